From an optimization exercise on the open Yosys and OpenROAD flow, aimed at small area, a short achievable clock period and few clock cycles per item; shortcuts taken in it are not production practice.
Where RTL was checked, it was by simulation tests only, not by an equivalence proof against the original.
The runs stand in the order in which they began. Some may have run side by side, so a run need not build on the results above it, and the first need not be the original design.
Some runs may be left out. An edit can pass the tests and still lose a function that they never use.
The RTL of runs 3, 6, 8, 10, 16, 17, 22 to 24, 26 and 29 was laid out without a check of its function.
Power and IR drop assume default switching activity.

==> flow/design.v <==
`timescale 1ns/1ps
module huff_enc_top (
    input  logic        clk,
    input  logic        n_rst,
    input  logic        i_tbl_we,
    input  logic [7:0]  i_tbl_addr,
    input  logic [15:0] i_tbl_code,
    input  logic [4:0]  i_tbl_len,
    input  logic        i_start,
    input  logic        i_wait,
    input  logic [1:0]  i_comp,
    input  logic [31:0] i_data,
    output logic        o_valid,
    output logic [7:0]  o_data,
    output logic        o_done
);
    logic [16:0] dc_tab  [0:8];
    logic [16:0] ac_tab  [0:23];    
    logic [16:0] eob_tab;
    logic [16:0] wval;
    always_comb begin
        for (int i = 0; i < 17; i++) begin
            wval[i] = ((i_tbl_len == 5'(i)) ||
                       ((i < 16) && (i_tbl_len > 5'(i)) && i_tbl_code[i % 16]));
        end
    end
    always_ff @(posedge clk) begin
        if (n_rst && i_tbl_we) begin
            for (int c = 0; c < 9; c++)
                if (i_tbl_addr == 8'(c)) dc_tab[c] <= wval;
            for (int r = 0; r < 3; r++)
                for (int s = 1; s <= 8; s++)
                    if (i_tbl_addr == 8'(8'h40 | (r << 4) | s)) ac_tab[8*r + s - 1] <= wval;
            if (i_tbl_addr == 8'h80) eob_tab <= wval;
        end
    end
    logic               busy;
    logic [7:0]         pred [0:2];
    logic [7:0]         psel;
    logic [8:0]         diff, dones;
    logic [8:0]         dmag;
    logic [3:0]         dcat;
    logic [7:0]         damp;
    logic [3:0]         acsz [1:3];
    logic [7:0]         acamp [1:3];
    logic [3:1]         nz;
    logic [8:0]         acv [1:3];
    logic [8:0]         aco [1:3];
    logic [8:0]         acm [1:3];
    logic               start;
    function automatic logic [3:0] bitlen9(input logic [8:0] m);
        bitlen9 = '0;
        for (int b = 0; b < 9; b++) if (m[b]) bitlen9 = 4'(b + 1);
    endfunction
    function automatic logic [7:0] lowmask(input logic [3:0] n);
        for (int b = 0; b < 8; b++) lowmask[b] = (n > 4'(b));
    endfunction
    assign start = i_start && !busy && !i_wait;
    always_comb begin
        case (i_comp)
            2'd0:    psel = pred[0];
            2'd1:    psel = pred[1];
            2'd2:    psel = pred[2];
            default: psel = '0;
        endcase
        diff  = {i_data[7], i_data[7:0]} - {psel[7], psel};
        dones = {i_data[7], i_data[7:0]} + ~{psel[7], psel};
        dmag  = diff[8] ? ~dones : diff;
        dcat  = bitlen9(dmag);
        damp  = (diff[8] ? dones[7:0] : diff[7:0]) & lowmask(dcat);
        for (int k = 1; k < 4; k++) begin
            acv[k]   = {i_data[8*k+7], i_data[8*k +: 8]};
            aco[k]   = acv[k] - 9'd1;
            acm[k]   = acv[k][8] ? -acv[k] : acv[k];
            nz[k]    = (i_data[8*k +: 8] != 8'd0);
            acsz[k]  = bitlen9(acm[k]);
            acamp[k] = (acv[k][8] ? aco[k][7:0] : acv[k][7:0]) & lowmask(acsz[k]);
        end
    end
    always_ff @(posedge clk) begin
        if (!n_rst) begin
            pred[0] <= '0;
            pred[1] <= '0;
            pred[2] <= '0;
        end else if (start) begin
            if (i_comp == 2'd0) pred[0] <= i_data[7:0];
            if (i_comp == 2'd1) pred[1] <= i_data[7:0];
            if (i_comp == 2'd2) pred[2] <= i_data[7:0];
        end
    end
    logic [24:0] fs_dc;
    always_comb begin
        fs_dc = 25'(damp);
        for (int c = 0; c < 9; c++)
            if (dcat == 4'(c)) fs_dc = fs_dc | (25'(dc_tab[c]) << c);
    end
    logic [2:0]  rem;           
    logic [3:0]  sym;           
    logic [2:0]  rem_start;
    logic [2:0]  rem_next;
    logic [1:0]  run [1:3];
    logic [1:0]  s_run;
    logic [3:0]  s_size;
    logic [7:0]  s_amp;
    logic [24:0] fs_ac;
    always_comb begin
        run[1] = 2'd0;
        run[2] = nz[1] ? 2'd0 : 2'd1;
        run[3] = nz[2] ? 2'd0 : (nz[1] ? 2'd1 : 2'd2);
        if (start) begin
            if (nz[1]) begin
                sym       = 4'b0001;
                rem_start = {!nz[3], nz[3], nz[2]};
            end else if (nz[2]) begin
                sym       = 4'b0010;
                rem_start = {!nz[3], nz[3], 1'b0};
            end else if (nz[3]) begin
                sym       = 4'b0100;
                rem_start = 3'b000;
            end else begin
                sym       = 4'b1000;
                rem_start = 3'b000;
            end
            rem_next = rem_start;
        end else begin
            rem_start = 3'b000;
            if (rem[0]) begin
                sym      = 4'b0010;
                rem_next = {rem[2:1], 1'b0};
            end else if (rem[1]) begin
                sym      = 4'b0100;
                rem_next = {rem[2], 2'b00};
            end else begin
                sym      = {rem[2], 3'b000};
                rem_next = 3'b000;
            end
        end
        s_run  = '0;
        s_size = '0;
        s_amp  = '0;
        for (int k = 1; k < 4; k++) begin
            if (sym[k-1]) begin
                s_run  = s_run  | run[k];
                s_size = s_size | acsz[k];
                s_amp  = s_amp  | acamp[k];
            end
        end
        fs_ac = 25'(s_amp);
        for (int r = 0; r < 3; r++)
            for (int s = 1; s <= 8; s++)
                if (!sym[3] && s_run == 2'(r) && s_size == 4'(s))
                    fs_ac = fs_ac | (25'(ac_tab[8*r + s - 1]) << s);
        if (sym[3]) fs_ac = fs_ac | 25'(eob_tab);
    end
    logic [24:0] a_q, p_q;
    logic [25:0] ga, gp;
    logic [24:0] oha, ohp;
    logic [4:0]  na, np;
    logic [7:0]  a_l8, p_l8;
    logic        ge8;
    logic        more;
    logic [5:0]  t;
    logic [31:0] w;
    logic [24:0] a_x, a_y, a_d;
    logic        emit, fin;
    logic [7:0]  pad;
    always_comb begin
        ga[25] = 1'b0;
        gp[25] = 1'b0;
        for (int i = 24; i >= 0; i--) begin
            ga[i] = ga[i+1] | a_q[i];
            gp[i] = gp[i+1] | p_q[i];
        end
        for (int i = 0; i < 25; i++) begin
            oha[i] = a_q[i] & !ga[i+1];
            ohp[i] = p_q[i] & !gp[i+1];
        end
        na = '0;
        np = '0;
        for (int i = 0; i < 25; i++) begin
            if (oha[i]) na = na | 5'(i);
            if (ohp[i]) np = np | 5'(i);
        end
        a_l8 = '0;
        p_l8 = '0;
        for (int k = 0; k < 8; k++)
            for (int j = 1; j < 25; j++)
                if (j - 8 + k >= 0) begin
                    a_l8[k] = a_l8[k] | (oha[j] & a_q[(j - 8 + k) % 25]);
                    p_l8[k] = p_l8[k] | (ohp[j] & p_q[(j - 8 + k) % 25]);
                end
        ge8  = ga[8];
        more = (rem != 3'b000);
        t    = 6'(na) + 6'(np);
        w    = (32'(a_q[7:0]) << np) | 32'(p_q & ~ohp);
        for (int j = 0; j < 25; j++)
            a_x[j] = (a_q[j] & ga[(j + 9) % 26] & (j + 9 <= 25)) | ((j + 8 < 25) ? oha[(j + 8) % 25] : 1'b0);
        for (int j = 0; j < 25; j++) begin
            if (t >= 6'd8)
                a_y[j] = (w[j] & (6'(j) < t - 6'd8)) | (6'(j) == t - 6'd8);
            else
                a_y[j] = w[j];
        end
        if (ge8) begin
            emit = 1'b1;
            fin  = (na == 5'd8) && (np == 5'd0) && !more;
            a_d  = a_x;
        end else begin
            emit = (t >= 6'd8) || !more;
            fin  = !more && (t <= 6'd8);
            a_d  = a_y;
        end
        pad = (!ge8 && !more) ? (8'hff >> t) : 8'h00;
    end
    assign o_valid = busy && !i_wait && emit;
    assign o_done  = busy && !i_wait && fin;
    assign o_data  = a_l8 | (ge8 ? 8'h00 : (p_l8 >> na[2:0])) | pad;
    always_ff @(posedge clk) begin
        if (!n_rst) begin
            busy <= 1'b0;
        end else if (start) begin
            busy <= 1'b1;
        end else if (busy && !i_wait && fin) begin
            busy <= 1'b0;
        end
    end
    always_ff @(posedge clk) begin
        if (start) begin
            a_q <= fs_dc;
            p_q <= fs_ac;
            rem <= rem_next;
        end else if (busy && !i_wait) begin
            a_q <= a_d;
            if (!ge8) begin
                p_q <= more ? fs_ac : 25'd1;
                rem <= rem_next;
            end
        end
    end
endmodule
==> flow/run.sh <==
#!/bin/bash
# synth_recipe.tcl (not shown) runs the flow's synth.tcl, then flattens the netlist and writes it again
# the make line also repeats each setting of config.mk as NAME=value (left out here)
make -C /OpenROAD-flow-scripts/flow DESIGN_CONFIG=/design/flow/config.mk WORK_HOME=/design/flow/orfs CLKGATE_MAP_FILE= SYNTH_SCRIPT=/design/flow/synth_recipe.tcl finish
==> flow/config.mk <==
export PLATFORM = sky130hd
export DESIGN_NAME = huff_enc_top
export DESIGN_NICKNAME = huff_enc_top
export VERILOG_FILES = /design/flow/design.v
export SDC_FILE = /design/flow/constraint.sdc
export NUM_CORES = 4
export LEC_CHECK = 0
export CAP_MARGIN = 20
export CORE_MARGIN = 2
export CORE_UTILIZATION = 40
export SLEW_MARGIN = 20
==> flow/constraint.sdc <==
create_clock -name core_clock -period 12.0 [get_ports {clk}]
set_input_delay 2.4000 -clock core_clock [delete_from_list [all_inputs] [get_ports {clk}]]
set_output_delay 2.4000 -clock core_clock [all_outputs]
set_load 0.01 [all_outputs]
==> results.txt, run 1 <==
Max Cap Viol=0; Clk network pwr share=39.3%; first-iteration detailed-routing DRC count=3658; maximum number of buffers from clock root to sink=3; Core ar.=81720 um^2; Worst EP arrival=6.95 ns; design internal power=3.888 mW; vias per cell=6.368; DRC violation count after routing=0; sequential share of power=48.7%; maximum clock rate=0.1069 GHz; maximum vdd ir drop=0.1256 mV; async set-or-reset flop fraction in the synthesized netlist=0%; Die X=290.6 um; Top Ports=78; PnR Total Power=5.274 mW; power spent charging and discharging nets=1.385 mW; startpoint types=flip-flop; Final Hold Vio Count=0; number of cells upsized or downsized after cts=0; Placement Cell Area=34990 um^2; Relative slew margins=20.25%; via count of the first global-routing pass=24310; IO buf count=77; initial antenna violation count=3; clock slew seen by the registers of the worst setup and hold paths=0.06 ns; final critical-path share of the clock period=77.94%; count of synthesis-stage warnings from yosys=10; Min Hold Slack=0.4645 ns; post-placement worst setup slack=3.371 ns; proportion of total power due to net switching=26.27%; Post-Synthesis Net Count=2900; Pwr Density=141.7 nW/um^2; post-CTS setup-driven buffer insertion count=0; number of levels in the clock H-tree=3; post-layout min period=9.353 ns; category of the most critical setup path=reg -> out; clock buffers created by TritonCTS=70; TritonCTS clock tree=built; commonest cells after routing, fill and taps aside=edfxtp_1, nand2_1, nor2_1; starting density of the core=40.21%; Post-Synthesis Cell Area=32860 um^2; biggest fanout along the worst timing path=22; largest net degree at the start of global routing=56; leading cell type in the layout, fill and taps excluded=edfxtp_1; worst endpoint required time=9.60 ns; Antenna Violating Nets Remaining=0; number of buffers added to fix hold violations after cts=0; clk sink count=656; latest clock arrival within the worst-skew pair=0.63 ns; max-slew violation count=0; fraction of the yosys area taken by sequential cells=59.19%; final core occ=45.55%; synthesized instance count=2807; worst min path class=reg -> reg; worst setup skew after layout=0.04990 ns; final setup violation count=0; total instance count after detailed placement=3858; summed negative setup slack over all endpoints=0 ns; number of fill cells in the layout=7463; area growth from synthesis to final layout=13.26%; global-route wire length before repair=167.2 mm; overall track demand over capacity in global routing=26.33%; Main synth FF type=edfxtp_1; RSZ-0062 raised after global routing=no; final standard cell area without fillers=37220 um^2; Final Wtd Congestion=0.9409; EDFF count, synth=631; final cell count without fillers=3989; overflow left after global routing=0; estimated wirelength of the detail-placed design=74.97 mm; final routed wire length divided by cell count=28.50 um; First-pass DRT Iterations=9; std cell rows=105; Final Routed Wirelength=113.7 mm; via count=25400; die extent in y=290.6 um; Leak Pwr=12.02 nW; layout cell share with drive strength beyond 1=10.29%; post-synthesis cell type count=107; die area=84460 um^2; number of nets in the final layout=2954; portion of total power attributed to combinational logic=12.1%; slew at the pin with the worst max-slew slack=1.191 ns; element type at the critical path end=primary output; buffer cell driving the clock tree root=clkbuf_16; result of the run=complete, no violations; synthesized area per cell=11.71 um^2; Worst Setup Slack, final=2.647 ns; register bit count reported by yosys=656
-- power by group through the flow --
stage | Clock [mW] | Combinational, mW | Sequential, mW
finish | 2.07 | 0.637 | 2.57
CTS | 2.09 | 0.626 | 2.56
global placement | 0 | 0.622 | 2.61
global route | 2.18 | 0.678 | 2.57
detailed placement | 0 | 0.623 | 2.61
floorplan | 0 | 0.392 | 2.59
-- worst max-delay path, cell delays in order (launching register included) --
cell,delay [ns]
edfxtp_1,0.66
nor4_4,0.39
nand3_2,0.18
nor2b_2,0.45
inv_2,0.21
or4_4,0.65
or4_4,0.48
nor2_4,0.20
o21a_1,0.17
nor3_2,0.10
inv_2,0.13
ha_1,0.24
a21o_1,0.18
a21oi_1,0.25
nor2_1,0.07
nor2_1,0.46
inv_1,0.31
nand2_1,0.22
nor2_1,0.12
a221o_1,0.36
clkdlybuf4s50_1,0.48
-- final timing paths --
check	startpoint	end	slack [ns]	cells past startpoint
worst max-delay path	a_q[24]	o_data[7]	2.65	20
worst min-delay path	pred[1][4]	pred[1][4]	0.46	2
worst max register to register	a_q[24]	flip-flop	4.02	25
worst min register to register	pred[1][4]	pred[1][4]	0.46	2
-- sequential cells by signal, indices dropped and copies added, names as in the netlist, named ones only --
register / cells
ac_tab: 408
pred: 24
p_q: 25
busy: 1
eob_tab: 17
a_q: 9
rem: 3
dc_tab: 153
-- metal layers --
| layer | track usage, % | share of wire, % |
|---|---|---|
| met4 | 7.785 | 3.0 |
| met5 | 0 | 0.024 |
| met1 | 36.10 | 41 |
| met2 | 43.25 | 48 |
| met3 | 4.038 | 8.5 |
-- synth_stat cells (21+ instances only) --
| library cell | instances | area, um^2 |
|---|---|---|
| a211oi_1 | 24 | 180.2 |
| a21o_1 | 24 | 180.2 |
| a21oi_1 | 172 | 860.8 |
| a221oi_1 | 65 | 569.3 |
| a222oi_1 | 44 | 440.4 |
| a22o_1 | 43 | 376.6 |
| a22oi_1 | 95 | 713.2 |
| a31oi_1 | 21 | 131.4 |
| and2_1 | 24 | 150.1 |
| and3_1 | 22 | 137.6 |
| buf_2 | 35 | 175.2 |
| clkbuf_1 | 129 | 484.2 |
| dfxtp_1 | 25 | 500.5 |
| edfxtp_1 | 631 | 18950 |
| ha_1 | 22 | 275.3 |
| inv_1 | 59 | 221.5 |
| mux2_2 | 27 | 304.0 |
| mux2i_1 | 88 | 880.8 |
| nand2_1 | 248 | 930.9 |
| nand3_1 | 86 | 430.4 |
| nand4_1 | 27 | 168.9 |
| nor2_1 | 232 | 870.8 |
| nor2b_1 | 43 | 269.0 |
| nor3_1 | 61 | 305.3 |
| o21ai_0 | 113 | 565.5 |
| or3_1 | 21 | 131.4 |
| xnor2_1 | 25 | 219.0 |
-- area by class of cell --
class	instances	area, um^2	area share [%]
diodes	3	7.507	0.02017
clock buffers	83	1822	4.895
clock inverters	44	384.1	1.032
inverters	64	240.2	0.6455
multi-input cells	1901	12520	33.65
flip-flops and latches	656	19450	52.26
well taps	1070	1339	3.597
repair buffers	168	1454	3.906
-- cell families (layout without fill, tap and decap cells) --
logic type | Yosys count | after routing | share of synthesized area (%)
AO/OA/AOI/OAI | 836 | 836 | 18.43
XOR/XNOR | 41 | 41 | 1.093
adder cells (fa/ha/maj) | 25 | 25 | 1.020
buffers and inverters | 250 | 359 | 3.202
flip-flops | 656 | 656 | 59.19
multiplexers | 116 | 116 | 3.640
other | 0 | 3 | 0
AND/OR/NAND/NOR | 883 | 883 | 13.43
Testbench counts, summed over its fixed seeds: cycles 9,294, blocks 2,400.
==> inputs of run 2 (changes only) <==
--- a/flow/config.mk
+++ b/flow/config.mk
@@ -7,5 +7,6 @@
 export LEC_CHECK = 0
 export CAP_MARGIN = 20
 export CORE_MARGIN = 2
-export CORE_UTILIZATION = 40
+export CORE_UTILIZATION = 55
+export SETUP_SLACK_MARGIN = 5
 export SLEW_MARGIN = 20
==> run 2 against run 1 <==
Net effect: register-to-register slack better by 1.3 ns; combinational power is 9.6% higher; sequential cell count unchanged; via count is 3.3% higher; worst setup slack improved by 1.9 ns; hold slack improved by 0.014 ns; critical path type unchanged; largest power group unchanged; fmax grew 25%; clock skew fell by 0.0030 ns; cell area grew 2.1%; sequential power barely moved; utilization is 19 points higher; critical path depth grew 3.
==> results.txt, run 2 <==
post-placement worst setup slack=3.261 ns; die area=61720 um^2; Leak Pwr=12.58 nW; Compound-Gate Fraction of Synth Area=18.43%; clk sink count=656; maximum vdd ir drop=0.1333 mV; starting density of the core=55.68%; Worst EP arrival=5.09 ns; TritonCTS clock tree=built; simple logic cell fraction of the synthesized area=13.43%; Yosys top cell area share=57.66%; layout cell share with drive strength beyond 1=15.59%; post-synthesis cell type count=107; mux cell area share after synthesis=3.640%; std cell rows=89; category of the most critical setup path=reg -> out; Final Wtd Congestion=0.9671; First-pass DRT Iterations=11; via count of the first global-routing pass=25070; async set-or-reset flop fraction in the synthesized netlist=0%; category of cells accounting for the largest share of critical-path delay=simple AND/OR/NAND/NOR gates; Antenna Violating Nets Remaining=0; worst r2r path cells=27; IO buf count=77; synthesized instance count=2807; element type at the critical path end=primary output; worst setup skew after layout=0.04689 ns; number of buffers added to fix hold violations after cts=0; slew at the pin with the worst max-slew slack=1.183 ns; reg-to-reg slack, setup=5.35 ns; latest clock arrival within the worst-skew pair=0.64 ns; overall track demand over capacity in global routing=35.34%; RSZ-0062 raised after global routing=yes; Post-Synthesis Net Count=2900; Main synth FF type=edfxtp_1; reg-to-reg critical path startpoint=a_q[24]; most common cell in the netlist=edfxtp_1; Top Ports=78; startpoint types=flip-flop; Top reg by flops=ac_tab; via count=26240; result of the run=complete, no violations; synthesized area per cell=11.71 um^2; combinational family with the most area after synthesis=compound AO/OA/AOI/OAI gates; buffer cell driving the clock tree root=clkbuf_16; Final Hold Vio Count=0; Worst Setup Slack, final=4.506 ns; global-route wire length before repair=164.6 mm; register bit count reported by yosys=656; die extent in y=248.4 um; initial antenna violation count=4; final setup violation count=0; worst endpoint required time=9.60 ns; Relative slew margins=21.10%; post-layout min period=7.494 ns; Max Cap Viol=0; hold path startpoint=pred[1][1]; adder and majority gate portion of the synthesized area=1.020%; number of diodes=0; max FFs per register=408; Bufs and invs on worst path=6; PnR Total Power=5.324 mW; vias per cell=6.962; Cells on Worst Hold Path=2; fraction of the yosys area taken by sequential cells=59.19%; Core ar.=59020 um^2; Post-Synthesis Cell Area=32860 um^2; overflow left after global routing=0; final core occ=64.37%; Placement Cell Area=34670 um^2; delay of the slowest critical-path stage=0.45 ns; largest net degree at the start of global routing=56; final standard cell area without fillers=37990 um^2; Top Registers=ac_tab: 408 flops, dc_tab: 153 flops, p_q: 25 flops; Pwr Density=140.1 nW/um^2; worst min path class=reg -> reg; biggest fanout along the worst timing path=5; maximum number of buffers from clock root to sink=3; DRC violation count after routing=0; Synth area leader=edfxtp_1; leading cell type in the layout, fill and taps excluded=edfxtp_1; crit path max-delay cell type=or4_4; commonest cells after routing, fill and taps aside=edfxtp_1, nand2_1, nor2_1; clock slew seen by the registers of the worst setup and hold paths=0.06 ns; count of synthesis-stage warnings from yosys=10; first-iteration detailed-routing DRC count=3897; ranking of synthesized cells by instance count=edfxtp_1, nand2_1, nor2_1, a21oi_1, clkbuf_1; clock buffers created by TritonCTS=69; Final Routed Wirelength=111.6 mm; final routed wire length divided by cell count=29.61 um; number of nets in the final layout=3038; EDFF count, synth=631; number of levels in the clock H-tree=3; final critical-path share of the clock period=62.45%; xor and xnor area share after synthesis=1.093%; estimated wirelength of the detail-placed design=71.08 mm; max-slew violation count=0; maximum clock rate=0.1334 GHz; worst path cell trace=nor4_4 -> nand3_4 -> nor2b_4 -> inv_4 -> or4_4 -> or4_4 -> nor2_4 -> buf_6 -> o21a_1 -> nor3_4 -> inv_2 -> ha_4 -> a21o_1 -> a21oi_4 -> buf_4 -> and2_4 -> nor2_4 -> buf_4 -> ha_4 -> nand4_1 -> a21oi_2 -> o21a_1 -> buf_2; end of the worst hold path=pred[1][1]; Die X=248.4 um; summed negative setup slack over all endpoints=0 ns; cell types with the largest area share after synthesis=edfxtp_1, nand2_1, mux2i_1; area growth from synthesis to final layout=15.60%
==> run 2: changes by cell type in the layout (fill, tap and decap cells not counted), sizes merged <==
cell / previous run / this run
a211o: 7 / 8
clkdlybuf4s50: 77 / 66
clkinvlp: 4 / 3
bufinv: 2 / 3
o31ai: 19 / 20
buf: 91 / 184
diode: 3 / 0
dlygate4sd2: 0 / 1
clkinv: 39 / 34
==> run 2: layer usage <==
metal / track usage, % / vias to the layer above / wire (um)
li1: - / 11320 / -
met1: 47.07 / 12820 / 42030
met2: 56.80 / 1773 / 52790
met3: 6.124 / 317 / 11210
met4: 16.41 / 4 / 5561
met5: 0 / - / 29
==> run 2: cell type report <==
| cell class | instances | area [um^2] |
|---|---|---|
| fill | 4531 | 21030 |
| sequential | 656 | 19450 |
| multi-input combinational | 1903 | 13010 |
| timing repair buffer | 251 | 2111 |
| clock buffer | 83 | 1810 |
| tap | 773 | 967.2 |
| clock inverter | 39 | 387.9 |
| inverter | 64 | 251.5 |
==> run 2: what timing repair did <==
item                       4_1_cts  5_1_grt
setup buffers                   43       40
setup endpoints to repair       40       50
cloned                           1        1
gates resized for setup        106       46
pin swaps                       25       23
==> run 2: cells by family after synthesis <==
kind of cell,count (synthesis)
adder cells (fa/ha/maj),25
flip-flops,656
multiplexers,116
AO/OA/AOI/OAI,836
XOR/XNOR,41
AND/OR/NAND/NOR,883
buffers and inverters,250
==> run 2: per-stage QoR <==
| stage | hold WS (ns) | cells |
|---|---|---|
| global route | 0.4873 | 3769 |
| floorplan | 0.4437 | 2807 |
| detailed placement | 0.4650 | 3562 |
| finish | 0.4785 | 3769 |
| CTS | 0.4732 | 3728 |
| global placement | 0.4562 | 3559 |
==> run 2: worst max-delay path by stage <==
stage	endpoint	startpoint	slack, ns	depth (start not counted)
floorplan	o_data[3]	a_q[24]	5.09	23
global placement	o_done	a_q[24]	3.37	21
detailed placement	o_done	a_q[24]	3.26	21
CTS	o_done	a_q[21]	4.43	22
global route	o_data[4]	a_q[24]	4.37	22
finish	o_done	a_q[24]	4.51	23
==> run 2: report_power, final <==
group / internal (mW) / leakage, nW / switching, mW
Combinational: 0.234 / 5.90 / 0.464
Sequential: 2.54 / 5.60 / 0.0190
Clock: 1.16 / 1.07 / 0.909
Total: 3.93 / 12.6 / 1.39
==> run 2: worst reg2reg max path, stage by stage (launching register included) <==
cell and delay [ns]:
edfxtp_1 0.44, nor4_4 0.41, nand3_4 0.14, nor2b_4 0.17, inv_4 0.06, or4_4 0.43
or4_4 0.45, nor2_4 0.14, a2111oi_4 0.10, nand3b_4 0.13, ha_4 0.14, inv_2 0.04
fa_2 0.40, inv_2 0.06, a21o_1 0.13, a21oi_2 0.07, xor2_2 0.15, buf_4 0.15
buf_4 0.12, buf_4 0.14, ha_1 0.22, xor2_2 0.37, nor2b_1 0.39, nand2_1 0.30
nor2_1 0.34, a21oi_1 0.14, a222oi_1 0.51, o21ai_0 0.20
==> inputs of run 3 (changes only) <==
==> flow/design.v (replaced) <==
`timescale 1ns/1ps
module huff_enc_top (
    input  logic        clk,
    input  logic        n_rst,
    input  logic        i_tbl_we,
    input  logic [7:0]  i_tbl_addr,
    input  logic [15:0] i_tbl_code,
    input  logic [4:0]  i_tbl_len,
    input  logic        i_start,
    input  logic        i_wait,
    input  logic [1:0]  i_comp,
    input  logic [31:0] i_data,
    output logic        o_valid,
    output logic [7:0]  o_data,
    output logic        o_done
);
    logic [16:0] dc_tab  [0:8];
    logic [16:0] ac_tab  [0:23];    
    logic [16:0] eob_tab;
    logic [16:0] wval;
    always_comb begin
        for (int i = 0; i < 17; i++) begin
            wval[i] = ((i_tbl_len == 5'(i)) ||
                       ((i < 16) && (i_tbl_len > 5'(i)) && i_tbl_code[i % 16]));
        end
    end
    always_ff @(posedge clk) begin
        if (n_rst && i_tbl_we) begin
            for (int c = 0; c < 9; c++)
                if (i_tbl_addr == 8'(c)) dc_tab[c] <= wval;
            for (int r = 0; r < 3; r++)
                for (int s = 1; s <= 8; s++)
                    if (i_tbl_addr == 8'(8'h40 | (r << 4) | s)) ac_tab[8*r + s - 1] <= wval;
            if (i_tbl_addr == 8'h80) eob_tab <= wval;
        end
    end
    logic               busy;
    logic               start;
    logic [7:0]         pred [0:2];
    logic [7:0]         psel;
    logic [8:0]         dx, dy, dg, dp, dt;
    logic [8:0]         gg [0:4];
    logic [8:0]         pp [0:4];
    logic [8:0]         diff, dones;
    logic [8:0]         dmag;
    logic [9:0]         dhi;
    logic [8:0]         dsel;
    logic [7:0]         damp;
    logic [7:0]         acmag [1:3];
    logic [7:0]         acdec [1:3];
    logic [8:0]         achi  [1:3];
    logic [8:1]         acsz  [1:3];
    logic [7:0]         acamp [1:3];
    logic [3:1]         nz;
    assign start = i_start && !busy && !i_wait;
    always_comb begin
        case (i_comp)
            2'd0:    psel = pred[0];
            2'd1:    psel = pred[1];
            2'd2:    psel = pred[2];
            default: psel = '0;
        endcase
        dx = {i_data[7], i_data[7:0]};
        dy = ~{psel[7], psel};
        dg = dx & dy;
        dt = dx | dy;
        dp = dx ^ dy;
        gg[0] = dg;
        pp[0] = dt;
        for (int l = 0; l < 4; l++) begin
            for (int i = 0; i < 9; i++) begin
                if (i >= (1 << l)) begin
                    gg[l+1][i] = gg[l][i] | (pp[l][i] & gg[l][i - (1 << l)]);
                    pp[l+1][i] = pp[l][i] & pp[l][i - (1 << l)];
                end else begin
                    gg[l+1][i] = gg[l][i];
                    pp[l+1][i] = pp[l][i];
                end
            end
        end
        dones[0] = dp[0];
        diff[0]  = !dp[0];
        for (int i = 1; i < 9; i++) begin
            dones[i] = dp[i] ^ gg[4][i-1];
            diff[i]  = dp[i] ^ (gg[4][i-1] | pp[4][i-1]);
        end
        dmag = diff[8] ? ~dones : diff;
        dhi[9] = 1'b0;
        for (int b = 8; b >= 0; b--) dhi[b] = dhi[b+1] | dmag[b];
        dsel[0] = !dhi[0];
        for (int c = 1; c < 9; c++) dsel[c] = dhi[c-1] & !dhi[c];
        for (int b = 0; b < 8; b++) damp[b] = (diff[8] ? dones[b] : diff[b]) & dhi[b];
        for (int k = 1; k < 4; k++) begin
            for (int b = 0; b < 8; b++)
                acdec[k][b] = i_data[8*k + b] ^ (i_data[8*k +: 8] & ((8'd1 << b) - 8'd1)) == 8'd0;
            acmag[k] = i_data[8*k + 7] ? ~acdec[k] : i_data[8*k +: 8];
            achi[k][8] = 1'b0;
            for (int b = 7; b >= 0; b--) achi[k][b] = achi[k][b+1] | acmag[k][b];
            nz[k] = achi[k][0];
            for (int sz = 1; sz < 9; sz++) acsz[k][sz] = achi[k][sz-1] & !achi[k][sz];
            for (int b = 0; b < 8; b++)
                acamp[k][b] = (i_data[8*k + 7] ? acdec[k][b] : i_data[8*k + b]) & achi[k][b];
        end
    end
    always_ff @(posedge clk) begin
        if (!n_rst) begin
            pred[0] <= '0;
            pred[1] <= '0;
            pred[2] <= '0;
        end else if (start) begin
            if (i_comp == 2'd0) pred[0] <= i_data[7:0];
            if (i_comp == 2'd1) pred[1] <= i_data[7:0];
            if (i_comp == 2'd2) pred[2] <= i_data[7:0];
        end
    end
    logic [24:0] fs_dc;
    always_comb begin
        fs_dc = 25'(damp);
        for (int c = 0; c < 9; c++)
            if (dsel[c]) fs_dc = fs_dc | (25'(dc_tab[c]) << c);
    end
    logic [2:0]  rem;           
    logic [3:0]  sym;           
    logic [2:0]  rem_next;
    logic [2:0]  runs [1:3];    
    logic [23:0] asel;
    logic [7:0]  s_amp;
    logic [24:0] fs_ac;
    always_comb begin
        runs[1] = 3'b001;
        runs[2] = nz[1] ? 3'b001 : 3'b010;
        runs[3] = nz[2] ? 3'b001 : (nz[1] ? 3'b010 : 3'b100);
        if (start) begin
            if (nz[1]) begin
                sym      = 4'b0001;
                rem_next = {!nz[3], nz[3], nz[2]};
            end else if (nz[2]) begin
                sym      = 4'b0010;
                rem_next = {!nz[3], nz[3], 1'b0};
            end else if (nz[3]) begin
                sym      = 4'b0100;
                rem_next = 3'b000;
            end else begin
                sym      = 4'b1000;
                rem_next = 3'b000;
            end
        end else begin
            if (rem[0]) begin
                sym      = 4'b0010;
                rem_next = {rem[2:1], 1'b0};
            end else if (rem[1]) begin
                sym      = 4'b0100;
                rem_next = {rem[2], 2'b00};
            end else begin
                sym      = {rem[2], 3'b000};
                rem_next = 3'b000;
            end
        end
        s_amp = '0;
        asel  = '0;
        for (int k = 1; k < 4; k++) begin
            if (sym[k-1]) s_amp = s_amp | acamp[k];
            for (int r = 0; r < 3; r++)
                for (int sz = 1; sz <= 8; sz++)
                    asel[8*r + sz - 1] = asel[8*r + sz - 1] | (sym[k-1] & runs[k][r] & acsz[k][sz]);
        end
        fs_ac = 25'(s_amp);
        for (int e = 0; e < 24; e++)
            if (asel[e]) fs_ac = fs_ac | (25'(ac_tab[e]) << (e % 8 + 1));
        if (sym[3]) fs_ac = fs_ac | 25'(eob_tab);
    end
    logic [24:0] a_q, p_q;
    logic [25:0] ga, gp;
    logic [24:0] oha, ohp;
    logic [7:0]  galo;
    logic [2:0]  nalo;
    logic [4:0]  np;
    logic [7:0]  a_l8, p_l8, amask, pmask;
    logic [8:0]  pbeyond_v;
    logic [7:0]  p_sh, pm_sh;
    logic        pbeyond;
    logic        ge8, more, pempty;
    logic [31:0] w, x;
    logic [32:0] gx;
    logic [31:0] ohx;
    logic [24:0] x_drop, a_d;
    logic        emit, fin, emit_y;
    logic [7:0]  validm;
    always_comb begin
        ga[25] = 1'b0;
        gp[25] = 1'b0;
        for (int i = 24; i >= 0; i--) begin
            ga[i] = ga[i+1] | a_q[i];
            gp[i] = gp[i+1] | p_q[i];
        end
        for (int i = 0; i < 25; i++) begin
            oha[i] = a_q[i] & !ga[i+1];
            ohp[i] = p_q[i] & !gp[i+1];
        end
        a_l8 = '0;
        p_l8 = '0;
        for (int k = 0; k < 8; k++)
            for (int j = 1; j < 25; j++)
                if (j - 8 + k >= 0) begin
                    a_l8[k] = a_l8[k] | (oha[j] & a_q[(j - 8 + k) % 25]);
                    p_l8[k] = p_l8[k] | (ohp[j] & p_q[(j - 8 + k) % 25]);
                end
        for (int k = 0; k < 8; k++) begin
            amask[k] = ga[8 - k];
            pmask[k] = gp[8 - k];
        end
        pbeyond_v = gp[9:1];
        galo[7] = a_q[7];
        for (int i = 6; i >= 0; i--) galo[i] = galo[i+1] | a_q[i];
        nalo = '0;
        for (int i = 0; i < 8; i++)
            if (galo[i] && !((i < 7) ? galo[(i + 1) % 8] : 1'b0)) nalo = nalo | 3'(i);
        np = '0;
        for (int i = 0; i < 25; i++)
            if (ohp[i]) np = np | 5'(i);
        p_sh    = p_l8 >> nalo;
        pm_sh   = pmask >> nalo;
        pbeyond = pbeyond_v[8 - nalo];
        ge8    = ga[8];
        more   = (rem != 3'b000);
        pempty = !gp[1];
        validm = amask | pm_sh;
        emit_y = validm[0];
        if (ge8) begin
            emit = 1'b1;
            fin  = !ga[9] && pempty && !more;
        end else begin
            emit = emit_y || !more;
            fin  = !more && !pbeyond;
        end
        w = (32'(a_q[7:0]) << np) | 32'(p_q & ~ohp);
        x = ge8 ? 32'(a_q) : w;
        gx[32] = 1'b0;
        for (int i = 31; i >= 0; i--) gx[i] = gx[i+1] | x[i];
        for (int i = 0; i < 32; i++) ohx[i] = x[i] & !gx[i+1];
        for (int j = 0; j < 25; j++)
            x_drop[j] = (x[j] & gx[j + 9]) | ohx[j + 8];
        a_d = (ge8 || emit_y) ? x_drop : x[24:0];
    end
    assign o_valid = busy && !i_wait && emit;
    assign o_done  = busy && !i_wait && fin;
    assign o_data  = ge8 ? a_l8 : ((a_l8 | p_sh) | (more ? 8'h00 : ~validm));
    always_ff @(posedge clk) begin
        if (!n_rst) begin
            busy <= 1'b0;
        end else if (start) begin
            busy <= 1'b1;
        end else if (busy && !i_wait && fin) begin
            busy <= 1'b0;
        end
    end
    always_ff @(posedge clk) begin
        if (start) begin
            a_q <= fs_dc;
            p_q <= fs_ac;
            rem <= rem_next;
        end else if (busy && !i_wait) begin
            a_q <= a_d;
            if (!ge8) begin
                p_q <= more ? fs_ac : 25'd1;
                rem <= rem_next;
            end
        end
    end
endmodule
==> flow/flow/run.sh (new file) <==
#!/bin/bash
# Standard ORFS layout (standard.sh) with stronger timing repair:
# a larger setup repair target, sizing not limited to same-footprint cells,
# and plain buffers on the ports instead of delay buffers.
set -euo pipefail
bash standard.sh finish \
  SETUP_SLACK_MARGIN=6.5 \
  MATCH_CELL_FOOTPRINT=0 \
  "BUFFER_PORTS_ARGS=-buffer_cell sky130_fd_sc_hd__buf_4" \
  > standard_flow.log 2>&1
==> flow/standard.sh (new file) <==
#!/bin/bash
# synth_recipe.tcl (not shown) runs the flow's synth.tcl, then flattens the netlist and writes it again
# the make line also repeats each setting of config.mk as NAME=value (left out here)
make -C /OpenROAD-flow-scripts/flow DESIGN_CONFIG=/design/flow/config.mk WORK_HOME=/design/flow/orfs CLKGATE_MAP_FILE= SYNTH_SCRIPT=/design/flow/synth_recipe.tcl "${@:-finish}"
--- a/flow/config.mk
+++ b/flow/config.mk
@@ -8,5 +8,4 @@
 export CAP_MARGIN = 20
 export CORE_MARGIN = 2
 export CORE_UTILIZATION = 55
-export SETUP_SLACK_MARGIN = 5
 export SLEW_MARGIN = 20
removed: flow/run.sh
==> run 3 against run 2 <==
Net effect: die area fell by 2.3%; critical path depth fell by 9; sequential share of layout area fell by 3.2 points; largest power group unchanged; worst setup slack improved by 0.80 ns; clock power rose by 2%; final cell count rose by 1.6%; area after synthesis fell by 2.3%; first-iteration DRC count fell by 0.44%; highest routed layer unchanged; global-route usage rose by 3.3 points; non-clock buffer count rose by 188; via count rose by 3.4%.
==> results.txt, run 3 <==
Synth area leader=edfxtp_1; Leak Pwr=13.74 nW; power spent charging and discharging nets=1.438 mW; area growth from synthesis to final layout=26.12%; Top reg by flops=ac_tab; Final Wtd Congestion=0.9755; DRC violation count after routing=0; worst endpoint required time=9.60 ns; first-iteration detailed-routing DRC count=3880; initial antenna violation count=3; Top Registers=ac_tab: 408 flops, dc_tab: 153 flops; post-layout min period=6.696 ns; maximum number of buffers from clock root to sink=3; metal1 wirelength=42.73 mm; Worst EP arrival=4.30 ns; Final Routed Wirelength=118.8 mm; post-synthesis cell type count=98; synthesized area per cell=11.97 um^2; category of the most critical setup path=reg -> out; detailed-routed wire length on met2=56.11 mm; cell types with the largest area share after synthesis=edfxtp_1, a221oi_1, nand2_1; via count=27120; Pwr Density=135.4 nW/um^2; TritonCTS clock tree=built; number of nets in the final layout=3105; combined area of the multi-input logic cells=13590 um^2; First-pass DRT Iterations=10; via count of the first global-routing pass=26140; uppermost routed layer=met5; portion of total power attributed to combinational logic=14.2%; slew at the pin with the worst max-slew slack=1.061 ns; Core ar.=57700 um^2; die area=60310 um^2; overflow left after global routing=0; worst setup skew after layout=0.04473 ns; Placement Cell Area=34280 um^2; IO buf count=77; synthesized instance count=2681; Final Hold Vio Count=0; Yosys top cell area share=59.03%; Min Hold Slack=0.4795 ns; Main synth FF type=edfxtp_1; fraction of the yosys area taken by sequential cells=60.59%; biggest fanout along the worst timing path=7; ranking of synthesized cells by instance count=edfxtp_1, nand2_1, nor2_1, clkbuf_1, a21oi_1; final standard cell area without fillers=40490 um^2; register bit count reported by yosys=656; startpoint types=flip-flop; clock buffers created by TritonCTS=68; starting density of the core=55.64%; async set-or-reset flop fraction in the synthesized netlist=0%; final routed wire length divided by cell count=31.02 um; max-slew violation count=0; estimated wirelength of the detail-placed design=70.49 mm; maximum vdd ir drop=0.2764 mV; commonest cells after routing, fill and taps aside=edfxtp_1, buf_4, nand2_1; Worst Setup Slack, final=5.304 ns; Post-Synthesis Cell Area=32100 um^2; worst min path class=reg -> reg; max FFs per register=408; maximum clock rate=0.1493 GHz; hold path startpoint=pred[1][7]; number of fill cells in the layout=3950; proportion of total power due to net switching=26.23%; EDFF count, synth=631; leading cell type in the layout, fill and taps excluded=edfxtp_1; count of synthesis-stage warnings from yosys=14; PnR Total Power=5.482 mW; clock slew seen by the registers of the worst setup and hold paths=0.06 ns; buffer cell driving the clock tree root=clkbuf_16; layout cell share with drive strength beyond 1=28.95%; latest clock arrival within the worst-skew pair=0.63 ns; overall track demand over capacity in global routing=38.67%; FF/Latch Area=19450 um^2; most common cell in the netlist=edfxtp_1; wire length on met3=12.83 mm; final critical-path share of the clock period=55.80%; Relative slew margins=29.28%; global-route wire length before repair=171.8 mm; reg-to-reg slack, setup=6.66 ns; number of diodes=0; design internal power=4.044 mW; Post-Synthesis Net Count=2776; largest net degree at the start of global routing=41; Die X=245.6 um; final setup violation count=0; reg-to-reg critical path startpoint=p_q[23]; vias per cell=7.083; clk sink count=656; sequential share of power=47.1%; RSZ-0062 raised after global routing=yes; number of levels in the clock H-tree=3; result of the run=complete, no violations; Antenna Violating Nets Remaining=0; element type at the critical path end=primary output; Max Cap Viol=0; summed negative setup slack over all endpoints=0 ns; Clk network pwr share=38.7%; std cell rows=88; post-placement worst setup slack=4.056 ns; Top Ports=78; die extent in y=245.6 um; worst setup path startpoint=p_q[23]
run 3: metrics by stage:
stage                     std cells  utilization [%]
after detailed placement       3434            59.41
final                          3829            70.17
after floorplan                2681                -
after CTS                      3763            68.19
after global placement         3434            59.38
after global routing           3829            70.17
run 3: power groups by stage:
| stage | Sequential, mW | Clock, mW | Combinational [mW] |
|---|---|---|---|
| finish | 2.58 | 2.12 | 0.780 |
| global route | 2.58 | 2.22 | 0.811 |
| CTS | 2.58 | 2.13 | 0.709 |
| detailed placement | 2.64 | 0 | 0.571 |
| global placement | 2.64 | 0 | 0.568 |
| floorplan | 2.60 | 0 | 0.372 |
run 3: what timing repair did:
action,in CTS,in global routing
pin swaps,124,101
gates resized for setup,252,130
cloned,5,1
hold buffers,0,0
setup endpoints to repair,60,54
setup buffers,200,63
run 3: per-layer routing:
metal	vias to the layer above	GRT usage (%)
met5	-	0
met2	2029	63.12
li1	11410	-
met4	2	19.47
met1	13290	50.20
met3	389	6.395
run 3: critical path, cell delays in order (launching register included):
cell	delay [ns]
edfxtp_1	0.44
buf_6	0.15
or4_4	0.62
nor4_4	0.36
buf_6	0.16
o31a_1	0.17
a211o_4	0.13
nor2_4	0.04
and3_4	0.21
a221oi_4	0.35
mux2i_2	0.15
mux2_4	0.31
buf_4	0.14
a221o_1	0.30
buf_6	0.13
run 3: logic make-up (layout without fill, tap and decap cells):
family / after synthesis / in the layout / share of synthesized area (%)
AND/OR/NAND/NOR: 806 / 808 / 12.68
adder cells (fa/ha/maj): 28 / 28 / 1.107
flip-flops: 656 / 656 / 60.59
AO/OA/AOI/OAI: 845 / 845 / 19.72
buffers and inverters: 262 / 643 / 3.325
XOR/XNOR: 23 / 23 / 0.6275
multiplexers: 61 / 61 / 1.953
run 3: path summary, 6_finish.rpt:
kind	end	depth (start not counted)
max	o_data[5]	14
min reg2reg	pred[1][7]	2
max reg2reg	a_q[7]	16
min	pred[1][7]	2
run 3: final cells by class:
class	count	share of cell area (%)
tap	765	2.364
multi-input combinational	1765	33.58
clock buffer	86	4.497
clock inverter	38	1.063
inverter	80	0.8592
sequential	656	48.04
timing repair buffer	439	9.602
==> inputs of run 4 (changes only) <==
--- a/flow/design.v
+++ b/flow/design.v
@@ -239,7 +239,8 @@
         for (int i = 31; i >= 0; i--) gx[i] = gx[i+1] | x[i];
         for (int i = 0; i < 32; i++) ohx[i] = x[i] & !gx[i+1];
         for (int j = 0; j < 25; j++)
-            x_drop[j] = (x[j] & gx[j + 9]) | ohx[j + 8];
+            x_drop[j] = (x[j] & ((j + 9 < 33) ? gx[(j + 9) % 33] : 1'b0)) |
+                        ((j + 8 < 32) ? ohx[(j + 8) % 32] : 1'b0);
         a_d = (ge8 || emit_y) ? x_drop : x[24:0];
     end
     assign o_valid = busy && !i_wait && emit;
==> run 4 against run 3 <==
Net effect: still clean; fmax did not move; worst setup slack unchanged; first-iteration DRC count unchanged; combinational power about the same; highest routed layer unchanged; critical endpoint unchanged; sequential power hardly changed.
==> results.txt, run 4 <==
result of the run=complete, no violations; starting density of the core=55.64%; number of nets in the final layout=3105; Top Registers=ac_tab: 408 flops, dc_tab: 153 flops; worst min path class=reg -> reg; most common cell in the netlist=edfxtp_1; crit path max-delay cell type=or4_4; synthesized instance count=2681; Worst EP arrival=4.30 ns; Pwr Density=135.4 nW/um^2; number of buffers added to fix hold violations after cts=0; clk sink count=656; worst r2r path cells=16; estimated wirelength of the detail-placed design=70.49 mm; delay of the slowest critical-path stage=0.62 ns; final critical-path share of the clock period=55.80%; Yosys top cell area share=59.03%; portion of total power attributed to combinational logic=14.2%; fraction of the yosys area taken by sequential cells=60.59%; largest net degree at the start of global routing=41; Clk network pwr share=38.7%; via count of the first global-routing pass=26140; count of synthesis-stage warnings from yosys=12; overall track demand over capacity in global routing=38.67%; Post-Synthesis Cell Area=32100 um^2; Core ar.=57700 um^2; Main synth FF type=edfxtp_1; std cell rows=88; Leak Pwr=13.74 nW; IO buf count=77; biggest fanout along the worst timing path=7; Relative slew margins=29.28%; Final Routed Wirelength=118.8 mm; max FFs per register=408; worst path cell trace=buf_6 -> or4_4 -> nor4_4 -> buf_6 -> o31a_1 -> a211o_4 -> nor2_4 -> and3_4 -> a221oi_4 -> mux2i_2 -> mux2_4 -> buf_4 -> a221o_1 -> buf_6; cell types with the largest area share after synthesis=edfxtp_1, a221oi_1, nand2_1; number of diodes=0; worst setup skew after layout=0.04473 ns; EDFF count, synth=631; number of levels in the clock H-tree=3; element type at the critical path end=primary output; Final Wtd Congestion=0.9755; RSZ-0062 raised after global routing=yes; Post-Synthesis Net Count=2776; category of the most critical setup path=reg -> out; slew at the pin with the worst max-slew slack=1.061 ns; layout cell share with drive strength beyond 1=28.95%; die area=60310 um^2; power spent charging and discharging nets=1.438 mW; commonest cells after routing, fill and taps aside=edfxtp_1, buf_4, nand2_1; buffer cell driving the clock tree root=clkbuf_16; initial antenna violation count=3; worst endpoint required time=9.60 ns; clock slew seen by the registers of the worst setup and hold paths=0.06 ns; maximum number of buffers from clock root to sink=3; post-layout min period=6.696 ns; leading cell type in the layout, fill and taps excluded=edfxtp_1; TritonCTS clock tree=built; post-synthesis cell type count=98; design internal power=4.044 mW; ranking of synthesized cells by instance count=edfxtp_1, nand2_1, nor2_1, clkbuf_1, a21oi_1; Die X=245.6 um; Max Cap Viol=0; synthesized area per cell=11.97 um^2; area growth from synthesis to final layout=26.12%; final setup violation count=0; vias per cell=7.083; summed negative setup slack over all endpoints=0 ns; first-iteration detailed-routing DRC count=3880; Top reg by flops=ac_tab; register bit count reported by yosys=656; final routed wire length divided by cell count=31.02 um; latest clock arrival within the worst-skew pair=0.63 ns; async set-or-reset flop fraction in the synthesized netlist=0%; global-route wire length before repair=171.8 mm; Min Hold Slack=0.4795 ns; Antenna Violating Nets Remaining=0; via count=27120; die extent in y=245.6 um; First-pass DRT Iterations=10; DRC violation count after routing=0; overflow left after global routing=0; clock buffers created by TritonCTS=68; maximum vdd ir drop=0.2764 mV; max-slew violation count=0; Cells on Worst Hold Path=2; sequential share of power=47.1%; Top Ports=78; maximum clock rate=0.1493 GHz; Synth area leader=edfxtp_1; cell repeated most along the worst path=buf_6; Final Hold Vio Count=0; startpoint types=flip-flop; proportion of total power due to net switching=26.23%
[run 4: logic make-up (layout without fill, tap and decap cells)]
logic type | after synthesis | after routing | share of synthesized area (%)
AND/OR/NAND/NOR | 806 | 808 | 12.68
XOR/XNOR | 23 | 23 | 0.6275
buffers and inverters | 262 | 643 | 3.325
adder cells (fa/ha/maj) | 28 | 28 | 1.107
flip-flops | 656 | 656 | 60.59
AO/OA/AOI/OAI | 845 | 845 | 19.72
multiplexers | 61 | 61 | 1.953
[run 4: routing by layer]
| metal | share of wire [%] | global-route usage (%) | vias up |
|---|---|---|---|
| li1 | - | - | 11410 |
| met1 | 36 | 50.20 | 13290 |
| met2 | 47 | 63.12 | 2029 |
| met3 | 11 | 6.395 | 389 |
| met4 | 6.0 | 19.47 | 2 |
| met5 | 0.011 | 0 | - |
[run 4: metrics by stage]
step / area, um^2 / instances / power (mW) / setup WS, ns / utilization, %
floorplan: 32820 / 2681 / 2.977 / 5.902 / -
global placement: 34260 / 3434 / 3.211 / 4.188 / 59.38
detailed placement: 34280 / 3434 / 3.214 / 4.056 / 59.41
CTS: 39350 / 3763 / 5.416 / 5.353 / 68.19
global route: 40490 / 3829 / 5.607 / 5.199 / 70.17
finish: 40490 / 3829 / 5.482 / 5.304 / 70.17
[run 4: power by group through the flow]
stage | Sequential (mW) | Clock [mW] | Combinational [mW]
global route | 2.58 | 2.22 | 0.811
finish | 2.58 | 2.12 | 0.780
global placement | 2.64 | 0 | 0.568
floorplan | 2.60 | 0 | 0.372
detailed placement | 2.64 | 0 | 0.571
CTS | 2.58 | 2.13 | 0.709
[run 4: final timing paths]
path / from / endpoint / slack [ns]
setup / recovery: p_q[23] / o_data[5] / 5.30
hold reg to reg: pred[1][7] / pred[1][7] / 0.48
hold / removal: pred[1][7] / pred[1][7] / 0.48
setup reg to reg: p_q[23] / a_q[7] / 6.66
[run 4: area by class of cell]
cell class | count | area, um^2
Multi-Input combinational cell | 1765 | 13590
Inverter | 80 | 347.8
Clock buffer | 86 | 1821
Clock inverter | 38 | 430.4
Fill cell | 3950 | 17210
Tap cell | 765 | 957.2
Sequential cell | 656 | 19450
Timing Repair Buffer | 439 | 3887
[run 4: what timing repair did]
| item | in CTS | in global routing |
|---|---|---|
| cloned | 5 | 1 |
| endpoints found under the setup margin | 60 | 54 |
| setup buffers | 200 | 63 |
| pin swaps | 124 | 101 |
| resized for setup | 252 | 130 |
[run 4: critical path, delay by kind of cell, from the launching register on]
family / cells / cell delay, ns
muxes: 2 / 0.46
DFF: 1 / 0.44
AOI/OAI and AO/OA: 4 / 0.95
buffers and inverters: 4 / 0.58
and+or+nand+nor: 4 / 1.23
Testbench counts for the RTL of run 4, summed over its fixed seeds: cycles 9,294, blocks 2,400.
==> inputs of run 5 (changes only) <==
--- a/flow/config.mk
+++ b/flow/config.mk
@@ -5,7 +5,10 @@
 export SDC_FILE = /design/flow/constraint.sdc
 export NUM_CORES = 4
 export LEC_CHECK = 0
+export ABC_AREA = 1
 export CAP_MARGIN = 20
 export CORE_MARGIN = 2
-export CORE_UTILIZATION = 55
+export CORE_UTILIZATION = 65
+export CTS_BUF_LIST = sky130_fd_sc_hd__clkbuf_8
+export CTS_CLUSTER_SIZE = 30
 export SLEW_MARGIN = 20
==> run 5 against run 4 <==
Net effect: critical path type unchanged; fmax down 3.1%; power is 6.5% lower; clock-buffer cell count increased by 15; critical endpoint is now o_data[2]; synthesized cell count is 11% higher; largest power group unchanged.
==> results.txt, run 5 <==
result of the run=complete, no violations; Final Wtd Congestion=1.012; DRC violation count after routing=0; number of fill cells in the layout=2219; mux cell area share after synthesis=0.1963%; most common cell in the netlist=nand2_1; cell types with the largest area share after synthesis=edfxtp_1, nand2_1, nor2_1; estimated wirelength of the detail-placed design=68.58 mm; latest clock arrival within the worst-skew pair=0.76 ns; number of buffers added to fix hold violations after cts=0; Compound-Gate Fraction of Synth Area=12.80%; delay of the slowest critical-path stage=0.45 ns; overall track demand over capacity in global routing=46.25%; portion of total power attributed to combinational logic=14.8%; category of the most critical setup path=reg -> out; max FFs per register=408; number of nets in the final layout=3575; maximum clock rate=0.1446 GHz; post-synthesis cell type count=64; final routed wire length divided by cell count=31.89 um; number of levels in the clock H-tree=3; worst endpoint required time=9.60 ns; combinational family with the most area after synthesis=simple AND/OR/NAND/NOR gates; Final Hold Vio Count=0; IO buf count=77; via count=30950; slew at the pin with the worst max-slew slack=1.255 ns; clock buffers created by TritonCTS=99; Synth area leader=edfxtp_1; Yosys top cell area share=60.68%; Die X=223.2 um; initial antenna violation count=8; xor and xnor area share after synthesis=0.5329%; via count of the first global-routing pass=28020; Leak Pwr=14.72 nW; Max Cap Viol=0; starting density of the core=65.68%; register bit count reported by yosys=656; crit path max-delay cell type=edfxtp_1; post-layout min period=6.914 ns; layout cell share with drive strength beyond 1=28.89%; adder and majority gate portion of the synthesized area=1.106%; Top Registers=ac_tab: 408 flops, dc_tab: 153 flops; summed negative setup slack over all endpoints=0 ns; startpoint types=flip-flop; global-route wire length before repair=169.9 mm; largest net degree at the start of global routing=44; proportion of total power due to net switching=29.46%; RSZ-0062 raised after global routing=yes; leading cell type in the layout, fill and taps excluded=nand2_1; maximum number of buffers from clock root to sink=3; count of synthesis-stage warnings from yosys=12; power spent charging and discharging nets=1.510 mW; overflow left after global routing=0; Antenna Violating Nets Remaining=0; maximum vdd ir drop=0.1508 mV; first-iteration detailed-routing DRC count=6672; Clk network pwr share=35.0%; Worst EP arrival=4.51 ns; ranking of synthesized cells by instance count=nand2_1, edfxtp_1, nor2_1, inv_1, nand3_1; clk sink count=656; PnR Total Power=5.127 mW; simple logic cell fraction of the synthesized area=18.60%; clock slew seen by the registers of the worst setup and hold paths=0.06 ns; Post-Synthesis Cell Area=31230 um^2; Top Ports=78; max-slew violation count=0; First-pass DRT Iterations=24; async set-or-reset flop fraction in the synthesized netlist=0%; cell repeated most along the worst path=nor2_1; die area=49810 um^2; worst min path class=reg -> reg; TritonCTS clock tree=built; final critical-path share of the clock period=57.61%; buffer cell driving the clock tree root=clkbuf_8; worst setup skew after layout=0.06888 ns; Relative slew margins=16.35%; Post-Synthesis Net Count=3083; synthesized instance count=2988; Core ar.=47550 um^2; std cell rows=80; Pwr Density=128.2 nW/um^2; biggest fanout along the worst timing path=7; final setup violation count=0; synthesized area per cell=10.45 um^2; area growth from synthesis to final layout=28.07%; design internal power=3.617 mW; die extent in y=223.2 um; EDFF count, synth=631; sequential share of power=50.3%; fraction of the yosys area taken by sequential cells=62.28%; commonest cells after routing, fill and taps aside=nand2_1, edfxtp_1, buf_4; Final Routed Wirelength=133.2 mm; Main synth FF type=edfxtp_1; vias per cell=7.412; element type at the critical path end=primary output; Top reg by flops=ac_tab
run 5: cell count changes after synthesis, moves of 30 or more:
cell      before  now
and3_1        33    1
a221o_1       41    4
nor2_1       202  266
nand2_1      214  687
inv_1         79  253
nand3_1       66  185
a22oi_1       76    6
nor2b_1       40    0
o21ai_0       98  128
a222oi_1      47    0
clkbuf_1     158   64
nand4_1       37   84
mux2i_1       50    5
o221ai_1      10   60
run 5: power groups by stage:
stage | Combinational [mW] | Sequential (mW) | Clock (mW)
2_1_floorplan | 0.324 | 2.61 | 0
3_3_place_gp | 0.507 | 2.62 | 0
3_5_place_dp | 0.516 | 2.62 | 0
4_1_cts | 0.615 | 2.58 | 1.68
5_1_grt | 0.777 | 2.58 | 1.82
6_report | 0.757 | 2.58 | 1.79
run 5: what timing repair did:
| item | CTS | global route |
|---|---|---|
| setup buffers | 223 | 100 |
| setup endpoints to repair | 57 | 58 |
| cloned | 3 | 1 |
| pin swaps | 110 | 140 |
| gates resized for setup | 261 | 259 |
run 5: area by class of cell:
type | instances | area [um^2] | share of cell area, %
Sequential cell | 656 | 19450 | 48.63
Multi-Input combinational cell | 1974 | 12770 | 31.92
Timing Repair Buffer | 468 | 3983 | 9.958
Clock buffer | 101 | 1390 | 3.476
Inverter | 280 | 1226 | 3.066
Tap cell | 615 | 769.5 | 1.924
Clock inverter | 75 | 390.4 | 0.9761
Antenna cell | 5 | 12.51 | 0.03129
Timing Repair inverter | 1 | 5.005 | 0.01251
run 5: path summary, 6_finish.rpt:
| kind | from | to | slack (ns) | depth (start not counted) |
|---|---|---|---|---|
| max | a_q[21] | o_data[2] | 5.09 | 28 |
| min | ac_tab[23][16] | p_q[24] | 0.54 | 2 |
| max reg2reg | a_q[21] | a_q[5] | 6.70 | 31 |
| min reg2reg | ac_tab[23][16] | p_q[24] | 0.54 | 2 |
run 5: through the flow:
stage / std cells / instance area, um^2 / hold slack [ns] / utilization [%] / setup WS [ns]
3_3_place_gp: 3667 / 33360 / 0.5067 / 70.17 / 4.755
4_1_cts: 4069 / 37990 / 0.5297 / 79.89 / 5.504
6_report: 4175 / 39990 / 0.5373 / 84.11 / 5.086
3_5_place_dp: 3667 / 33380 / 0.5167 / 70.21 / 4.681
2_1_floorplan: 2988 / 31860 / 0.4943 / - / 6.176
5_1_grt: 4170 / 39980 / 0.5610 / 84.09 / 4.832
run 5: cells by family (layout without fill, tap and decap cells):
group / after synthesis / count (layout)
muxes: 6 / 6
and+or+nand+nor: 1327 / 1329
AOI/OAI and AO/OA: 593 / 593
adders and majority gates: 27 / 27
DFF: 656 / 656
xor gates and xnor gates: 19 / 19
buffers and inverters: 360 / 925
other: 0 / 5
run 5: critical path, delay by kind of cell, from the launching register on:
family                 cells  cell delay [ns]
flip-flops                 1             0.45
AND/OR/NAND/NOR           18             2.34
buffers and inverters      8             0.70
AO/OA/AOI/OAI              2             0.31
run 5: per-layer routing:
metal / vias to the layer above / routed length (um) / GRT usage, %
met3: 1264 / 21400 / 13.24
met5: - / 298 / 0.8798
met2: 3651 / 57660 / 72.48
met4: 14 / 14140 / 32.45
li1: 11930 / - / -
met1: 14090 / 39660 / 55.52
==> inputs of run 6 (changes only) <==
--- a/flow/design.v
+++ b/flow/design.v
@@ -38,21 +38,50 @@
     logic               start;
     logic [7:0]         pred [0:2];
     logic [7:0]         psel;
-    logic [8:0]         dx, dy, dg, dp, dt;
-    logic [8:0]         gg [0:4];
-    logic [8:0]         pp [0:4];
-    logic [8:0]         diff, dones;
-    logic [8:0]         dmag;
-    logic [9:0]         dhi;
+    logic [16:0]        dcr;
+    logic [8:0]         dhi;
     logic [8:0]         dsel;
     logic [7:0]         damp;
-    logic [7:0]         acmag [1:3];
-    logic [7:0]         acdec [1:3];
     logic [8:0]         achi  [1:3];
     logic [8:1]         acsz  [1:3];
     logic [7:0]         acamp [1:3];
     logic [3:1]         nz;
     assign start = i_start && !busy && !i_wait;
+    function automatic logic [16:0] dc_code(input logic [7:0] v, input logic [7:0] p);
+        logic [8:0] x, y, g, t, q, sum, sm1, u;
+        logic [8:0] gg, pp, gn, pn;
+        logic [8:0] thm;
+        logic [7:0] amp;
+        x = {v[7], v};
+        y = ~{p[7], p};
+        g = x & y;
+        t = x | y;
+        q = x ^ y;
+        gg = g;
+        pp = t;
+        for (int l = 0; l < 4; l++) begin
+            gn = gg;
+            pn = pp;
+            for (int i = 0; i < 9; i++)
+                if (i >= (1 << l)) begin
+                    gn[i] = gg[i] | (pp[i] & gg[i - (1 << l)]);
+                    pn[i] = pp[i] & pp[i - (1 << l)];
+                end
+            gg = gn;
+            pp = pn;
+        end
+        sm1[0] = q[0];
+        sum[0] = !q[0];
+        for (int i = 1; i < 9; i++) begin
+            sm1[i] = q[i] ^ gg[i-1];
+            sum[i] = q[i] ^ (gg[i-1] | pp[i-1]);
+        end
+        u = sum[8] ? ~sm1 : sum;
+        thm[8] = 1'b0;
+        for (int b = 7; b >= 0; b--) thm[b] = |(u[7:0] & (8'hff << b));
+        for (int b = 0; b < 8; b++) amp[b] = (sum[8] ? sm1[b] : sum[b]) & thm[b];
+        dc_code = {thm[7:0], amp, 1'b0};
+    endfunction
     always_comb begin
         case (i_comp)
             2'd0:    psel = pred[0];
@@ -60,46 +89,21 @@
             2'd2:    psel = pred[2];
             default: psel = '0;
         endcase
-        dx = {i_data[7], i_data[7:0]};
-        dy = ~{psel[7], psel};
-        dg = dx & dy;
-        dt = dx | dy;
-        dp = dx ^ dy;
-        gg[0] = dg;
-        pp[0] = dt;
-        for (int l = 0; l < 4; l++) begin
-            for (int i = 0; i < 9; i++) begin
-                if (i >= (1 << l)) begin
-                    gg[l+1][i] = gg[l][i] | (pp[l][i] & gg[l][i - (1 << l)]);
-                    pp[l+1][i] = pp[l][i] & pp[l][i - (1 << l)];
-                end else begin
-                    gg[l+1][i] = gg[l][i];
-                    pp[l+1][i] = pp[l][i];
-                end
-            end
-        end
-        dones[0] = dp[0];
-        diff[0]  = !dp[0];
-        for (int i = 1; i < 9; i++) begin
-            dones[i] = dp[i] ^ gg[4][i-1];
-            diff[i]  = dp[i] ^ (gg[4][i-1] | pp[4][i-1]);
-        end
-        dmag = diff[8] ? ~dones : diff;
-        dhi[9] = 1'b0;
-        for (int b = 8; b >= 0; b--) dhi[b] = dhi[b+1] | dmag[b];
+        dcr  = dc_code(i_data[7:0], psel);
+        dhi  = {1'b0, dcr[16:9]};
+        damp = dcr[8:1];
         dsel[0] = !dhi[0];
         for (int c = 1; c < 9; c++) dsel[c] = dhi[c-1] & !dhi[c];
-        for (int b = 0; b < 8; b++) damp[b] = (diff[8] ? dones[b] : diff[b]) & dhi[b];
         for (int k = 1; k < 4; k++) begin
-            for (int b = 0; b < 8; b++)
-                acdec[k][b] = i_data[8*k + b] ^ (i_data[8*k +: 8] & ((8'd1 << b) - 8'd1)) == 8'd0;
-            acmag[k] = i_data[8*k + 7] ? ~acdec[k] : i_data[8*k +: 8];
             achi[k][8] = 1'b0;
-            for (int b = 7; b >= 0; b--) achi[k][b] = achi[k][b+1] | acmag[k][b];
+            for (int b = 7; b >= 0; b--)
+                achi[k][b] = |((i_data[8*k +: 8] ^ {8{i_data[8*k + 7]}}) & (8'hff << b)) |
+                             (i_data[8*k + 7] && ((i_data[8*k +: 8] & ((8'd1 << b) - 8'd1)) == 8'd0));
             nz[k] = achi[k][0];
             for (int sz = 1; sz < 9; sz++) acsz[k][sz] = achi[k][sz-1] & !achi[k][sz];
             for (int b = 0; b < 8; b++)
-                acamp[k][b] = (i_data[8*k + 7] ? acdec[k][b] : i_data[8*k + b]) & achi[k][b];
+                acamp[k][b] = (i_data[8*k + b] ^ (i_data[8*k + 7] &&
+                               ((i_data[8*k +: 8] & ((8'd1 << b) - 8'd1)) == 8'd0))) & achi[k][b];
         end
     end
     always_ff @(posedge clk) begin
@@ -120,54 +124,43 @@
             if (dsel[c]) fs_dc = fs_dc | (25'(dc_tab[c]) << c);
     end
     logic [2:0]  rem;           
-    logic [3:0]  sym;           
     logic [2:0]  rem_next;
-    logic [2:0]  runs [1:3];    
-    logic [23:0] asel;
+    logic        nxt2, nxt3, nxte;
+    logic [23:0] asel;          
+    logic        esel;
     logic [7:0]  s_amp;
     logic [24:0] fs_ac;
     always_comb begin
-        runs[1] = 3'b001;
-        runs[2] = nz[1] ? 3'b001 : 3'b010;
-        runs[3] = nz[2] ? 3'b001 : (nz[1] ? 3'b010 : 3'b100);
-        if (start) begin
-            if (nz[1]) begin
-                sym      = 4'b0001;
-                rem_next = {!nz[3], nz[3], nz[2]};
-            end else if (nz[2]) begin
-                sym      = 4'b0010;
-                rem_next = {!nz[3], nz[3], 1'b0};
-            end else if (nz[3]) begin
-                sym      = 4'b0100;
-                rem_next = 3'b000;
+        nxt2 = rem[0];
+        nxt3 = !rem[0] && rem[1];
+        nxte = !rem[0] && !rem[1] && rem[2];
+        for (int sz = 1; sz < 9; sz++) begin
+            if (!busy) begin
+                asel[sz - 1]      = acsz[1][sz];
+                asel[8 + sz - 1]  = !nz[1] && acsz[2][sz];
+                asel[16 + sz - 1] = !nz[1] && !nz[2] && acsz[3][sz];
             end else begin
-                sym      = 4'b1000;
-                rem_next = 3'b000;
+                asel[sz - 1]      = (nxt2 && acsz[2][sz]) || (nxt3 && nz[2] && acsz[3][sz]);
+                asel[8 + sz - 1]  = nxt3 && !nz[2] && acsz[3][sz];
+                asel[16 + sz - 1] = 1'b0;
             end
+        end
+        if (!busy) begin
+            esel     = !nz[1] && !nz[2] && !nz[3];
+            s_amp    = acamp[1] | (nz[1] ? 8'h00 : (acamp[2] | (nz[2] ? 8'h00 : acamp[3])));
+            if (nz[1])      rem_next = {!nz[3], nz[3], nz[2]};
+            else if (nz[2]) rem_next = {!nz[3], nz[3], 1'b0};
+            else            rem_next = 3'b000;
         end else begin
-            if (rem[0]) begin
-                sym      = 4'b0010;
-                rem_next = {rem[2:1], 1'b0};
-            end else if (rem[1]) begin
-                sym      = 4'b0100;
-                rem_next = {rem[2], 2'b00};
-            end else begin
-                sym      = {rem[2], 3'b000};
-                rem_next = 3'b000;
-            end
-        end
-        s_amp = '0;
-        asel  = '0;
-        for (int k = 1; k < 4; k++) begin
-            if (sym[k-1]) s_amp = s_amp | acamp[k];
-            for (int r = 0; r < 3; r++)
-                for (int sz = 1; sz <= 8; sz++)
-                    asel[8*r + sz - 1] = asel[8*r + sz - 1] | (sym[k-1] & runs[k][r] & acsz[k][sz]);
+            esel     = nxte;
+            s_amp    = (nxt2 ? acamp[2] : 8'h00) | (nxt3 ? acamp[3] : 8'h00);
+            rem_next = nxt2 ? {rem[2:1], 1'b0} : 3'b000;
+            if (nxt3) rem_next = {rem[2], 2'b00};
         end
         fs_ac = 25'(s_amp);
         for (int e = 0; e < 24; e++)
             if (asel[e]) fs_ac = fs_ac | (25'(ac_tab[e]) << (e % 8 + 1));
-        if (sym[3]) fs_ac = fs_ac | 25'(eob_tab);
+        if (esel) fs_ac = fs_ac | 25'(eob_tab);
     end
     logic [24:0] a_q, p_q;
     logic [25:0] ga, gp;
@@ -190,8 +183,8 @@
         ga[25] = 1'b0;
         gp[25] = 1'b0;
         for (int i = 24; i >= 0; i--) begin
-            ga[i] = ga[i+1] | a_q[i];
-            gp[i] = gp[i+1] | p_q[i];
+            ga[i] = |(a_q & (25'h1ffffff << i));
+            gp[i] = |(p_q & (25'h1ffffff << i));
         end
         for (int i = 0; i < 25; i++) begin
             oha[i] = a_q[i] & !ga[i+1];
@@ -211,7 +204,7 @@
         end
         pbeyond_v = gp[9:1];
         galo[7] = a_q[7];
-        for (int i = 6; i >= 0; i--) galo[i] = galo[i+1] | a_q[i];
+        for (int i = 6; i >= 0; i--) galo[i] = |(a_q[7:0] & (8'hff << i));
         nalo = '0;
         for (int i = 0; i < 8; i++)
             if (galo[i] && !((i < 7) ? galo[(i + 1) % 8] : 1'b0)) nalo = nalo | 3'(i);
@@ -236,7 +229,7 @@
         w = (32'(a_q[7:0]) << np) | 32'(p_q & ~ohp);
         x = ge8 ? 32'(a_q) : w;
         gx[32] = 1'b0;
-        for (int i = 31; i >= 0; i--) gx[i] = gx[i+1] | x[i];
+        for (int i = 31; i >= 0; i--) gx[i] = |(x & (32'hffffffff << i));
         for (int i = 0; i < 32; i++) ohx[i] = x[i] & !gx[i+1];
         for (int j = 0; j < 25; j++)
             x_drop[j] = (x[j] & ((j + 9 < 33) ? gx[(j + 9) % 33] : 1'b0)) |
--- a/flow/config.mk
+++ b/flow/config.mk
@@ -8,7 +8,5 @@
 export ABC_AREA = 1
 export CAP_MARGIN = 20
 export CORE_MARGIN = 2
-export CORE_UTILIZATION = 65
-export CTS_BUF_LIST = sky130_fd_sc_hd__clkbuf_8
-export CTS_CLUSTER_SIZE = 30
+export CORE_UTILIZATION = 55
 export SLEW_MARGIN = 20
==> run 6 against run 5 <==
Net effect: sequential share of layout area fell by 2.1 points; via count fell by 3.9%; sequential cell count did not move; still clean on timing, DRC and antenna; largest cell class unchanged; critical endpoint is now o_data[0]; register-to-register slack got worse by 0.42 ns; cell area rose by 4.5%; critical path depth fell by 18; synthesized cell count rose by 9.3%; wire length fell by 7.0%.
==> results.txt, run 6 <==
result of the run=complete, no violations; die extent in y=248.6 um; final routed wire length divided by cell count=27.31 um; clk sink count=656; Yosys top cell area share=57.56%; vias per cell=6.559; Relative slew margins=25.24%; Top Registers=ac_tab: 408 flops, dc_tab: 153 flops; Post-Synthesis Cell Area=32920 um^2; TritonCTS clock tree=built; number of levels in the clock H-tree=3; RSZ-0062 raised after global routing=yes; Max Cap Viol=0; synthesized area per cell=10.08 um^2; hold path startpoint=pred[1][7]; Leak Pwr=15.70 nW; buffer cell driving the clock tree root=clkbuf_16; max-slew violation count=0; first-iteration detailed-routing DRC count=4674; clock buffers created by TritonCTS=70; reg-to-reg critical path startpoint=p_q[19]; biggest fanout along the worst timing path=11; final core occ=70.67%; cell types with the largest area share after synthesis=edfxtp_1, nand2_1, nand3_1; worst path cell trace=buf_4 -> inv_1 -> nand4_1 -> buf_4 -> o221ai_1 -> a2111oi_1 -> o21ai_0 -> a2111oi_1 -> nand3_2 -> buf_6; worst min path class=reg -> reg; Core ar.=59130 um^2; Min Hold Slack=0.5463 ns; number of diodes=0; commonest cells after routing, fill and taps aside=nand2_1, edfxtp_1, buf_4; end of the worst hold path=pred[1][7]; Top Ports=78; slew at the pin with the worst max-slew slack=1.121 ns; Antenna Violating Nets Remaining=0; routing layer with the top usage in global route=met2; overall track demand over capacity in global routing=38.06%; number of fill cells in the layout=4294; maximum vdd ir drop=0.1277 mV; starting density of the core=55.67%; post-layout min period=5.915 ns; max FFs per register=408; initial antenna violation count=1; Main synth FF type=edfxtp_1; fraction of the yosys area taken by sequential cells=59.08%; GR Layer Usage met2=57.04%; worst setup skew after layout=0.04876 ns; area growth from synthesis to final layout=26.94%; synthesized instance count=3266; layout cell share with drive strength beyond 1=29.18%; final critical-path share of the clock period=49.29%; DRC violation count after routing=0; via count of the first global-routing pass=27800; Worst EP arrival=3.51 ns; number of buffers added to fix hold violations after cts=0; latest clock arrival within the worst-skew pair=0.64 ns; final setup violation count=0; maximum clock rate=0.1691 GHz; Top reg by flops=ac_tab; element type at the critical path end=primary output; largest net degree at the start of global routing=37; number of nets in the final layout=3796; category of the most critical setup path=reg -> out; worst endpoint required time=9.60 ns; Post-Synthesis Net Count=3355; Final Hold Vio Count=0; clock slew seen by the registers of the worst setup and hold paths=0.06 ns; Worst Setup Slack, final=6.085 ns; delay of the slowest critical-path stage=0.54 ns; global-route wire length before repair=176.5 mm; via count=29730; PnR Total Power=5.634 mW; ranking of synthesized cells by instance count=nand2_1, edfxtp_1, inv_1, nor2_1, nand3_1; register bit count reported by yosys=656; Final Routed Wirelength=123.8 mm; worst r2r path cells=45; Pwr Density=134.8 nW/um^2; startpoint types=flip-flop; post-placement worst setup slack=4.985 ns; async set-or-reset flop fraction in the synthesized netlist=0%; Die X=248.6 um; reg-to-reg critical path endpoint=a_q[0]; Cells on Worst Hold Path=2; std cell rows=89; count of synthesis-stage warnings from yosys=7; EDFF count, synth=631; global routing usage on met3=10.17%; reg-to-reg slack, setup=6.28 ns; Synth area leader=edfxtp_1; leading cell type in the layout, fill and taps excluded=nand2_1; summed negative setup slack over all endpoints=0 ns; GR met1 Demand/Resource=53.91%; maximum number of buffers from clock root to sink=3; IO buf count=77; Final Wtd Congestion=0.9880; overflow left after global routing=0; most common cell in the netlist=nand2_1; post-synthesis cell type count=72; die area=61820 um^2; estimated wirelength of the detail-placed design=76.54 mm; First-pass DRT Iterations=25; crit path max-delay cell type=a2111oi_1
[run 6: final cells by class]
class	instances	area, um^2	share of cell area, %
Clock inverter	38	524.3	1.255
Multi-Input combinational cell	2167	13700	32.78
Tap cell	773	967.2	2.315
Timing Repair Buffer	459	3849	9.210
Sequential cell	656	19450	46.54
Inverter	349	1454	3.479
Clock buffer	87	1815	4.345
Timing Repair inverter	4	32.53	0.07785
[run 6: how the worst max path moves through the flow]
stage               startpoint        end  slack [ns]
finish                 a_q[24]  o_data[0]        6.09
detailed placement   i_comp[1]     a_q[9]        4.98
floorplan            i_comp[1]     a_q[5]        6.27
global placement     i_comp[1]     a_q[9]        5.17
global route           a_q[22]  o_data[6]        6.00
CTS                    a_q[24]  o_data[6]        6.23
[run 6: logic make-up (layout without fill, tap and decap cells)]
group / count (synthesis) / in the layout / synth area share (%)
mux: 2 / 2 / 0.06082
simple gates: 1475 / 1485 / 20.79
flops: 656 / 656 / 59.08
xor+xnor: 24 / 24 / 0.6386
fa+ha+maj: 21 / 21 / 0.8210
compound gates: 634 / 635 / 12.93
buf+inv: 454 / 937 / 5.679
[run 6: timing repair]
item,in CTS,in global routing
pin swaps,96,164
gates resized for setup,239,343
endpoints found under the setup margin,50,53
gates cloned,8,7
setup buffers,182,130
[run 6: layer usage]
metal  vias up  share of wire [%]  wire [um]
met5         -                  0          0
met4         0                4.1       5125
met3       411                 15      18230
met2      2415                 44      53870
met1     14290                 38      46560
li1      12620                  -          -
[run 6: power by group]
| part | total (mW) | switching (mW) | internal, mW |
|---|---|---|---|
| logic | 0.867 | 0.582 | 0.285 |
| registers | 2.58 | 0.0318 | 2.55 |
| clock network | 2.19 | 0.919 | 1.27 |
| total | 5.63 | 1.53 | 4.10 |
[run 6: critical path, delay by kind of cell, from the launching register on]
kind	cells	cell delay [ns]
AND/OR/NAND/NOR	2	0.47
flip-flops	1	0.39
AO/OA/AOI/OAI	4	1.36
buffers and inverters	4	0.66
[run 6: per-stage QoR]
stage          instances  area (um^2)
2_1_floorplan       3266        33030
3_3_place_gp        4080        34670
3_5_place_dp        4081        34700
4_1_cts             4396        39360
5_1_grt             4533        41790
6_report            4533        41790
==> inputs of run 7 (changes only) <==
--- a/flow/design.v
+++ b/flow/design.v
@@ -78,7 +78,7 @@
         end
         u = sum[8] ? ~sm1 : sum;
         thm[8] = 1'b0;
-        for (int b = 7; b >= 0; b--) thm[b] = |(u[7:0] & (8'hff << b));
+        for (int b = 7; b >= 0; b--) thm[b] = thm[b+1] | u[b];
         for (int b = 0; b < 8; b++) amp[b] = (sum[8] ? sm1[b] : sum[b]) & thm[b];
         dc_code = {thm[7:0], amp, 1'b0};
     endfunction
@@ -97,7 +97,7 @@
         for (int k = 1; k < 4; k++) begin
             achi[k][8] = 1'b0;
             for (int b = 7; b >= 0; b--)
-                achi[k][b] = |((i_data[8*k +: 8] ^ {8{i_data[8*k + 7]}}) & (8'hff << b)) |
+                achi[k][b] = achi[k][b+1] | (i_data[8*k + b] ^ i_data[8*k + 7]) |
                              (i_data[8*k + 7] && ((i_data[8*k +: 8] & ((8'd1 << b) - 8'd1)) == 8'd0));
             nz[k] = achi[k][0];
             for (int sz = 1; sz < 9; sz++) acsz[k][sz] = achi[k][sz-1] & !achi[k][sz];
@@ -183,8 +183,8 @@
         ga[25] = 1'b0;
         gp[25] = 1'b0;
         for (int i = 24; i >= 0; i--) begin
-            ga[i] = |(a_q & (25'h1ffffff << i));
-            gp[i] = |(p_q & (25'h1ffffff << i));
+            ga[i] = ga[i+1] | a_q[i];
+            gp[i] = gp[i+1] | p_q[i];
         end
         for (int i = 0; i < 25; i++) begin
             oha[i] = a_q[i] & !ga[i+1];
@@ -204,7 +204,7 @@
         end
         pbeyond_v = gp[9:1];
         galo[7] = a_q[7];
-        for (int i = 6; i >= 0; i--) galo[i] = |(a_q[7:0] & (8'hff << i));
+        for (int i = 6; i >= 0; i--) galo[i] = galo[i+1] | a_q[i];
         nalo = '0;
         for (int i = 0; i < 8; i++)
             if (galo[i] && !((i < 7) ? galo[(i + 1) % 8] : 1'b0)) nalo = nalo | 3'(i);
@@ -229,7 +229,7 @@
         w = (32'(a_q[7:0]) << np) | 32'(p_q & ~ohp);
         x = ge8 ? 32'(a_q) : w;
         gx[32] = 1'b0;
-        for (int i = 31; i >= 0; i--) gx[i] = |(x & (32'hffffffff << i));
+        for (int i = 31; i >= 0; i--) gx[i] = gx[i+1] | x[i];
         for (int i = 0; i < 32; i++) ohx[i] = x[i] & !gx[i+1];
         for (int j = 0; j < 25; j++)
             x_drop[j] = (x[j] & ((j + 9 < 33) ? gx[(j + 9) % 33] : 1'b0)) |
==> run 7 against run 6 <==
Net effect: still clean; power down 4.3%; first-iteration DRC count down 40%; critical path type unchanged; hold slack worse by 0.0056 ns; clock-buffer cell count down 4; non-clock buffer count down 83; register-to-register slack better by 0.53 ns; utilization down 1.4 points; highest routed layer is now met5; worst setup slack worse by 0.51 ns; sequential cell count unchanged.
==> results.txt, run 7 <==
startpoint types=flip-flop; total instance count after detailed placement=3760; die area=58650 um^2; synthesized instance count=2946; Main synth FF type=edfxtp_1; overflow left after global routing=0; ranking of synthesized cells by instance count=edfxtp_1, nand2_1, nor2_1, inv_1, nand3_1; number of nets in the final layout=3384; biggest fanout along the worst timing path=5; leading cell type in the layout, fill and taps excluded=edfxtp_1; most common cell in the netlist=edfxtp_1; register bit count reported by yosys=656; First-pass DRT Iterations=8; post-layout min period=6.426 ns; slew at the pin with the worst max-slew slack=1.204 ns; Yosys top cell area share=60.73%; clock buffers created by TritonCTS=69; starting density of the core=55.44%; wire length on met3=9.545 mm; commonest cells after routing, fill and taps aside=edfxtp_1, nand2_1, buf_4; synthesized area per cell=10.59 um^2; Top Ports=78; Post-Synthesis Net Count=3035; Leak Pwr=14.13 nW; final cell count without fillers=4105; worst endpoint required time=9.60 ns; cell types with the largest area share after synthesis=edfxtp_1, nand2_1, nor2_1; global-route wire length before repair=158.6 mm; estimated wirelength of the detail-placed design=67.06 mm; buffer cell driving the clock tree root=clkbuf_16; element type at the critical path end=primary output; Top Registers=ac_tab: 408 flops, dc_tab: 153 flops; clock slew seen by the registers of the worst setup and hold paths=0.06 ns; std cell rows=87; EDFF count, synth=631; layout cell share with drive strength beyond 1=25.08%; Pwr Density=138.2 nW/um^2; worst min path class=reg -> reg; crit path max-delay cell type=edfxtp_1; maximum clock rate=0.1556 GHz; RSZ-0062 raised after global routing=yes; vias per cell=6.415; final routed wire length divided by cell count=26.76 um; Top reg by flops=ac_tab; Post-Synthesis Cell Area=31200 um^2; summed negative setup slack over all endpoints=0 ns; clk sink count=656; count of synthesis-stage warnings from yosys=7; uppermost routed layer=met5; via count=26330; Final Routed Wirelength=109.8 mm; delay of the slowest critical-path stage=0.44 ns; Final Hold Vio Count=0; DRC violation count after routing=0; fraction of the yosys area taken by sequential cells=62.34%; result of the run=complete, no violations; worst setup skew after layout=0.02600 ns; metal1 wirelength=41.22 mm; die extent in y=242.2 um; Final Wtd Congestion=0.9820; Relative slew margins=19.72%; Antenna Violating Nets Remaining=0; latest clock arrival within the worst-skew pair=0.63 ns; final setup violation count=0; max FFs per register=408; TritonCTS clock tree=built; overall track demand over capacity in global routing=36.05%; Die X=242.2 um; maximum number of buffers from clock root to sink=3; final critical-path share of the clock period=53.55%; Worst EP arrival=4.03 ns; first-iteration detailed-routing DRC count=2810; max-slew violation count=0; area growth from synthesis to final layout=25.03%; async set-or-reset flop fraction in the synthesized netlist=0%; Max Cap Viol=0; number of diodes=0; category of the most critical setup path=reg -> out; Synth area leader=edfxtp_1; initial antenna violation count=1; post-synthesis cell type count=61; largest net degree at the start of global routing=35; maximum vdd ir drop=0.1747 mV; number of levels in the clock H-tree=3; detailed-routed wire length on met2=53.39 mm; Core ar.=56280 um^2; cell repeated most along the worst path=nor2_2; IO buf count=77; via count of the first global-routing pass=25500
[run 7: cell count changes after synthesis, sizes merged, moves of 9 or more]
cell,change
a221oi,+36
nor2,-27
nand3,-84
o22ai,-34
o21ai,-15
clkbuf,+34
a22o,+36
inv,-53
nand2,-144
o221ai,+17
buf,-40
nor3,+9
a21oi,-28
[run 7: power breakdown]
part,internal (mW),switching [mW],leakage (nW)
clock network,1.23,0.897,1.08
registers,2.55,0.0380,5.57
logic,0.228,0.451,7.48
[run 7: kinds of logic (layout without fill, tap and decap cells)]
kind of cell / Yosys count / in the layout / share of synthesized area, %
AND/OR/NAND/NOR: 1220 / 1221 / 17.00
XOR/XNOR: 22 / 22 / 0.6176
AO/OA/AOI/OAI: 629 / 629 / 14.21
buffers and inverters: 395 / 797 / 4.873
flip-flops: 656 / 656 / 62.34
adder cells (fa/ha/maj): 21 / 21 / 0.8663
multiplexers: 3 / 3 / 0.09625
[run 7: layer usage]
| layer | GRT usage (%) | up-vias |
|---|---|---|
| li1 | - | 11530 |
| met4 | 17.07 | 2 |
| met2 | 60.62 | 1652 |
| met1 | 46.26 | 12790 |
| met3 | 5.328 | 357 |
| met5 | 0 | - |
[run 7: final cells by class]
| cell class | count | area, um^2 |
|---|---|---|
| Clock buffer | 83 | 1800 |
| Fill cell | 4133 | 17270 |
| Inverter | 296 | 1195 |
| Multi-Input combinational cell | 1896 | 11950 |
| Timing Repair Buffer | 376 | 3218 |
| Clock inverter | 42 | 449.2 |
| Tap cell | 756 | 945.9 |
| Sequential cell | 656 | 19450 |
[run 7: path summary, 6_finish.rpt]
path	from	endpoint	slack, ns	cells after the start
worst max-delay path	a_q[23]	o_data[3]	5.57	27
worst min-delay path	dc_tab[8][16]	a_q[24]	0.54	2
worst max register to register	p_q[18]	a_q[16]	6.81	27
worst min register to register	dc_tab[8][16]	a_q[24]	0.54	2
[run 7: worst max-delay path, delay by kind of cell, from the launching register on]
family / cells / cell delay (ns)
DFF: 1 / 0.44
AOI/OAI and AO/OA: 3 / 0.41
and+or+nand+nor: 16 / 1.84
buffers and inverters: 8 / 0.74
[run 7: timing repair]
item / CTS / global route
setup buffers: 144 / 68
pin swaps: 84 / 107
hold endpoints to repair: 0 / 0
hold buffers: 0 / 0
gates resized for setup: 229 / 203
cloned: 3 / 4
setup endpoints to repair: 59 / 56
[run 7: metrics by stage]
| step | hold slack [ns] | instance area, um^2 | setup slack (ns) | total power, mW | utilization, % |
|---|---|---|---|---|---|
| floorplan | 0.5026 | 31410 | 5.988 | 2.941 | - |
| global placement | 0.5183 | 33210 | 4.834 | 3.167 | 59.00 |
| detailed placement | 0.5301 | 33210 | 4.745 | 3.169 | 59.01 |
| CTS | 0.5415 | 37520 | 5.608 | 5.336 | 66.66 |
| global route | 0.5719 | 39010 | 5.379 | 5.536 | 69.31 |
| finish | 0.5407 | 39010 | 5.574 | 5.393 | 69.31 |
Testbench counts for the RTL of run 7, summed over its fixed seeds: cycles 9,294, blocks 2,400.
==> inputs of run 8 (changes only) <==
--- a/flow/design.v
+++ b/flow/design.v
@@ -38,8 +38,6 @@
     logic               start;
     logic [7:0]         pred [0:2];
     logic [7:0]         psel;
-    logic [16:0]        dcr;
-    logic [8:0]         dhi;
     logic [8:0]         dsel;
     logic [7:0]         damp;
     logic [8:0]         achi  [1:3];
@@ -47,41 +45,6 @@
     logic [7:0]         acamp [1:3];
     logic [3:1]         nz;
     assign start = i_start && !busy && !i_wait;
-    function automatic logic [16:0] dc_code(input logic [7:0] v, input logic [7:0] p);
-        logic [8:0] x, y, g, t, q, sum, sm1, u;
-        logic [8:0] gg, pp, gn, pn;
-        logic [8:0] thm;
-        logic [7:0] amp;
-        x = {v[7], v};
-        y = ~{p[7], p};
-        g = x & y;
-        t = x | y;
-        q = x ^ y;
-        gg = g;
-        pp = t;
-        for (int l = 0; l < 4; l++) begin
-            gn = gg;
-            pn = pp;
-            for (int i = 0; i < 9; i++)
-                if (i >= (1 << l)) begin
-                    gn[i] = gg[i] | (pp[i] & gg[i - (1 << l)]);
-                    pn[i] = pp[i] & pp[i - (1 << l)];
-                end
-            gg = gn;
-            pp = pn;
-        end
-        sm1[0] = q[0];
-        sum[0] = !q[0];
-        for (int i = 1; i < 9; i++) begin
-            sm1[i] = q[i] ^ gg[i-1];
-            sum[i] = q[i] ^ (gg[i-1] | pp[i-1]);
-        end
-        u = sum[8] ? ~sm1 : sum;
-        thm[8] = 1'b0;
-        for (int b = 7; b >= 0; b--) thm[b] = thm[b+1] | u[b];
-        for (int b = 0; b < 8; b++) amp[b] = (sum[8] ? sm1[b] : sum[b]) & thm[b];
-        dc_code = {thm[7:0], amp, 1'b0};
-    endfunction
     always_comb begin
         case (i_comp)
             2'd0:    psel = pred[0];
@@ -89,15 +52,10 @@
             2'd2:    psel = pred[2];
             default: psel = '0;
         endcase
-        dcr  = dc_code(i_data[7:0], psel);
-        dhi  = {1'b0, dcr[16:9]};
-        damp = dcr[8:1];
-        dsel[0] = !dhi[0];
-        for (int c = 1; c < 9; c++) dsel[c] = dhi[c-1] & !dhi[c];
         for (int k = 1; k < 4; k++) begin
             achi[k][8] = 1'b0;
             for (int b = 7; b >= 0; b--)
-                achi[k][b] = achi[k][b+1] | (i_data[8*k + b] ^ i_data[8*k + 7]) |
+                achi[k][b] = |((i_data[8*k +: 8] ^ {8{i_data[8*k + 7]}}) & (8'hff << b)) |
                              (i_data[8*k + 7] && ((i_data[8*k +: 8] & ((8'd1 << b) - 8'd1)) == 8'd0));
             nz[k] = achi[k][0];
             for (int sz = 1; sz < 9; sz++) acsz[k][sz] = achi[k][sz-1] & !achi[k][sz];
@@ -106,6 +64,12 @@
                                ((i_data[8*k +: 8] & ((8'd1 << b) - 8'd1)) == 8'd0))) & achi[k][b];
         end
     end
+    huff_dc_cat u_dc (
+        .i_v    (i_data[7:0]),
+        .i_p    (psel),
+        .o_sel  (dsel),
+        .o_amp  (damp)
+    );
     always_ff @(posedge clk) begin
         if (!n_rst) begin
             pred[0] <= '0;
@@ -229,15 +193,21 @@
         w = (32'(a_q[7:0]) << np) | 32'(p_q & ~ohp);
         x = ge8 ? 32'(a_q) : w;
         gx[32] = 1'b0;
-        for (int i = 31; i >= 0; i--) gx[i] = gx[i+1] | x[i];
+        for (int i = 31; i >= 0; i--) gx[i] = |(x & (32'hffffffff << i));
         for (int i = 0; i < 32; i++) ohx[i] = x[i] & !gx[i+1];
         for (int j = 0; j < 25; j++)
             x_drop[j] = (x[j] & ((j + 9 < 33) ? gx[(j + 9) % 33] : 1'b0)) |
                         ((j + 8 < 32) ? ohx[(j + 8) % 32] : 1'b0);
         a_d = (ge8 || emit_y) ? x_drop : x[24:0];
     end
-    assign o_valid = busy && !i_wait && emit;
-    assign o_done  = busy && !i_wait && fin;
+    huff_out_gate u_gate (
+        .i_busy  (busy),
+        .i_wait  (i_wait),
+        .i_emit  (emit),
+        .i_fin   (fin),
+        .o_valid (o_valid),
+        .o_done  (o_done)
+    );
     assign o_data  = ge8 ? a_l8 : ((a_l8 | p_sh) | (more ? 8'h00 : ~validm));
     always_ff @(posedge clk) begin
         if (!n_rst) begin
@@ -262,3 +232,33 @@
         end
     end
 endmodule
+module huff_out_gate (
+    input  logic i_busy,
+    input  logic i_wait,
+    input  logic i_emit,
+    input  logic i_fin,
+    output logic o_valid,
+    output logic o_done
+);
+    assign o_valid = i_busy && !i_wait && i_emit;
+    assign o_done  = i_busy && !i_wait && i_fin;
+endmodule
+module huff_dc_cat (
+    input  logic [7:0] i_v,
+    input  logic [7:0] i_p,
+    output logic [8:0] o_sel,
+    output logic [7:0] o_amp
+);
+    logic [8:0] sum, sm1, u;
+    logic [8:0] thm;
+    always_comb begin
+        sum = {i_v[7], i_v} - {i_p[7], i_p};
+        sm1 = {i_v[7], i_v} + ~{i_p[7], i_p};
+        u = sum[8] ? ~sm1 : sum;
+        thm[8] = 1'b0;
+        for (int b = 7; b >= 0; b--) thm[b] = |(u[7:0] & (8'hff << b));
+        for (int b = 0; b < 8; b++) o_amp[b] = (sum[8] ? sm1[b] : sum[b]) & thm[b];
+        o_sel[0] = !thm[0];
+        for (int c = 1; c < 9; c++) o_sel[c] = thm[c-1] & !thm[c];
+    end
+endmodule
--- a/flow/config.mk
+++ b/flow/config.mk
@@ -10,3 +10,4 @@
 export CORE_MARGIN = 2
 export CORE_UTILIZATION = 55
 export SLEW_MARGIN = 20
+export SYNTH_HIERARCHICAL = 1
==> run 8 against run 7 <==
Net effect: still clean; cell area shrank 3.5%; sequential power barely moved; critical path depth is 4 higher; non-clock buffer count shrank 113; combinational power increased by 4.0%; area after synthesis rose by 2.1%; via count increased by 1.3%; sequential cell count unchanged; register-to-register slack better by 0.07 ns; final cell count rose by 0.97%.
==> results.txt, run 8 <==
register bit count reported by yosys=656; synthesized instance count=3088; reg-to-reg slack, setup=6.88 ns; clock buffers created by TritonCTS=69; delay of the slowest critical-path stage=0.45 ns; worst setup path startpoint=a_q[23]; Top Registers=ac_tab: 408 flops, dc_tab: 153 flops; std cell rows=88; Worst EP arrival=4.23 ns; EDFF count, synth=631; fraction of the yosys area taken by sequential cells=61.08%; async set-or-reset flop fraction in the synthesized netlist=0%; final routed wire length divided by cell count=26.51 um; worst endpoint required time=9.60 ns; summed negative setup slack over all endpoints=0 ns; Final Routed Wirelength=109.9 mm; Max Cap Viol=0; Leak Pwr=13.71 nW; via count of the first global-routing pass=25460; count of synthesis-stage warnings from yosys=14; most common cell in the netlist=nand2_1; largest net degree at the start of global routing=35; vias per cell=6.433; overall track demand over capacity in global routing=36.18%; startpoint types=flip-flop; layout cell share with drive strength beyond 1=18.83%; final standard cell area without fillers=37640 um^2; cell types with the largest area share after synthesis=edfxtp_1, nand2_1, nor2_1; final critical-path share of the clock period=55.24%; destination of the critical timing path=o_data[2]; post-layout min period=6.629 ns; result of the run=complete, no violations; Core ar.=57480 um^2; buffer cell driving the clock tree root=clkbuf_16; Synth area leader=edfxtp_1; Top Ports=78; Relative slew margins=20.13%; maximum clock rate=0.1509 GHz; First-pass DRT Iterations=7; Post-Synthesis Net Count=3171; number of nets in the final layout=3407; element type at the critical path end=primary output; hold path startpoint=pred[2][7]; max-slew violation count=0; worst setup skew after layout=0.02465 ns; area growth from synthesis to final layout=18.22%; die area=59840 um^2; Top reg by flops=ac_tab; Min Hold Slack=0.4865 ns; die extent in y=244.6 um; worst r2r path cells=25; commonest cells after routing, fill and taps aside=edfxtp_1, nand2_1, inv_1; latest clock arrival within the worst-skew pair=0.61 ns; Final Hold Vio Count=0; Placement Cell Area=33780 um^2; ranking of synthesized cells by instance count=nand2_1, edfxtp_1, nor2_1, inv_1, nand3_1; number of levels in the clock H-tree=3; overflow left after global routing=0; category of the most critical setup path=reg -> out; worst min path class=reg -> reg; number of fill cells in the layout=4521; estimated wirelength of the detail-placed design=71.00 mm; Pwr Density=142.3 nW/um^2; Final Wtd Congestion=0.9639; Die X=244.6 um; Antenna Violating Nets Remaining=0; synthesized area per cell=10.31 um^2; RSZ-0062 raised after global routing=yes; DRC violation count after routing=0; Main synth FF type=edfxtp_1; Post-Synthesis Cell Area=31840 um^2; crit path max-delay cell type=edfxtp_1; global-route wire length before repair=160.8 mm; max FFs per register=408; reg-to-reg critical path startpoint=p_q[21]; biggest fanout along the worst timing path=4; reg-to-reg critical path endpoint=a_q[2]; final setup violation count=0; IO buf count=77; clk sink count=656; clock slew seen by the registers of the worst setup and hold paths=0.06 ns; starting density of the core=55.40%; post-synthesis cell type count=64; maximum vdd ir drop=0.1630 mV; via count=26670; first-iteration detailed-routing DRC count=3485; maximum number of buffers from clock root to sink=3; Yosys top cell area share=59.50%; initial antenna violation count=2; leading cell type in the layout, fill and taps excluded=edfxtp_1; slew at the pin with the worst max-slew slack=1.198 ns; TritonCTS clock tree=built
run 8: cell count changes after synthesis, moves of 11 or more:
cell | previous run | this run
inv_1 | 276 | 312
nor2_1 | 281 | 313
nand2_2 | 4 | 32
nand2_1 | 607 | 641
a32o_1 | 4 | 15
a22o_1 | 99 | 73
nor3_1 | 45 | 34
nand3_2 | 3 | 15
nand3_1 | 173 | 202
a22oi_1 | 9 | 45
a221oi_1 | 97 | 72
run 8: layer usage:
layer	track usage, %	wire length, um
met1	46.91	40270
met2	60.17	52850
met3	5.970	11320
met4	16.18	5429
met5	0	12
run 8: through the flow:
step	setup slack, ns	cells	total power [mW]	utilization [%]
floorplan	6.385	3088	3.010	-
global placement	5.017	3910	3.249	58.74
detailed placement	4.806	3911	3.255	58.77
CTS	5.530	4107	5.319	64.24
global route	5.088	4143	5.502	65.49
finish	5.371	4145	5.357	65.50
run 8: repair_timing:
item,CTS,global route
pin swaps,34,38
cloned,3,3
gates resized for setup,110,105
setup buffers,68,33
hold buffers,0,0
endpoints found under the setup margin,47,46
run 8: modules after synthesis (local to each module, per instance):
module         cells inside  copies in the design  flops+latches  cell area, um^2
huff_enc_top           2867                     1            656            30620
huff_dc_cat             215                     1              0             1197
huff_out_gate             6                     1              0            22.52
run 8: worst min path at each step:
stage            endpoint  slack (ns)  depth (start not counted)
2_1_floorplan  pred[0][0]        0.46                          2
3_3_place_gp   pred[0][3]        0.47                          2
3_5_place_dp   pred[2][3]        0.48                          2
4_1_cts        pred[0][7]        0.49                          2
5_1_grt        pred[2][0]        0.52                          2
6_report       pred[2][7]        0.49                          2
run 8: final cells by class:
class | count | area, um^2 | area share, %
multi-input combinational | 2005 | 11600 | 30.81
antenna | 2 | 5.005 | 0.01330
timing repair inverter | 1 | 8.758 | 0.02327
tap | 765 | 957.2 | 2.543
clock buffer | 83 | 1864 | 4.952
clock inverter | 42 | 321.6 | 0.8542
sequential | 656 | 19450 | 51.67
inverter | 328 | 1308 | 3.473
timing repair buffer | 263 | 2132 | 5.664
run 8: worst max-delay path: cells and delay by family (launching register included):
kind	cells	cell delay [ns]
AO/OA/AOI/OAI	3	0.34
AND/OR/NAND/NOR	20	2.13
flip-flops	1	0.45
buffers and inverters	8	0.70
run 8: cell families (layout without fill, tap and decap cells):
family                     Yosys count  count (layout)  synth area share [%]
other                                0               2                     0
and+or+nand+nor                   1356            1358                 18.92
xor gates and xnor gates            16              16                0.4401
buffers and inverters              429             717                 5.375
adders and majority gates           15              15                0.6366
AOI/OAI and AO/OA                  616             616                 13.55
DFF                                656             656                 61.08
run 8: report_power, final:
part	switching, mW	leakage [nW]	total (mW)	internal, mW
Combinational	0.476	7.11	0.706	0.230
Clock	0.888	1.04	2.07	1.18
Sequential	0.0378	5.56	2.58	2.55
Total	1.40	13.7	5.36	3.95
==> inputs of run 9 (changes only) <==
--- a/flow/design.v
+++ b/flow/design.v
@@ -147,8 +147,8 @@
         ga[25] = 1'b0;
         gp[25] = 1'b0;
         for (int i = 24; i >= 0; i--) begin
-            ga[i] = ga[i+1] | a_q[i];
-            gp[i] = gp[i+1] | p_q[i];
+            ga[i] = |(a_q & (25'h1ffffff << i));
+            gp[i] = |(p_q & (25'h1ffffff << i));
         end
         for (int i = 0; i < 25; i++) begin
             oha[i] = a_q[i] & !ga[i+1];
@@ -168,7 +168,7 @@
         end
         pbeyond_v = gp[9:1];
         galo[7] = a_q[7];
-        for (int i = 6; i >= 0; i--) galo[i] = galo[i+1] | a_q[i];
+        for (int i = 6; i >= 0; i--) galo[i] = |(a_q[7:0] & (8'hff << i));
         nalo = '0;
         for (int i = 0; i < 8; i++)
             if (galo[i] && !((i < 7) ? galo[(i + 1) % 8] : 1'b0)) nalo = nalo | 3'(i);
==> run 9 against run 8 <==
Net effect: still clean on timing, DRC and antenna; first-iteration DRC count up 9.8%; clock power up 2%; global-route usage up 2.0 points; utilization up 1.4 points; area after synthesis up 2.9%; critical path depth down 12; sequential share of layout area down 2.4 points; wire length up 8.1%; hold slack worse by 0.0012 ns; non-clock buffer count up 74; combinational power up 14%; critical path type unchanged; largest power group unchanged.
==> results.txt, run 9 <==
Top Ports=78; via count of the first global-routing pass=26810; register bit count reported by yosys=656; Cells on Worst Hold Path=2; Post-Synthesis Net Count=3380; Max Cap Viol=0; Antenna Violating Nets Remaining=0; vias per cell=6.392; clock buffers created by TritonCTS=69; Final Routed Wirelength=118.8 mm; RSZ-0062 raised after global routing=yes; Die X=248.1 um; Worst Setup Slack, final=6.300 ns; overall track demand over capacity in global routing=38.14%; result of the run=complete, no violations; crit path max-delay cell type=edfxtp_1; end of the worst hold path=pred[0][5]; layout cell share with drive strength beyond 1=22.41%; worst setup skew after layout=0.04213 ns; element type at the critical path end=primary output; maximum clock rate=0.1754 GHz; category of the most critical setup path=reg -> out; max-slew violation count=0; delay of the slowest critical-path stage=0.45 ns; worst min path class=reg -> reg; initial antenna violation count=3; estimated wirelength of the detail-placed design=76.64 mm; worst r2r path cells=23; hold path startpoint=pred[0][5]; EDFF count, synth=631; leading cell type in the layout, fill and taps excluded=nand2_1; synthesized instance count=3297; final critical-path share of the clock period=47.50%; Post-Synthesis Cell Area=32780 um^2; synthesized area per cell=9.941 um^2; Core ar.=59020 um^2; reg-to-reg critical path endpoint=a_q[4]; reg-to-reg slack, setup=7.43 ns; number of nets in the final layout=3689; First-pass DRT Iterations=6; post-synthesis cell type count=73; maximum vdd ir drop=0.1755 mV; fraction of the yosys area taken by sequential cells=59.34%; maximum number of buffers from clock root to sink=3; max FFs per register=408; latest clock arrival within the worst-skew pair=0.64 ns; Pwr Density=139.1 nW/um^2; number of buffers added to fix hold violations after cts=0; via count=28300; final setup violation count=0; ranking of synthesized cells by instance count=nand2_1, edfxtp_1, inv_1, nor2_1, nand3_1; Yosys top cell area share=57.81%; clock slew seen by the registers of the worst setup and hold paths=0.06 ns; most common cell in the netlist=nand2_1; final routed wire length divided by cell count=26.83 um; first-iteration detailed-routing DRC count=3828; biggest fanout along the worst timing path=6; DRC violation count after routing=0; TritonCTS clock tree=built; Leak Pwr=14.55 nW; die extent in y=248.1 um; async set-or-reset flop fraction in the synthesized netlist=0%; global-route wire length before repair=171.0 mm; largest net degree at the start of global routing=35; category of cells accounting for the largest share of critical-path delay=simple AND/OR/NAND/NOR gates; Final Hold Vio Count=0; Synth area leader=edfxtp_1; post-layout min period=5.700 ns; std cell rows=89; Top reg by flops=ac_tab; Bufs and invs on worst path=2; buffer cell driving the clock tree root=clkbuf_16; overflow left after global routing=0; worst path cell trace=nor2_4 -> buf_4 -> nand2_4 -> nor2_4 -> a21oi_2 -> o211ai_1 -> a211oi_4 -> nand4_1 -> a21oi_1 -> nand2_1 -> nor3_4 -> nand2_1 -> nand2_1 -> nor2_1 -> nor2_1 -> o21ai_1 -> nand2_1 -> nand2_2 -> buf_6; Main synth FF type=edfxtp_1; Top Registers=ac_tab: 408 flops, dc_tab: 153 flops; Relative slew margins=25.70%; commonest cells after routing, fill and taps aside=nand2_1, edfxtp_1, buf_4; IO buf count=77; Worst EP arrival=3.30 ns; area growth from synthesis to final layout=20.41%; clk sink count=656; post-placement worst setup slack=4.939 ns; slew at the pin with the worst max-slew slack=1.113 ns; starting density of the core=55.53%; number of levels in the clock H-tree=3; summed negative setup slack over all endpoints=0 ns; reg-to-reg critical path startpoint=p_q[14]; worst endpoint required time=9.60 ns; cell types with the largest area share after synthesis=edfxtp_1, nand2_1, inv_1; Final Wtd Congestion=0.9869; startpoint types=flip-flop; die area=61560 um^2; PnR Total Power=5.490 mW; count of synthesis-stage warnings from yosys=14; cell repeated most along the worst path=nand2_1
## run 9: what timing repair did
action | CTS | global route
resized for setup | 194 | 135
setup buffers | 122 | 64
pin swaps | 65 | 62
setup endpoints to repair | 39 | 47
hold endpoints to repair | 0 | 0
gates cloned | 2 | 0
## run 9: where the power goes
| group | leakage (nW) | switching [mW] | internal, mW |
|---|---|---|---|
| logic | 7.92 | 0.545 | 0.262 |
| clock network | 1.07 | 0.888 | 1.22 |
| registers | 5.56 | 0.0293 | 2.55 |
| total | 14.5 | 1.46 | 4.03 |
## run 9: cells by family after synthesis
logic type,after synthesis,synth area share (%)
compound gates,609,12.38
xor+xnor,18,0.4810
buf+inv,444,5.543
fa+ha+maj,15,0.6185
simple gates,1555,21.64
flops,656,59.34
## run 9: final cells by class
cell class | count | area, um^2
Clock buffer | 84 | 1826
Sequential cell | 656 | 19450
Multi-Input combinational cell | 2199 | 12780
Inverter | 343 | 1365
Antenna cell | 1 | 2.502
Timing Repair Buffer | 337 | 2669
Clock inverter | 35 | 406.6
Tap cell | 773 | 967.2
Fill cell | 4624 | 19560
## run 9: how the worst max path moves through the flow
stage,start,slack [ns],cells after the start,to
5_1_grt,p_q[24],6.14,19,o_data[1]
3_5_place_dp,i_comp[0],4.94,21,a_q[15]
3_3_place_gp,i_comp[0],5.13,23,a_q[4]
4_1_cts,a_q[2],6.36,17,o_done
2_1_floorplan,i_comp[1],6.51,26,a_q[4]
6_report,p_q[24],6.30,19,o_data[1]
## run 9: worst reg2reg max path, cell delays in order (launching register included)
cell	delay, ns
edfxtp_1	0.40
buf_4	0.22
nor2_1	0.09
nand2_1	0.14
inv_1	0.12
nand3_4	0.14
buf_4	0.12
nand2_2	0.05
inv_2	0.08
nand3_1	0.12
nor2_2	0.74
clkinv_2	0.48
nand3_2	0.21
nand2_1	0.07
nand2_1	0.05
nand2_1	0.08
a21oi_2	0.33
nand3_1	0.23
nor2_4	0.21
nand2_1	0.11
o21ai_1	0.10
nand3_1	0.13
nand2_1	0.10
inv_1	0.04
## run 9: layer usage
| layer | share of wire, % | up-vias | track usage, % |
|---|---|---|---|
| li1 | - | 12390 | - |
| met1 | 36 | 13550 | 48.14 |
| met2 | 47 | 1917 | 63.03 |
| met3 | 11 | 438 | 6.583 |
| met4 | 6.3 | 4 | 20.54 |
| met5 | 0.023 | - | 0 |
## run 9: per-module statistics from Yosys (local to each module, per instance)
module / times used / cells inside / cell area [um^2]
huff_dc_cat: 1 / 215 / 1197
huff_enc_top: 1 / 3076 / 31560
huff_out_gate: 1 / 6 / 22.52
## run 9: per-stage QoR
| step | instance area [um^2] | instances | hold slack [ns] | util [%] |
|---|---|---|---|---|
| 6_report | 39460 | 4428 | 0.4853 | 66.87 |
| 5_1_grt | 39460 | 4428 | 0.5204 | 66.87 |
| 4_1_cts | 38390 | 4363 | 0.4891 | 65.04 |
| 3_5_place_dp | 34500 | 4120 | 0.4759 | 58.45 |
| 3_3_place_gp | 34470 | 4119 | 0.4698 | 58.41 |
| 2_1_floorplan | 32780 | 3297 | 0.4554 | - |
Testbench counts for the RTL of run 9, summed over its fixed seeds: cycles 9,294, blocks 2,400.
==> inputs of run 10 (changes only) <==
--- a/flow/design.v
+++ b/flow/design.v
@@ -82,11 +82,15 @@
         end
     end
     logic [24:0] fs_dc;
-    always_comb begin
-        fs_dc = 25'(damp);
-        for (int c = 0; c < 9; c++)
-            if (dsel[c]) fs_dc = fs_dc | (25'(dc_tab[c]) << c);
-    end
+    logic [9*17-1:0] dc_flat;
+    always_comb
+        for (int c = 0; c < 9; c++) dc_flat[17*c +: 17] = dc_tab[c];
+    huff_dc_lookup u_dclk (
+        .i_tab (dc_flat),
+        .i_sel (dsel),
+        .i_amp (damp),
+        .o_fs  (fs_dc)
+    );
     logic [2:0]  rem;           
     logic [2:0]  rem_next;
     logic        nxt2, nxt3, nxte;
@@ -121,11 +125,18 @@
             rem_next = nxt2 ? {rem[2:1], 1'b0} : 3'b000;
             if (nxt3) rem_next = {rem[2], 2'b00};
         end
-        fs_ac = 25'(s_amp);
-        for (int e = 0; e < 24; e++)
-            if (asel[e]) fs_ac = fs_ac | (25'(ac_tab[e]) << (e % 8 + 1));
-        if (esel) fs_ac = fs_ac | 25'(eob_tab);
-    end
+    end
+    logic [24*17-1:0] ac_flat;
+    always_comb
+        for (int e = 0; e < 24; e++) ac_flat[17*e +: 17] = ac_tab[e];
+    huff_ac_lookup u_aclk (
+        .i_tab  (ac_flat),
+        .i_eob  (eob_tab),
+        .i_sel  (asel),
+        .i_esel (esel),
+        .i_amp  (s_amp),
+        .o_fs   (fs_ac)
+    );
     logic [24:0] a_q, p_q;
     logic [25:0] ga, gp;
     logic [24:0] oha, ohp;
@@ -262,3 +273,30 @@
         for (int c = 1; c < 9; c++) o_sel[c] = thm[c-1] & !thm[c];
     end
 endmodule
+module huff_dc_lookup (
+    input  logic [9*17-1:0] i_tab,
+    input  logic [8:0]      i_sel,
+    input  logic [7:0]      i_amp,
+    output logic [24:0]     o_fs
+);
+    always_comb begin
+        o_fs = 25'(i_amp);
+        for (int c = 0; c < 9; c++)
+            if (i_sel[c]) o_fs = o_fs | (25'(i_tab[17*c +: 17]) << c);
+    end
+endmodule
+module huff_ac_lookup (
+    input  logic [24*17-1:0] i_tab,
+    input  logic [16:0]      i_eob,
+    input  logic [23:0]      i_sel,
+    input  logic             i_esel,
+    input  logic [7:0]       i_amp,
+    output logic [24:0]      o_fs
+);
+    always_comb begin
+        o_fs = 25'(i_amp);
+        for (int e = 0; e < 24; e++)
+            if (i_sel[e]) o_fs = o_fs | (25'(i_tab[17*e +: 17]) << (e % 8 + 1));
+        if (i_esel) o_fs = o_fs | 25'(i_eob);
+    end
+endmodule
==> run 10 against run 9 <==
Net effect: first-iteration DRC count fell by 9.7%; combinational power down 2%; sequential share of layout area shrank 0.38 points; register-to-register slack gained 0.44 ns; critical path depth shrank 2; area after synthesis is 3.6% higher; largest power group unchanged; synthesized cell count increased by 13%; die area rose by 3.5%; still clean on timing, DRC and antenna; clock-buffer cell count up 3.
==> results.txt, run 10 <==
result of the run=complete, no violations; vias per cell=5.955; initial antenna violation count=2; Final Routed Wirelength=113.9 mm; overall track demand over capacity in global routing=35.20%; Die X=252.5 um; worst min path class=reg -> reg; Max Cap Viol=0; reg-to-reg critical path startpoint=p_q[23]; number of buffers added to fix hold violations after cts=0; synthesized area per cell=9.105 um^2; leading cell type in the layout, fill and taps excluded=nand2_1; final critical-path share of the clock period=48.69%; slew at the pin with the worst max-slew slack=1.128 ns; ranking of synthesized cells by instance count=nand2_1, edfxtp_1, nor2_1, inv_1, nand3_1; synthesized instance count=3729; most common cell in the netlist=nand2_1; overflow left after global routing=0; buffer cell driving the clock tree root=clkbuf_16; Relative slew margins=24.83%; maximum number of buffers from clock root to sink=3; starting density of the core=55.32%; number of levels in the clock H-tree=3; Main synth FF type=edfxtp_1; Yosys top cell area share=55.81%; final setup violation count=0; area growth from synthesis to final layout=17.14%; max-slew violation count=0; Top reg by flops=ac_tab; RSZ-0062 raised after global routing=yes; Pwr Density=138.9 nW/um^2; count of synthesis-stage warnings from yosys=16; Final Hold Vio Count=0; Synth area leader=edfxtp_1; maximum vdd ir drop=0.1739 mV; EDFF count, synth=631; TritonCTS clock tree=built; global-route wire length before repair=167.8 mm; commonest cells after routing, fill and taps aside=nand2_1, edfxtp_1, nor2_1; clock buffers created by TritonCTS=70; worst r2r path cells=17; reg-to-reg slack, setup=7.87 ns; DRC violation count after routing=0; First-pass DRT Iterations=6; maximum clock rate=0.1712 GHz; startpoint types=flip-flop; via count=28740; summed negative setup slack over all endpoints=0 ns; Antenna Violating Nets Remaining=0; largest net degree at the start of global routing=35; fraction of the yosys area taken by sequential cells=57.28%; cell types with the largest area share after synthesis=edfxtp_1, nand2_1, nor2_1; die area=63740 um^2; Worst EP arrival=3.44 ns; std cell rows=91; worst setup skew after layout=0.02268 ns; register bit count reported by yosys=656; post-layout min period=5.843 ns; biggest fanout along the worst timing path=14; Post-Synthesis Cell Area=33950 um^2; layout cell share with drive strength beyond 1=18.46%; reg-to-reg critical path endpoint=a_q[2]; number of fill cells in the layout=4893; Min Hold Slack=0.4895 ns; Leak Pwr=15.77 nW; Top Registers=ac_tab: 408 flops, dc_tab: 153 flops; first-iteration detailed-routing DRC count=3455; latest clock arrival within the worst-skew pair=0.61 ns; number of nets in the final layout=4064; post-synthesis cell type count=69; Core ar.=61370 um^2; Cells on Worst Hold Path=2; max FFs per register=408; Top Ports=78; estimated wirelength of the detail-placed design=73.82 mm; hold path startpoint=pred[1][6]; element type at the critical path end=primary output; final core occ=64.81%; category of the most critical setup path=reg -> out; end of the worst hold path=pred[1][6]; IO buf count=77; final routed wire length divided by cell count=23.61 um; die extent in y=252.5 um; number of diodes=0; PnR Total Power=5.526 mW; clk sink count=656; via count of the first global-routing pass=27390; Final Wtd Congestion=0.9715; async set-or-reset flop fraction in the synthesized netlist=0%; clock slew seen by the registers of the worst setup and hold paths=0.06 ns; Post-Synthesis Net Count=3812; worst endpoint required time=9.60 ns
run 10: cell count changes in the layout (fill, tap and decap cells not counted), sizes merged, moves of 22 or more:
cell    before   now
a21oi      137    93
a221oi      66    13
a22o        52     5
a22oi       32     6
buf        337   306
nand2      797  1325
nand3      257   221
nor2       354   502
o21ai      142   120
run 10: metal layers:
layer  up-vias  global-route usage [%]  routed length (um)
met2      1735                   56.83               52810
met3       316                   5.427               11040
met1     13660                   47.84               44900
li1      13030                       -                   -
met4         2                   14.49                5178
met5         -                       0                  12
run 10: final cells by class:
type,instances,area (um^2),area share (%)
clock inverters,40,447.9,1.126
clock buffers,87,1858,4.672
inverters,353,1379,3.467
repair buffers,307,2536,6.377
repair inverters,1,5.005,0.01258
well taps,790,988.4,2.485
multi-input cells,2592,13110,32.96
flip-flops and latches,656,19450,48.90
run 10: worst max-delay path by stage:
stage	from	to	slack [ns]
finish	a_q[3]	o_done	6.16
global placement	i_comp[1]	a_q[7]	5.33
CTS	p_q[24]	o_data[1]	6.26
floorplan	i_comp[0]	a_q[16]	6.67
global route	a_q[3]	o_done	6.01
detailed placement	i_comp[1]	a_q[11]	5.16
run 10: report_power, final:
part | switching [mW] | internal [mW] | leakage (nW) | total [mW]
Combinational | 0.549 | 0.241 | 9.10 | 0.791
Clock | 0.894 | 1.26 | 1.11 | 2.16
Sequential | 0.0302 | 2.55 | 5.56 | 2.58
run 10: per-module statistics from Yosys (local to each module, per instance):
module	times used	cell area, um^2	flops+latches
huff_dc_cat	1	1197	0
huff_enc_top	1	27950	656
huff_dc_lookup	1	1255	0
huff_ac_lookup	1	3525	0
huff_out_gate	1	22.52	0
run 10: through the flow:
stage | area [um^2] | std cells | setup WS (ns)
floorplan | 33950 | 3729 | 6.668
global placement | 35170 | 4542 | 5.328
detailed placement | 35190 | 4542 | 5.159
CTS | 38830 | 4773 | 6.259
global route | 39770 | 4826 | 6.011
finish | 39770 | 4826 | 6.157
run 10: logic make-up (layout without fill, tap and decap cells):
family                   after synthesis  in the layout  synth area share [%]
AND/OR/NAND/NOR                     2162           2165                 27.24
buffers and inverters                484            788                 7.083
adder cells (fa/ha/maj)               15             15                0.5970
multiplexers                           2              2               0.06265
AO/OA/AOI/OAI                        390            390                 7.230
XOR/XNOR                              19             19                0.4901
flip-flops                           656            656                 57.28
other                                  1              1               0.01104
run 10: critical path, cell delays in order, from the launching register on:
cell and delay [ns]:
edfxtp_1 0.50, nor2_2 0.22, inv_1 0.10, nor3_2 0.14
inv_1 0.10, o21ai_2 0.18, nand2_4 0.09, buf_6 0.16
buf_4 0.16, nand2_1 0.08, nand2_1 0.06, o211ai_1 0.15
nand3_1 0.15, a311oi_4 0.33, buf_6 0.17, inv_1 0.04
nor2_1 0.08, buf_4 0.13
run 10: repair_timing:
| action | CTS | global route |
|---|---|---|
| setup buffers | 103 | 47 |
| gates cloned | 1 | 5 |
| pin swaps | 49 | 31 |
| setup endpoints to repair | 50 | 52 |
| resized for setup | 144 | 118 |
==> inputs of run 11 (changes only) <==
--- a/flow/design.v
+++ b/flow/design.v
@@ -82,15 +82,11 @@
         end
     end
     logic [24:0] fs_dc;
-    logic [9*17-1:0] dc_flat;
-    always_comb
-        for (int c = 0; c < 9; c++) dc_flat[17*c +: 17] = dc_tab[c];
-    huff_dc_lookup u_dclk (
-        .i_tab (dc_flat),
-        .i_sel (dsel),
-        .i_amp (damp),
-        .o_fs  (fs_dc)
-    );
+    always_comb begin
+        fs_dc = 25'(damp);
+        for (int c = 0; c < 9; c++)
+            if (dsel[c]) fs_dc = fs_dc | (25'(dc_tab[c]) << c);
+    end
     logic [2:0]  rem;           
     logic [2:0]  rem_next;
     logic        nxt2, nxt3, nxte;
@@ -125,18 +121,11 @@
             rem_next = nxt2 ? {rem[2:1], 1'b0} : 3'b000;
             if (nxt3) rem_next = {rem[2], 2'b00};
         end
-    end
-    logic [24*17-1:0] ac_flat;
-    always_comb
-        for (int e = 0; e < 24; e++) ac_flat[17*e +: 17] = ac_tab[e];
-    huff_ac_lookup u_aclk (
-        .i_tab  (ac_flat),
-        .i_eob  (eob_tab),
-        .i_sel  (asel),
-        .i_esel (esel),
-        .i_amp  (s_amp),
-        .o_fs   (fs_ac)
-    );
+        fs_ac = 25'(s_amp);
+        for (int e = 0; e < 24; e++)
+            if (asel[e]) fs_ac = fs_ac | (25'(ac_tab[e]) << (e % 8 + 1));
+        if (esel) fs_ac = fs_ac | 25'(eob_tab);
+    end
     logic [24:0] a_q, p_q;
     logic [25:0] ga, gp;
     logic [24:0] oha, ohp;
@@ -273,30 +262,3 @@
         for (int c = 1; c < 9; c++) o_sel[c] = thm[c-1] & !thm[c];
     end
 endmodule
-module huff_dc_lookup (
-    input  logic [9*17-1:0] i_tab,
-    input  logic [8:0]      i_sel,
-    input  logic [7:0]      i_amp,
-    output logic [24:0]     o_fs
-);
-    always_comb begin
-        o_fs = 25'(i_amp);
-        for (int c = 0; c < 9; c++)
-            if (i_sel[c]) o_fs = o_fs | (25'(i_tab[17*c +: 17]) << c);
-    end
-endmodule
-module huff_ac_lookup (
-    input  logic [24*17-1:0] i_tab,
-    input  logic [16:0]      i_eob,
-    input  logic [23:0]      i_sel,
-    input  logic             i_esel,
-    input  logic [7:0]       i_amp,
-    output logic [24:0]      o_fs
-);
-    always_comb begin
-        o_fs = 25'(i_amp);
-        for (int e = 0; e < 24; e++)
-            if (i_sel[e]) o_fs = o_fs | (25'(i_tab[17*e +: 17]) << (e % 8 + 1));
-        if (i_esel) o_fs = o_fs | 25'(i_eob);
-    end
-endmodule
--- a/flow/flow/run.sh
+++ b/flow/flow/run.sh
@@ -6,5 +6,5 @@
 bash standard.sh finish \
   SETUP_SLACK_MARGIN=6.5 \
   MATCH_CELL_FOOTPRINT=0 \
-  "BUFFER_PORTS_ARGS=-buffer_cell sky130_fd_sc_hd__buf_4" \
+  "BUFFER_PORTS_ARGS=-buffer_cell sky130_fd_sc_hd__buf_2" \
   > standard_flow.log 2>&1
--- a/flow/config.mk
+++ b/flow/config.mk
@@ -8,6 +8,6 @@
 export ABC_AREA = 1
 export CAP_MARGIN = 20
 export CORE_MARGIN = 2
-export CORE_UTILIZATION = 55
+export CORE_UTILIZATION = 65
 export SLEW_MARGIN = 20
 export SYNTH_HIERARCHICAL = 1
==> run 11 against run 10 <==
Net effect: still clean; wire length up 16%; cell area down 1.8%; first-iteration DRC count up 91%; register-to-register slack worse by 0.52 ns; area after synthesis down 3.5%.
==> results.txt, run 11 <==
maximum clock rate=0.1715 GHz; async set-or-reset flop fraction in the synthesized netlist=0%; worst setup skew after layout=0.07392 ns; Die X=228.6 um; std cell rows=82; Clk network pwr share=37.5%; portion of total power attributed to combinational logic=15.6%; synthesized area per cell=9.941 um^2; FF/Latch Area=19450 um^2; biggest fanout along the worst timing path=17; Pwr Density=140.3 nW/um^2; register bit count reported by yosys=656; layout cell share with drive strength beyond 1=22.21%; post-synthesis cell type count=73; estimated wirelength of the detail-placed design=75.90 mm; startpoint types=input port; clock slew seen by the registers of the worst setup and hold paths=0.06 ns; Relative slew margins=16.08%; Main synth FF type=edfxtp_1; Post-Synthesis Cell Area=32780 um^2; Synth area leader=edfxtp_1; Top Ports=78; via count of the first global-routing pass=29150; clock buffers created by TritonCTS=61; fraction of the yosys area taken by sequential cells=59.34%; number of levels in the clock H-tree=2; ranking of synthesized cells by instance count=nand2_1, edfxtp_1, inv_1, nor2_1, nand3_1; slew at the pin with the worst max-slew slack=1.256 ns; First-pass DRT Iterations=7; most common cell in the netlist=nand2_1; starting density of the core=65.60%; EDFF count, synth=631; result of the run=complete, no violations; maximum number of buffers from clock root to sink=3; Max Cap Viol=0; post-layout min period=5.831 ns; maximum vdd ir drop=0.1903 mV; overall track demand over capacity in global routing=48.22%; global-route wire length before repair=186.4 mm; die extent in y=228.6 um; summed negative setup slack over all endpoints=0 ns; clk sink count=656; leading cell type in the layout, fill and taps excluded=nand2_1; Post-Synthesis Net Count=3380; Worst EP arrival=6.25 ns; Core ar.=49970 um^2; number of fill cells in the layout=2891; number of nets in the final layout=3676; Final Hold Vio Count=0; vias per cell=7.184; max-slew violation count=0; max FFs per register=408; design internal power=3.942 mW; sequential share of power=46.9%; TritonCTS clock tree=built; combined area of the multi-input logic cells=12820 um^2; area growth from synthesis to final layout=19.18%; RSZ-0062 raised after global routing=yes; DRC violation count after routing=0; first-iteration detailed-routing DRC count=6587; final setup violation count=0; Top reg by flops=ac_tab; overflow left after global routing=0; final routed wire length divided by cell count=30.67 um; category of the most critical setup path=in -> reg; proportion of total power due to net switching=28.06%; via count=31060; die area=52240 um^2; final critical-path share of the clock period=48.59%; synthesized instance count=3297; Leak Pwr=14.40 nW; count of synthesis-stage warnings from yosys=14; element type at the critical path end=flip-flop; Yosys top cell area share=57.81%; PnR Total Power=5.480 mW; Final Routed Wirelength=132.6 mm; worst min path class=reg -> reg; latest clock arrival within the worst-skew pair=0.68 ns; Antenna Violating Nets Remaining=0; worst endpoint required time=12.41 ns; commonest cells after routing, fill and taps aside=nand2_1, edfxtp_1, inv_1; buffer cell driving the clock tree root=clkbuf_16; initial antenna violation count=8; IO buf count=77; Top Registers=ac_tab: 408 flops, dc_tab: 153 flops; Final Wtd Congestion=1.009; largest net degree at the start of global routing=35; cell types with the largest area share after synthesis=edfxtp_1, nand2_1, inv_1; power spent charging and discharging nets=1.537 mW
-- run 11: kinds of logic after synthesis --
| group | Yosys count | synth area share, % |
|---|---|---|
| compound gates | 609 | 12.38 |
| flops | 656 | 59.34 |
| simple gates | 1555 | 21.64 |
| fa+ha+maj | 15 | 0.6185 |
| xor+xnor | 18 | 0.4810 |
| buf+inv | 444 | 5.543 |
-- run 11: layout make-up --
type                       count  area share [%]
sequential                   656           49.79
multi-input combinational   2201           32.82
timing repair buffer         330           6.403
clock buffer                  71           4.058
inverter                     343           3.527
tap                          672           2.152
clock inverter                42           1.192
antenna                        9         0.05766
-- run 11: path summary, 6_finish.rpt --
check        cells past startpoint    endpoint  slack (ns)  startpoint
max                             17      p_q[8]        6.17  i_data[31]
min                              2  pred[2][5]        0.50  pred[2][5]
max reg2reg                     22      a_q[6]        7.35     p_q[19]
min reg2reg                      2  pred[2][5]        0.50  pred[2][5]
-- run 11: repair_timing --
item | in CTS | in global routing
pin swaps | 47 | 83
gates cloned | 2 | 2
resized for setup | 187 | 165
setup buffers | 115 | 67
endpoints found under the setup margin | 51 | 48
hold buffers | 0 | 0
-- run 11: power by group through the flow --
| stage | combinational (mW) | sequential (mW) | clock, mW |
|---|---|---|---|
| after floorplan | 0.422 | 2.61 | 0 |
| after global placement | 0.628 | 2.64 | 0 |
| after detailed placement | 0.639 | 2.63 | 0 |
| after CTS | 0.741 | 2.57 | 1.99 |
| after global routing | 0.878 | 2.57 | 2.09 |
| final | 0.855 | 2.57 | 2.05 |
-- run 11: metrics by stage --
stage | hold slack (ns) | instance area, um^2 | utilization, % | setup WS (ns) | cells
after floorplan | 0.4554 | 32780 | - | 6.514 | 3297
after global placement | 0.4760 | 34100 | 68.25 | 5.138 | 4015
after detailed placement | 0.4829 | 34100 | 68.25 | 5.037 | 4015
after CTS | 0.4938 | 37780 | 75.61 | 6.279 | 4245
after global routing | 0.5119 | 39050 | 78.15 | 6.069 | 4318
final | 0.4973 | 39060 | 78.18 | 6.169 | 4324
-- run 11: per-layer routing --
layer,wire (um),vias to the layer above,global-route usage [%],part of all wire [%]
li1,-,12380,-,-
met1,40310,14120,57.67,30
met2,57760,3546,74.62,44
met3,21070,1011,14.75,16
met4,13350,6,34.60,10
met5,115,-,0,0.087
-- run 11: critical path, cell delays in order --
cell	delay, ns
clkbuf_4	0.20
nand3_1	0.15
or2_2	0.35
nor2_2	0.13
inv_1	0.11
nor2_4	0.13
inv_1	0.07
nand2_1	0.10
inv_1	0.05
nor2_1	0.75
nand2_1	0.23
o221ai_2	0.23
buf_4	0.38
nand2_1	0.23
nand4_1	0.32
nor2_1	0.11
a21oi_2	0.28
-- run 11: per-module statistics from Yosys, one instance, submodules excluded --
module,cells inside,times used
huff_enc_top,3076,1
huff_out_gate,6,1
huff_dc_cat,215,1
Testbench counts for the RTL of run 11, summed over its fixed seeds: cycles 9,294, blocks 2,400.
==> inputs of run 12 (changes only) <==
==> flow/flow/run.sh (replaced) <==
#!/bin/bash
# Standard ORFS layout (standard.sh) with stronger timing repair:
# a larger setup repair target, sizing not limited to same-footprint cells,
# and plain buffers on the ports instead of delay buffers.
set -euo pipefail
bash standard.sh finish \
  SETUP_SLACK_MARGIN=7.2 \
  MATCH_CELL_FOOTPRINT=0 \
  "BUFFER_PORTS_ARGS=-buffer_cell sky130_fd_sc_hd__buf_4" \
  > standard_flow.log 2>&1
--- a/flow/config.mk
+++ b/flow/config.mk
@@ -8,6 +8,6 @@
 export ABC_AREA = 1
 export CAP_MARGIN = 20
 export CORE_MARGIN = 2
-export CORE_UTILIZATION = 65
+export CORE_UTILIZATION = 55
 export SLEW_MARGIN = 20
 export SYNTH_HIERARCHICAL = 1
==> run 12 against run 11 <==
Net effect: worst setup slack improved by 0.080 ns; via count down 4.8%; utilization down 6.2 points; area after synthesis is the same; largest power group unchanged; highest routed layer unchanged; synthesized cell count is the same; die area increased by 18%; largest cell class unchanged.
==> results.txt, run 12 <==
overflow left after global routing=0; global-route wire length before repair=177.0 mm; largest net degree at the start of global routing=35; final critical-path share of the clock period=47.93%; post-synthesis cell type count=73; Synth area leader=edfxtp_1; Final Routed Wirelength=126.6 mm; post-placement worst setup slack=5.203 ns; leading cell type in the layout, fill and taps excluded=nand2_1; number of levels in the clock H-tree=3; detailed-routed wire length on met2=60.09 mm; Top Ports=78; die area=61560 um^2; PnR Total Power=5.622 mW; result of the run=complete, no violations; layout cell share with drive strength beyond 1=30.70%; Max Cap Viol=0; Pwr Density=132.3 nW/um^2; ranking of synthesized cells by instance count=nand2_1, edfxtp_1, inv_1, nor2_1, nand3_1; summed negative setup slack over all endpoints=0 ns; commonest cells after routing, fill and taps aside=nand2_1, edfxtp_1, buf_4; worst path cell trace=nor2_4 -> nand2_4 -> nor2_4 -> buf_6 -> nand3_4 -> buf_12 -> o22ai_2 -> a21oi_1 -> o21ai_1 -> nor3_2 -> nand3_1 -> o21ai_2 -> nand2_1 -> o21ai_2 -> nor2_1 -> a21oi_1 -> o21ai_1 -> buf_4; final standard cell area without fillers=42500 um^2; Top reg by flops=ac_tab; Core ar.=59020 um^2; Yosys top cell area share=57.81%; fraction of the yosys area taken by sequential cells=59.34%; wire length on met3=14.49 mm; worst min path class=reg -> reg; total instance count after detailed placement=4117; number of nets in the final layout=3840; worst endpoint required time=9.60 ns; First-pass DRT Iterations=8; delay of the slowest critical-path stage=0.48 ns; worst setup skew after layout=0.03465 ns; overall track demand over capacity in global routing=39.52%; Post-Synthesis Cell Area=32780 um^2; die extent in y=248.1 um; slew at the pin with the worst max-slew slack=1.135 ns; clk sink count=656; maximum vdd ir drop=0.1694 mV; EDFF count, synth=631; Worst EP arrival=3.35 ns; most common cell in the netlist=nand2_1; Main synth FF type=edfxtp_1; final setup violation count=0; clock buffers created by TritonCTS=68; RSZ-0062 raised after global routing=yes; Leak Pwr=15.77 nW; element type at the critical path end=primary output; synthesized area per cell=9.941 um^2; Antenna Violating Nets Remaining=0; Die X=248.1 um; Relative slew margins=24.33%; metal1 wirelength=43.93 mm; synthesized instance count=3297; TritonCTS clock tree=built; biggest fanout along the worst timing path=5; cell types with the largest area share after synthesis=edfxtp_1, nand2_1, inv_1; estimated wirelength of the detail-placed design=76.27 mm; Final Wtd Congestion=0.9750; Final Hold Vio Count=0; Post-Synthesis Net Count=3380; startpoint types=flip-flop; max-slew violation count=0; std cell rows=89; area growth from synthesis to final layout=29.67%; crit path max-delay cell type=edfxtp_1; DRC violation count after routing=0; maximum clock rate=0.1739 GHz; number of buffers added to fix hold violations after cts=0; Top Registers=ac_tab: 408 flops, dc_tab: 153 flops; initial antenna violation count=4; Min Hold Slack=0.4948 ns; category of the most critical setup path=reg -> out; max FFs per register=408; async set-or-reset flop fraction in the synthesized netlist=0%; final core occ=72.01%; uppermost routed layer=met5; post-layout min period=5.751 ns; via count of the first global-routing pass=27280; Worst Setup Slack, final=6.249 ns; IO buf count=77; Placement Cell Area=34710 um^2; vias per cell=6.455; via count=29580; register bit count reported by yosys=656; first-iteration detailed-routing DRC count=4139; final cell count without fillers=4582; latest clock arrival within the worst-skew pair=0.62 ns; clock slew seen by the registers of the worst setup and hold paths=0.07 ns; maximum number of buffers from clock root to sink=3; count of synthesis-stage warnings from yosys=14; buffer cell driving the clock tree root=clkbuf_16; starting density of the core=55.53%; final routed wire length divided by cell count=27.64 um
==> run 12: cell types whose count changed in the layout (fill, tap and decap cells not counted), moves of 15 or more <==
cell / delta
a221oi_1: -18
buf_6: +38
nand2_1: -42
buf_12: +18
nand3_1: -19
inv_1: -22
nor2_1: -39
a21oi_1: -15
nor2_4: +24
buf_4: +163
nand2_4: +25
nor2_2: +16
buf_2: -72
==> run 12: worst paths after layout <==
kind | to | depth (start not counted) | slack, ns | from
setup reg to reg | a_q[6] | 21 | 7.44 | p_q[24]
hold reg to reg | pred[0][0] | 2 | 0.49 | pred[0][0]
setup / recovery | o_data[5] | 18 | 6.25 | p_q[24]
hold / removal | pred[0][0] | 2 | 0.49 | pred[0][0]
==> run 12: per-layer routing <==
metal  GRT usage, %  up-vias
met3          7.111      488
met2          64.85     2222
met5              0        -
met4          21.01        4
li1               -    12710
met1          50.22    14150
==> run 12: area by class of cell <==
class,count,area (um^2)
Sequential cell,656,19450
Fill cell,4095,16520
Multi-Input combinational cell,2204,14200
Timing Repair Buffer,483,4278
Clock buffer,90,1861
Inverter,343,1449
Tap cell,773,967.2
Clock inverter,31,287.8
Timing Repair inverter,1,5.005
Antenna cell,1,2.502
==> run 12: modules after synthesis, one instance, submodules excluded <==
module	cell area [um^2]	copies in the design	flip-flops and latches	cells
huff_enc_top	31560	1	656	3076
huff_dc_cat	1197	1	0	215
huff_out_gate	22.52	1	0	6
==> run 12: logic make-up (layout without fill, tap and decap cells) <==
group / count (synthesis) / in the layout / synth area share, %
flip-flops: 656 / 656 / 59.34
adder cells (fa/ha/maj): 15 / 15 / 0.6185
AO/OA/AOI/OAI: 609 / 609 / 12.38
XOR/XNOR: 18 / 18 / 0.4810
other: 0 / 1 / 0
AND/OR/NAND/NOR: 1555 / 1562 / 21.64
buffers and inverters: 444 / 948 / 5.543
==> run 12: worst max-delay path, delay by kind of cell (launching register included) <==
family                 cells  cell delay (ns)
AO/OA/AOI/OAI              7             0.76
AND/OR/NAND/NOR            8             1.08
flip-flops                 1             0.48
buffers and inverters      3             0.41
==> run 12: timing repair <==
action                                  in CTS  in global routing
endpoints found under the setup margin      55                 56
setup buffers                              194                135
pin swaps                                  126                173
gates resized for setup                    340                326
cloned                                       9                  5
==> run 12: where the power goes <==
group | switching, mW | internal [mW] | total (mW) | leakage (nW)
registers | 0.0260 | 2.55 | 2.57 | 5.56
logic | 0.634 | 0.360 | 0.994 | 9.17
clock network | 0.874 | 1.18 | 2.06 | 1.05
total | 1.53 | 4.09 | 5.62 | 15.8
==> inputs of run 13 (changes only) <==
--- a/flow/flow/run.sh
+++ b/flow/flow/run.sh
@@ -4,7 +4,7 @@
 # and plain buffers on the ports instead of delay buffers.
 set -euo pipefail
 bash standard.sh finish \
-  SETUP_SLACK_MARGIN=7.2 \
+  SETUP_SLACK_MARGIN=6.1 \
   MATCH_CELL_FOOTPRINT=0 \
   "BUFFER_PORTS_ARGS=-buffer_cell sky130_fd_sc_hd__buf_4" \
   > standard_flow.log 2>&1
==> run 13 against run 12 <==
Net effect: wire length down 7.1%; first-iteration DRC count fell by 11%; sequential share of layout area rose by 5.6 points; still clean; register-to-register slack worse by 0.16 ns; sequential cell count did not move.
==> results.txt, run 13 <==
synthesized area per cell=9.941 um^2; Final Wtd Congestion=1.115; fraction of the yosys area taken by sequential cells=59.34%; global routing usage on met3=7.574%; final critical-path share of the clock period=49.69%; via count of the first global-routing pass=26070; Bufs and invs on worst path=7; cell repeated most along the worst path=buf_4; final cell count without fillers=4344; count of synthesis-stage warnings from yosys=14; clock buffers created by TritonCTS=69; worst setup path startpoint=a_q[20]; vias per cell=6.391; cell types with the largest area share after synthesis=edfxtp_1, nand2_1, inv_1; global-route wire length before repair=170.2 mm; worst min path class=reg -> reg; Leak Pwr=13.97 nW; total instance count after detailed placement=4117; clock slew seen by the registers of the worst setup and hold paths=0.06 ns; reg-to-reg critical path endpoint=a_q[4]; stages on the worst setup path=15; layout cell share with drive strength beyond 1=16.75%; post-layout min period=5.962 ns; die area=61560 um^2; post-synthesis cell type count=73; number of levels in the clock H-tree=3; area growth from synthesis to final layout=15.55%; Max Cap Viol=0; TritonCTS clock tree=built; startpoint types=flip-flop; Yosys top cell area share=57.81%; first-iteration detailed-routing DRC count=3674; max FFs per register=408; clk sink count=656; leading cell type in the layout, fill and taps excluded=nand2_1; First-pass DRT Iterations=7; maximum vdd ir drop=0.1420 mV; worst endpoint required time=9.60 ns; via count=27760; number of nets in the final layout=3602; result of the run=complete, no violations; Worst EP arrival=3.56 ns; buffer cell driving the clock tree root=clkbuf_16; final routed wire length divided by cell count=27.07 um; Final Routed Wirelength=117.6 mm; crit path max-delay cell type=a2111oi_1; Top reg by flops=ac_tab; end of the worst hold path=pred[0][7]; final setup violation count=0; DRC violation count after routing=0; Pwr Density=142.0 nW/um^2; synthesized instance count=3297; GR met1 Demand/Resource=48.02%; number of fill cells in the layout=4826; initial antenna violation count=6; IO buf count=77; Die X=248.1 um; maximum clock rate=0.1677 GHz; std cell rows=89; estimated wirelength of the detail-placed design=77.59 mm; RSZ-0062 raised after global routing=yes; Main synth FF type=edfxtp_1; Post-Synthesis Net Count=3380; worst setup skew after layout=0.05468 ns; Synth area leader=edfxtp_1; GR Layer Usage met2=62.70%; Antenna Violating Nets Remaining=0; latest clock arrival within the worst-skew pair=0.62 ns; commonest cells after routing, fill and taps aside=nand2_1, edfxtp_1, inv_1; routing layer with the top usage in global route=met2; max-slew violation count=0; Core ar.=59020 um^2; category of the most critical setup path=reg -> out; Min Hold Slack=0.4871 ns; category of cells accounting for the largest share of critical-path delay=buffers and inverters; Relative slew margins=29.04%; die extent in y=248.1 um; Cells on Worst Hold Path=2; maximum number of buffers from clock root to sink=3; worst path cell trace=inv_1 -> nand4_1 -> nor2_1 -> inv_1 -> nor2_4 -> nand3_2 -> nor2_4 -> buf_4 -> buf_4 -> buf_4 -> inv_1 -> nor2_2 -> a2111oi_1 -> nand2_1 -> buf_4; register bit count reported by yosys=656; biggest fanout along the worst timing path=6; overflow left after global routing=0; delay of the slowest critical-path stage=0.86 ns; Post-Synthesis Cell Area=32780 um^2; summed negative setup slack over all endpoints=0 ns; worst r2r path cells=22; hold path startpoint=pred[0][7]; slew at the pin with the worst max-slew slack=1.063 ns; Top Registers=ac_tab: 408 flops, dc_tab: 153 flops; Final Hold Vio Count=0; async set-or-reset flop fraction in the synthesized netlist=0%; largest net degree at the start of global routing=35; most common cell in the netlist=nand2_1; Top Ports=78; starting density of the core=55.53%; ranking of synthesized cells by instance count=nand2_1, edfxtp_1, inv_1, nor2_1, nand3_1; overall track demand over capacity in global routing=37.93%; element type at the critical path end=primary output; EDFF count, synth=631; reg-to-reg critical path startpoint=p_q[16]; reg-to-reg slack, setup=7.28 ns
-- run 13: cell count changes in the layout (fill, tap and decap cells not counted), moves of 28 or more --
cell / change
nor2_1: +52
nand2_4: -28
inv_1: +44
buf_6: -61
nand2_2: -32
buf_4: -141
nand2_1: +65
nor2_4: -38
a221oi_1: +33
-- run 13: how the worst max path moves through the flow --
| stage | slack [ns] | end |
|---|---|---|
| 2_1_floorplan | 6.46 | a_q[7] |
| 3_3_place_gp | 5.08 | a_q[4] |
| 3_5_place_dp | 4.96 | a_q[9] |
| 4_1_cts | 6.03 | o_done |
| 5_1_grt | 5.98 | o_data[1] |
| 6_report | 6.04 | o_data[0] |
-- run 13: layer usage --
metal  routed length (um)  vias up
li1                     -    12220
met1                42300    13230
met2                55890     1920
met3                12970      385
met4                 6364       10
met5                   64        -
-- run 13: tightest hold or removal path: stages, from the launching register on --
cell and delay [ns]:
dfxtp_1 0.32, nor2_1 0.05, nor2_1 0.08
-- run 13: logic make-up after synthesis --
kind of cell	share of synthesized area [%]
XOR/XNOR	0.4810
flip-flops	59.34
adder cells (fa/ha/maj)	0.6185
AO/OA/AOI/OAI	12.38
AND/OR/NAND/NOR	21.64
buffers and inverters	5.543
-- run 13: power breakdown --
part,internal [mW],switching [mW],leakage (nW)
logic,0.230,0.522,7.35
registers,2.55,0.0313,5.56
clock network,1.16,0.886,1.06
-- run 13: final cells by class --
class                   count  area [um^2]  share of cell area [%]
well taps                 773        967.2                   2.554
multi-input cells        2199        12010                   31.70
inverters                 343         1343                   3.545
clock buffers              79         1785                   4.715
repair buffers            250         1942                   5.128
clock inverters            43        375.4                  0.9912
flip-flops and latches    656        19450                   51.36
diodes                      1        2.502                0.006608
-- run 13: modules after synthesis (local to each module, per instance) --
module / cells inside / area (um^2) / copies in the design
huff_dc_cat: 215 / 1197 / 1
huff_out_gate: 6 / 22.52 / 1
huff_enc_top: 3076 / 31560 / 1
-- run 13: timing repair --
item | CTS | global route
pin swaps | 8 | 20
hold buffers | 0 | 0
gates cloned | 1 | 1
gates resized for setup | 38 | 72
endpoints found under the hold margin | 0 | 0
setup buffers | 54 | 48
setup endpoints to repair | 30 | 42
-- run 13: metrics by stage --
step | worst slack [ns] | utilization, % | instance area, um^2 | power [mW]
global route | 5.979 | 64.16 | 37870 | 5.522
detailed placement | 4.958 | 58.40 | 34460 | 3.296
CTS | 6.033 | 63.02 | 37200 | 5.331
global placement | 5.085 | 58.33 | 34430 | 3.290
floorplan | 6.460 | - | 32780 | 3.027
finish | 6.038 | 64.17 | 37870 | 5.379
==> inputs of run 14 (changes only) <==
--- a/flow/flow/run.sh
+++ b/flow/flow/run.sh
@@ -4,7 +4,7 @@
 # and plain buffers on the ports instead of delay buffers.
 set -euo pipefail
 bash standard.sh finish \
-  SETUP_SLACK_MARGIN=6.1 \
+  SETUP_SLACK_MARGIN=5.7 \
   MATCH_CELL_FOOTPRINT=0 \
   "BUFFER_PORTS_ARGS=-buffer_cell sky130_fd_sc_hd__buf_4" \
   > standard_flow.log 2>&1
==> run 14 against run 13 <==
Net effect: wire length fell by 1.0%; largest cell class unchanged; power fell by 0.57%; critical path type unchanged; utilization fell by 1.2 points; clock skew rose by 0.0014 ns; clock-buffer cell count did not move.
==> results.txt, run 14 <==
result of the run=complete, no violations; async set-or-reset flop fraction in the synthesized netlist=0%; via count of the first global-routing pass=25930; reg-to-reg critical path startpoint=p_q[8]; starting density of the core=55.53%; reg-to-reg critical path endpoint=a_q[4]; ranking of synthesized cells by instance count=nand2_1, edfxtp_1, inv_1, nor2_1, nand3_1; biggest fanout along the worst timing path=8; max FFs per register=408; post-layout min period=6.206 ns; maximum vdd ir drop=0.1427 mV; number of levels in the clock H-tree=3; reg-to-reg slack, setup=7.11 ns; hold path startpoint=pred[0][7]; synthesized instance count=3297; Cells on Worst Hold Path=2; summed negative setup slack over all endpoints=0 ns; latest clock arrival within the worst-skew pair=0.62 ns; estimated wirelength of the detail-placed design=77.59 mm; maximum number of buffers from clock root to sink=3; initial antenna violation count=5; First-pass DRT Iterations=9; vias per cell=6.405; end of the worst hold path=pred[0][7]; number of fill cells in the layout=4900; Top reg by flops=ac_tab; Main synth FF type=edfxtp_1; largest net degree at the start of global routing=35; final routed wire length divided by cell count=27.14 um; Leak Pwr=13.69 nW; Core ar.=59020 um^2; Post-Synthesis Cell Area=32780 um^2; RSZ-0062 raised after global routing=no; global-route wire length before repair=169.1 mm; std cell rows=89; Pwr Density=143.9 nW/um^2; overall track demand over capacity in global routing=37.67%; most common cell in the netlist=nand2_1; die area=61560 um^2; EDFF count, synth=631; IO buf count=77; Top Ports=78; Final Hold Vio Count=0; Die X=248.1 um; via count=27470; Top Registers=ac_tab: 408 flops, dc_tab: 153 flops; element type at the critical path end=primary output; DRC violation count after routing=0; worst r2r path cells=20; max-slew violation count=0; number of nets in the final layout=3548; leading cell type in the layout, fill and taps excluded=nand2_1; Final Routed Wirelength=116.4 mm; post-synthesis cell type count=73; clk sink count=656; die extent in y=248.1 um; Yosys top cell area share=57.81%; Antenna Violating Nets Remaining=0; cell types with the largest area share after synthesis=edfxtp_1, nand2_1, inv_1; final critical-path share of the clock period=51.71%; Final Wtd Congestion=1.115; worst min path class=reg -> reg; Synth area leader=edfxtp_1; clock slew seen by the registers of the worst setup and hold paths=0.07 ns; register bit count reported by yosys=656; number of buffers added to fix hold violations after cts=0; area growth from synthesis to final layout=13.37%; worst endpoint required time=9.60 ns; number of diodes=0; maximum clock rate=0.1611 GHz; category of the most critical setup path=reg -> out; Max Cap Viol=0; Relative slew margins=28.92%; worst setup skew after layout=0.05609 ns; clock buffers created by TritonCTS=69; first-iteration detailed-routing DRC count=3658; Post-Synthesis Net Count=3380; startpoint types=flip-flop; buffer cell driving the clock tree root=clkbuf_16; TritonCTS clock tree=built; Worst EP arrival=3.81 ns; fraction of the yosys area taken by sequential cells=59.34%; overflow left after global routing=0; layout cell share with drive strength beyond 1=14.08%; synthesized area per cell=9.941 um^2; count of synthesis-stage warnings from yosys=14; final setup violation count=0; final core occ=62.96%; slew at the pin with the worst max-slew slack=1.065 ns; commonest cells after routing, fill and taps aside=nand2_1, edfxtp_1, inv_1
run 14: per-layer routing:
| layer | vias to the layer above | global-route usage [%] | share of wire (%) |
|---|---|---|---|
| met3 | 367 | 7.207 | 11 |
| met2 | 1894 | 62.25 | 47 |
| met4 | 6 | 17.82 | 5.4 |
| li1 | 12120 | - | - |
| met1 | 13090 | 48.12 | 36 |
| met5 | - | 0 | 0.027 |
run 14: cells by family (layout without fill, tap and decap cells):
kind of cell / count (synthesis) / after routing / share of synthesized area [%]
and+or+nand+nor: 1555 / 1556 / 21.64
DFF: 656 / 656 / 59.34
AOI/OAI and AO/OA: 609 / 609 / 12.38
buffers and inverters: 444 / 662 / 5.543
xor gates and xnor gates: 18 / 18 / 0.4810
adders and majority gates: 15 / 15 / 0.6185
run 14: layout make-up:
class,count,area [um^2],area share (%)
clock buffer,79,1785,4.805
clock inverter,43,375.4,1.010
inverter,343,1309,3.522
multi-input combinational,2198,11760,31.65
sequential,656,19450,52.34
tap,773,967.2,2.603
timing repair buffer,197,1511,4.068
run 14: worst max-delay path by stage:
stage                          from   endpoint  slack, ns  depth (start not counted)
final                        p_q[8]  o_data[5]       5.79                         15
after global routing        p_q[17]  o_data[0]       5.69                         16
after CTS                    a_q[1]     o_done       5.68                         15
after detailed placement  i_comp[0]     a_q[9]       4.96                         22
after global placement    i_comp[0]     a_q[4]       5.08                         23
after floorplan           i_comp[1]     a_q[7]       6.46                         24
run 14: repair_timing:
action	4_1_cts	5_1_grt
pin swaps	3	4
gates cloned	0	1
resized for setup	16	17
setup buffers	19	30
setup endpoints to repair	15	12
run 14: report_power, final:
group / leakage, nW / internal, mW / total (mW) / switching [mW]
registers: 5.56 / 2.55 / 2.58 / 0.0356
logic: 7.07 / 0.210 / 0.714 / 0.504
clock network: 1.06 / 1.16 / 2.05 / 0.889
total: 13.7 / 3.92 / 5.35 / 1.43
run 14: critical path, stage by stage, from the launching register on:
cell	delay, ns
edfxtp_1	0.64
inv_1	0.31
nand3_1	0.23
nand3b_4	0.20
inv_1	0.11
nand2_1	0.07
a21oi_1	0.07
nor3_1	0.44
nand3_1	0.18
nand2_1	0.11
inv_1	0.07
o21ai_0	0.21
nor2_1	0.08
a21oi_1	0.14
o21ai_0	0.11
buf_4	0.17
run 14: Yosys stat by module, one instance, submodules excluded:
| module | flops+latches | area [um^2] |
|---|---|---|
| huff_dc_cat | 0 | 1197 |
| huff_enc_top | 656 | 31560 |
| huff_out_gate | 0 | 22.52 |
run 14: metrics by stage:
step                      cells  power (mW)  instance area, um^2  hold WS, ns  worst slack (ns)
after floorplan            3297       3.027                32780       0.4554             6.460
after global placement     4116       3.290                34430       0.4666             5.085
final                      4289       5.349                37160       0.4870             5.794
after global routing       4289       5.488                37160       0.5083             5.691
after CTS                  4258       5.317                36840       0.4884             5.685
after detailed placement   4117       3.296                34460       0.4762             4.958
==> inputs of run 15 (changes only) <==
--- a/flow/flow/run.sh
+++ b/flow/flow/run.sh
@@ -4,7 +4,7 @@
 # and plain buffers on the ports instead of delay buffers.
 set -euo pipefail
 bash standard.sh finish \
-  SETUP_SLACK_MARGIN=5.7 \
+  SETUP_SLACK_MARGIN=6.3 \
   MATCH_CELL_FOOTPRINT=0 \
   "BUFFER_PORTS_ARGS=-buffer_cell sky130_fd_sc_hd__buf_4" \
   > standard_flow.log 2>&1
==> run 15 against run 14 <==
Net effect: largest cell class unchanged; register-to-register slack better by 0.13 ns; utilization up 3.7 points; area after synthesis unchanged; wire length up 3.3%; die area unchanged; fmax up 6.5%; sequential power about the same; final cell count up 3.8%.
==> results.txt, run 15 <==
leading cell type in the layout, fill and taps excluded=nand2_1; max-slew violation count=0; via count=28420; starting density of the core=55.53%; delay of the slowest critical-path stage=0.47 ns; cell repeated most along the worst path=nor2_4; max FFs per register=408; crit path max-delay cell type=edfxtp_1; Final Hold Vio Count=0; TritonCTS clock tree=built; Final Wtd Congestion=1.115; buffer cell driving the clock tree root=clkbuf_16; worst setup skew after layout=0.05550 ns; post-synthesis cell type count=73; most common cell in the netlist=nand2_1; Relative slew margins=30.49%; die extent in y=248.1 um; category of cells accounting for the largest share of critical-path delay=simple AND/OR/NAND/NOR gates; Yosys top cell area share=57.81%; Core ar.=59020 um^2; RSZ-0062 raised after global routing=yes; worst path cell trace=inv_2 -> nand4_1 -> nor2_2 -> inv_1 -> nor2_4 -> nand3_2 -> nor2_4 -> buf_12 -> nand2_8 -> nor2_4 -> nand2_4 -> nor2_4 -> nand3_1 -> o2111ai_2 -> nor4_2 -> o21ai_1 -> nor3_2 -> o21ai_1 -> buf_4; Die X=248.1 um; Post-Synthesis Net Count=3380; clock slew seen by the registers of the worst setup and hold paths=0.06 ns; EDFF count, synth=631; combined area of the multi-input logic cells=12530 um^2; initial antenna violation count=6; maximum vdd ir drop=0.1425 mV; commonest cells after routing, fill and taps aside=nand2_1, edfxtp_1, buf_4; FF/Latch Area=19450 um^2; worst min path class=reg -> reg; final critical-path share of the clock period=48.56%; DRC violation count after routing=0; largest net degree at the start of global routing=35; cell types with the largest area share after synthesis=edfxtp_1, nand2_1, inv_1; Max Cap Viol=0; biggest fanout along the worst timing path=4; final setup violation count=0; final routed wire length divided by cell count=27.00 um; final core occ=66.69%; count of synthesis-stage warnings from yosys=14; hold path startpoint=pred[0][7]; latest clock arrival within the worst-skew pair=0.63 ns; worst setup path startpoint=a_q[20]; maximum clock rate=0.1716 GHz; async set-or-reset flop fraction in the synthesized netlist=0%; worst endpoint required time=9.60 ns; synthesized instance count=3297; ranking of synthesized cells by instance count=nand2_1, edfxtp_1, inv_1, nor2_1, nand3_1; element type at the critical path end=primary output; number of levels in the clock H-tree=3; Worst EP arrival=3.43 ns; stages on the worst setup path=19; category of the most critical setup path=reg -> out; worst r2r path cells=24; Synth area leader=edfxtp_1; clock buffers created by TritonCTS=69; startpoint types=flip-flop; First-pass DRT Iterations=6; Leak Pwr=14.62 nW; fraction of the yosys area taken by sequential cells=59.34%; Cells on Worst Hold Path=2; std cell rows=89; IO buf count=77; Placement Cell Area=34460 um^2; summed negative setup slack over all endpoints=0 ns; maximum number of buffers from clock root to sink=3; number of nets in the final layout=3710; slew at the pin with the worst max-slew slack=1.043 ns; clk sink count=656; number of fill cells in the layout=4660; Post-Synthesis Cell Area=32780 um^2; Top reg by flops=ac_tab; vias per cell=6.385; post-layout min period=5.827 ns; estimated wirelength of the detail-placed design=77.59 mm; Main synth FF type=edfxtp_1; Bufs and invs on worst path=4; overall track demand over capacity in global routing=38.23%; Antenna Violating Nets Remaining=0; final standard cell area without fillers=39360 um^2; register bit count reported by yosys=656; result of the run=complete, no violations; Pwr Density=138.4 nW/um^2; Top Registers=ac_tab: 408 flops, dc_tab: 153 flops; number of diodes=0; Final Routed Wirelength=120.2 mm; global-route wire length before repair=171.6 mm; layout cell share with drive strength beyond 1=21.97%; Top Ports=78; overflow left after global routing=0; area growth from synthesis to final layout=20.08%; synthesized area per cell=9.941 um^2; reg-to-reg critical path startpoint=p_q[22]; via count of the first global-routing pass=26400; die area=61560 um^2; first-iteration detailed-routing DRC count=3778
-- run 15: per-layer routing --
metal | part of all wire, % | global-route usage (%) | vias to the layer above
met2 | 47 | 63.26 | 1982
met1 | 36 | 48.18 | 13560
met5 | 0.047 | 0 | -
met4 | 5.7 | 18.56 | 10
met3 | 11 | 7.886 | 431
li1 | - | - | 12440
-- run 15: logic make-up (layout without fill, tap and decap cells) --
| group | Yosys count | in the layout | synth area share, % |
|---|---|---|---|
| simple gates | 1555 | 1557 | 21.64 |
| flops | 656 | 656 | 59.34 |
| fa+ha+maj | 15 | 15 | 0.6185 |
| xor+xnor | 18 | 18 | 0.4810 |
| compound gates | 609 | 609 | 12.38 |
| buf+inv | 444 | 823 | 5.543 |
-- run 15: worst reg2reg max path, stage by stage (launching register included) --
cell and delay [ns]:
edfxtp_1 0.49, inv_2 0.11, nand2_4 0.12, nor2_4 0.09, buf_8 0.15, buf_4 0.14, nand4_4 0.13, buf_4 0.15
nand2_4 0.05, nor2_1 0.09, nand2_1 0.09, nor2_2 0.69, clkinv_2 0.50, nand3_2 0.21, nand2_1 0.07, nand2_1 0.05
nand2_1 0.10, a21oi_2 0.32, nand3_1 0.23, nor2_4 0.21, nand2_1 0.13, o21ai_1 0.17, nand3_1 0.16, nand2_1 0.09
inv_1 0.04
-- run 15: area by class of cell --
| class | count | area share, % |
|---|---|---|
| clock inverter | 43 | 0.9537 |
| tap | 773 | 2.457 |
| sequential | 656 | 49.42 |
| timing repair inverter | 1 | 0.01272 |
| clock buffer | 79 | 4.536 |
| multi-input combinational | 2199 | 31.84 |
| inverter | 343 | 3.456 |
| timing repair buffer | 357 | 7.331 |
-- run 15: worst paths after layout --
path / to / slack (ns)
max: o_data[5] / 6.17
min: pred[0][7] / 0.49
max reg2reg: a_q[4] / 7.24
min reg2reg: pred[0][7] / 0.49
-- run 15: per-module statistics from Yosys, one instance, submodules excluded --
module / area (um^2) / cells / times used / flip-flops and latches
huff_out_gate: 22.52 / 6 / 1 / 0
huff_dc_cat: 1197 / 215 / 1 / 0
huff_enc_top: 31560 / 3076 / 1 / 656
-- run 15: what timing repair did --
action / in CTS / in global routing
setup endpoints to repair: 37 / 45
hold buffers: 0 / 0
setup buffers: 85 / 124
gates resized for setup: 111 / 178
pin swaps: 23 / 81
cloned: 1 / 2
-- run 15: through the flow --
stage	total power [mW]	hold WS, ns	setup slack [ns]	cells
6_report	5.445	0.4853	6.173	4451
5_1_grt	5.586	0.5083	6.089	4451
4_1_cts	5.350	0.4884	6.222	4325
3_5_place_dp	3.296	0.4762	4.958	4117
3_3_place_gp	3.290	0.4666	5.085	4116
2_1_floorplan	3.027	0.4554	6.460	3297
-- run 15: where the power goes --
part	switching (mW)	total [mW]	internal [mW]
combinational	0.550	0.817	0.267
sequential	0.0286	2.57	2.55
clock	0.890	2.05	1.16
total	1.47	5.45	3.98
==> inputs of run 16 (changes only) <==
--- a/flow/design.v
+++ b/flow/design.v
@@ -193,7 +193,7 @@
         w = (32'(a_q[7:0]) << np) | 32'(p_q & ~ohp);
         x = ge8 ? 32'(a_q) : w;
         gx[32] = 1'b0;
-        for (int i = 31; i >= 0; i--) gx[i] = |(x & (32'hffffffff << i));
+        for (int i = 31; i >= 0; i--) gx[i] = gx[i+1] | x[i];
         for (int i = 0; i < 32; i++) ohx[i] = x[i] & !gx[i+1];
         for (int j = 0; j < 25; j++)
             x_drop[j] = (x[j] & ((j + 9 < 33) ? gx[(j + 9) % 33] : 1'b0)) |
--- a/flow/flow/run.sh
+++ b/flow/flow/run.sh
@@ -4,7 +4,7 @@
 # and plain buffers on the ports instead of delay buffers.
 set -euo pipefail
 bash standard.sh finish \
-  SETUP_SLACK_MARGIN=6.3 \
+  SETUP_SLACK_MARGIN=6.5 \
   MATCH_CELL_FOOTPRINT=0 \
   "BUFFER_PORTS_ARGS=-buffer_cell sky130_fd_sc_hd__buf_4" \
   > standard_flow.log 2>&1
==> run 16 against run 15 <==
Net effect: still clean on timing, DRC and antenna; combinational power is 4.0% lower; wire length is 5.7% lower; final cell count is 5.4% lower; worst setup slack worse by 0.015 ns; sequential cell count stayed put; cell area is 1.1% lower; non-clock buffer count is 34 lower; clock power hardly changed; first-iteration DRC count is 0.19% lower; hold slack better by 0.011 ns.
==> results.txt, run 16 <==
via count of the first global-routing pass=25840; clock buffers created by TritonCTS=67; number of fill cells in the layout=4270; Max Cap Viol=0; crit path max-delay cell type=edfxtp_1; die extent in y=245.4 um; TritonCTS clock tree=built; design internal power=3.967 mW; max FFs per register=408; Core ar.=57700 um^2; summed negative setup slack over all endpoints=0 ns; worst path cell trace=nor2_4 -> inv_4 -> nor2_4 -> inv_2 -> nor2_4 -> nand2_2 -> a21oi_2 -> nand2_2 -> nand3_4 -> inv_4 -> ha_4 -> xnor2_4 -> a31oi_1 -> o21ai_1 -> nand3_1 -> a211oi_4 -> inv_1 -> nor2_2 -> buf_4; final cell count without fillers=4211; initial antenna violation count=7; leading cell type in the layout, fill and taps excluded=edfxtp_1; overflow left after global routing=0; Final Wtd Congestion=0.9693; Top Registers=ac_tab: 408 flops, dc_tab: 153 flops; portion of total power attributed to combinational logic=14.5%; biggest fanout along the worst timing path=3; Placement Cell Area=33820 um^2; Leak Pwr=14.27 nW; commonest cells after routing, fill and taps aside=edfxtp_1, nand2_1, buf_4; clock slew seen by the registers of the worst setup and hold paths=0.06 ns; proportion of total power due to net switching=26.84%; combinational family with the most area after synthesis=simple AND/OR/NAND/NOR gates; layout cell share with drive strength beyond 1=23.15%; xor and xnor area share after synthesis=0.4920%; worst setup skew after layout=0.03390 ns; final setup violation count=0; overall track demand over capacity in global routing=37.21%; area growth from synthesis to final layout=21.49%; RSZ-0062 raised after global routing=yes; most common cell in the netlist=edfxtp_1; final routed wire length divided by cell count=26.92 um; Antenna Violating Nets Remaining=0; maximum number of buffers from clock root to sink=3; cell types with the largest area share after synthesis=edfxtp_1, nand2_1, inv_1; via count=27270; async set-or-reset flop fraction in the synthesized netlist=0%; number of nets in the final layout=3476; post-layout min period=5.842 ns; count of synthesis-stage warnings from yosys=14; reg-to-reg slack, setup=7.63 ns; end of the worst hold path=pred[2][4]; maximum clock rate=0.1712 GHz; clk sink count=656; number of levels in the clock H-tree=3; Top Ports=78; First-pass DRT Iterations=7; worst min path class=reg -> reg; Relative slew margins=20.05%; first-iteration detailed-routing DRC count=3771; Die X=245.4 um; maximum vdd ir drop=0.1424 mV; Yosys top cell area share=59.13%; Worst Setup Slack, final=6.158 ns; slew at the pin with the worst max-slew slack=1.196 ns; Cells on Worst Hold Path=2; sequential share of power=47.5%; worst endpoint required time=9.60 ns; worst r2r path cells=22; Post-Synthesis Cell Area=32040 um^2; buffer cell driving the clock tree root=clkbuf_16; mux cell area share after synthesis=0.06247%; IO buf count=77; global-route wire length before repair=166.0 mm; synthesized instance count=3089; adder and majority gate portion of the synthesized area=0.6325%; power spent charging and discharging nets=1.456 mW; Top reg by flops=ac_tab; cell repeated most along the worst path=nor2_4; ranking of synthesized cells by instance count=edfxtp_1, nand2_1, inv_1, nor2_1, nand3_1; Final Routed Wirelength=113.4 mm; delay of the slowest critical-path stage=0.52 ns; result of the run=complete, no violations; register bit count reported by yosys=656; Clk network pwr share=38.0%; synthesized area per cell=10.37 um^2; hold path startpoint=pred[2][4]; Compound-Gate Fraction of Synth Area=14.23%; category of the most critical setup path=reg -> out; std cell rows=88; reg-to-reg critical path startpoint=p_q[23]; final critical-path share of the clock period=48.68%; Pwr Density=139.3 nW/um^2; Post-Synthesis Net Count=3172; reg-to-reg critical path endpoint=a_q[3]; starting density of the core=55.54%; latest clock arrival within the worst-skew pair=0.63 ns; DRC violation count after routing=0; post-synthesis cell type count=66; die area=60210 um^2; simple logic cell fraction of the synthesized area=18.41%; fraction of the yosys area taken by sequential cells=60.69%; total instance count after detailed placement=3905; Worst EP arrival=3.44 ns; EDFF count, synth=631; post-placement worst setup slack=4.779 ns; estimated wirelength of the detail-placed design=72.24 mm; number of buffers added to fix hold violations after cts=0; element type at the critical path end=primary output; max-slew violation count=0; startpoint types=flip-flop; final standard cell area without fillers=38930 um^2; Final Hold Vio Count=0; vias per cell=6.476; Synth area leader=edfxtp_1; Main synth FF type=edfxtp_1; largest net degree at the start of global routing=38
[run 16: changes by cell type in the layout (fill, tap and decap cells not counted), moves of 8 or more]
cell,change
a21oi_1,-32
a22o_1,+39
a31oi_1,-11
buf_4,-30
buf_6,-8
inv_1,-10
nand2_1,-149
nand3_1,-42
nand3_2,-14
nand4_1,-13
nor2_1,-17
o21ai_0,-9
o22ai_1,+13
[run 16: logic make-up (layout without fill, tap and decap cells)]
logic type / count (synthesis) / in the layout
simple gates: 1312 / 1316
flops: 656 / 656
compound gates: 653 / 653
buf+inv: 433 / 783
xor+xnor: 18 / 18
fa+ha+maj: 15 / 15
mux: 2 / 2
other cells: 0 / 3
[run 16: timing repair]
action                                  CTS  global route
setup buffers                           116            61
pin swaps                                62            53
gates resized for setup                 233           135
endpoints found under the setup margin   43            48
cloned                                    5             1
[run 16: how the worst max path moves through the flow]
stage,startpoint,to,slack [ns]
2_1_floorplan,i_comp[1],a_q[16],6.38
3_3_place_gp,i_comp[1],a_q[16],4.98
3_5_place_dp,i_comp[1],a_q[16],4.78
4_1_cts,a_q[6],o_done,6.24
5_1_grt,a_q[7],o_done,6.03
6_report,a_q[6],o_done,6.16
[run 16: power groups by stage]
| stage | sequential (mW) | clock [mW] | combinational, mW |
|---|---|---|---|
| 2_1_floorplan | 2.61 | 0 | 0.401 |
| 3_3_place_gp | 2.63 | 0 | 0.630 |
| 3_5_place_dp | 2.63 | 0 | 0.635 |
| 4_1_cts | 2.57 | 2.06 | 0.720 |
| 5_1_grt | 2.58 | 2.15 | 0.832 |
| 6_report | 2.58 | 2.06 | 0.784 |
[run 16: per-stage QoR]
step | hold WS (ns) | utilization [%] | power (mW)
after floorplan | 0.4554 | - | 3.010
after global placement | 0.4718 | 58.59 | 3.260
after detailed placement | 0.4832 | 58.62 | 3.264
after CTS | 0.4941 | 65.55 | 5.359
after global routing | 0.5193 | 67.47 | 5.563
final | 0.4964 | 67.48 | 5.423
[run 16: layout make-up]
class / count / area [um^2] / area share [%]
antenna: 3 / 7.507 / 0.01928
timing repair inverter: 1 / 7.507 / 0.01928
inverter: 340 / 1376 / 3.535
sequential: 656 / 19450 / 49.96
timing repair buffer: 323 / 2650 / 6.807
tap: 765 / 957.2 / 2.459
clock buffer: 77 / 1735 / 4.458
multi-input combinational: 2004 / 12320 / 31.65
clock inverter: 42 / 429.2 / 1.102
[run 16: critical path: cells and delay by family, from the launching register on]
kind                     cells  cell delay, ns
XOR/XNOR                     1            0.16
adder cells (fa/ha/maj)      1            0.17
buffers and inverters        5            0.41
AND/OR/NAND/NOR              8            0.93
flip-flops                   1            0.52
AO/OA/AOI/OAI                4            0.64
[run 16: per-module statistics from Yosys, one instance, submodules excluded]
module	cell area, um^2	flip-flops and latches	copies in the design	cells
huff_out_gate	22.52	0	1	6
huff_enc_top	30820	656	1	2868
huff_dc_cat	1197	0	1	215
[run 16: routing by layer]
| layer | wire length (um) | global-route usage [%] | part of all wire, % |
|---|---|---|---|
| met1 | 42150 | 49.46 | 37 |
| met2 | 53080 | 59.75 | 47 |
| met3 | 11710 | 6.122 | 10 |
| met5 | 52 | 0 | 0.046 |
| met4 | 6368 | 18.25 | 5.6 |
==> inputs of run 17 (changes only) <==
--- a/flow/flow/run.sh
+++ b/flow/flow/run.sh
@@ -4,7 +4,7 @@
 # and plain buffers on the ports instead of delay buffers.
 set -euo pipefail
 bash standard.sh finish \
-  SETUP_SLACK_MARGIN=6.5 \
+  SETUP_SLACK_MARGIN=6.1 \
   MATCH_CELL_FOOTPRINT=0 \
   "BUFFER_PORTS_ARGS=-buffer_cell sky130_fd_sc_hd__buf_4" \
   > standard_flow.log 2>&1
==> run 17 against run 16 <==
Net effect: wire length shrank 1.1%; final cell count shrank 1.3%; largest cell class unchanged; critical path depth is the same; clock skew shrank 0.0016 ns; power grew 2.1%; clock-buffer cell count grew 1; clock power grew 7%; critical path type unchanged; critical endpoint unchanged.
==> results.txt, run 17 <==
Relative slew margins=22.58%; Post-Synthesis Net Count=3172; latest clock arrival within the worst-skew pair=0.63 ns; startpoint types=flip-flop; number of buffers added to fix hold violations after cts=0; reg-to-reg critical path startpoint=busy; Synth area leader=edfxtp_1; Min Hold Slack=0.4989 ns; Final Routed Wirelength=112.2 mm; Post-Synthesis Cell Area=32040 um^2; global-route wire length before repair=163.5 mm; area growth from synthesis to final layout=19.10%; commonest cells after routing, fill and taps aside=edfxtp_1, nand2_1, inv_1; Worst Setup Slack, final=6.002 ns; total instance count after detailed placement=3900; IO buf count=77; Top Ports=78; overall track demand over capacity in global routing=36.78%; clock slew seen by the registers of the worst setup and hold paths=0.06 ns; reg-to-reg critical path endpoint=p_q[9]; cell repeated most along the worst path=nor2_4; register bit count reported by yosys=656; Die X=245.4 um; std cell rows=88; die area=60210 um^2; worst endpoint required time=9.60 ns; final critical-path share of the clock period=49.98%; overflow left after global routing=0; Cells on Worst Hold Path=2; worst min path class=reg -> reg; biggest fanout along the worst timing path=3; delay of the slowest critical-path stage=0.53 ns; Worst EP arrival=3.60 ns; worst r2r path cells=9; Final Wtd Congestion=0.9990; First-pass DRT Iterations=6; Top reg by flops=ac_tab; combined area of the multi-input logic cells=11880 um^2; Main synth FF type=edfxtp_1; number of fill cells in the layout=4417; initial antenna violation count=2; DRC violation count after routing=0; slew at the pin with the worst max-slew slack=1.159 ns; final routed wire length divided by cell count=26.99 um; summed negative setup slack over all endpoints=0 ns; ranking of synthesized cells by instance count=edfxtp_1, nand2_1, inv_1, nor2_1, nand3_1; worst setup skew after layout=0.03233 ns; max FFs per register=408; Pwr Density=145.0 nW/um^2; buffer cell driving the clock tree root=clkbuf_16; Leak Pwr=13.90 nW; vias per cell=6.445; Top Registers=ac_tab: 408 flops, dc_tab: 153 flops; crit path max-delay cell type=edfxtp_1; element type at the critical path end=primary output; FF/Latch Area=19450 um^2; maximum clock rate=0.1667 GHz; maximum number of buffers from clock root to sink=3; Yosys top cell area share=59.13%; synthesized instance count=3089; estimated wirelength of the detail-placed design=72.83 mm; leading cell type in the layout, fill and taps excluded=edfxtp_1; post-layout min period=5.998 ns; number of levels in the clock H-tree=3; post-placement worst setup slack=4.756 ns; reg-to-reg slack, setup=7.59 ns; via count=26790; TritonCTS clock tree=built; synthesized area per cell=10.37 um^2; clk sink count=656; cell types with the largest area share after synthesis=edfxtp_1, nand2_1, inv_1; result of the run=complete, no violations; hold path startpoint=pred[0][0]; via count of the first global-routing pass=25590; Max Cap Viol=0; layout cell share with drive strength beyond 1=20.66%; EDFF count, synth=631; category of the most critical setup path=reg -> out; post-synthesis cell type count=66; fraction of the yosys area taken by sequential cells=60.69%; most common cell in the netlist=edfxtp_1; end of the worst hold path=pred[0][0]; count of synthesis-stage warnings from yosys=14; starting density of the core=55.54%; clock buffers created by TritonCTS=68; die extent in y=245.4 um; final core occ=66.15%; final setup violation count=0; number of nets in the final layout=3422; max-slew violation count=0; Antenna Violating Nets Remaining=0; maximum vdd ir drop=0.1566 mV; async set-or-reset flop fraction in the synthesized netlist=0%; worst path cell trace=nor2_4 -> inv_4 -> nor2_4 -> inv_2 -> nor2_4 -> nand2_2 -> a21oi_2 -> nand2_2 -> nand3_4 -> inv_1 -> ha_4 -> xnor2_4 -> a31oi_1 -> o21ai_1 -> nand3_1 -> a211oi_4 -> inv_2 -> nor2_4 -> buf_4; largest net degree at the start of global routing=38; Core ar.=57700 um^2; final cell count without fillers=4156; RSZ-0062 raised after global routing=yes; first-iteration detailed-routing DRC count=3577; Final Hold Vio Count=0
-- run 17: cell types whose count changed in the layout (fill, tap and decap cells not counted), sizes merged --
cell,previous run,this run
buf,322,273
bufinv,5,11
clkinv,33,28
clkinvlp,17,14
nand2,649,647
diode,3,2
inv,328,329
nand3,205,204
nor2,342,341
-- run 17: cell type report --
| type | instances | share of cell area, % |
|---|---|---|
| diodes | 2 | 0.01311 |
| clock buffers | 78 | 4.557 |
| clock inverters | 42 | 1.639 |
| inverters | 340 | 3.472 |
| multi-input cells | 2000 | 31.12 |
| flip-flops and latches | 656 | 50.96 |
| well taps | 765 | 2.508 |
| repair buffers | 273 | 5.731 |
-- run 17: where the power goes --
| part | switching [mW] | total (mW) | internal, mW |
|---|---|---|---|
| Clock | 0.913 | 2.21 | 1.30 |
| Combinational | 0.507 | 0.744 | 0.236 |
| Sequential | 0.0312 | 2.58 | 2.55 |
| Total | 1.45 | 5.53 | 4.08 |
-- run 17: worst max-delay path by stage --
stage / slack, ns / from / endpoint / cells past startpoint
floorplan: 6.21 / i_comp[1] / a_q[16] / 27
global placement: 4.88 / i_comp[1] / a_q[16] / 25
detailed placement: 4.76 / i_comp[1] / a_q[16] / 25
CTS: 5.98 / a_q[7] / o_done / 19
global route: 5.93 / a_q[7] / o_done / 19
finish: 6.00 / a_q[7] / o_done / 19
-- run 17: repair_timing --
action	in CTS	in global routing
setup buffers	59	74
gates resized for setup	102	182
pin swaps	22	59
setup endpoints to repair	34	29
-- run 17: worst max-delay path, delay by kind of cell (launching register included) --
| family | cells | cell delay, ns |
|---|---|---|
| fa+ha+maj | 1 | 0.19 |
| xor+xnor | 1 | 0.16 |
| simple gates | 8 | 0.97 |
| buf+inv | 5 | 0.43 |
| compound gates | 4 | 0.69 |
| flops | 1 | 0.53 |
-- run 17: Yosys stat by module (local to each module, per instance) --
module         copies in the design  area [um^2]  flip-flops and latches  cells inside
huff_enc_top                      1        30820                     656          2868
huff_out_gate                     1        22.52                       0             6
huff_dc_cat                       1         1197                       0           215
-- run 17: cell families (layout without fill, tap and decap cells) --
kind of cell,after synthesis,count (layout),synth area share [%]
compound gates,653,653,14.23
xor+xnor,18,18,0.4920
fa+ha+maj,15,15,0.6326
buf+inv,433,733,5.478
flops,656,656,60.69
mux,2,2,0.06248
other cells,0,2,0
simple gates,1312,1312,18.41
-- run 17: metal layers --
metal | share of wire (%) | global-route usage [%] | vias to the layer above
met1 | 38 | 49.48 | 13010
li1 | - | - | 11720
met3 | 10 | 5.588 | 318
met2 | 47 | 59.84 | 1732
met5 | 0.0098 | 0 | -
met4 | 4.9 | 15.72 | 2
-- run 17: through the flow --
step,total power [mW],area (um^2)
final,5.535,38170
after detailed placement,3.259,33700
after global placement,3.254,33670
after global routing,5.678,38160
after floorplan,3.007,32040
after CTS,5.470,36870
==> inputs of run 18 (changes only) <==
--- a/flow/design.v
+++ b/flow/design.v
@@ -193,7 +193,7 @@
         w = (32'(a_q[7:0]) << np) | 32'(p_q & ~ohp);
         x = ge8 ? 32'(a_q) : w;
         gx[32] = 1'b0;
-        for (int i = 31; i >= 0; i--) gx[i] = gx[i+1] | x[i];
+        for (int i = 31; i >= 0; i--) gx[i] = |(x & (32'hffffffff << i));
         for (int i = 0; i < 32; i++) ohx[i] = x[i] & !gx[i+1];
         for (int j = 0; j < 25; j++)
             x_drop[j] = (x[j] & ((j + 9 < 33) ? gx[(j + 9) % 33] : 1'b0)) |
--- a/flow/flow/run.sh
+++ b/flow/flow/run.sh
@@ -4,7 +4,7 @@
 # and plain buffers on the ports instead of delay buffers.
 set -euo pipefail
 bash standard.sh finish \
-  SETUP_SLACK_MARGIN=6.1 \
+  SETUP_SLACK_MARGIN=6.5 \
   MATCH_CELL_FOOTPRINT=0 \
   "BUFFER_PORTS_ARGS=-buffer_cell sky130_fd_sc_hd__buf_4" \
   > standard_flow.log 2>&1
--- a/flow/config.mk
+++ b/flow/config.mk
@@ -9,5 +9,7 @@
 export CAP_MARGIN = 20
 export CORE_MARGIN = 2
 export CORE_UTILIZATION = 55
+export CTS_CLUSTER_DIAMETER = 150
+export CTS_CLUSTER_SIZE = 25
 export SLEW_MARGIN = 20
 export SYNTH_HIERARCHICAL = 1
==> run 18 against run 17 <==
Net effect: still clean on timing, DRC and antenna; register-to-register slack lost 0.20 ns; via count grew 3.8%; wire length grew 4.4%; cell area shrank 0.89%; global-route usage grew 0.71 points; sequential share of layout area grew 0.46 points; fmax grew 3.5%; clock skew shrank 0.00062 ns; sequential cell count is the same; largest power group unchanged.
==> results.txt, run 18 <==
clock buffers created by TritonCTS=30; number of fill cells in the layout=4809; overflow left after global routing=0; Die X=248.1 um; vias per cell=6.403; reg-to-reg critical path startpoint=p_q[22]; synthesized instance count=3297; maximum vdd ir drop=0.1411 mV; worst setup path startpoint=p_q[20]; category of the most critical setup path=reg -> out; Final Wtd Congestion=0.9869; first-iteration detailed-routing DRC count=3803; initial antenna violation count=3; power spent charging and discharging nets=1.247 mW; maximum number of buffers from clock root to sink=3; final routed wire length divided by cell count=26.97 um; synthesized area per cell=9.941 um^2; ranking of synthesized cells by instance count=nand2_1, edfxtp_1, inv_1, nor2_1, nand3_1; overall track demand over capacity in global routing=37.49%; estimated wirelength of the detail-placed design=76.64 mm; post-synthesis cell type count=73; First-pass DRT Iterations=6; metal1 wirelength=42.11 mm; hold path startpoint=pred[0][5]; Pwr Density=119.8 nW/um^2; number of buffers added to fix hold violations after cts=0; Relative slew margins=32.16%; number of levels in the clock H-tree=1; startpoint types=flip-flop; area growth from synthesis to final layout=15.42%; Final Hold Vio Count=0; die area=61560 um^2; maximum clock rate=0.1725 GHz; Top Ports=78; final cell count without fillers=4341; Worst EP arrival=3.40 ns; number of diodes=0; final setup violation count=0; Post-Synthesis Net Count=3380; count of synthesis-stage warnings from yosys=14; via count of the first global-routing pass=26360; clock slew seen by the registers of the worst setup and hold paths=0.10 ns; worst endpoint required time=9.60 ns; Leak Pwr=13.80 nW; sequential share of power=56.7%; DRC violation count after routing=0; Top reg by flops=ac_tab; layout cell share with drive strength beyond 1=20.21%; EDFF count, synth=631; Post-Synthesis Cell Area=32780 um^2; max FFs per register=408; post-layout min period=5.797 ns; starting density of the core=55.53%; via count=27790; uppermost routed layer=met5; final core occ=64.09%; TritonCTS clock tree=built; design internal power=3.284 mW; worst min path class=reg -> reg; Yosys top cell area share=57.81%; Clk network pwr share=25.7%; commonest cells after routing, fill and taps aside=nand2_1, edfxtp_1, buf_4; Final Routed Wirelength=117.1 mm; slew at the pin with the worst max-slew slack=1.018 ns; detailed-routed wire length on met2=55.98 mm; wire length on met3=11.87 mm; worst r2r path cells=25; async set-or-reset flop fraction in the synthesized netlist=0%; std cell rows=89; element type at the critical path end=primary output; final critical-path share of the clock period=48.31%; largest net degree at the start of global routing=35; leading cell type in the layout, fill and taps excluded=nand2_1; Core ar.=59020 um^2; latest clock arrival within the worst-skew pair=0.64 ns; biggest fanout along the worst timing path=4; Cells on Worst Hold Path=2; Synth area leader=edfxtp_1; fraction of the yosys area taken by sequential cells=59.34%; Top Registers=ac_tab: 408 flops, dc_tab: 153 flops; worst setup skew after layout=0.03171 ns; RSZ-0062 raised after global routing=yes; Main synth FF type=edfxtp_1; clk sink count=656; result of the run=complete, no violations; portion of total power attributed to combinational logic=17.6%; number of nets in the final layout=3639; global-route wire length before repair=169.1 mm; buffer cell driving the clock tree root=clkbuf_16; register bit count reported by yosys=656; summed negative setup slack over all endpoints=0 ns; Antenna Violating Nets Remaining=0; die extent in y=248.1 um; IO buf count=77; max-slew violation count=0; Max Cap Viol=0; cell types with the largest area share after synthesis=edfxtp_1, nand2_1, inv_1; proportion of total power due to net switching=27.51%; most common cell in the netlist=nand2_1; total instance count after detailed placement=4120
[run 18: power by group through the flow]
stage | Clock [mW] | Sequential, mW | Combinational [mW]
6_report | 1.16 | 2.57 | 0.797
5_1_grt | 1.24 | 2.57 | 0.846
4_1_cts | 1.16 | 2.57 | 0.741
3_5_place_dp | 0 | 2.63 | 0.653
3_3_place_gp | 0 | 2.63 | 0.648
2_1_floorplan | 0 | 2.61 | 0.422
[run 18: worst max-delay path, cell delays in order, from the launching register on]
cell	delay, ns
edfxtp_1	0.49
nor2_2	0.20
buf_4	0.14
nand3_2	0.08
nor2_1	0.25
nand3_4	0.14
buf_4	0.17
o221ai_1	0.28
nor3_2	0.09
buf_4	0.17
nand4_1	0.13
nand3_1	0.13
o21ai_2	0.10
nand2_1	0.09
nand2_1	0.09
nand2_1	0.05
nand2_1	0.08
buf_6	0.11
[run 18: repair_timing]
action                                  4_1_cts  5_1_grt
cloned                                        2        1
endpoints found under the setup margin       39       45
gates resized for setup                     196      100
pin swaps                                    68       51
setup buffers                               120       54
[run 18: layout make-up]
class / instances / area [um^2] / share of cell area, %
clock buffer: 43 / 830.8 / 2.196
clock inverter: 1 / 20.02 / 0.05292
inverter: 343 / 1370 / 3.622
multi-input combinational: 2199 / 12610 / 33.32
sequential: 656 / 19450 / 51.41
tap: 773 / 967.2 / 2.557
timing repair buffer: 325 / 2577 / 6.814
timing repair inverter: 1 / 7.507 / 0.01985
[run 18: logic make-up after synthesis]
| kind of cell | Yosys count | share of synthesized area, % |
|---|---|---|
| buf+inv | 444 | 5.543 |
| flops | 656 | 59.34 |
| xor+xnor | 18 | 0.4810 |
| compound gates | 609 | 12.38 |
| simple gates | 1555 | 21.64 |
| fa+ha+maj | 15 | 0.6185 |
[run 18: worst paths after layout]
check | endpoint | slack [ns]
max | o_data[0] | 6.20
min | pred[0][5] | 0.49
max reg2reg | a_q[4] | 7.39
min reg2reg | pred[0][5] | 0.49
[run 18: stage by stage]
step | power [mW] | hold slack (ns) | cell area [um^2] | worst slack, ns
4_1_cts | 4.468 | 0.4958 | 37010 | 6.353
2_1_floorplan | 3.027 | 0.4554 | 32780 | 6.514
6_report | 4.531 | 0.4947 | 37830 | 6.203
3_5_place_dp | 3.287 | 0.4759 | 34500 | 4.939
5_1_grt | 4.653 | 0.5284 | 37830 | 6.047
3_3_place_gp | 3.282 | 0.4698 | 34470 | 5.127
[run 18: metal layers]
metal  vias to the layer above  global-route usage [%]
met5                         -                       0
met4                         6                   18.87
met3                       395                   5.775
met2                      1876                   62.65
met1                     13270                   47.74
li1                      12250                       -
[run 18: Yosys stat by module, one instance, submodules excluded]
module / copies in the design / cells inside / area (um^2)
huff_dc_cat: 1 / 215 / 1197
huff_enc_top: 1 / 3076 / 31560
huff_out_gate: 1 / 6 / 22.52
Testbench counts for the RTL of run 18, summed over its fixed seeds: cycles 9,294, blocks 2,400.
==> inputs of run 19 (changes only) <==
--- a/flow/config.mk
+++ b/flow/config.mk
@@ -9,7 +9,7 @@
 export CAP_MARGIN = 20
 export CORE_MARGIN = 2
 export CORE_UTILIZATION = 55
-export CTS_CLUSTER_DIAMETER = 150
-export CTS_CLUSTER_SIZE = 25
+export CTS_CLUSTER_DIAMETER = 300
+export CTS_CLUSTER_SIZE = 22
 export SLEW_MARGIN = 20
 export SYNTH_HIERARCHICAL = 1
==> run 19 against run 18 <==
Net effect: area after synthesis stayed put; combinational power up 0.8%; clock power rose by 9%; utilization increased by 0.27 points; clock-buffer cell count rose by 4; first-iteration DRC count down 6.2%; power up 2.2%; non-clock buffer count decreased by 6; synthesized cell count stayed put.
==> results.txt, run 19 <==
async set-or-reset flop fraction in the synthesized netlist=0%; worst setup skew after layout=0.01959 ns; post-placement worst setup slack=4.939 ns; via count=27960; Core ar.=59020 um^2; Relative slew margins=30.35%; commonest cells after routing, fill and taps aside=nand2_1, edfxtp_1, buf_4; ranking of synthesized cells by instance count=nand2_1, edfxtp_1, inv_1, nor2_1, nand3_1; wire length on met3=11.37 mm; Leak Pwr=13.87 nW; IO buf count=77; Final Hold Vio Count=0; final setup violation count=0; leading cell type in the layout, fill and taps excluded=nand2_1; Pwr Density=121.9 nW/um^2; worst setup path startpoint=p_q[24]; first-iteration detailed-routing DRC count=3569; Top Registers=ac_tab: 408 flops, dc_tab: 153 flops; cell repeated most along the worst path=nand2_1; number of nets in the final layout=3637; max-slew violation count=0; fraction of the yosys area taken by sequential cells=59.34%; Worst EP arrival=3.34 ns; Top reg by flops=ac_tab; detailed-routed wire length on met2=56.64 mm; delay of the slowest critical-path stage=0.48 ns; max FFs per register=408; Worst Setup Slack, final=6.262 ns; Main synth FF type=edfxtp_1; Synth area leader=edfxtp_1; die area=61560 um^2; slew at the pin with the worst max-slew slack=1.045 ns; total instance count after detailed placement=4120; clock buffers created by TritonCTS=35; estimated wirelength of the detail-placed design=76.64 mm; maximum clock rate=0.1743 GHz; global-route wire length before repair=169.8 mm; clock slew seen by the registers of the worst setup and hold paths=0.10 ns; metal1 wirelength=42.71 mm; Final Wtd Congestion=0.9869; std cell rows=89; count of synthesis-stage warnings from yosys=14; biggest fanout along the worst timing path=6; area growth from synthesis to final layout=15.91%; Yosys top cell area share=57.81%; cell types with the largest area share after synthesis=edfxtp_1, nand2_1, inv_1; post-synthesis cell type count=73; number of levels in the clock H-tree=2; RSZ-0062 raised after global routing=yes; startpoint types=flip-flop; worst path cell trace=nor2_4 -> nand2_4 -> buf_4 -> nor2_2 -> inv_2 -> buf_4 -> o221ai_1 -> nor3_2 -> buf_4 -> nand4_1 -> nand3_2 -> o21ai_2 -> nand2_1 -> nand2_1 -> nand2_1 -> nand2_1 -> buf_6; Post-Synthesis Net Count=3380; Post-Synthesis Cell Area=32780 um^2; Final Routed Wirelength=117.5 mm; layout cell share with drive strength beyond 1=20.72%; register bit count reported by yosys=656; Max Cap Viol=0; final critical-path share of the clock period=47.81%; PnR Total Power=4.631 mW; maximum number of buffers from clock root to sink=3; DRC violation count after routing=0; clk sink count=656; worst endpoint required time=9.60 ns; most common cell in the netlist=nand2_1; TritonCTS clock tree=built; Bufs and invs on worst path=5; maximum vdd ir drop=0.1465 mV; result of the run=complete, no violations; buffer cell driving the clock tree root=clkbuf_16; reg-to-reg critical path startpoint=p_q[22]; post-layout min period=5.738 ns; Antenna Violating Nets Remaining=0; latest clock arrival within the worst-skew pair=0.58 ns; via count of the first global-routing pass=26370; final cell count without fillers=4341; hold path startpoint=pred[0][5]; Die X=248.1 um; uppermost routed layer=met5; final routed wire length divided by cell count=27.07 um; category of the most critical setup path=reg -> out; crit path max-delay cell type=edfxtp_1; overall track demand over capacity in global routing=37.75%; First-pass DRT Iterations=6; EDFF count, synth=631; category of cells accounting for the largest share of critical-path delay=simple AND/OR/NAND/NOR gates; worst min path class=reg -> reg; die extent in y=248.1 um; summed negative setup slack over all endpoints=0 ns; Top Ports=78; initial antenna violation count=5; starting density of the core=55.53%; vias per cell=6.440; synthesized area per cell=9.941 um^2; number of fill cells in the layout=4776; largest net degree at the start of global routing=35; synthesized instance count=3297; element type at the critical path end=primary output; overflow left after global routing=0
==> run 19: cell counts after synthesis <==
No cell type changed its count.
==> run 19: cell families after synthesis <==
kind of cell / count (synthesis) / share of synthesized area (%)
adders and majority gates: 15 / 0.6185
and+or+nand+nor: 1555 / 21.64
xor gates and xnor gates: 18 / 0.4810
DFF: 656 / 59.34
buffers and inverters: 444 / 5.543
AOI/OAI and AO/OA: 609 / 12.38
==> run 19: area by class of cell <==
type	count	area, um^2	area share (%)
inverters	343	1356	3.570
clock buffers	47	920.9	2.424
diodes	2	5.005	0.01317
clock inverters	2	38.79	0.1021
well taps	773	967.2	2.546
flip-flops and latches	656	19450	51.20
multi-input cells	2199	12700	33.42
repair buffers	319	2555	6.726
==> run 19: power breakdown <==
part           internal, mW  switching (mW)
logic                 0.261           0.541
registers              2.54          0.0280
clock network         0.563           0.696
==> run 19: repair_timing <==
item,4_1_cts,5_1_grt
setup buffers,128,40
endpoints found under the setup margin,42,46
hold buffers,0,0
gates cloned,2,0
pin swaps,48,70
gates resized for setup,170,143
==> run 19: modules after synthesis, one instance, submodules excluded <==
module / cell area, um^2 / cells
huff_dc_cat: 1197 / 215
huff_enc_top: 31560 / 3076
huff_out_gate: 22.52 / 6
==> run 19: per-layer routing <==
layer | vias to the layer above | GRT usage [%]
met2 | 1803 | 63.82
met5 | - | 0
met1 | 13540 | 47.70
met3 | 370 | 6.184
met4 | 8 | 17.75
li1 | 12240 | -
==> run 19: final timing paths <==
| path | depth (start not counted) | to | slack, ns |
|---|---|---|---|
| max | 17 | o_data[0] | 6.26 |
| min | 2 | pred[0][5] | 0.49 |
| max reg2reg | 23 | a_q[4] | 7.47 |
| min reg2reg | 2 | pred[0][5] | 0.49 |
==> run 19: stage by stage <==
stage | hold slack (ns) | utilization (%) | area, um^2
final | 0.4928 | 64.37 | 37990
after floorplan | 0.4554 | - | 32780
after global placement | 0.4698 | 58.41 | 34470
after CTS | 0.4946 | 62.85 | 37090
after global routing | 0.5264 | 64.36 | 37990
after detailed placement | 0.4759 | 58.45 | 34500
==> run 19: worst register-to-register path: cells and delay by family, from the launching register on <==
family          cells  cell delay (ns)
simple gates       15             2.40
compound gates      2             0.43
flops               1             0.51
buf+inv             6             0.98
==> inputs of run 20 (changes only) <==
--- a/flow/flow/run.sh
+++ b/flow/flow/run.sh
@@ -4,7 +4,7 @@
 # and plain buffers on the ports instead of delay buffers.
 set -euo pipefail
 bash standard.sh finish \
-  SETUP_SLACK_MARGIN=6.5 \
+  SETUP_SLACK_MARGIN=6.2 \
   MATCH_CELL_FOOTPRINT=0 \
   "BUFFER_PORTS_ARGS=-buffer_cell sky130_fd_sc_hd__buf_4" \
   > standard_flow.log 2>&1
==> run 20 against run 19 <==
Net effect: register-to-register slack lost 0.18 ns; clock skew grew 0.024 ns; critical path depth is the same; combinational power shrank 2%; sequential power is essentially flat; critical path type unchanged; final cell count shrank 0.53%; clock power is essentially flat; non-clock buffer count shrank 22; worst setup slack lost 0.079 ns; wire length is essentially flat; still clean; cell area shrank 1.3%; sequential cell count is the same.
==> results.txt, run 20 <==
category of the most critical setup path=reg -> out; stages on the worst setup path=17; area growth from synthesis to final layout=14.36%; number of nets in the final layout=3615; global-route wire length before repair=168.7 mm; overflow left after global routing=0; DRC violation count after routing=0; worst endpoint required time=9.60 ns; RSZ-0062 raised after global routing=yes; combinational family with the most area after synthesis=simple AND/OR/NAND/NOR gates; synthesized area per cell=9.941 um^2; Post-Synthesis Cell Area=32780 um^2; ranking of synthesized cells by instance count=nand2_1, edfxtp_1, inv_1, nor2_1, nand3_1; Compound-Gate Fraction of Synth Area=12.38%; category of cells accounting for the largest share of critical-path delay=simple AND/OR/NAND/NOR gates; estimated wirelength of the detail-placed design=77.59 mm; delay of the slowest critical-path stage=0.55 ns; Post-Synthesis Net Count=3380; fraction of the yosys area taken by sequential cells=59.34%; worst path cell trace=inv_2 -> nand2_4 -> nor2_4 -> buf_6 -> nand4_4 -> o22ai_1 -> a2111oi_2 -> nand2_1 -> nor3_2 -> nand2_1 -> nand3_1 -> o21ai_0 -> nor2_1 -> nand2_1 -> nand2_1 -> nand2_1 -> buf_6; crit path max-delay cell type=edfxtp_1; worst min path class=reg -> reg; Worst EP arrival=3.42 ns; post-layout min period=5.817 ns; Antenna Violating Nets Remaining=0; simple logic cell fraction of the synthesized area=21.64%; Yosys top cell area share=57.81%; layout cell share with drive strength beyond 1=17.86%; number of levels in the clock H-tree=2; IO buf count=77; initial antenna violation count=4; clock buffers created by TritonCTS=35; Core ar.=59020 um^2; worst setup path startpoint=p_q[22]; Leak Pwr=13.67 nW; first-iteration detailed-routing DRC count=3699; Final Hold Vio Count=0; xor and xnor area share after synthesis=0.4810%; max-slew violation count=0; startpoint types=flip-flop; count of synthesis-stage warnings from yosys=14; reg-to-reg critical path endpoint=a_q[4]; Top Ports=78; vias per cell=6.418; maximum clock rate=0.1719 GHz; async set-or-reset flop fraction in the synthesized netlist=0%; Synth area leader=edfxtp_1; Die X=248.1 um; starting density of the core=55.53%; commonest cells after routing, fill and taps aside=nand2_1, edfxtp_1, inv_1; final setup violation count=0; via count of the first global-routing pass=25690; element type at the critical path end=primary output; slew at the pin with the worst max-slew slack=1.033 ns; destination of the critical timing path=o_data[0]; worst r2r path cells=21; First-pass DRT Iterations=6; buffer cell driving the clock tree root=clkbuf_16; Bufs and invs on worst path=3; Final Wtd Congestion=1.115; EDFF count, synth=631; leading cell type in the layout, fill and taps excluded=nand2_1; cell repeated most along the worst path=nand2_1; adder and majority gate portion of the synthesized area=0.6184%; clk sink count=656; synthesized instance count=3297; number of buffers added to fix hold violations after cts=0; latest clock arrival within the worst-skew pair=0.62 ns; Top Registers=ac_tab: 408 flops, dc_tab: 153 flops; Main synth FF type=edfxtp_1; biggest fanout along the worst timing path=7; overall track demand over capacity in global routing=37.51%; Max Cap Viol=0; Relative slew margins=31.11%; post-placement worst setup slack=4.958 ns; die area=61560 um^2; worst setup skew after layout=0.04383 ns; Final Routed Wirelength=117.4 mm; die extent in y=248.1 um; std cell rows=89; maximum number of buffers from clock root to sink=3; register bit count reported by yosys=656; most common cell in the netlist=nand2_1; reg-to-reg slack, setup=7.29 ns; summed negative setup slack over all endpoints=0 ns; maximum vdd ir drop=0.1595 mV; cell types with the largest area share after synthesis=edfxtp_1, nand2_1, inv_1; largest net degree at the start of global routing=35; reg-to-reg critical path startpoint=p_q[16]; max FFs per register=408; Top reg by flops=ac_tab; Pwr Density=123.7 nW/um^2; post-synthesis cell type count=73; Worst Setup Slack, final=6.183 ns; TritonCTS clock tree=built; final critical-path share of the clock period=48.47%; via count=27710; result of the run=complete, no violations; clock slew seen by the registers of the worst setup and hold paths=0.11 ns; final routed wire length divided by cell count=27.20 um; mux cell area share after synthesis=0%
run 20: cell counts after synthesis:
No cell type changed its count.
run 20: report_power, final:
group	total, mW	switching (mW)	internal (mW)
Clock	1.28	0.713	0.567
Combinational	0.787	0.536	0.251
Sequential	2.57	0.0303	2.54
Total	4.64	1.28	3.36
run 20: through the flow:
step	hold slack (ns)	std cells	util (%)	power [mW]	cell area, um^2
after floorplan	0.4554	3297	-	3.027	32780
after global placement	0.4666	4116	58.33	3.290	34430
after detailed placement	0.4762	4117	58.40	3.296	34460
after CTS	0.4925	4227	61.24	4.556	36140
after global routing	0.5128	4317	63.50	4.766	37480
final	0.4939	4318	63.51	4.638	37480
run 20: per-layer routing:
layer,global-route usage (%),vias to the layer above,routed length (um)
li1,-,12210,-
met4,16.53,4,5961
met2,62.61,1883,56250
met1,48.33,13250,42820
met3,6.486,356,12380
met5,0,-,22
run 20: logic make-up (layout without fill, tap and decap cells):
| family | Yosys count | in the layout |
|---|---|---|
| simple gates | 1555 | 1557 |
| flops | 656 | 656 |
| compound gates | 609 | 609 |
| buf+inv | 444 | 689 |
| xor+xnor | 18 | 18 |
| fa+ha+maj | 15 | 15 |
| other cells | 0 | 1 |
run 20: worst reg2reg max path, delay by kind of cell (launching register included):
family | cells | cell delay (ns)
buffers and inverters | 3 | 0.71
AND/OR/NAND/NOR | 16 | 2.75
AO/OA/AOI/OAI | 2 | 0.49
flip-flops | 1 | 0.55
run 20: area by class of cell:
| cell class | instances | area (um^2) |
|---|---|---|
| antenna | 1 | 2.502 |
| clock buffer | 45 | 913.4 |
| clock inverter | 4 | 85.08 |
| fill | 4890 | 21540 |
| inverter | 343 | 1356 |
| multi-input combinational | 2199 | 12290 |
| sequential | 656 | 19450 |
| tap | 773 | 967.2 |
| timing repair buffer | 297 | 2424 |
run 20: how the worst min path moves through the flow:
stage	startpoint	endpoint	slack, ns	depth (start not counted)
final	pred[0][7]	pred[0][7]	0.49	2
after global routing	pred[0][1]	pred[0][1]	0.51	2
after CTS	pred[0][1]	pred[0][1]	0.49	2
after detailed placement	pred[0][1]	pred[0][1]	0.48	2
after global placement	pred[0][1]	pred[0][1]	0.47	2
after floorplan	pred[0][0]	pred[0][0]	0.46	2
run 20: what timing repair did:
action	4_1_cts	5_1_grt
pin swaps	9	53
gates resized for setup	51	151
hold endpoints to repair	0	0
endpoints found under the setup margin	31	45
setup buffers	60	89
cloned	1	1
run 20: per-module statistics from Yosys (local to each module, per instance):
module,flip-flops and latches,times used,cells,cell area [um^2]
huff_enc_top,656,1,3076,31560
huff_dc_cat,0,1,215,1197
huff_out_gate,0,1,6,22.52
==> inputs of run 21 (changes only) <==
--- a/flow/flow/run.sh
+++ b/flow/flow/run.sh
@@ -4,7 +4,7 @@
 # and plain buffers on the ports instead of delay buffers.
 set -euo pipefail
 bash standard.sh finish \
-  SETUP_SLACK_MARGIN=6.2 \
+  SETUP_SLACK_MARGIN=6.5 \
   MATCH_CELL_FOOTPRINT=0 \
   "BUFFER_PORTS_ARGS=-buffer_cell sky130_fd_sc_hd__buf_4" \
   > standard_flow.log 2>&1
--- a/flow/config.mk
+++ b/flow/config.mk
@@ -8,7 +8,7 @@
 export ABC_AREA = 1
 export CAP_MARGIN = 20
 export CORE_MARGIN = 2
-export CORE_UTILIZATION = 55
+export CORE_UTILIZATION = 62
 export CTS_CLUSTER_DIAMETER = 300
 export CTS_CLUSTER_SIZE = 22
 export SLEW_MARGIN = 20
==> run 21 against run 20 <==
Net effect: still clean on timing, DRC and antenna; register-to-register slack gained 0.19 ns; hold slack better by 0.0032 ns; area after synthesis did not move; non-clock buffer count grew 27; sequential cell count did not move; fmax is 1.4% higher; final cell count fell by 1.2%; wire length is 1.1% higher; worst setup slack better by 0.080 ns; die area fell by 11%; critical path type unchanged; largest power group unchanged; highest routed layer unchanged.
==> results.txt, run 21 <==
result of the run=complete, no violations; TritonCTS clock tree=built; max FFs per register=408; reg-to-reg critical path endpoint=a_q[6]; hold path startpoint=pred[0][6]; register bit count reported by yosys=656; Core ar.=52450 um^2; RSZ-0062 raised after global routing=yes; Cells on Worst Hold Path=2; IO buf count=77; layout cell share with drive strength beyond 1=20.53%; Top Registers=ac_tab: 408 flops, dc_tab: 153 flops; final critical-path share of the clock period=47.80%; maximum vdd ir drop=0.1704 mV; leading cell type in the layout, fill and taps excluded=nand2_1; category of cells accounting for the largest share of critical-path delay=simple AND/OR/NAND/NOR gates; worst endpoint required time=9.60 ns; first-iteration detailed-routing DRC count=4460; Pwr Density=123.2 nW/um^2; vias per cell=6.768; Die X=233.9 um; worst min path class=reg -> reg; number of nets in the final layout=3646; global-route wire length before repair=170.7 mm; PnR Total Power=4.687 mW; crit path max-delay cell type=edfxtp_1; post-layout min period=5.736 ns; end of the worst hold path=pred[0][6]; Min Hold Slack=0.4971 ns; number of fill cells in the layout=3649; cell types with the largest area share after synthesis=edfxtp_1, nand2_1, inv_1; delay of the slowest critical-path stage=0.57 ns; cell repeated most along the worst path=nand2_1; most common cell in the netlist=nand2_1; clock slew seen by the registers of the worst setup and hold paths=0.09 ns; startpoint types=flip-flop; latest clock arrival within the worst-skew pair=0.60 ns; initial antenna violation count=5; worst path cell trace=buf_4 -> buf_6 -> buf_4 -> nand3_4 -> inv_4 -> a21oi_2 -> nand4_1 -> a21oi_1 -> nand2_1 -> nor3_4 -> nand2_2 -> nand2_1 -> nor2_1 -> nor2_1 -> o21ai_1 -> nand2_1 -> nand2_1 -> buf_6; async set-or-reset flop fraction in the synthesized netlist=0%; reg-to-reg slack, setup=7.48 ns; synthesized instance count=3297; Relative slew margins=25.72%; Final Hold Vio Count=0; Leak Pwr=13.93 nW; biggest fanout along the worst timing path=7; count of synthesis-stage warnings from yosys=14; fraction of the yosys area taken by sequential cells=59.34%; via count of the first global-routing pass=27420; area growth from synthesis to final layout=16.07%; Main synth FF type=edfxtp_1; Yosys top cell area share=57.81%; Antenna Violating Nets Remaining=0; Final Routed Wirelength=118.8 mm; synthesized area per cell=9.941 um^2; die extent in y=233.9 um; combined area of the multi-input logic cells=12720 um^2; worst r2r path cells=22; DRC violation count after routing=0; die area=54720 um^2; clock buffers created by TritonCTS=35; final setup violation count=0; clk sink count=656; Max Cap Viol=0; overflow left after global routing=0; starting density of the core=62.49%; First-pass DRT Iterations=8; commonest cells after routing, fill and taps aside=nand2_1, edfxtp_1, buf_4; Synth area leader=edfxtp_1; number of levels in the clock H-tree=2; final standard cell area without fillers=38040 um^2; element type at the critical path end=primary output; Bufs and invs on worst path=5; Post-Synthesis Net Count=3380; summed negative setup slack over all endpoints=0 ns; final routed wire length divided by cell count=27.84 um; slew at the pin with the worst max-slew slack=1.114 ns; post-synthesis cell type count=73; max-slew violation count=0; ranking of synthesized cells by instance count=nand2_1, edfxtp_1, inv_1, nor2_1, nand3_1; worst setup skew after layout=0.02166 ns; buffer cell driving the clock tree root=clkbuf_16; reg-to-reg critical path startpoint=p_q[22]; maximum number of buffers from clock root to sink=3; EDFF count, synth=631; category of the most critical setup path=reg -> out; FF/Latch Area=19450 um^2; overall track demand over capacity in global routing=42.68%; Top reg by flops=ac_tab; Worst EP arrival=3.34 ns; largest net degree at the start of global routing=35; estimated wirelength of the detail-placed design=75.76 mm; Placement Cell Area=34310 um^2; maximum clock rate=0.1743 GHz; Post-Synthesis Cell Area=32780 um^2; via count=28880; Top Ports=78; Final Wtd Congestion=1.062; std cell rows=84; number of buffers added to fix hold violations after cts=0
[run 21: area by class of cell]
type | count | area share [%]
Multi-Input combinational cell | 2202 | 33.45
Timing Repair Buffer | 324 | 6.841
Clock inverter | 2 | 0.1316
Antenna cell | 3 | 0.01973
Clock buffer | 48 | 2.542
Inverter | 343 | 3.621
Tap cell | 688 | 2.263
Timing Repair inverter | 1 | 0.01316
Sequential cell | 656 | 51.12
[run 21: how the worst max path moves through the flow]
stage,slack [ns],from,end,cells past startpoint
detailed placement,5.04,i_comp[0],a_q[9],22
floorplan,6.51,i_comp[1],a_q[4],26
CTS,6.38,a_q[4],o_done,17
finish,6.26,p_q[14],o_data[1],18
global route,6.13,p_q[20],o_data[1],18
global placement,5.15,i_comp[0],a_q[4],23
[run 21: routing by layer]
layer	part of all wire, %	global-route usage, %	up-vias
met1	33	52.73	13560
met4	7.7	28.86	6
met2	46	68.27	2443
met5	0.028	0	-
met3	12	8.633	587
li1	-	-	12290
[run 21: stage by stage]
step                      worst slack [ns]  std cells  util [%]
after detailed placement             5.035       4028     65.41
after global routing                 6.130       4264     72.52
after global placement               5.153       4028     65.40
final                                6.264       4267     72.54
after floorplan                      6.514       3297         -
after CTS                            6.377       4199     70.48
[run 21: worst register-to-register path: stages (launching register included)]
cell and delay (ns):
edfxtp_1 0.51, inv_2 0.10, nand2_4 0.12, nor2_4 0.09, buf_4 0.15, nand4_4 0.12
buf_4 0.14, buf_4 0.12, nand2_4 0.05, nor2_1 0.09, nand2_1 0.07, nor2_2 0.67
clkinv_2 0.49, nand3_2 0.22, nand3_1 0.10, nand3_1 0.15, nand2_1 0.12, nor2_2 0.13
nand3_2 0.16, nor2_1 0.22, nand2_1 0.10, o21ai_0 0.26, o21ai_0 0.11
[run 21: what timing repair did]
item                                    4_1_cts  5_1_grt
gates cloned                                  3        3
endpoints found under the setup margin       47       50
gates resized for setup                     180      135
setup buffers                               118       61
pin swaps                                    45       72
[run 21: kinds of logic (layout without fill, tap and decap cells)]
group	count (synthesis)	count (layout)	synth area share [%]
buffers and inverters	444	718	5.543
other	0	3	0
DFF	656	656	59.34
adders and majority gates	15	15	0.6185
xor gates and xnor gates	18	18	0.4810
AOI/OAI and AO/OA	609	609	12.38
and+or+nand+nor	1555	1560	21.64
[run 21: power by group]
part	internal (mW)	total, mW	switching [mW]	leakage (nW)
Clock	0.592	1.30	0.710	0.493
Sequential	2.54	2.57	0.0285	5.56
Combinational	0.260	0.816	0.555	7.88
[run 21: per-module statistics from Yosys, one instance, submodules excluded]
module	cells	times used	cell area, um^2	flops+latches
huff_out_gate	6	1	22.52	0
huff_enc_top	3076	1	31560	656
huff_dc_cat	215	1	1197	0
==> inputs of run 22 (changes only) <==
--- a/flow/design.v
+++ b/flow/design.v
@@ -193,7 +193,7 @@
         w = (32'(a_q[7:0]) << np) | 32'(p_q & ~ohp);
         x = ge8 ? 32'(a_q) : w;
         gx[32] = 1'b0;
-        for (int i = 31; i >= 0; i--) gx[i] = |(x & (32'hffffffff << i));
+        for (int i = 31; i >= 0; i--) gx[i] = gx[i+1] | x[i];
         for (int i = 0; i < 32; i++) ohx[i] = x[i] & !gx[i+1];
         for (int j = 0; j < 25; j++)
             x_drop[j] = (x[j] & ((j + 9 < 33) ? gx[(j + 9) % 33] : 1'b0)) |
--- a/flow/config.mk
+++ b/flow/config.mk
@@ -8,7 +8,7 @@
 export ABC_AREA = 1
 export CAP_MARGIN = 20
 export CORE_MARGIN = 2
-export CORE_UTILIZATION = 62
+export CORE_UTILIZATION = 55
 export CTS_CLUSTER_DIAMETER = 300
 export CTS_CLUSTER_SIZE = 22
 export SLEW_MARGIN = 20
==> run 22 against run 21 <==
Net effect: critical path type unchanged; cell area down 1.0%; utilization down 7.3 points; global-route usage fell by 6.5 points; non-clock buffer count is 8 lower; final cell count shrank 3.0%; sequential cell count did not move; power fell by 1.4%; clock skew rose by 0.0053 ns; clock power barely moved.
==> results.txt, run 22 <==
total instance count after detailed placement=3905; fraction of the yosys area taken by sequential cells=60.69%; starting density of the core=55.54%; Final Routed Wirelength=111.0 mm; startpoint types=flip-flop; simple logic cell fraction of the synthesized area=18.41%; worst endpoint required time=9.60 ns; via count=26700; worst min path class=reg -> reg; category of the most critical setup path=reg -> out; Die X=245.4 um; worst path cell trace=nor2_4 -> inv_4 -> nor2_4 -> inv_2 -> nor2_4 -> nand2_2 -> a21oi_2 -> nand2_2 -> nand3_4 -> inv_4 -> ha_4 -> xnor2_4 -> a31oi_1 -> o21ai_1 -> nand3_1 -> a211oi_4 -> inv_1 -> nor2_2 -> buf_4; leading cell type in the layout, fill and taps excluded=edfxtp_1; latest clock arrival within the worst-skew pair=0.58 ns; cell types with the largest area share after synthesis=edfxtp_1, nand2_1, inv_1; number of levels in the clock H-tree=2; count of synthesis-stage warnings from yosys=14; Compound-Gate Fraction of Synth Area=14.23%; slew at the pin with the worst max-slew slack=1.118 ns; RSZ-0062 raised after global routing=yes; die area=60210 um^2; Post-Synthesis Net Count=3172; most common cell in the netlist=edfxtp_1; first-iteration detailed-routing DRC count=3501; maximum vdd ir drop=0.1348 mV; Final Wtd Congestion=0.9693; vias per cell=6.453; summed negative setup slack over all endpoints=0 ns; register bit count reported by yosys=656; result of the run=complete, no violations; final routed wire length divided by cell count=26.84 um; estimated wirelength of the detail-placed design=72.24 mm; layout cell share with drive strength beyond 1=21.62%; delay of the slowest critical-path stage=0.53 ns; clock slew seen by the registers of the worst setup and hold paths=0.10 ns; combinational family with the most area after synthesis=simple AND/OR/NAND/NOR gates; number of buffers added to fix hold violations after cts=0; Yosys top cell area share=59.13%; largest net degree at the start of global routing=38; Top reg by flops=ac_tab; First-pass DRT Iterations=6; element type at the critical path end=primary output; std cell rows=88; xor and xnor area share after synthesis=0.4920%; ranking of synthesized cells by instance count=edfxtp_1, nand2_1, inv_1, nor2_1, nand3_1; max-slew violation count=0; crit path max-delay cell type=edfxtp_1; max FFs per register=408; final core occ=65.28%; Worst EP arrival=3.55 ns; Top Registers=ac_tab: 408 flops, dc_tab: 153 flops; DRC violation count after routing=0; TritonCTS clock tree=built; post-layout min period=5.951 ns; Top Ports=78; final critical-path share of the clock period=49.59%; maximum number of buffers from clock root to sink=3; synthesized instance count=3089; die extent in y=245.4 um; number of nets in the final layout=3435; Synth area leader=edfxtp_1; Leak Pwr=13.65 nW; adder and majority gate portion of the synthesized area=0.6325%; clock buffers created by TritonCTS=35; final setup violation count=0; mux cell area share after synthesis=0.06247%; post-synthesis cell type count=66; async set-or-reset flop fraction in the synthesized netlist=0%; worst setup skew after layout=0.02699 ns; clk sink count=656; Core ar.=57700 um^2; Antenna Violating Nets Remaining=0; EDFF count, synth=631; commonest cells after routing, fill and taps aside=edfxtp_1, nand2_1, buf_4; Post-Synthesis Cell Area=32040 um^2; Relative slew margins=25.29%; synthesized area per cell=10.37 um^2; via count of the first global-routing pass=25260; Final Hold Vio Count=0; Main synth FF type=edfxtp_1; area growth from synthesis to final layout=17.54%; Max Cap Viol=0; IO buf count=77; cell repeated most along the worst path=nor2_4; overflow left after global routing=0; final cell count without fillers=4137; buffer cell driving the clock tree root=clkbuf_16; overall track demand over capacity in global routing=36.20%; Pwr Density=122.7 nW/um^2; maximum clock rate=0.1680 GHz; initial antenna violation count=6; global-route wire length before repair=161.7 mm; number of fill cells in the layout=4469; biggest fanout along the worst timing path=3
-- run 22: changes by cell type after synthesis, moves of 9 or more --
cell       delta
nand2_1     -146
nand3_1      -46
a22o_1       +39
a21oi_1      -26
o22ai_1      +16
nand4_1      -13
a2111oi_0    +12
o221ai_1     +12
a31oi_1      -11
nor3_1        -9
-- run 22: logic make-up after synthesis --
family	after synthesis
adder cells (fa/ha/maj)	15
flip-flops	656
buffers and inverters	433
AO/OA/AOI/OAI	653
AND/OR/NAND/NOR	1312
XOR/XNOR	18
multiplexers	2
-- run 22: what timing repair did --
action                                  in CTS  in global routing
gates resized for setup                    205                161
gates cloned                                 4                  1
setup buffers                              114                 54
pin swaps                                   57                 62
endpoints found under the setup margin      45                 44
-- run 22: final cells by class --
| cell class | count | area [um^2] | share of cell area [%] |
|---|---|---|---|
| clock inverter | 3 | 58.81 | 0.1561 |
| multi-input combinational | 2003 | 12300 | 32.66 |
| tap | 765 | 957.2 | 2.541 |
| inverter | 340 | 1375 | 3.651 |
| antenna | 5 | 12.51 | 0.03322 |
| timing repair buffer | 316 | 2581 | 6.853 |
| sequential | 656 | 19450 | 51.64 |
| clock buffer | 49 | 928.4 | 2.465 |
-- run 22: worst max-delay path: cells and delay by family (launching register included) --
kind                     cells  cell delay [ns]
XOR/XNOR                     1             0.16
AND/OR/NAND/NOR              8             1.02
flip-flops                   1             0.53
AO/OA/AOI/OAI                4             0.70
adder cells (fa/ha/maj)      1             0.17
buffers and inverters        5             0.40
-- run 22: path summary, 6_finish.rpt --
| path | startpoint | end | slack, ns | depth (start not counted) |
|---|---|---|---|---|
| max | a_q[6] | o_done | 6.05 | 19 |
| min | pred[0][3] | pred[0][3] | 0.50 | 2 |
| max reg2reg | p_q[2] | a_q[3] | 7.70 | 22 |
| min reg2reg | pred[0][3] | pred[0][3] | 0.50 | 2 |
-- run 22: metal layers --
layer	GRT usage [%]	part of all wire (%)	vias up	wire (um)
met3	5.610	10	352	11270
li1	-	-	11730	-
met5	0	0.036	-	40
met4	19.45	6.1	6	6743
met1	48.18	37	12900	41490
met2	57.53	46	1717	51480
-- run 22: power breakdown --
part | leakage (nW) | internal [mW] | switching, mW | total (mW)
registers | 5.57 | 2.54 | 0.0309 | 2.57
clock network | 0.476 | 0.569 | 0.698 | 1.27
logic | 7.61 | 0.259 | 0.522 | 0.781
-- run 22: Yosys stat by module, one instance, submodules excluded --
module	area, um^2	cells	flip-flops and latches	times used
huff_dc_cat	1197	215	0	1
huff_out_gate	22.52	6	0	1
huff_enc_top	30820	2868	656	1
-- run 22: per-stage QoR --
step                hold slack (ns)  total power [mW]  setup WS, ns  cell area (um^2)
CTS                          0.4986             4.549         6.250             36480
detailed placement           0.4832             3.264         4.779             33820
global placement             0.4718             3.260         4.984             33800
global route                 0.5247             4.752         5.989             37660
finish                       0.5017             4.621         6.049             37660
floorplan                    0.4554             3.010         6.383             32130
==> inputs of run 23 (changes only) <==
--- a/flow/design.v
+++ b/flow/design.v
@@ -249,15 +249,18 @@
     output logic [8:0] o_sel,
     output logic [7:0] o_amp
 );
-    logic [8:0] sum, sm1, u;
+    logic [8:0] sum;
     logic [8:0] thm;
+    logic       neg;
     always_comb begin
         sum = {i_v[7], i_v} - {i_p[7], i_p};
-        sm1 = {i_v[7], i_v} + ~{i_p[7], i_p};
-        u = sum[8] ? ~sm1 : sum;
+        neg = sum[8];
         thm[8] = 1'b0;
-        for (int b = 7; b >= 0; b--) thm[b] = |(u[7:0] & (8'hff << b));
-        for (int b = 0; b < 8; b++) o_amp[b] = (sum[8] ? sm1[b] : sum[b]) & thm[b];
+        for (int b = 7; b >= 0; b--)
+            thm[b] = |((sum[7:0] ^ {8{neg}}) & (8'hff << b)) |
+                     (neg && ((sum[7:0] & ((8'd1 << b) - 8'd1)) == 8'd0));
+        for (int b = 0; b < 8; b++)
+            o_amp[b] = (sum[b] ^ (neg && ((sum[7:0] & ((8'd1 << b) - 8'd1)) == 8'd0))) & thm[b];
         o_sel[0] = !thm[0];
         for (int c = 1; c < 9; c++) o_sel[c] = thm[c-1] & !thm[c];
     end
==> run 23 against run 22 <==
Net effect: register-to-register slack lost 0.03 ns; first-iteration DRC count is 1.7% lower; die area down 0.51%; synthesized cell count is 0.94% lower; hold slack lost 0.010 ns; worst setup slack better by 0.060 ns; critical path depth fell by 1; clock skew grew 0.0083 ns; clock-buffer cell count decreased by 6; fmax increased by 1.0%; via count rose by 0.98%; largest power group unchanged.
==> results.txt, run 23 <==
max-slew violation count=0; maximum number of buffers from clock root to sink=3; final setup violation count=0; die area=59900 um^2; post-placement worst setup slack=5.244 ns; Top Ports=78; First-pass DRT Iterations=7; DRC violation count after routing=0; Post-Synthesis Cell Area=31880 um^2; final core occ=65.61%; Core ar.=57480 um^2; reg-to-reg critical path endpoint=a_q[1]; Synth area leader=edfxtp_1; clock slew seen by the registers of the worst setup and hold paths=0.10 ns; Final Hold Vio Count=0; largest net degree at the start of global routing=39; latest clock arrival within the worst-skew pair=0.59 ns; register bit count reported by yosys=656; vias per cell=6.555; die extent in y=244.8 um; leading cell type in the layout, fill and taps excluded=edfxtp_1; worst endpoint required time=9.60 ns; clk sink count=656; layout cell share with drive strength beyond 1=22.41%; summed negative setup slack over all endpoints=0 ns; most common cell in the netlist=edfxtp_1; destination of the critical timing path=o_data[0]; async set-or-reset flop fraction in the synthesized netlist=0%; buffer cell driving the clock tree root=clkbuf_16; reg-to-reg slack, setup=7.67 ns; number of buffers added to fix hold violations after cts=0; number of levels in the clock H-tree=2; max FFs per register=408; Top Registers=ac_tab: 408 flops, dc_tab: 153 flops; initial antenna violation count=1; worst min path class=reg -> reg; worst setup path startpoint=a_q[3]; Post-Synthesis Net Count=3142; estimated wirelength of the detail-placed design=71.12 mm; result of the run=complete, no violations; reg-to-reg critical path startpoint=p_q[9]; Relative slew margins=17.87%; Die X=244.8 um; overall track demand over capacity in global routing=37.34%; overflow left after global routing=0; ranking of synthesized cells by instance count=edfxtp_1, nand2_1, nor2_1, inv_1, nand3_1; synthesized area per cell=10.42 um^2; global-route wire length before repair=166.4 mm; RSZ-0062 raised after global routing=yes; synthesized instance count=3060; count of synthesis-stage warnings from yosys=14; Final Wtd Congestion=0.9538; EDFF count, synth=631; Leak Pwr=13.49 nW; TritonCTS clock tree=built; via count=26960; Worst EP arrival=3.49 ns; std cell rows=88; slew at the pin with the worst max-slew slack=1.232 ns; category of the most critical setup path=reg -> out; clock buffers created by TritonCTS=35; IO buf count=77; Final Routed Wirelength=113.1 mm; Min Hold Slack=0.4916 ns; Worst Setup Slack, final=6.109 ns; post-synthesis cell type count=69; commonest cells after routing, fill and taps aside=edfxtp_1, nand2_1, buf_4; first-iteration detailed-routing DRC count=3442; cell types with the largest area share after synthesis=edfxtp_1, nand2_1, nor2_1; number of fill cells in the layout=4466; maximum vdd ir drop=0.1522 mV; fraction of the yosys area taken by sequential cells=61.01%; Max Cap Viol=0; Main synth FF type=edfxtp_1; via count of the first global-routing pass=26150; post-layout min period=5.891 ns; Top reg by flops=ac_tab; maximum clock rate=0.1698 GHz; Yosys top cell area share=59.44%; area growth from synthesis to final layout=18.30%; worst r2r path cells=23; Antenna Violating Nets Remaining=0; biggest fanout along the worst timing path=5; final routed wire length divided by cell count=27.51 um; startpoint types=flip-flop; worst setup skew after layout=0.03526 ns; Pwr Density=123.4 nW/um^2; element type at the critical path end=primary output; number of nets in the final layout=3420; starting density of the core=55.46%; final critical-path share of the clock period=49.09%
==> run 23: cell types whose count changed in the layout (fill, tap and decap cells not counted), moves of 12 or more <==
cell,change
a32o_1,+14
o22ai_1,-12
a22oi_1,+15
buf_4,+15
nand2_1,-15
inv_1,-19
o21ai_0,+13
a22o_1,-22
==> run 23: kinds of logic after synthesis <==
logic type	Yosys count	synth area share (%)
AND/OR/NAND/NOR	1314	18.61
flip-flops	656	61.01
AO/OA/AOI/OAI	644	14.04
XOR/XNOR	18	0.4945
adder cells (fa/ha/maj)	14	0.5731
multiplexers	3	0.09420
buffers and inverters	411	5.177
==> run 23: critical path: stages, from the launching register on <==
cell and delay [ns]:
edfxtp_1 0.50, nor2_2 0.18, nand2_1 0.11, nor2_2 0.12, nand2_1 0.08, o211ai_1 0.17, nand2_4 0.16, buf_12 0.16
buf_4 0.14, o21ai_4 0.19, mux2i_2 0.11, or2_1 0.24, nand4_1 0.13, inv_2 0.08, a21oi_1 0.15, o21ai_1 0.08
nand2_1 0.06, nand2_1 0.07, buf_6 0.15
==> run 23: where the power goes <==
group          total, mW  internal [mW]  switching, mW
clock               1.27          0.572          0.697
combinational      0.815          0.276          0.539
sequential          2.57           2.54         0.0277
total               4.65           3.39           1.26
==> run 23: worst min-delay path by stage <==
stage / cells after the start / to / startpoint / slack [ns]
after floorplan: 2 / pred[2][0] / pred[2][0] / 0.45
after global placement: 2 / pred[2][2] / pred[2][2] / 0.47
after detailed placement: 2 / pred[2][2] / pred[2][2] / 0.47
after CTS: 2 / pred[0][4] / pred[0][4] / 0.49
after global routing: 2 / pred[0][1] / pred[0][1] / 0.52
final: 2 / pred[2][2] / pred[2][2] / 0.49
==> run 23: repair_timing <==
action                     CTS  global route
setup buffers              131            48
gates resized for setup    222           144
pin swaps                   87            79
cloned                       3             0
setup endpoints to repair   50            48
==> run 23: metal layers <==
| metal | track usage, % | vias up | routed length, um |
|---|---|---|---|
| li1 | - | 11680 | - |
| met1 | 48.55 | 13100 | 41960 |
| met2 | 62.04 | 1830 | 54010 |
| met3 | 6.812 | 343 | 12020 |
| met4 | 15.37 | 0 | 5145 |
| met5 | 0 | - | 0 |
==> run 23: metrics by stage <==
stage,std cells,power (mW),instance area [um^2]
CTS,4063,4.583,36700
finish,4113,4.654,37710
floorplan,3060,3.003,31940
global placement,3883,3.260,33710
global route,4112,4.778,37710
detailed placement,3883,3.264,33720
==> run 23: final cells by class <==
class	count	area, um^2	area share (%)
antenna	1	2.502	0.006636
multi-input combinational	1995	12240	32.47
inverter	315	1274	3.378
tap	765	957.2	2.538
timing repair buffer	335	2803	7.432
clock inverter	3	55.05	0.1460
sequential	656	19450	51.57
clock buffer	43	927.1	2.459
==> run 23: per-module statistics from Yosys, one instance, submodules excluded <==
module / flops+latches / copies in the design
huff_out_gate: 0 / 1
huff_enc_top: 656 / 1
huff_dc_cat: 0 / 1
==> inputs of run 24 (changes only) <==
--- a/flow/design.v
+++ b/flow/design.v
@@ -143,6 +143,32 @@
     logic [24:0] x_drop, a_d;
     logic        emit, fin, emit_y;
     logic [7:0]  validm;
+    function automatic logic [7:0] top8(input logic [24:0] x);
+        logic [25:16] gh;
+        logic [16:8]  gm;
+        logic [8:0]   gl;
+        logic [7:0]   eh, em, el;
+        gh[25] = 1'b0;
+        for (int i = 24; i >= 16; i--) gh[i] = |(x[24:16] & (9'h1ff << (i - 16)));
+        gm[16] = 1'b0;
+        for (int i = 15; i >= 8; i--) gm[i] = |(x[15:8] & (8'hff << (i - 8)));
+        gl[8] = 1'b0;
+        for (int i = 7; i >= 0; i--) gl[i] = |(x[7:0] & (8'hff << i));
+        eh = '0;
+        em = '0;
+        el = '0;
+        for (int k = 0; k < 8; k++) begin
+            for (int i = 16; i < 25; i++)
+                eh[k] = eh[k] | (x[i] & !gh[i+1] & x[i - 8 + k]);
+            for (int i = 8; i < 16; i++)
+                em[k] = em[k] | (x[i] & !gm[i+1] & x[i - 8 + k]);
+            for (int i = 1; i < 8; i++)
+                if (i - 8 + k >= 0) el[k] = el[k] | (x[i] & !gl[i+1] & x[(i - 8 + k) % 25]);
+        end
+        if (gh[16])      top8 = eh;
+        else if (gm[8])  top8 = em;
+        else             top8 = el;
+    endfunction
     always_comb begin
         ga[25] = 1'b0;
         gp[25] = 1'b0;
@@ -154,14 +180,8 @@
             oha[i] = a_q[i] & !ga[i+1];
             ohp[i] = p_q[i] & !gp[i+1];
         end
-        a_l8 = '0;
-        p_l8 = '0;
-        for (int k = 0; k < 8; k++)
-            for (int j = 1; j < 25; j++)
-                if (j - 8 + k >= 0) begin
-                    a_l8[k] = a_l8[k] | (oha[j] & a_q[(j - 8 + k) % 25]);
-                    p_l8[k] = p_l8[k] | (ohp[j] & p_q[(j - 8 + k) % 25]);
-                end
+        a_l8 = top8(a_q);
+        p_l8 = top8(p_q);
         for (int k = 0; k < 8; k++) begin
             amask[k] = ga[8 - k];
             pmask[k] = gp[8 - k];
@@ -193,7 +213,7 @@
         w = (32'(a_q[7:0]) << np) | 32'(p_q & ~ohp);
         x = ge8 ? 32'(a_q) : w;
         gx[32] = 1'b0;
-        for (int i = 31; i >= 0; i--) gx[i] = gx[i+1] | x[i];
+        for (int i = 31; i >= 0; i--) gx[i] = |(x & (32'hffffffff << i));
         for (int i = 0; i < 32; i++) ohx[i] = x[i] & !gx[i+1];
         for (int j = 0; j < 25; j++)
             x_drop[j] = (x[j] & ((j + 9 < 33) ? gx[(j + 9) % 33] : 1'b0)) |
@@ -249,18 +269,15 @@
     output logic [8:0] o_sel,
     output logic [7:0] o_amp
 );
-    logic [8:0] sum;
+    logic [8:0] sum, sm1, u;
     logic [8:0] thm;
-    logic       neg;
     always_comb begin
         sum = {i_v[7], i_v} - {i_p[7], i_p};
-        neg = sum[8];
+        sm1 = {i_v[7], i_v} + ~{i_p[7], i_p};
+        u = sum[8] ? ~sm1 : sum;
         thm[8] = 1'b0;
-        for (int b = 7; b >= 0; b--)
-            thm[b] = |((sum[7:0] ^ {8{neg}}) & (8'hff << b)) |
-                     (neg && ((sum[7:0] & ((8'd1 << b) - 8'd1)) == 8'd0));
-        for (int b = 0; b < 8; b++)
-            o_amp[b] = (sum[b] ^ (neg && ((sum[7:0] & ((8'd1 << b) - 8'd1)) == 8'd0))) & thm[b];
+        for (int b = 7; b >= 0; b--) thm[b] = |(u[7:0] & (8'hff << b));
+        for (int b = 0; b < 8; b++) o_amp[b] = (sum[8] ? sm1[b] : sum[b]) & thm[b];
         o_sel[0] = !thm[0];
         for (int c = 1; c < 9; c++) o_sel[c] = thm[c-1] & !thm[c];
     end
==> run 24 against run 23 <==
Net effect: synthesized cell count increased by 5.3%; cell area increased by 0.17%; hold slack got worse by 0.00051 ns; critical path depth decreased by 2.
==> results.txt, run 24 <==
latest clock arrival within the worst-skew pair=0.60 ns; Worst EP arrival=3.41 ns; estimated wirelength of the detail-placed design=73.35 mm; synthesized instance count=3221; combinational family with the most area after synthesis=simple AND/OR/NAND/NOR gates; register bit count reported by yosys=656; Pwr Density=123.4 nW/um^2; category of cells accounting for the largest share of critical-path delay=simple AND/OR/NAND/NOR gates; EDFF count, synth=631; area growth from synthesis to final layout=16.31%; final setup violation count=0; First-pass DRT Iterations=6; stages on the worst setup path=16; ranking of synthesized cells by instance count=nand2_1, edfxtp_1, inv_1, nor2_1, nand3_1; simple logic cell fraction of the synthesized area=20.13%; reg-to-reg slack, setup=7.33 ns; worst r2r path cells=21; RSZ-0062 raised after global routing=yes; element type at the critical path end=primary output; die area=61010 um^2; IO buf count=77; summed negative setup slack over all endpoints=0 ns; fraction of the yosys area taken by sequential cells=59.89%; clock slew seen by the registers of the worst setup and hold paths=0.11 ns; Post-Synthesis Cell Area=32480 um^2; PnR Total Power=4.661 mW; Final Hold Vio Count=0; worst setup skew after layout=0.02779 ns; worst path cell trace=buf_4 -> buf_4 -> inv_2 -> nand3_1 -> nor2_4 -> nand3_4 -> nor2_4 -> nand4_1 -> nand2_1 -> a31oi_1 -> o21ai_1 -> a21oi_2 -> a21oi_2 -> inv_1 -> nor2_2 -> buf_4; number of levels in the clock H-tree=2; final routed wire length divided by cell count=26.76 um; max-slew violation count=0; Antenna Violating Nets Remaining=0; largest net degree at the start of global routing=36; crit path max-delay cell type=edfxtp_1; most common cell in the netlist=nand2_1; leading cell type in the layout, fill and taps excluded=nand2_1; category of the most critical setup path=reg -> out; clk sink count=656; async set-or-reset flop fraction in the synthesized netlist=0%; TritonCTS clock tree=built; cell types with the largest area share after synthesis=edfxtp_1, nand2_1, nand3_1; buffer cell driving the clock tree root=clkbuf_16; worst min path class=reg -> reg; Top Ports=78; Post-Synthesis Net Count=3304; Final Wtd Congestion=0.9937; commonest cells after routing, fill and taps aside=nand2_1, edfxtp_1, buf_4; result of the run=complete, no violations; layout cell share with drive strength beyond 1=19.97%; maximum clock rate=0.1722 GHz; cell repeated most along the worst path=buf_4; Synth area leader=edfxtp_1; Yosys top cell area share=58.34%; reg-to-reg critical path startpoint=p_q[12]; Top reg by flops=ac_tab; delay of the slowest critical-path stage=0.51 ns; DRC violation count after routing=0; std cell rows=89; xor and xnor area share after synthesis=0.5124%; count of synthesis-stage warnings from yosys=14; adder and majority gate portion of the synthesized area=0.6241%; maximum vdd ir drop=0.1473 mV; destination of the critical timing path=o_done; Final Routed Wirelength=114.6 mm; overflow left after global routing=0; clock buffers created by TritonCTS=35; global-route wire length before repair=167.2 mm; Leak Pwr=13.70 nW; worst endpoint required time=9.60 ns; worst setup path startpoint=p_q[19]; number of nets in the final layout=3577; Die X=247.0 um; die extent in y=247.0 um; via count=27790; overall track demand over capacity in global routing=37.06%; reg-to-reg critical path endpoint=a_q[9]; post-placement worst setup slack=5.159 ns; mux cell area share after synthesis=0%; maximum number of buffers from clock root to sink=3; Bufs and invs on worst path=5; startpoint types=flip-flop; Main synth FF type=edfxtp_1; synthesized area per cell=10.08 um^2; Top Registers=ac_tab: 408 flops, dc_tab: 153 flops; vias per cell=6.490; Core ar.=58690 um^2; max FFs per register=408; Max Cap Viol=0; Worst Setup Slack, final=6.192 ns; initial antenna violation count=4; post-layout min period=5.808 ns; final critical-path share of the clock period=48.40%; Relative slew margins=20.25%; starting density of the core=55.34%; Compound-Gate Fraction of Synth Area=13.33%; first-iteration detailed-routing DRC count=3491; post-synthesis cell type count=67; via count of the first global-routing pass=26200; biggest fanout along the worst timing path=5; slew at the pin with the worst max-slew slack=1.196 ns
[run 24: cell count changes after synthesis, moves of 11 or more]
cell | before | now
o22ai_1 | 59 | 42
nand3_1 | 193 | 230
nand2_1 | 601 | 727
nor2_1 | 307 | 294
nand3_2 | 24 | 12
a21oi_1 | 107 | 118
a32o_1 | 19 | 3
a22o_1 | 69 | 83
a22oi_1 | 50 | 24
[run 24: cells by family after synthesis]
| logic type | count (synthesis) |
|---|---|
| AND/OR/NAND/NOR | 1465 |
| flip-flops | 656 |
| AO/OA/AOI/OAI | 627 |
| buffers and inverters | 439 |
| XOR/XNOR | 19 |
| adder cells (fa/ha/maj) | 15 |
[run 24: worst min-delay path by stage]
stage / startpoint / to / slack [ns] / cells after the start
5_1_grt: pred[2][7] / pred[2][7] / 0.52 / 2
3_5_place_dp: pred[0][6] / pred[0][6] / 0.47 / 2
4_1_cts: pred[2][7] / pred[2][7] / 0.49 / 2
3_3_place_gp: pred[0][2] / pred[0][2] / 0.47 / 2
6_report: pred[2][7] / pred[2][7] / 0.49 / 2
2_1_floorplan: pred[0][0] / pred[0][0] / 0.46 / 2
[run 24: power breakdown]
part | switching (mW) | internal [mW] | leakage [nW]
Clock | 0.705 | 0.567 | 0.480
Combinational | 0.547 | 0.270 | 7.65
Sequential | 0.0292 | 2.54 | 5.57
Total | 1.28 | 3.38 | 13.7
[run 24: final cells by class]
cell class	instances	area, um^2
fill	4670	20910
tap	773	967.2
antenna	3	7.507
inverter	330	1325
sequential	656	19450
timing repair inverter	1	5.005
clock inverter	4	85.08
multi-input combinational	2128	12250
timing repair buffer	342	2774
clock buffer	45	913.4
[run 24: timing repair]
item | 4_1_cts | 5_1_grt
setup endpoints to repair | 40 | 43
hold buffers | 0 | 0
hold endpoints to repair | 0 | 0
resized for setup | 173 | 111
pin swaps | 36 | 49
setup buffers | 123 | 67
cloned | 4 | 1
[run 24: modules after synthesis, one instance, submodules excluded]
| module | area, um^2 | cells | times used | flops+latches |
|---|---|---|---|---|
| huff_dc_cat | 1197 | 215 | 1 | 0 |
| huff_enc_top | 31260 | 3000 | 1 | 656 |
| huff_out_gate | 22.52 | 6 | 1 | 0 |
[run 24: worst reg2reg max path, cell delays in order (launching register included)]
cell	delay [ns]
edfxtp_1	0.46
buf_4	0.19
nor2_4	0.18
nand2_4	0.09
nor3_4	0.22
buf_4	0.16
inv_4	0.05
buf_4	0.14
a21oi_2	0.82
inv_1	0.53
nand3_1	0.24
o21ai_0	0.11
nand2_1	0.18
nand2_1	0.13
nor2_4	0.14
nand2_1	0.07
inv_1	0.09
nand3_4	0.10
nor2_4	0.19
nand2_1	0.11
nand3_1	0.14
o21ai_1	0.08
[run 24: stage by stage]
step                area [um^2]  instances  util [%]  hold slack (ns)
floorplan                 32490       3221         -           0.4554
global placement          34150       4035     58.20           0.4660
detailed placement        34160       4035     58.21           0.4737
CTS                       36740       4211     62.60           0.4933
global route              37770       4279     64.35           0.5218
finish                    37770       4282     64.37           0.4911
[run 24: routing by layer]
layer	global-route usage, %	wire length (um)	up-vias
met4	17.01	5832	2
met2	60.28	54040	1914
met5	0	13	-
met3	4.602	11670	359
met1	49.94	43020	13420
li1	-	-	12100
==> inputs of run 25 (changes only) <==
--- a/flow/design.v
+++ b/flow/design.v
@@ -131,6 +131,7 @@
     logic [24:0] oha, ohp;
     logic [7:0]  galo;
     logic [2:0]  nalo;
+    logic [7:0]  ohalo;
     logic [4:0]  np;
     logic [7:0]  a_l8, p_l8, amask, pmask;
     logic [8:0]  pbeyond_v;
@@ -195,9 +196,18 @@
         np = '0;
         for (int i = 0; i < 25; i++)
             if (ohp[i]) np = np | 5'(i);
-        p_sh    = p_l8 >> nalo;
-        pm_sh   = pmask >> nalo;
-        pbeyond = pbeyond_v[8 - nalo];
+        for (int i = 0; i < 8; i++)
+            ohalo[i] = a_q[i] & !((i < 7) ? galo[(i + 1) % 8] : 1'b0);
+        p_sh    = '0;
+        pm_sh   = '0;
+        pbeyond = 1'b0;
+        for (int i = 0; i < 8; i++) begin
+            for (int k = 0; k + i < 8; k++) begin
+                p_sh[k]  = p_sh[k]  | (ohalo[i] & p_l8[(k + i) % 8]);
+                pm_sh[k] = pm_sh[k] | (ohalo[i] & pmask[(k + i) % 8]);
+            end
+            pbeyond = pbeyond | (ohalo[i] & pbeyond_v[8 - i]);
+        end
         ge8    = ga[8];
         more   = (rem != 3'b000);
         pempty = !gp[1];
==> run 25 against run 24 <==
Net effect: register-to-register slack got worse by 0.13 ns; die area about the same; clock power barely moved; cell area rose by 2.6%; hold slack better by 0.0090 ns; first-iteration DRC count is 8.7% higher; power decreased by 0.37%; global-route usage increased by 1.1 points; via count rose by 1.3%; non-clock buffer count up 55; critical path type unchanged; largest cell class unchanged.
==> results.txt, run 25 <==
result of the run=complete, no violations; maximum vdd ir drop=0.1327 mV; largest net degree at the start of global routing=41; First-pass DRT Iterations=8; Top Ports=78; post-synthesis cell type count=67; buffer cell driving the clock tree root=clkbuf_16; async set-or-reset flop fraction in the synthesized netlist=0%; number of buffers added to fix hold violations after cts=0; overflow left after global routing=0; final setup violation count=0; TritonCTS clock tree=built; layout cell share with drive strength beyond 1=23.46%; DRC violation count after routing=0; Antenna Violating Nets Remaining=0; Pwr Density=119.9 nW/um^2; cell types with the largest area share after synthesis=edfxtp_1, nand2_1, nor2_1; Main synth FF type=edfxtp_1; ranking of synthesized cells by instance count=nand2_1, edfxtp_1, nor2_1, inv_1, nand3_1; final standard cell area without fillers=38750 um^2; Placement Cell Area=34360 um^2; Post-Synthesis Net Count=3280; slew at the pin with the worst max-slew slack=1.216 ns; Worst EP arrival=3.18 ns; die area=61000 um^2; Relative slew margins=18.72%; worst setup skew after layout=0.02933 ns; max FFs per register=408; register bit count reported by yosys=656; Core ar.=58690 um^2; via count of the first global-routing pass=26470; startpoint types=flip-flop; category of the most critical setup path=reg -> out; via count=28170; Yosys top cell area share=58.35%; initial antenna violation count=5; most common cell in the netlist=nand2_1; fraction of the yosys area taken by sequential cells=59.89%; synthesized instance count=3198; Top reg by flops=ac_tab; estimated wirelength of the detail-placed design=75.14 mm; clock buffers created by TritonCTS=35; biggest fanout along the worst timing path=7; overall track demand over capacity in global routing=38.17%; first-iteration detailed-routing DRC count=3796; post-layout min period=5.585 ns; latest clock arrival within the worst-skew pair=0.58 ns; Post-Synthesis Cell Area=32470 um^2; EDFF count, synth=631; number of nets in the final layout=3613; worst endpoint required time=9.60 ns; Min Hold Slack=0.5001 ns; commonest cells after routing, fill and taps aside=nand2_1, edfxtp_1, buf_4; global-route wire length before repair=171.0 mm; std cell rows=89; Final Hold Vio Count=0; count of synthesis-stage warnings from yosys=14; Synth area leader=edfxtp_1; element type at the critical path end=primary output; IO buf count=77; RSZ-0062 raised after global routing=yes; Leak Pwr=14.19 nW; Die X=247.0 um; clock slew seen by the registers of the worst setup and hold paths=0.11 ns; number of fill cells in the layout=4546; summed negative setup slack over all endpoints=0 ns; worst min path class=reg -> reg; final routed wire length divided by cell count=27.62 um; Worst Setup Slack, final=6.415 ns; Final Wtd Congestion=1.006; maximum clock rate=0.1791 GHz; area growth from synthesis to final layout=19.32%; vias per cell=6.530; maximum number of buffers from clock root to sink=3; leading cell type in the layout, fill and taps excluded=nand2_1; number of levels in the clock H-tree=2; clk sink count=656; PnR Total Power=4.644 mW; Max Cap Viol=0; Top Registers=ac_tab: 408 flops, dc_tab: 153 flops; max-slew violation count=0; Final Routed Wirelength=119.1 mm; post-placement worst setup slack=4.909 ns; starting density of the core=55.33%; final critical-path share of the clock period=46.54%; synthesized area per cell=10.15 um^2; die extent in y=247.0 um
## run 25: changes by cell type after synthesis, sizes merged, moves of 10 or more
| cell | before | now |
|---|---|---|
| a221oi | 70 | 82 |
| nand3 | 244 | 222 |
| a211oi | 29 | 17 |
| nor2 | 334 | 359 |
| o21ai | 138 | 118 |
| a22oi | 24 | 39 |
| nand2 | 761 | 728 |
| nor4 | 3 | 13 |
## run 25: area by class of cell
class / count / area [um^2] / area share, %
Timing Repair inverter: 2 / 16.27 / 0.04198
Timing Repair Buffer: 397 / 3212 / 8.289
Clock inverter: 2 / 38.79 / 0.1001
Clock buffer: 42 / 902.1 / 2.328
Multi-Input combinational cell: 2114 / 12780 / 33.00
Inverter: 325 / 1371 / 3.539
Sequential cell: 656 / 19450 / 50.20
Tap cell: 773 / 967.2 / 2.496
Antenna cell: 2 / 5.005 / 0.01292
## run 25: where the power goes
group	internal (mW)	switching [mW]	total, mW
clock	0.556	0.693	1.25
sequential	2.54	0.0265	2.57
combinational	0.277	0.550	0.827
## run 25: per-module statistics from Yosys (local to each module, per instance)
module	cells inside	cell area (um^2)	flops+latches	times used
huff_enc_top	2977	31250	656	1
huff_dc_cat	215	1197	0	1
huff_out_gate	6	22.52	0	1
## run 25: critical path, cell delays in order, from the launching register on
cell and delay [ns]:
edfxtp_1 0.55, buf_4 0.23, nor2_1 0.14, nand2_1 0.10, nor3_2 0.14, buf_4 0.19, buf_4 0.13, clkinvlp_4 0.18
o22ai_2 0.20, a2111oi_1 0.07, buf_4 0.17, o221ai_1 0.15, nand2_1 0.08, nand4_1 0.12, buf_4 0.14
## run 25: metal layers
layer	part of all wire, %	vias to the layer above	track usage (%)
met5	0.030	-	0
met4	6.3	6	19.10
met3	11	462	6.447
met2	47	1996	63.35
met1	36	13510	48.52
li1	-	12190	-
## run 25: stage by stage
stage,cells,utilization [%]
floorplan,3198,-
global placement,4026,58.52
detailed placement,4027,58.55
CTS,4219,63.36
global route,4311,66.02
finish,4313,66.02
## run 25: path summary, 6_finish.rpt
kind | start | endpoint | slack, ns | cells past startpoint
min reg2reg | pred[1][0] | pred[1][0] | 0.50 | 2
max | a_q[6] | o_data[6] | 6.42 | 14
min | pred[1][0] | pred[1][0] | 0.50 | 2
max reg2reg | busy | p_q[14] | 7.20 | 14
## run 25: timing repair
| item | CTS | global route |
|---|---|---|
| setup buffers | 142 | 88 |
| setup endpoints to repair | 42 | 39 |
| pin swaps | 47 | 84 |
| cloned | 6 | 4 |
| gates resized for setup | 182 | 198 |
## run 25: cells by family (layout without fill, tap and decap cells)
logic type / Yosys count / count (layout) / share of synthesized area, %
simple gates: 1450 / 1455 / 20.02
compound gates: 628 / 628 / 13.62
fa+ha+maj: 14 / 14 / 0.5857
xor+xnor: 17 / 17 / 0.4585
flops: 656 / 656 / 59.89
buf+inv: 433 / 768 / 5.429
other cells: 0 / 2 / 0
Testbench counts for the RTL of run 25, summed over its fixed seeds: cycles 9,294, blocks 2,400.
==> inputs of run 26 (changes only) <==
--- a/flow/design.v
+++ b/flow/design.v
@@ -248,17 +248,31 @@
             busy <= 1'b0;
         end
     end
+    logic [24:0] a_nx, p_nx, p_new;
+    assign p_new = more ? fs_ac : 25'd1;
+    huff_hold #(.W(25)) u_ahold (
+        .i_busy (busy),
+        .i_hold (i_wait),
+        .i_q    (a_q),
+        .i_d0   (fs_dc),
+        .i_d1   (a_d),
+        .o_d    (a_nx)
+    );
+    huff_hold #(.W(25)) u_phold (
+        .i_busy (busy),
+        .i_hold (i_wait || ge8),
+        .i_q    (p_q),
+        .i_d0   (fs_ac),
+        .i_d1   (p_new),
+        .o_d    (p_nx)
+    );
     always_ff @(posedge clk) begin
+        a_q <= a_nx;
+        p_q <= p_nx;
         if (start) begin
-            a_q <= fs_dc;
-            p_q <= fs_ac;
             rem <= rem_next;
-        end else if (busy && !i_wait) begin
-            a_q <= a_d;
-            if (!ge8) begin
-                p_q <= more ? fs_ac : 25'd1;
-                rem <= rem_next;
-            end
+        end else if (busy && !i_wait && !ge8) begin
+            rem <= rem_next;
         end
     end
 endmodule
@@ -292,3 +306,15 @@
         for (int c = 1; c < 9; c++) o_sel[c] = thm[c-1] & !thm[c];
     end
 endmodule
+module huff_hold #(
+    parameter int W = 25
+) (
+    input  logic         i_busy,
+    input  logic         i_hold,
+    input  logic [W-1:0] i_q,
+    input  logic [W-1:0] i_d0,
+    input  logic [W-1:0] i_d1,
+    output logic [W-1:0] o_d
+);
+    assign o_d = !i_busy ? i_d0 : (i_hold ? i_q : i_d1);
+endmodule
==> run 26 against run 25 <==
Net effect: via count is 5.4% higher; register-to-register slack improved by 0.42 ns; worst setup slack worse by 0.15 ns; clock power is essentially flat; fmax is 2.6% lower; still clean on timing, DRC and antenna.
==> results.txt, run 26 <==
layout cell share with drive strength beyond 1=20.21%; startpoint types=flip-flop; global-route wire length before repair=176.8 mm; async set-or-reset flop fraction in the synthesized netlist=0%; estimated wirelength of the detail-placed design=78.22 mm; Synth area leader=edfxtp_1; DRC violation count after routing=0; Pwr Density=143.0 nW/um^2; Main synth FF type=edfxtp_1; final routed wire length divided by cell count=25.54 um; Post-Synthesis Cell Area=33750 um^2; Core ar.=60470 um^2; first-iteration detailed-routing DRC count=3897; IO buf count=77; Yosys top cell area share=51.69%; starting density of the core=55.82%; element type at the critical path end=primary output; Final Wtd Congestion=1.031; Bufs and invs on worst path=3; clock slew seen by the registers of the worst setup and hold paths=0.09 ns; area growth from synthesis to final layout=16.44%; overflow left after global routing=0; EDFF count, synth=581; count of synthesis-stage warnings from yosys=14; ranking of synthesized cells by instance count=nand2_1, edfxtp_1, inv_1, nor2_1, nand3_1; final critical-path share of the clock period=47.78%; synthesized area per cell=9.142 um^2; RSZ-0062 raised after global routing=yes; die extent in y=251.7 um; total instance count after detailed placement=4493; via count=29680; number of levels in the clock H-tree=2; number of buffers added to fix hold violations after cts=0; vias per cell=6.270; Max Cap Viol=0; TritonCTS clock tree=built; std cell rows=90; final cell count without fillers=4733; die area=63370 um^2; delay of the slowest critical-path stage=0.69 ns; summed negative setup slack over all endpoints=0 ns; clock buffers created by TritonCTS=35; Post-Synthesis Net Count=3774; Worst EP arrival=3.33 ns; max-slew violation count=0; latest clock arrival within the worst-skew pair=0.59 ns; Die X=251.7 um; maximum number of buffers from clock root to sink=3; result of the run=complete, no violations; most common cell in the netlist=nand2_1; synthesized instance count=3692; cell types with the largest area share after synthesis=edfxtp_1, nand2_1, inv_1; worst path cell trace=inv_1 -> nor2_1 -> nand2_1 -> o2111ai_1 -> nor3_1 -> a311oi_2 -> a2111oi_0 -> buf_4 -> nand2_1 -> buf_4; overall track demand over capacity in global routing=37.42%; Antenna Violating Nets Remaining=0; post-synthesis cell type count=68; fraction of the yosys area taken by sequential cells=56.14%; First-pass DRT Iterations=8; PnR Total Power=5.620 mW; slew at the pin with the worst max-slew slack=1.221 ns; number of nets in the final layout=4018; initial antenna violation count=2; post-layout min period=5.733 ns; Top reg by flops=ac_tab; worst setup skew after layout=0.01607 ns; Top Ports=78; worst min path class=reg -> reg; Final Routed Wirelength=120.9 mm; commonest cells after routing, fill and taps aside=nand2_1, edfxtp_1, inv_1; Relative slew margins=18.61%; category of the most critical setup path=reg -> out; worst endpoint required time=9.60 ns; category of cells accounting for the largest share of critical-path delay=simple AND/OR/NAND/NOR gates; Leak Pwr=15.10 nW; buffer cell driving the clock tree root=clkbuf_16; clk sink count=656; final setup violation count=0; register bit count reported by yosys=656; crit path max-delay cell type=dfxtp_1; Top Registers=ac_tab: 408 flops, dc_tab: 153 flops; leading cell type in the layout, fill and taps excluded=nand2_1; max FFs per register=408; largest net degree at the start of global routing=51; biggest fanout along the worst timing path=8; maximum vdd ir drop=0.1717 mV; Final Hold Vio Count=0; maximum clock rate=0.1744 GHz; via count of the first global-routing pass=28330
## run 26: kinds of logic after synthesis
group	synth area share (%)
xor gates and xnor gates	0.4411
other	0.01111
AOI/OAI and AO/OA	12.21
adders and majority gates	0.5635
and+or+nand+nor	23.40
buffers and inverters	7.232
DFF	56.14
## run 26: layout make-up
class / count / area (um^2)
fill: 4908 / 21170
sequential: 656 / 19070
multi-input combinational: 2451 / 13720
timing repair buffer: 335 / 2693
inverter: 456 / 1847
tap: 782 / 978.4
clock buffer: 47 / 920.9
clock inverter: 3 / 58.81
timing repair inverter: 1 / 5.005
antenna: 2 / 5.005
## run 26: where the power goes
part,switching [mW],internal [mW]
registers,0.157,2.56
clock network,0.702,0.567
logic,1.10,0.540
total,1.96,3.66
## run 26: worst paths after layout
path	slack (ns)	depth (start not counted)	end	start
setup / recovery	6.27	10	o_data[7]	a_q[8]
hold reg to reg	0.50	2	pred[1][2]	pred[1][2]
hold / removal	0.50	2	pred[1][2]	pred[1][2]
setup reg to reg	7.62	17	p_q[16]	busy
## run 26: worst reg2reg max path, stage by stage (launching register included)
cell and delay [ns]:
dfxtp_2 0.74, clkinv_1 0.78, nand2_1 0.69, nor2_1 0.12
a31oi_2 0.22, clkinvlp_4 0.30, nand2_1 0.14, nand2_1 0.09
nor2_1 0.13, nand4_1 0.12, nor2_2 0.29, nand3_2 0.24
nand2_1 0.12, inv_1 0.05, inv_1 0.04, nand2_1 0.05
nand3_1 0.08, nand2_1 0.06
## run 26: metal layers
layer / vias up / GRT usage (%) / routed length [um]
met2: 1762 / 61.48 / 56940
li1: 13280 / - / -
met3: 367 / 5.303 / 11630
met1: 14270 / 47.95 / 44790
met4: 2 / 20.92 / 7529
met5: - / 0 / 9
## run 26: per-module statistics from Yosys (local to each module, per instance), excerpt
module,area (um^2),copies in the design,cells,flip-flops and latches
huff_enc_top,30970,1,3097,656
huff_dc_cat,1197,1,215,0
huff_out_gate,22.52,1,6,0
## run 26: what timing repair did
item | 4_1_cts | 5_1_grt
setup buffers | 103 | 78
gates cloned | 5 | 2
resized for setup | 215 | 186
pin swaps | 51 | 79
setup endpoints to repair | 49 | 49
## run 26: per-stage QoR
stage | util [%] | area [um^2] | worst slack [ns] | hold slack, ns
2_1_floorplan | - | 33820 | 6.296 | 0.4554
3_3_place_gp | 58.49 | 35370 | 5.001 | 0.4708
3_5_place_dp | 58.53 | 35400 | 4.908 | 0.4770
4_1_cts | 62.76 | 37950 | 6.260 | 0.4986
5_1_grt | 64.98 | 39300 | 6.181 | 0.5299
6_report | 64.99 | 39300 | 6.267 | 0.5025
==> inputs of run 27 (changes only) <==
--- a/flow/design.v
+++ b/flow/design.v
@@ -248,31 +248,17 @@
             busy <= 1'b0;
         end
     end
-    logic [24:0] a_nx, p_nx, p_new;
-    assign p_new = more ? fs_ac : 25'd1;
-    huff_hold #(.W(25)) u_ahold (
-        .i_busy (busy),
-        .i_hold (i_wait),
-        .i_q    (a_q),
-        .i_d0   (fs_dc),
-        .i_d1   (a_d),
-        .o_d    (a_nx)
-    );
-    huff_hold #(.W(25)) u_phold (
-        .i_busy (busy),
-        .i_hold (i_wait || ge8),
-        .i_q    (p_q),
-        .i_d0   (fs_ac),
-        .i_d1   (p_new),
-        .o_d    (p_nx)
-    );
     always_ff @(posedge clk) begin
-        a_q <= a_nx;
-        p_q <= p_nx;
         if (start) begin
+            a_q <= fs_dc;
+            p_q <= fs_ac;
             rem <= rem_next;
-        end else if (busy && !i_wait && !ge8) begin
-            rem <= rem_next;
+        end else if (busy && !i_wait) begin
+            a_q <= a_d;
+            if (!ge8) begin
+                p_q <= more ? fs_ac : 25'd1;
+                rem <= rem_next;
+            end
         end
     end
 endmodule
@@ -306,15 +292,3 @@
         for (int c = 1; c < 9; c++) o_sel[c] = thm[c-1] & !thm[c];
     end
 endmodule
-module huff_hold #(
-    parameter int W = 25
-) (
-    input  logic         i_busy,
-    input  logic         i_hold,
-    input  logic [W-1:0] i_q,
-    input  logic [W-1:0] i_d0,
-    input  logic [W-1:0] i_d1,
-    output logic [W-1:0] o_d
-);
-    assign o_d = !i_busy ? i_d0 : (i_hold ? i_q : i_d1);
-endmodule
--- a/flow/flow/run.sh
+++ b/flow/flow/run.sh
@@ -4,7 +4,7 @@
 # and plain buffers on the ports instead of delay buffers.
 set -euo pipefail
 bash standard.sh finish \
-  SETUP_SLACK_MARGIN=6.5 \
+  SETUP_SLACK_MARGIN=6.2 \
   MATCH_CELL_FOOTPRINT=0 \
   "BUFFER_PORTS_ARGS=-buffer_cell sky130_fd_sc_hd__buf_4" \
   > standard_flow.log 2>&1
==> run 27 against run 26 <==
Net effect: die area is 3.7% lower; sequential share of layout area is 3.6 points higher; fmax is 0.55% lower; synthesized cell count is 13% lower; sequential power is 5% lower; critical endpoint is now o_data[0].
==> results.txt, run 27 <==
result of the run=complete, no violations; commonest cells after routing, fill and taps aside=nand2_1, edfxtp_1, buf_4; IO buf count=77; Main synth FF type=edfxtp_1; Worst EP arrival=3.37 ns; ranking of synthesized cells by instance count=nand2_1, edfxtp_1, nor2_1, inv_1, nand3_1; Min Hold Slack=0.4984 ns; register bit count reported by yosys=656; clk sink count=656; post-synthesis cell type count=67; fraction of the yosys area taken by sequential cells=59.89%; summed negative setup slack over all endpoints=0 ns; via count of the first global-routing pass=25990; die area=61000 um^2; maximum clock rate=0.1735 GHz; final critical-path share of the clock period=48.04%; Top Registers=ac_tab: 408 flops, dc_tab: 153 flops; max FFs per register=408; latest clock arrival within the worst-skew pair=0.59 ns; TritonCTS clock tree=built; biggest fanout along the worst timing path=8; category of the most critical setup path=reg -> out; DRC violation count after routing=0; overflow left after global routing=0; global-route wire length before repair=168.2 mm; leading cell type in the layout, fill and taps excluded=nand2_1; Synth area leader=edfxtp_1; Top Ports=78; startpoint types=flip-flop; first-iteration detailed-routing DRC count=3444; most common cell in the netlist=nand2_1; Post-Synthesis Cell Area=32470 um^2; final cell count without fillers=4223; estimated wirelength of the detail-placed design=75.49 mm; post-layout min period=5.765 ns; maximum number of buffers from clock root to sink=3; Antenna Violating Nets Remaining=0; Die X=247.0 um; Core ar.=58690 um^2; count of synthesis-stage warnings from yosys=14; die extent in y=247.0 um; cell types with the largest area share after synthesis=edfxtp_1, nand2_1, nor2_1; Final Wtd Congestion=1.001; number of levels in the clock H-tree=2; Leak Pwr=13.54 nW; async set-or-reset flop fraction in the synthesized netlist=0%; Relative slew margins=25.78%; Yosys top cell area share=58.35%; vias per cell=6.486; layout cell share with drive strength beyond 1=18.62%; std cell rows=89; Final Routed Wirelength=115.3 mm; final routed wire length divided by cell count=27.31 um; worst endpoint required time=9.60 ns; via count=27390; starting density of the core=55.33%; overall track demand over capacity in global routing=37.51%; area growth from synthesis to final layout=14.84%; initial antenna violation count=5; number of nets in the final layout=3522; buffer cell driving the clock tree root=clkbuf_16; slew at the pin with the worst max-slew slack=1.113 ns; Max Cap Viol=0; clock buffers created by TritonCTS=35; clock slew seen by the registers of the worst setup and hold paths=0.10 ns; worst setup skew after layout=0.04088 ns; largest net degree at the start of global routing=41; Top reg by flops=ac_tab; element type at the critical path end=primary output; Final Hold Vio Count=0; Pwr Density=122.8 nW/um^2; total instance count after detailed placement=4026; worst min path class=reg -> reg; max-slew violation count=0; First-pass DRT Iterations=6; number of buffers added to fix hold violations after cts=0; synthesized instance count=3198; synthesized area per cell=10.15 um^2; EDFF count, synth=631; maximum vdd ir drop=0.1359 mV; Post-Synthesis Net Count=3280; final setup violation count=0; RSZ-0062 raised after global routing=yes
==> run 27: changes by cell type after synthesis, sizes merged, moves of 50 or more <==
cell    delta
edfxtp    +50
nand3     -58
dfxtp     -50
nand2    -276
inv      -137
==> run 27: worst paths after layout <==
check / cells past startpoint / start / endpoint / slack, ns
hold / removal: 2 / pred[0][3] / pred[0][3] / 0.50
hold reg to reg: 2 / pred[0][3] / pred[0][3] / 0.50
setup / recovery: 13 / a_q[5] / o_data[0] / 6.23
setup reg to reg: 16 / busy / p_q[11] / 7.59
==> run 27: through the flow <==
stage / total power, mW / utilization, % / cell area, um^2 / setup slack (ns)
floorplan: 3.020 / - / 32470 / 6.238
global placement: 3.267 / 58.41 / 34280 / 4.622
detailed placement: 3.272 / 58.41 / 34280 / 4.441
CTS: 4.523 / 61.53 / 36110 / 6.055
global route: 4.712 / 63.53 / 37280 / 6.128
finish: 4.579 / 63.55 / 37290 / 6.235
==> run 27: layout make-up <==
| type | instances | area [um^2] |
|---|---|---|
| Sequential cell | 656 | 19450 |
| Tap cell | 773 | 967.2 |
| Clock inverter | 2 | 38.79 |
| Clock buffer | 42 | 902.1 |
| Timing Repair inverter | 1 | 5.005 |
| Inverter | 325 | 1290 |
| Antenna cell | 3 | 7.507 |
| Multi-Input combinational cell | 2112 | 12210 |
| Fill cell | 4696 | 21390 |
| Timing Repair Buffer | 309 | 2425 |
==> run 27: worst max-delay path, stage by stage, from the launching register on <==
cell and delay (ns):
edfxtp_1 0.58, clkinvlp_4 0.20, buf_4 0.18, nor2_4 0.24, inv_1 0.20, o21ai_0 0.37
a221oi_4 0.07, nand3_4 0.16, inv_6 0.06, nand2_1 0.07, o211ai_1 0.14, nor4_2 0.25
o21bai_1 0.10, buf_4 0.15
==> run 27: timing repair <==
| item | in CTS | in global routing |
|---|---|---|
| endpoints found under the setup margin | 35 | 35 |
| endpoints found under the hold margin | 0 | 0 |
| setup buffers | 63 | 81 |
| cloned | 2 | 3 |
| pin swaps | 16 | 43 |
| resized for setup | 101 | 127 |
==> run 27: modules after synthesis, one instance, submodules excluded <==
module,flip-flops and latches,area [um^2],cells,copies in the design
huff_dc_cat,0,1197,215,1
huff_enc_top,656,31250,2977,1
huff_out_gate,0,22.52,6,1
==> run 27: routing by layer <==
| metal | global-route usage, % | vias up | part of all wire [%] |
|---|---|---|---|
| li1 | - | 12010 | - |
| met1 | 48.28 | 13270 | 37 |
| met2 | 62.00 | 1748 | 48 |
| met3 | 6.392 | 347 | 10 |
| met4 | 17.75 | 8 | 5.4 |
| met5 | 0 | - | 0.036 |
==> run 27: logic make-up after synthesis <==
family / count (synthesis) / share of synthesized area [%]
XOR/XNOR: 17 / 0.4585
flip-flops: 656 / 59.89
adder cells (fa/ha/maj): 14 / 0.5857
AO/OA/AOI/OAI: 628 / 13.62
AND/OR/NAND/NOR: 1450 / 20.02
buffers and inverters: 433 / 5.429
==> run 27: power breakdown <==
part	switching (mW)	leakage [nW]	internal, mW	total [mW]
sequential	0.0295	5.56	2.54	2.57
combinational	0.512	7.52	0.244	0.756
clock	0.696	0.458	0.556	1.25
total	1.24	13.5	3.34	4.58
Testbench counts for the RTL of run 27, summed over its fixed seeds: cycles 9,294, blocks 2,400.
==> inputs of run 28 (changes only) <==
--- a/flow/flow/run.sh
+++ b/flow/flow/run.sh
@@ -4,7 +4,7 @@
 # and plain buffers on the ports instead of delay buffers.
 set -euo pipefail
 bash standard.sh finish \
-  SETUP_SLACK_MARGIN=6.2 \
+  SETUP_SLACK_MARGIN=6.5 \
   MATCH_CELL_FOOTPRINT=0 \
   "BUFFER_PORTS_ARGS=-buffer_cell sky130_fd_sc_hd__buf_4" \
   > standard_flow.log 2>&1
--- a/flow/config.mk
+++ b/flow/config.mk
@@ -13,3 +13,4 @@
 export CTS_CLUSTER_SIZE = 22
 export SLEW_MARGIN = 20
 export SYNTH_HIERARCHICAL = 1
+export TNS_END_PERCENT = 30
==> run 28 against run 27 <==
Net effect: combinational power increased by 4.8%; global-route usage increased by 0.69 points; sequential share of layout area decreased by 1.2 points; largest cell class unchanged.
==> results.txt, run 28 <==
final critical-path share of the clock period=48.09%; Post-Synthesis Cell Area=32470 um^2; register bit count reported by yosys=656; final cell count without fillers=4272; element type at the critical path end=primary output; result of the run=complete, no violations; Relative slew margins=23.00%; final core occ=65.10%; number of levels in the clock H-tree=2; starting density of the core=55.33%; die area=61000 um^2; area growth from synthesis to final layout=17.65%; Worst EP arrival=3.37 ns; First-pass DRT Iterations=9; std cell rows=89; largest net degree at the start of global routing=41; Yosys top cell area share=58.35%; clk sink count=656; maximum clock rate=0.1733 GHz; leading cell type in the layout, fill and taps excluded=nand2_1; worst setup skew after layout=0.03779 ns; worst path cell trace=clkinvlp_4 -> buf_6 -> nand3_4 -> nor3_2 -> buf_4 -> clkinvlp_4 -> o211ai_1 -> a21oi_2 -> nand3_4 -> clkinvlp_4 -> nand2_1 -> o211ai_1 -> nor4_2 -> o21bai_1 -> buf_4; ranking of synthesized cells by instance count=nand2_1, edfxtp_1, nor2_1, inv_1, nand3_1; startpoint types=flip-flop; Pwr Density=121.2 nW/um^2; Antenna Violating Nets Remaining=0; estimated wirelength of the detail-placed design=75.06 mm; Die X=247.0 um; via count of the first global-routing pass=26590; DRC violation count after routing=0; maximum vdd ir drop=0.1605 mV; cell types with the largest area share after synthesis=edfxtp_1, nand2_1, nor2_1; buffer cell driving the clock tree root=clkbuf_16; Top Registers=ac_tab: 408 flops, dc_tab: 153 flops; maximum number of buffers from clock root to sink=3; summed negative setup slack over all endpoints=0 ns; final routed wire length divided by cell count=27.38 um; synthesized area per cell=10.15 um^2; max-slew violation count=0; post-synthesis cell type count=67; category of the most critical setup path=reg -> out; clock slew seen by the registers of the worst setup and hold paths=0.11 ns; max FFs per register=408; post-layout min period=5.771 ns; worst endpoint required time=9.60 ns; commonest cells after routing, fill and taps aside=nand2_1, edfxtp_1, buf_4; Main synth FF type=edfxtp_1; latest clock arrival within the worst-skew pair=0.61 ns; die extent in y=247.0 um; via count=27810; EDFF count, synth=631; global-route wire length before repair=171.4 mm; overall track demand over capacity in global routing=38.20%; Worst Setup Slack, final=6.229 ns; overflow left after global routing=0; Max Cap Viol=0; slew at the pin with the worst max-slew slack=1.155 ns; layout cell share with drive strength beyond 1=21.75%; Core ar.=58690 um^2; fraction of the yosys area taken by sequential cells=59.89%; count of synthesis-stage warnings from yosys=14; final setup violation count=0; IO buf count=77; biggest fanout along the worst timing path=3; post-placement worst setup slack=4.909 ns; Top reg by flops=ac_tab; Placement Cell Area=34350 um^2; synthesized instance count=3198; PnR Total Power=4.631 mW; Final Wtd Congestion=1.029; number of buffers added to fix hold violations after cts=0; number of nets in the final layout=3573; most common cell in the netlist=nand2_1; Min Hold Slack=0.5007 ns; worst min path class=reg -> reg; Post-Synthesis Net Count=3280; Top Ports=78; crit path max-delay cell type=edfxtp_1; Synth area leader=edfxtp_1; first-iteration detailed-routing DRC count=3797; vias per cell=6.511; RSZ-0062 raised after global routing=yes; total instance count after detailed placement=4025; final standard cell area without fillers=38200 um^2; async set-or-reset flop fraction in the synthesized netlist=0%; cell repeated most along the worst path=clkinvlp_4; delay of the slowest critical-path stage=0.56 ns; clock buffers created by TritonCTS=35; Leak Pwr=13.90 nW; number of diodes=0; initial antenna violation count=3; Final Hold Vio Count=0; TritonCTS clock tree=built; Final Routed Wirelength=117.0 mm
run 28: cell counts after synthesis:
No cell type changed its count.
run 28: area by class of cell:
cell class,instances,area (um^2)
multi-input cells,2113,12570
repair buffers,359,2893
clock buffers,41,898.4
repair inverters,1,5.005
inverters,325,1341
well taps,773,967.2
clock inverters,4,85.08
flip-flops and latches,656,19450
fillers,4526,20480
run 28: worst paths after layout:
check             start         end  slack [ns]  depth (start not counted)
max              a_q[2]   o_data[0]        6.23                         15
min          pred[0][1]  pred[0][1]        0.50                          2
max reg2reg        busy     p_q[17]        7.53                         12
min reg2reg  pred[0][1]  pred[0][1]        0.50                          2
run 28: repair_timing:
action,CTS,global route
gates resized for setup,218,103
endpoints found under the setup margin,46,43
pin swaps,63,52
cloned,6,2
setup buffers,145,48
run 28: per-module statistics from Yosys, one instance, submodules excluded:
module	times used	flops+latches	cells inside	cell area, um^2
huff_enc_top	1	656	2977	31250
huff_dc_cat	1	0	215	1197
huff_out_gate	1	0	6	22.52
run 28: cells by family after synthesis:
family	Yosys count	share of synthesized area [%]
XOR/XNOR	17	0.4585
adder cells (fa/ha/maj)	14	0.5857
flip-flops	656	59.89
buffers and inverters	433	5.429
AND/OR/NAND/NOR	1450	20.02
AO/OA/AOI/OAI	628	13.62
run 28: power by group:
part           switching, mW  leakage [nW]  internal (mW)  total [mW]
Sequential            0.0266          5.56           2.54        2.57
Combinational          0.531          7.87          0.260       0.792
Clock                  0.709         0.475          0.562        1.27
run 28: worst max-delay path: cells and delay by family, from the launching register on:
| kind | cells | cell delay (ns) |
|---|---|---|
| flops | 1 | 0.56 |
| simple gates | 5 | 0.78 |
| buf+inv | 6 | 0.90 |
| compound gates | 4 | 0.52 |
run 28: metal layers:
metal  up-vias  global-route usage [%]  share of wire, %
met5         -                       0             0.032
met3       385                   5.806                11
met2      1905                   63.93                48
met4         6                   19.28               5.8
met1     13400                   48.45                36
li1      12120                       -                 -
==> inputs of run 29 (changes only) <==
--- a/flow/design.v
+++ b/flow/design.v
@@ -223,7 +223,7 @@
         w = (32'(a_q[7:0]) << np) | 32'(p_q & ~ohp);
         x = ge8 ? 32'(a_q) : w;
         gx[32] = 1'b0;
-        for (int i = 31; i >= 0; i--) gx[i] = |(x & (32'hffffffff << i));
+        for (int i = 31; i >= 0; i--) gx[i] = gx[i+1] | x[i];
         for (int i = 0; i < 32; i++) ohx[i] = x[i] & !gx[i+1];
         for (int j = 0; j < 25; j++)
             x_drop[j] = (x[j] & ((j + 9 < 33) ? gx[(j + 9) % 33] : 1'b0)) |
--- a/flow/flow/run.sh
+++ b/flow/flow/run.sh
@@ -4,7 +4,7 @@
 # and plain buffers on the ports instead of delay buffers.
 set -euo pipefail
 bash standard.sh finish \
-  SETUP_SLACK_MARGIN=6.5 \
+  SETUP_SLACK_MARGIN=6.2 \
   MATCH_CELL_FOOTPRINT=0 \
   "BUFFER_PORTS_ARGS=-buffer_cell sky130_fd_sc_hd__buf_4" \
   > standard_flow.log 2>&1
--- a/flow/config.mk
+++ b/flow/config.mk
@@ -13,4 +13,3 @@
 export CTS_CLUSTER_SIZE = 22
 export SLEW_MARGIN = 20
 export SYNTH_HIERARCHICAL = 1
-export TNS_END_PERCENT = 30
==> run 29 against run 28 <==
Net effect: still clean on timing, DRC and antenna; clock skew fell by 0.016 ns; sequential cell count did not move; die area fell by 0.39%; hold slack improved by 0.00067 ns; non-clock buffer count fell by 66; area after synthesis fell by 0.40%; critical endpoint is now o_data[2]; largest cell class unchanged; largest power group unchanged.
==> results.txt, run 29 <==
result of the run=complete, no violations; Compound-Gate Fraction of Synth Area=14.14%; count of synthesis-stage warnings from yosys=14; estimated wirelength of the detail-placed design=73.81 mm; vias per cell=6.536; final routed wire length divided by cell count=26.90 um; Die X=246.5 um; max FFs per register=408; maximum clock rate=0.1678 GHz; final standard cell area without fillers=36900 um^2; area growth from synthesis to final layout=14.08%; Final Routed Wirelength=112.4 mm; worst setup skew after layout=0.02194 ns; routing layer with the top usage in global route=met2; clk sink count=656; Min Hold Slack=0.5014 ns; overflow left after global routing=0; DRC violation count after routing=0; biggest fanout along the worst timing path=9; Top Ports=78; simple logic cell fraction of the synthesized area=19.08%; First-pass DRT Iterations=6; largest net degree at the start of global routing=35; max-slew violation count=0; clock buffers created by TritonCTS=35; RSZ-0062 raised after global routing=yes; via count of the first global-routing pass=25560; Placement Cell Area=34000 um^2; async set-or-reset flop fraction in the synthesized netlist=0%; Max Cap Viol=0; Final Hold Vio Count=0; buffer cell driving the clock tree root=clkbuf_16; number of levels in the clock H-tree=2; IO buf count=77; register bit count reported by yosys=656; most common cell in the netlist=nand2_1; xor and xnor area share after synthesis=0.4603%; number of nets in the final layout=3481; std cell rows=88; EDFF count, synth=631; category of the most critical setup path=reg -> out; Leak Pwr=13.28 nW; startpoint types=flip-flop; maximum number of buffers from clock root to sink=3; post-synthesis cell type count=75; element type at the critical path end=primary output; Yosys top cell area share=58.58%; maximum vdd ir drop=0.1602 mV; commonest cells after routing, fill and taps aside=edfxtp_1, nand2_1, nor2_1; cell types with the largest area share after synthesis=edfxtp_1, nand2_1, nor2_1; slew at the pin with the worst max-slew slack=1.094 ns; clock slew seen by the registers of the worst setup and hold paths=0.09 ns; Core ar.=57920 um^2; synthesized area per cell=10.20 um^2; Worst Setup Slack, final=6.039 ns; Top Registers=ac_tab: 408 flops, dc_tab: 153 flops; final core occ=63.71%; global-route wire length before repair=163.1 mm; mux cell area share after synthesis=0%; Relative slew margins=27.06%; Pwr Density=124.8 nW/um^2; overall track demand over capacity in global routing=36.38%; Synth area leader=edfxtp_1; global routing usage on met3=5.305%; initial antenna violation count=3; latest clock arrival within the worst-skew pair=0.59 ns; adder and majority gate portion of the synthesized area=0.5880%; combinational family with the most area after synthesis=simple AND/OR/NAND/NOR gates; number of fill cells in the layout=4668; synthesized instance count=3172; worst min path class=reg -> reg; first-iteration detailed-routing DRC count=3511; die extent in y=246.5 um; final setup violation count=0; Post-Synthesis Net Count=3254; fraction of the yosys area taken by sequential cells=60.13%; GR Layer Usage met2=59.62%; Top reg by flops=ac_tab; leading cell type in the layout, fill and taps excluded=edfxtp_1; TritonCTS clock tree=built; starting density of the core=55.85%; worst endpoint required time=9.60 ns; layout cell share with drive strength beyond 1=17.94%; GR met1 Demand/Resource=48.32%; Main synth FF type=edfxtp_1; Final Wtd Congestion=0.9981; ranking of synthesized cells by instance count=nand2_1, edfxtp_1, nor2_1, inv_1, nand3_1; summed negative setup slack over all endpoints=0 ns; Antenna Violating Nets Remaining=0; Worst EP arrival=3.56 ns; post-placement worst setup slack=4.621 ns; post-layout min period=5.961 ns; via count=27310; Post-Synthesis Cell Area=32340 um^2; die area=60760 um^2; final critical-path share of the clock period=49.67%
-- run 29: cell types whose count changed after synthesis, moves of 7 or more --
cell      before  now
a221oi_1      82   74
a31oi_1        8   18
clkbuf_1      59   52
inv_1        297  289
inv_2         13   23
nand2_1      689  644
nand4_1       69   50
nor3_1        31   45
o211ai_1      13   22
o21ai_0      100  110
o21ai_1       17    8
o221ai_1      31   19
o22ai_1       50   66
-- run 29: per-module statistics from Yosys (local to each module, per instance) --
module	cells inside	area (um^2)
huff_dc_cat	215	1197
huff_enc_top	2951	31120
huff_out_gate	6	22.52
-- run 29: cell families (layout without fill, tap and decap cells) --
group           Yosys count  after routing
compound gates          655            655
other cells               0              1
buf+inv                 437            675
fa+ha+maj                14             14
xor+xnor                 17             17
simple gates           1393           1395
flops                   656            656
-- run 29: cell type report --
class / count / area [um^2] / area share (%)
Timing Repair Buffer: 293 / 2288 / 6.202
Clock buffer: 48 / 967.2 / 2.621
Sequential cell: 656 / 19450 / 52.71
Clock inverter: 2 / 50.05 / 0.1356
Antenna cell: 1 / 2.502 / 0.006782
Tap cell: 765 / 957.2 / 2.594
Multi-Input combinational cell: 2081 / 11870 / 32.18
Inverter: 332 / 1310 / 3.550
-- run 29: critical path, cell delays in order, from the launching register on --
cell	delay [ns]
edfxtp_1	0.52
buf_4	0.20
nor2_1	0.08
inv_1	0.07
nor3_1	0.37
nand3_2	0.32
inv_2	0.24
a221oi_1	0.10
o21ai_0	0.10
nor2_1	0.05
o21ai_0	0.07
o21ai_0	0.13
nor4_1	0.40
o21ai_0	0.14
buf_4	0.18
-- run 29: power by group --
part           switching, mW  internal (mW)
Combinational          0.511          0.236
Clock                  0.700          0.591
Sequential            0.0280           2.54
-- run 29: worst paths after layout --
kind                            slack (ns)  depth (start not counted)         end  startpoint
worst min-delay path                  0.50                          2  pred[0][0]  pred[0][0]
worst max register to register        7.69                         12     p_q[12]        busy
worst min register to register        0.50                          2  pred[0][0]  pred[0][0]
worst max-delay path                  6.04                         14   o_data[2]      a_q[5]
-- run 29: through the flow --
step / instances / total power [mW]
final: 4178 / 4.607
after global routing: 4177 / 4.736
after CTS: 4087 / 4.553
after detailed placement: 3983 / 3.272
after global placement: 3982 / 3.267
after floorplan: 3172 / 3.017
-- run 29: repair_timing --
action	4_1_cts	5_1_grt
hold endpoints to repair	0	0
endpoints found under the setup margin	34	31
resized for setup	84	111
setup buffers	53	86
pin swaps	22	39
hold buffers	0	0
gates cloned	1	2
-- run 29: per-layer routing --
metal / vias to the layer above / wire (um)
met4: 6 / 6098
met1: 13070 / 41100
li1: 11900 / -
met5: - / 39
met2: 1995 / 52980
met3: 344 / 12170

-- afterwards: timing with drivers on the ports --
No port has a modelled driver above. Below, the same layouts with a new extraction and two added sets of constraints. Step 1 assumes that a clkbuf_16 drives the clock port and a buf_2 every other input. Step 2 also shifts input and output timing later by t, the mid clock arrival at the registers, as if the neighbouring blocks saw the same clock. Three values: ideal, step 1, step 2; two values: the first two.
| run | t (ns) | slack for setup (ns) | worst setup path after step 2 | slew at the worst register clock pin (ns) | cell pins on the clock port's net |
|---|---|---|---|---|---|
| run 1 | 0.667 | 2.647 / 2.586 / 3.253 | register to output | 0.07 / 0.07 | 1 |
| run 2 | 0.684 | 4.506 / 4.440 / 4.521 | input to register | 0.07 / 0.07 | 1 |
| run 3 | 0.669 | 5.304 / 5.242 / 5.497 | input to register | 0.07 / 0.07 | 1 |
| run 4 | 0.669 | 5.304 / 5.242 / 5.497 | input to register | 0.07 / 0.07 | 1 |
| run 5 | 0.783 | 5.086 / 5.028 / 4.779 | input to register | 0.10 / 0.10 | 1 |
| run 6 | 0.680 | 6.085 / 6.020 / 5.663 | input to register | 0.06 / 0.06 | 1 |
| run 7 | 0.681 | 5.574 / 5.508 / 5.603 | input to register | 0.07 / 0.07 | 1 |
| run 8 | 0.666 | 5.371 / 5.308 / 5.930 | input to register | 0.07 / 0.07 | 1 |
| run 9 | 0.683 | 6.300 / 6.233 / 5.898 | input to register | 0.07 / 0.07 | 1 |
| run 10 | 0.661 | 6.157 / 6.094 / 6.013 | input to register | 0.07 / 0.07 | 1 |
| run 11 | 0.704 | 6.169 / 6.089 / 5.385 | input to register | 0.09 / 0.09 | 1 |
| run 12 | 0.668 | 6.249 / 6.181 / 6.094 | input to register | 0.07 / 0.07 | 1 |
| run 13 | 0.663 | 6.038 / 5.970 / 5.479 | input to register | 0.07 / 0.07 | 1 |
| run 14 | 0.662 | 5.794 / 5.728 / 5.208 | input to register | 0.07 / 0.07 | 1 |
| run 15 | 0.666 | 6.173 / 6.106 / 5.720 | input to register | 0.07 / 0.07 | 1 |
| run 16 | 0.673 | 6.158 / 6.096 / 5.818 | input to register | 0.07 / 0.07 | 1 |
| run 17 | 0.675 | 6.002 / 5.940 / 5.605 | input to register | 0.07 / 0.07 | 1 |
| run 18 | 0.682 | 6.203 / 6.143 / 5.885 | input to register | 0.12 / 0.12 | 1 |
| run 19 | 0.633 | 6.262 / 6.197 / 5.861 | input to register | 0.10 / 0.10 | 1 |
| run 20 | 0.658 | 6.183 / 6.119 / 5.561 | input to register | 0.11 / 0.11 | 1 |
| run 21 | 0.649 | 6.264 / 6.201 / 5.887 | input to register | 0.11 / 0.11 | 1 |
| run 22 | 0.629 | 6.049 / 5.989 / 5.936 | input to register | 0.10 / 0.10 | 1 |
| run 23 | 0.635 | 6.109 / 6.049 / 5.874 | input to register | 0.10 / 0.10 | 1 |
| run 24 | 0.648 | 6.192 / 6.127 / 5.955 | input to register | 0.11 / 0.11 | 1 |
| run 25 | 0.633 | 6.415 / 6.352 / 5.865 | input to register | 0.11 / 0.11 | 1 |
| run 26 | 0.651 | 6.267 / 6.198 / 5.930 | input to register | 0.10 / 0.10 | 1 |
| run 27 | 0.637 | 6.235 / 6.171 / 5.743 | input to register | 0.10 / 0.10 | 1 |
| run 28 | 0.646 | 6.229 / 6.167 / 5.699 | input to register | 0.11 / 0.11 | 1 |
| run 29 | 0.643 | 6.039 / 5.974 / 5.645 | input to register | 0.10 / 0.10 | 1 |
After both steps every run listed still meets setup and hold. For run 11, which loses most, drivers alone change the setup slack by -0.080 ns; drivers and shift together by -0.784 ns.
